What follows belongs to an exercise in optimizing a design on an open flow for small area and a short achievable clock period; a production flow would make more cautious choices.
At most, simulation tests tie the RTL to the original design; equivalence was not proved.
Runs are listed by start time; runs that overlapped did not see each other's results, and the first one shown may already differ from the original design.
Some runs may be left out. An edit can pass the tests and still lose a function that they never use.
The RTL of runs 2, 4, 5, 7, 10, 12 and 13 was laid out without a check of its function.
Power and IR drop assume default switching activity.

### design/flow/config.mk
export PLATFORM = sky130hd
export DESIGN_NAME = mem_responder
export DESIGN_NICKNAME = mem_responder
export VERILOG_FILES = /design/flow/design.v
export SDC_FILE = /design/flow/constraint.sdc
export NUM_CORES = 4
export LEC_CHECK = 0
export CAP_MARGIN = 20
export CORE_MARGIN = 2
export CORE_UTILIZATION = 40
export SETUP_SLACK_MARGIN = 0.3
export SLEW_MARGIN = 20
### design/flow/constraint.sdc
create_clock -name core_clock -period 6.5 [get_ports {clk}]
set_input_delay 1.3000 -clock core_clock [delete_from_list [all_inputs] [get_ports {clk}]]
set_output_delay 1.3000 -clock core_clock [all_outputs]
set_load 0.01 [all_outputs]
### design/flow/design.v
package mem_responder_pkg;
  localparam int DEFAULT_AW = 8;
  localparam int DEFAULT_DW = 8;
  typedef enum logic {
    ST_LOAD = 1'b0,
    ST_RUN  = 1'b1
  } state_e;
endpackage
module ram_sp_async #(
  parameter int AW = 8,
  parameter int DW = 8
) (
  input  logic          clk,
  input  logic          i_we,
  input  logic [AW-1:0] i_waddr,
  input  logic [DW-1:0] i_wdata,
  input  logic [AW-1:0] i_raddr,
  output logic [DW-1:0] o_rdata
);
  logic [DW-1:0] r_mem [2**AW];
  always_ff @(posedge clk) begin
    if (i_we) begin
      r_mem[i_waddr] <= i_wdata;
    end
  end
  assign o_rdata = r_mem[i_raddr];
endmodule
module mem_responder #(
  parameter int AW = mem_responder_pkg::DEFAULT_AW,
  parameter int DW = mem_responder_pkg::DEFAULT_DW
) (
  input  logic          clk,
  input  logic          rst,
  input  logic [DW-1:0] bus_in,
  input  logic          AR_load,
  input  logic          memory_WE,
  output logic [DW-1:0] mem_out,
  input  logic          ld_valid,
  input  logic [DW-1:0] ld_data,
  input  logic          ld_last,
  output logic          ld_ready,
  input  logic          ld_restart,
  output logic          cpu_hold,
  output logic [AW-1:0] dev_ptr
);
  mem_responder_pkg::state_e r_state;
  mem_responder_pkg::state_e w_state_next;
  logic [AW-1:0] r_ptr;
  logic [AW-1:0] w_ptr_next;
  logic [AW-1:0] r_ar;
  logic [AW-1:0] w_ar_next;
  logic          w_we;
  logic [AW-1:0] w_waddr;
  logic [DW-1:0] w_wdata;
  logic [AW-1:0] w_bus_addr;
  assign w_bus_addr = AW'(bus_in);
  always_ff @(posedge clk) begin
    if (!rst) begin
      r_state <= mem_responder_pkg::ST_LOAD;
      r_ptr   <= '0;
      r_ar    <= '0;
    end else begin
      r_state <= w_state_next;
      r_ptr   <= w_ptr_next;
      r_ar    <= w_ar_next;
    end
  end
  always_comb begin
    w_state_next = r_state;
    w_ptr_next   = r_ptr;
    w_ar_next    = r_ar;
    w_we         = 1'b0;
    w_waddr      = r_ar;
    w_wdata      = bus_in;
    unique case (r_state)
      mem_responder_pkg::ST_LOAD: begin
        if (ld_restart) begin
          w_ptr_next = '0;
        end else if (ld_valid) begin
          w_we       = 1'b1;
          w_waddr    = r_ptr;
          w_wdata    = ld_data;
          w_ptr_next = r_ptr + 1'b1;
          if (ld_last || (r_ptr == '1)) begin
            w_state_next = mem_responder_pkg::ST_RUN;
          end
        end
      end
      mem_responder_pkg::ST_RUN: begin
        if (ld_restart) begin
          w_state_next = mem_responder_pkg::ST_LOAD;
          w_ptr_next   = '0;
        end else begin
          w_we = memory_WE;
          if (AR_load) begin
            w_ar_next = w_bus_addr;
          end
        end
      end
      default: begin
        w_state_next = mem_responder_pkg::ST_LOAD;
      end
    endcase
    if (!rst) begin
      w_we = 1'b0;
    end
  end
  ram_sp_async #(
    .AW(AW),
    .DW(DW)
  ) u_ram (
    .clk     (clk),
    .i_we    (w_we),
    .i_waddr (w_waddr),
    .i_wdata (w_wdata),
    .i_raddr (r_ar),
    .o_rdata (mem_out)
  );
  assign ld_ready = (r_state == mem_responder_pkg::ST_LOAD);
  assign cpu_hold = (r_state == mem_responder_pkg::ST_LOAD);
  assign dev_ptr  = r_ptr;
endmodule
### design/flow/run.sh
#!/bin/bash
# synth_recipe.tcl (not shown) runs the flow's synth.tcl, then flattens the netlist and writes it again
# the make line also repeats each setting of config.mk as NAME=value (left out here)
make -C /OpenROAD-flow-scripts/flow DESIGN_CONFIG=/design/flow/config.mk WORK_HOME=/design/flow/orfs CLKGATE_MAP_FILE= SYNTH_SCRIPT=/design/flow/synth_recipe.tcl finish
==> run_results.csv, run 1 <==
group,metric,value,unit
outcome,status,"no timing/DRC/antenna violations",
sta,slew_headroom,23.69,%
sta,max_freq,162.2,MHz
grt,gr-total-overflow,0,
finish,area_delta_synth_final,13.22,%
floorplanning,fp.coreArea,201700,um2
sta,rsz0062_at_grt,"yes",
logic_synthesis,ys_async_sr_fraction,0,%
clock_network,cts.clk_slew.worst_paths,0.07,ns
grt,grt_use_total,20.04,%
sta,hold_viol_final,0,
floorplanning,die_width,454.0,um
routing,ant_nets,0,
clock_network,numCtsBuffers,203,
critical_path,reg2reg_from,"r_state$_SDFF_PN0_",
finish,post-route-util,45.47,%
critical_path,r2r_end,"u_ram.r_mem[118][1]$_DFFE_PP_",
logic_synthesis,synth_area,81010,um2
critical_path,reg2reg_depth,7,
routing,wirelength,207800,um
critical_path,worst_setup_path_start_kind,"flop",
floorplanning,die_area,206100,um2
grt,grt_pass1_wl,297400,um
placed_design,pre_cts_ws,0.7361,ns
worst_hold_path,holdPathStages,2,
routing,via_per_inst,5.759,
sta,worst_pin_slew,1.145,ns
grt,grt_pass1_vias,40523,
logic_synthesis,ys_seq_area_share,76.54,%
critical_path,critPathSlowestCell,"a211oi_1",
power_and_ir_drop,p_leak,27.37,nW
logic_synthesis,synth_ff_type,"edfxtp_1",
finish,num_antenna_cells,0,
sta,period_minus_slack,6.164,ns
logic_synthesis,synth_top_area_cell,"edfxtp_1",
sta,maxSlewViolCount,0,
job,drv_cap,0,
logic_synthesis,syn_inst,3937,
critical_path,path_max_fanout,59,
clock_network,cts_root_buffer,"clkbuf_16",
finish,fill_cells,16801,
sta,setup_slack,0.3361,ns
logic_synthesis,synth.avg_cell_area,20.58,um2
routing,dr.pass1.iters,5,
critical_path,crit_buf_inv,5,
critical_path,arrival,4.86,ns
clock_network,ctsHoldBuffers,0,
sta,fin_setup_tns,0,ns
logic_synthesis,ys_top_cells_by_count,"edfxtp_1, mux4_2, nor2_1",
clock_network,cts_tree,"done",
worst_hold_path,hold_path.startpoint,"r_state$_SDFF_PN0_",
clock_network,cts.sinks,2073,
critical_path,end_kind,"primary output",
power_and_ir_drop,powerDensity,291.5,nW/um2
floorplanning,num_rows,165,
logic_synthesis,synth-seq-cells,2073,
power_and_ir_drop,swShare,20.93,%
power_and_ir_drop,p_sw,5.596,mW
logic_synthesis,synth_edf_count,2048,
floorplanning,die_h,454.0,um
critical_path,regToRegSetupSlack,2.62,ns
routing,drt_iter0_drc,4528,
logic_synthesis,ys_warn_count,2,
power_and_ir_drop,pwr-share-clk,42.0,%
critical_path,max_stage_delay,0.73,ns
power_and_ir_drop,peakVddDrop,0.2080,mV
critical_path,path_class,"flop to primary output",
critical_path,crit_family,"buffers and inverters",
logic_synthesis,yosys.area.top_type_share,75.92,%
placed_design,portBuffers,40,
logic_synthesis,yosys-top-cells-area,"edfxtp_1, mux4_2, mux2i_1",
floorplanning,ioPinCount,41,
critical_path,crit_chain,"buf_12 -> buf_12 -> buf_4 -> mux2i_1 -> o221ai_1 -> a21oi_1 -> a31oi_2 -> a211oi_1 -> nor4_2 -> buf_4 -> clkdlybuf4s50_1",
clock_network,cts_max_path_buffers,3,
power_and_ir_drop,pwr-share-comb,2.6,%
sta,finalClockSkew,0.03681,ns
placed_design,hpwl,128300,um
logic_synthesis,synthDistinctLibCells,71,
routing,drc,0,
routing,num_vias,40389,
routing,wl_per_cell,29.63,um
worst_hold_path,hold_end,"r_state$_SDFF_PN0_",
sta,setup_viol,0,
grt,grt_max_degree,171,
power_and_ir_drop,p_seq_share,55.5,%
clock_network,htree_levels,4,
power_and_ir_drop,internal_power,21.14,mW
logic_synthesis,yosysMostFrequentCell,"edfxtp_1",
floorplanning,start_util,40.16,%
critical_path,cp.required,5.20,ns
grt,antenna_found_initial,6,
finish,drive_above_1_share,22.44,%
sta,post-route-period-util,94.83,%
placed_design,routabilityCongestion,0.8665,
finish,nets,4195,
worst_hold_path,min_path_type,"flop to flop",
clock_network,clock_latency,0.85,ns
logic_synthesis,synth_fp_nets,3961,
==> layout by cell type, fill, tap and decap left out, drive strengths merged, types with 15 or more instances in the layout <==
cell type         n
edfxtp         2048
mux4            415
nor2            281
clkbuf          258
buf             230
mux2i           208
nand2           101
clkinv           99
a21oi            83
a22oi            73
a221oi           51
o221ai           50
a22o             45
o22ai            43
clkdlybuf4s50    40
nor3             38
nand3            33
o21ai            33
a211oi           26
dfxtp            25
nand3b           18
nor2b            16
nor4             15
inv              15
==> power by group through the flow <==
stage	Clock, mW	Combinational (mW)	Sequential (mW)
finish	11.2	0.684	14.8
global route	11.9	0.729	14.8
CTS	11.4	0.689	14.8
detailed placement	0	0.684	15.1
global placement	0	0.659	15.1
floorplan	0	0.317	15.2
==> what timing repair did <==
item | in CTS | in global routing
cloned | 2 | 0
pin swaps | 2 | 0
setup endpoints to repair | 8 | 4
setup buffers | 12 | 0
gates resized for setup | 7 | 6
==> worst register-to-register path: cells and delay by family, from the launching register on <==
family	cells	cell delay (ns)
buffers and inverters	1	0.31
DFF	1	0.34
and+or+nand+nor	6	2.87
==> registers in the layout (all words and copies together) (netlist names), named ones only <==
register     count
r_ptr            8
r_state          1
u_ram.r_mem   2048
r_ar             8
==> routing by layer <==
| layer | global-route usage, % | up-vias | part of all wire, % |
|---|---|---|---|
| met4 | 6.972 | 6 | 3.3 |
| met2 | 32.31 | 1563 | 49 |
| met1 | 27.60 | 21582 | 41 |
| met5 | 0 | - | 0.023 |
| met3 | 3.429 | 325 | 6.8 |
| li1 | - | 16913 | - |
==> metrics by stage <==
stage               cells  cell area [um2]  hold slack, ns  total power, mW
floorplan            3937            81010          0.5472            15.54
global placement     6624            85140          0.5216            15.78
detailed placement   6624            85140          0.5561            15.80
CTS                  7013            91650          0.5637            26.91
global route         7013            91710          0.6085            27.46
finish               7013            91710          0.5622            26.74
==> how the worst max path moves through the flow <==
stage / start / endpoint / slack, ns / depth (start not counted)
6_report: flop / mem_out[7] / 0.34 / 11
5_1_grt: flop / mem_out[7] / 0.27 / 11
4_1_cts: flop / mem_out[7] / 0.22 / 11
3_5_place_dp: flop / mem_out[7] / 0.74 / 10
3_3_place_gp: flop / mem_out[4] / 0.48 / 11
2_1_floorplan: ld_valid / u_ram.r_mem[0][0]$_DFFE_PP_ / 0.51 / 6
==> cells by family (layout without fill, tap and decap cells) <==
family,Yosys count,after routing,synth area share [%]
xor+xnor,5,5,0.05406
mux,623,623,14.12
fa+ha+maj,1,1,0.01544
compound gates,442,442,3.962
buf+inv,249,651,2.237
simple gates,544,546,3.075
flops,2073,2073,76.54
==> final cells by class <==
type / count / area [um2] / area share, %
Sequential cell: 2073 / 62010 / 67.62
Multi-Input combinational cell: 1617 / 17430 / 19.01
Clock buffer: 258 / 5390 / 5.877
Tap cell: 2672 / 3343 / 3.645
Timing Repair Buffer: 270 / 2597 / 2.832
Clock inverter: 117 / 913.4 / 0.9959
Inverter: 6 / 22.52 / 0.02456
==> run 2, diff against run 1 <==
--- a/design/flow/design.v
+++ b/design/flow/design.v
@@ -1,6 +1,7 @@
 package mem_responder_pkg;
   localparam int DEFAULT_AW = 8;
   localparam int DEFAULT_DW = 8;
+  localparam int DEFAULT_RK = 4;
   typedef enum logic {
     ST_LOAD = 1'b0,
     ST_RUN  = 1'b1
@@ -8,22 +9,51 @@
 endpackage
 module ram_sp_async #(
   parameter int AW = 8,
-  parameter int DW = 8
+  parameter int DW = 8,
+  parameter int RK = 4
 ) (
   input  logic          clk,
   input  logic          i_we,
   input  logic [AW-1:0] i_waddr,
   input  logic [DW-1:0] i_wdata,
+  input  logic [AW-1:0] i_raddr_n,
   input  logic [AW-1:0] i_raddr,
   output logic [DW-1:0] o_rdata
 );
+  localparam int NC = 2**(AW-RK);
   logic [DW-1:0] r_mem [2**AW];
-  always_ff @(posedge clk) begin
-    if (i_we) begin
-      r_mem[i_waddr] <= i_wdata;
+  logic [DW-1:0] r_cand [NC];
+  logic [DW-1:0] w_cand [NC];
+  logic          w_lo_hit;
+  logic [2**AW-1:0] w_bwe;
+  always_comb begin
+    for (int a = 0; a < 2**AW; a++) begin
+      w_bwe[a] = i_we && (i_waddr == AW'(a));
     end
   end
-  assign o_rdata = r_mem[i_raddr];
+  always_ff @(posedge clk) begin
+    for (int a = 0; a < 2**AW; a++) begin
+      if (w_bwe[a]) begin
+        r_mem[a] <= i_wdata;
+      end
+    end
+  end
+  assign w_lo_hit = i_we && (i_waddr[RK-1:0] == i_raddr_n[RK-1:0]);
+  always_comb begin
+    for (int j = 0; j < NC; j++) begin
+      if (w_lo_hit && (i_waddr[AW-1:RK] == (AW-RK)'(j))) begin
+        w_cand[j] = i_wdata;
+      end else begin
+        w_cand[j] = r_mem[{(AW-RK)'(j), i_raddr_n[RK-1:0]}];
+      end
+    end
+  end
+  always_ff @(posedge clk) begin
+    for (int j = 0; j < NC; j++) begin
+      r_cand[j] <= w_cand[j];
+    end
+  end
+  assign o_rdata = r_cand[i_raddr[AW-1:RK]];
 endmodule
 module mem_responder #(
   parameter int AW = mem_responder_pkg::DEFAULT_AW,
@@ -53,6 +83,7 @@
   logic [AW-1:0] w_waddr;
   logic [DW-1:0] w_wdata;
   logic [AW-1:0] w_bus_addr;
+  logic [AW-1:0] w_raddr_next;
   assign w_bus_addr = AW'(bus_in);
   always_ff @(posedge clk) begin
     if (!rst) begin
@@ -105,16 +136,19 @@
       w_we = 1'b0;
     end
   end
+  assign w_raddr_next = rst ? w_ar_next : '0;
   ram_sp_async #(
     .AW(AW),
-    .DW(DW)
+    .DW(DW),
+    .RK(mem_responder_pkg::DEFAULT_RK)
   ) u_ram (
-    .clk     (clk),
-    .i_we    (w_we),
-    .i_waddr (w_waddr),
-    .i_wdata (w_wdata),
-    .i_raddr (r_ar),
-    .o_rdata (mem_out)
+    .clk       (clk),
+    .i_we      (w_we),
+    .i_waddr   (w_waddr),
+    .i_wdata   (w_wdata),
+    .i_raddr_n (w_raddr_next),
+    .i_raddr   (r_ar),
+    .o_rdata   (mem_out)
   );
   assign ld_ready = (r_state == mem_responder_pkg::ST_LOAD);
   assign cpu_hold = (r_state == mem_responder_pkg::ST_LOAD);
==> run 2 against run 1 <==
Compared with the run above: count of clock-buffer cells in the layout rose by 2; sequential share of layout area increased by 1.4 points; first-iteration DRC count is 72% higher; synthesized cell count rose by 26%; setup slack improved by 0.77 ns; clock skew is 0.0068 ns higher; register-to-register slack got worse by 0.46 ns; power rose by 6.4%; non-clock buffer count decreased by 27; fmax increased by 14%; critical path depth is 3 lower; utilization increased by 0.26 points.
==> run_results.csv, run 2 <==
group,metric,value,unit
outcome,status,"no timing/DRC/antenna violations",
floorplanning,die_area,208700,um2
logic_synthesis,syn_inst,4963,
critical_path,critical_path.startpoint,"r_ar[4]$_SDFFE_PN0P_",
logic_synthesis,ys_seq_area_share,78.51,%
clock_network,cts_max_path_buffers,3,
critical_path,worst_setup_path_start_kind,"flop",
routing,num_vias,49593,
sta,hold_viol_final,0,
power_and_ir_drop,p_leak,27.24,nW
grt,grt_max_degree,158,
clock_network,post_cts_buffers,0,
placed_design,post_dp_cell_area,86560,um2
sta,rsz0062_at_grt,"no",
finish,drive_above_1_share,11.45,%
critical_path,crit_chain,"buf_4 -> mux2i_1 -> o21ai_0 -> a22oi_1 -> o21ai_0 -> a21oi_1 -> nor2_1 -> clkdlybuf4s50_1",
logic_synthesis,yosysMostFrequentCell,"edfxtp_1",
placed_design,portBuffers,40,
logic_synthesis,ys_top_cells_by_count,"edfxtp_1, a22oi_1, clkbuf_1",
critical_path,path_max_fanout,21,
placed_design,pre_cts_ws,0.9864,ns
routing,wirelength,249800,um
routing,drc,0,
logic_synthesis,ys_warn_count,5,
floorplanning,start_util,40.18,%
floorplanning,die_width,456.9,um
finish,largest_reg_flops,2048,
sta,fin_setup_tns,0,ns
logic_synthesis,synth-simple-area-share,3.051,%
logic_synthesis,synth_ff_type,"edfxtp_1",
sta,maxSlewViolCount,0,
sta,setup_slack,1.107,ns
sta,slew_headroom,19.98,%
floorplanning,num_rows,166,
clock_network,cts_tree,"done",
clock_network,cts.clk_slew.worst_paths,0.07,ns
clock_network,clock_latency,0.87,ns
worst_hold_path,hold_path.startpoint,"u_ram.r_mem[0][1]$_DFFE_PP_",
logic_synthesis,synth_compound_area_share,15.40,%
grt,grt_use_total,23.29,%
logic_synthesis,synth.avg_cell_area,16.53,um2
critical_path,max_stage_delay,0.88,ns
finish,stdcell_count,7891,
placed_design,dp.cells,7497,
sta,post-route-period-util,82.97,%
placed_design,routabilityCongestion,0.8956,
logic_synthesis,synth_xor_area_share,0.1068,%
sta,setup_viol,0,
logic_synthesis,synth_top_area_cell,"edfxtp_1",
critical_path,cp.required,5.20,ns
worst_hold_path,min_path_type,"flop to flop",
power_and_ir_drop,peakVddDrop,0.2418,mV
logic_synthesis,synthMuxAreaShare,0.8725,%
grt,grt_pass1_vias,46944,
sta,max_freq,185.4,MHz
finish,layout_common_cells,"edfxtp_1, a22oi_1, nor2_1, o22ai_1, clkbuf_16",
clock_network,cts.sinks,2193,
floorplanning,ioPinCount,41,
clock_network,numCtsBuffers,206,
sta,worst_pin_slew,1.197,ns
critical_path,arrival,4.09,ns
logic_synthesis,synth-seq-cells,2193,
logic_synthesis,synthDistinctLibCells,72,
finish,seq_area,64400,um2
clock_network,cts_root_buffer,"clkbuf_16",
finish,fill_cells,17426,
logic_synthesis,synth_area,82030,um2
critical_path,end_kind,"primary output",
logic_synthesis,synth_comb_area_leader,"compound AO/OA/AOI/OAI gates",
power_and_ir_drop,p_total,28.46,mW
logic_synthesis,yosys.area.top_type_share,74.97,%
finish,final_cell_area,93360,um2
logic_synthesis,yosys-top-cells-area,"edfxtp_1, a22oi_1, dfxtp_1",
finish,mostFrequentLayoutCell,"edfxtp_1",
grt,antenna_found_initial,3,
critical_path,reg2reg_from,"r_ar[7]$_SDFFE_PN0P_",
floorplanning,die_h,456.9,um
clock_network,post_cts_resized,0,
floorplanning,fp.coreArea,204200,um2
finish,top_register,"u_ram.r_mem",
routing,via_per_inst,6.285,
job,drv_cap,0,
routing,drt_iter0_drc,7782,
finish,nets,5042,
sta,period_minus_slack,5.393,ns
finish,area_delta_synth_final,13.82,%
routing,dr.pass1.iters,9,
finish,multiInputGateArea,16340,um2
critical_path,critPathSlowestCell,"dfxtp_1",
logic_synthesis,synth_fa_ha_area_share,0.01525,%
routing,wl_per_cell,31.66,um
critical_path,path_class,"flop to primary output",
placed_design,hpwl,145100,um
logic_synthesis,ys_async_sr_fraction,0,%
sta,finalClockSkew,0.04361,ns
clock_network,htree_levels,4,
grt,gr-total-overflow,0,
logic_synthesis,synth_edf_count,2048,
clock_network,ctsHoldBuffers,0,
grt,grt_pass1_wl,352100,um
critical_path,crit_top_cell,"o21ai_0",
finish,largestRegisters,"u_ram.r_mem: 2048 flops, u_ram.r_cand: 128 flops",
logic_synthesis,synth_fp_nets,4987,
routing,ant_nets,0,
power_and_ir_drop,powerDensity,304.8,nW/um2
[run 2: per-layer routing]
layer | vias up | GRT usage [%] | part of all wire, %
li1 | 20757 | - | -
met1 | 25504 | 31.83 | 40
met2 | 2849 | 35.90 | 46
met3 | 477 | 5.336 | 10
met4 | 6 | 9.716 | 4.2
met5 | - | 0 | 0.018
[run 2: worst paths after layout]
check | to | slack (ns) | cells past startpoint
worst max-delay path | mem_out[1] | 1.11 | 8
worst max register to register | u_ram.r_mem[179][6]$_DFFE_PP_ | 2.16 | 6
worst min-delay path | u_ram.r_cand[0][1]$_DFF_P_ | 0.53 | 2
worst min register to register | u_ram.r_cand[0][1]$_DFF_P_ | 0.53 | 2
[run 2: logic make-up (layout without fill, tap and decap cells)]
logic type,count (synthesis),after routing
flops,2193,2193
compound gates,1726,1726
simple gates,552,552
buf+inv,414,646
mux,67,67
xor+xnor,10,10
fa+ha+maj,1,1
other cells,0,8
[run 2: layout make-up]
cell class,instances,share of cell area [%]
flip-flops and latches,2193,68.98
multi-input cells,2356,17.50
clock buffers,260,6.028
well taps,2688,3.602
repair buffers,243,2.525
clock inverters,125,1.209
inverters,18,0.1367
diodes,8,0.02144
[run 2: through the flow]
step | util (%) | hold WS (ns)
floorplan | - | 0.4790
global placement | 42.40 | 0.5026
detailed placement | 42.40 | 0.5110
CTS | 45.71 | 0.5238
global route | 45.72 | 0.5443
finish | 45.73 | 0.5291
[run 2: worst max-delay path, delay by kind of cell (launching register included)]
family / cells / cell delay, ns
mux: 1 / 0.10
compound gates: 4 / 0.87
flops: 1 / 0.88
simple gates: 1 / 0.35
buf+inv: 2 / 1.01
[run 2: power breakdown]
| group | internal [mW] | leakage, nW | switching (mW) |
|---|---|---|---|
| logic | 0.161 | 4.30 | 0.686 |
| clock network | 6.77 | 3.32 | 5.26 |
| registers | 15.6 | 19.6 | 0.0253 |
==> run 3, diff against run 2 <==
==> design/flow/design.v: back to that of run 1 <==
--- a/design/flow/config.mk
+++ b/design/flow/config.mk
@@ -5,8 +5,9 @@
 export SDC_FILE = /design/flow/constraint.sdc
 export NUM_CORES = 4
 export LEC_CHECK = 0
+export ABC_CLOCK_PERIOD_IN_PS = 3000
 export CAP_MARGIN = 20
 export CORE_MARGIN = 2
 export CORE_UTILIZATION = 40
-export SETUP_SLACK_MARGIN = 0.3
+export SETUP_SLACK_MARGIN = 3.0
 export SLEW_MARGIN = 20
==> run 3 against run 2 <==
Compared with the run above: global-route usage down 2.5 points; worst hold slack better by 0.041 ns; clock skew down 0.0047 ns; power down 3.2%; first-iteration DRC count down 30%; largest power group unchanged; highest routed layer unchanged; register-to-register slack better by 1.3 ns; design area up 4.5%; critical path depth up 3; synthesized cell count down 21%.
==> run_results.csv, run 3 <==
group,metric,value,unit
clock_network,cts.clk_slew.worst_paths,0.07,ns
floorplanning,die_h,454.0,um
sta,period_minus_slack,5.180,ns
placed_design,post_dp_cell_area,84780,um2
clock_network,cts_tree,"done",
sta,hold_viol_final,0,
critical_path,max_stage_delay,0.50,ns
finish,nets,4343,
critical_path,critPathSlowestCell,"nor4_4",
critical_path,crit_buf_inv,5,
finish,drive_above_1_share,35.69,%
critical_path,end_kind,"primary output",
clock_network,numCtsBuffers,201,
logic_synthesis,syn_inst,3937,
clock_network,ctsHoldBuffers,0,
routing,num_vias,42142,
logic_synthesis,yosys-top-cells-area,"edfxtp_1, mux4_2, mux2i_1",
critical_path,crit_chain,"buf_12 -> buf_4 -> buf_6 -> mux2i_1 -> a221oi_1 -> o21ai_1 -> a211oi_2 -> a211oi_2 -> buf_4 -> nor4_4 -> buf_2",
placed_design,hpwl,127300,um
routing,drt_iter0_drc,5409,
logic_synthesis,synth-seq-cells,2073,
logic_synthesis,ys_seq_area_share,76.54,%
power_and_ir_drop,peakVddDrop,0.2119,mV
sta,worst_pin_slew,0.8562,ns
sta,max_freq,193.0,MHz
power_and_ir_drop,powerDensity,282.4,nW/um2
critical_path,arrival,3.88,ns
floorplanning,num_rows,165,
outcome,status,"no timing/DRC/antenna violations",
clock_network,cts.sinks,2073,
routing,wirelength,223800,um
clock_network,cts_root_buffer,"clkbuf_16",
placed_design,portBuffers,40,
sta,finalClockSkew,0.03888,ns
sta,setup_viol,0,
logic_synthesis,synth.avg_cell_area,20.58,um2
finish,area_delta_synth_final,20.43,%
grt,antenna_found_initial,4,
finish,num_antenna_cells,0,
finish,largestRegisters,"u_ram.r_mem: 2048 flops, r_ar: 8 flops, r_ptr: 8 flops",
floorplanning,die_width,454.0,um
routing,drc,0,
routing,ant_nets,0,
grt,grt_pass1_wl,307100,um
floorplanning,ioPinCount,41,
logic_synthesis,synthDistinctLibCells,71,
critical_path,path_class,"flop to primary output",
routing,dr.pass1.iters,12,
grt,gr-total-overflow,0,
logic_synthesis,ys_async_sr_fraction,0,%
clock_network,clock_latency,0.87,ns
logic_synthesis,synth_edf_count,2048,
critical_path,path_max_fanout,18,
finish,layout_common_cells,"edfxtp_1, mux4_2, buf_4, clkbuf_16, mux2i_1",
finish,mostFrequentLayoutCell,"edfxtp_1",
routing,via_per_inst,5.883,
critical_path,crit_family,"buffers and inverters",
finish,final_cell_area,97560,um2
sta,slew_headroom,42.92,%
grt,grt_pass1_vias,41488,
critical_path,worst_setup_path_start_kind,"flop",
power_and_ir_drop,p_total,27.55,mW
logic_synthesis,synth_fp_nets,3961,
job,drv_cap,0,
grt,grt_use_total,20.77,%
placed_design,routabilityCongestion,0.8387,
sta,rsz0062_at_grt,"yes",
floorplanning,start_util,40.16,%
logic_synthesis,yosys.area.top_type_share,75.92,%
critical_path,cp.required,5.20,ns
sta,holdWs,0.5698,ns
sta,post-route-period-util,79.69,%
logic_synthesis,synth_top_area_cell,"edfxtp_1",
clock_network,htree_levels,4,
sta,maxSlewViolCount,0,
logic_synthesis,ys_top_cells_by_count,"edfxtp_1, mux4_2, nor2_1",
logic_synthesis,synth_ff_type,"edfxtp_1",
logic_synthesis,yosysMostFrequentCell,"edfxtp_1",
logic_synthesis,ys_warn_count,2,
logic_synthesis,synth_area,81010,um2
floorplanning,fp.coreArea,201700,um2
clock_network,cts_max_path_buffers,3,
sta,fin_setup_tns,0,ns
worst_hold_path,min_path_type,"flop to flop",
power_and_ir_drop,p_leak,29.12,nW
routing,wl_per_cell,31.24,um
finish,top_register,"u_ram.r_mem",
floorplanning,die_area,206100,um2
grt,grt_max_degree,193,
finish,largest_reg_flops,2048,
[run 3: worst reg2reg max path, delay by kind of cell (launching register included)]
family	cells	cell delay [ns]
flip-flops	1	0.34
AND/OR/NAND/NOR	6	2.35
[run 3: final timing paths]
path,end,startpoint,slack (ns),cells after the start
setup reg to reg,u_ram.r_mem[85][4]$_DFFE_PP_,r_state$_SDFF_PN0_,3.46,6
hold / removal,r_state$_SDFF_PN0_,r_state$_SDFF_PN0_,0.57,2
setup / recovery,mem_out[7],flop,1.32,11
hold reg to reg,r_state$_SDFF_PN0_,r_state$_SDFF_PN0_,0.57,2
[run 3: area by class of cell]
cell class,instances,area [um2]
fillers,16070,104100
flip-flops and latches,2073,62020
multi-input cells,1628,20630
clock buffers,248,5268
repair buffers,409,4820
well taps,2672,3343
clock inverters,127,1451
inverters,6,26.28
[run 3: stage by stage]
| step | instances | utilization, % | worst slack [ns] |
|---|---|---|---|
| 2_1_floorplan | 3937 | - | 3.056 |
| 3_3_place_gp | 6588 | 42.03 | 0.4297 |
| 3_5_place_dp | 6588 | 42.03 | 0.5567 |
| 4_1_cts | 7089 | 47.21 | 1.334 |
| 5_1_grt | 7163 | 48.37 | 1.325 |
| 6_report | 7163 | 48.37 | 1.320 |
[run 3: routing by layer]
layer  vias to the layer above  wire [um]  track usage [%]
li1                      17288          -                -
met1                     22504      88870            28.30
met2                      1986     109300            33.77
met3                       362      16730            3.188
met4                         2       8807            7.896
met5                         -         75                0
[run 3: repair_timing]
| action | 4_1_cts | 5_1_grt |
|---|---|---|
| endpoints found under the hold margin | 0 | 0 |
| endpoints found under the setup margin | 3251 | 2438 |
| gates cloned | 22 | 15 |
| pin swaps | 75 | 69 |
| setup buffers | 104 | 58 |
| resized for setup | 480 | 374 |
[run 3: report_power, final]
group | internal (mW) | leakage [nW] | switching (mW)
Combinational | 0.186 | 7.20 | 0.620
Clock | 6.79 | 3.26 | 5.13
Sequential | 14.8 | 18.7 | 0.00522
Total | 21.8 | 29.1 | 5.76
[run 3: cell families (layout without fill, tap and decap cells)]
kind of cell / Yosys count / in the layout / synth area share (%)
AOI/OAI and AO/OA: 442 / 442 / 3.962
adders and majority gates: 1 / 1 / 0.01544
buffers and inverters: 249 / 790 / 2.237
xor gates and xnor gates: 5 / 5 / 0.05406
and+or+nand+nor: 544 / 557 / 3.075
muxes: 623 / 623 / 14.12
DFF: 2073 / 2073 / 76.54
==> run 4, diff against run 3 <==
==> design/flow/design.v: back to that of run 2 <==
==> run 4 against run 3 <==
Compared with the run above: clock power hardly changed; count of clock-buffer cells in the layout is 59 higher; wire length is 23% higher; largest cell class unchanged; combinational power is 19% higher; die area is 1.3% higher; critical endpoint is now mem_out[4]; critical path type unchanged; largest power group unchanged.
==> run_results.csv, run 4 <==
group,metric,value,unit
critical_path,cp.required,5.20,ns
power_and_ir_drop,p_sw,6.105,mW
grt,grt_use_total,25.40,%
finish,layout_common_cells,"edfxtp_1, a22oi_1, o22ai_1, nor2_4, clkbuf_16",
routing,via_per_inst,6.481,
finish,seq_area,64420,um2
grt,grt_max_degree,157,
finish,multiInputGateArea,19250,um2
floorplanning,num_rows,166,
sta,max_freq,235.4,MHz
finish,largest_reg_flops,2048,
logic_synthesis,synth_fp_nets,4987,
clock_network,htree_levels,4,
grt,antenna_found_initial,13,
critical_path,crit_family,"compound AO/OA/AOI/OAI gates",
critical_path,reg2reg_from,"r_state$_SDFF_PN0_",
power_and_ir_drop,powerDensity,292.2,nW/um2
clock_network,cts_tree,"done",
finish,drive_above_1_share,20.87,%
worst_hold_path,hold_path.startpoint,"u_ram.r_mem[160][4]$_DFFE_PP_",
clock_network,cts.clk_slew.worst_paths,0.07,ns
logic_synthesis,yosysMostFrequentCell,"edfxtp_1",
floorplanning,fp.coreArea,204200,um2
job,drv_cap,0,
logic_synthesis,synth.avg_cell_area,16.53,um2
sta,slew_headroom,20.58,%
logic_synthesis,yosys-top-cells-area,"edfxtp_1, a22oi_1, dfxtp_1",
grt,gr-total-overflow,0,
logic_synthesis,synth-seq-cells,2193,
finish,nets,5169,
grt,grt_pass1_vias,48880,
grt,grt_pass1_wl,380000,um
finish,fill_cells,16970,
power_and_ir_drop,p_seq_share,54.6,%
sta,period_minus_slack,4.248,ns
critical_path,arrival,2.95,ns
placed_design,hpwl,153300,um
floorplanning,start_util,40.18,%
sta,holdWs,0.5269,ns
sta,finalClockSkew,0.05575,ns
finish,stdcell_count,8021,
placed_design,dp.cells,7467,
power_and_ir_drop,p_leak,28.37,nW
sta,setup_viol,0,
critical_path,critPathSlowestCell,"mux4_2",
critical_path,max_stage_delay,0.60,ns
logic_synthesis,synth_ff_type,"edfxtp_1",
routing,num_vias,51982,
routing,dr.pass1.iters,9,
outcome,status,"no timing/DRC/antenna violations",
power_and_ir_drop,swShare,21.39,%
logic_synthesis,synth_edf_count,2048,
routing,ant_nets,0,
logic_synthesis,syn_inst,4963,
routing,drt_iter0_drc,8927,
critical_path,path_max_fanout,9,
routing,wl_per_cell,34.30,um
routing,drc,0,
sta,post-route-period-util,65.35,%
logic_synthesis,ys_seq_area_share,78.51,%
logic_synthesis,yosys.area.top_type_share,74.97,%
clock_network,cts_max_path_buffers,3,
finish,largestRegisters,"u_ram.r_mem: 2048 flops, u_ram.r_cand: 128 flops",
power_and_ir_drop,pwr-share-clk,42.0,%
worst_hold_path,min_path_type,"flop to flop",
logic_synthesis,ys_async_sr_fraction,0,%
floorplanning,die_width,456.9,um
routing,wirelength,275100,um
logic_synthesis,synth_area,82030,um2
critical_path,critical_path.startpoint,"r_ar[5]$_SDFFE_PN0P_",
critical_path,crit_chain,"buf_12 -> mux4_2 -> a32oi_2 -> nor2_2 -> o32a_1 -> buf_2",
sta,hold_viol_final,0,
logic_synthesis,synthDistinctLibCells,72,
critical_path,end_kind,"primary output",
placed_design,portBuffers,40,
sta,maxSlewViolCount,0,
finish,area_delta_synth_final,19.09,%
critical_path,crit_buf_inv,2,
power_and_ir_drop,internal_power,22.44,mW
clock_network,cts.sinks,2193,
logic_synthesis,ys_warn_count,5,
floorplanning,die_area,208700,um2
floorplanning,ioPinCount,41,
clock_network,ctsHoldBuffers,0,
power_and_ir_drop,pwr-share-comb,3.4,%
finish,mostFrequentLayoutCell,"edfxtp_1",
sta,fin_setup_tns,0,ns
sta,worst_pin_slew,1.188,ns
clock_network,clock_latency,0.87,ns
clock_network,numCtsBuffers,211,
critical_path,path_class,"flop to primary output",
logic_synthesis,synth_top_area_cell,"edfxtp_1",
finish,top_register,"u_ram.r_mem",
critical_path,worst_setup_path_start_kind,"flop",
power_and_ir_drop,peakVddDrop,0.2727,mV
floorplanning,die_h,456.9,um
placed_design,routabilityCongestion,0.9434,
sta,rsz0062_at_grt,"yes",
logic_synthesis,ys_top_cells_by_count,"edfxtp_1, a22oi_1, clkbuf_1",
clock_network,cts_root_buffer,"clkbuf_16",
==> run 4: final timing paths <==
check | to | slack, ns | depth (start not counted)
worst max register to register | u_ram.r_cand[1][7]$_DFF_P_ | 3.04 | 12
worst min-delay path | u_ram.r_cand[10][4]$_DFF_P_ | 0.53 | 2
worst min register to register | u_ram.r_cand[10][4]$_DFF_P_ | 0.53 | 2
worst max-delay path | mem_out[4] | 2.25 | 6
==> run 4: cell type report <==
type | count | share of cell area (%)
Multi-Input combinational cell | 2368 | 19.71
Clock inverter | 88 | 0.7441
Sequential cell | 2193 | 65.94
Timing Repair Buffer | 348 | 3.854
Tap cell | 2688 | 3.443
Antenna cell | 6 | 0.01537
Clock buffer | 307 | 6.157
Inverter | 18 | 0.1114
Timing Repair inverter | 5 | 0.02818
==> run 4: power by group through the flow <==
stage               Clock [mW]  Combinational, mW  Sequential [mW]
floorplan                    0              0.398             15.9
global placement             0              0.843             15.9
detailed placement           0              0.863             15.9
CTS                       12.1              0.920             15.6
global route              12.6              0.990             15.6
finish                    12.0              0.961             15.6
==> run 4: metrics by stage <==
step / total power, mW / worst slack (ns) / utilization, % / cell area [um2]
finish: 28.54 / 2.252 / 47.85 / 97690
global route: 29.19 / 2.134 / 47.84 / 97670
CTS: 28.57 / 2.304 / 47.29 / 96550
detailed placement: 16.76 / 0.7663 / 43.04 / 87880
global placement: 16.74 / 0.7521 / 43.04 / 87880
floorplan: 16.32 / 1.634 / - / 83990
==> run 4: metal layers <==
| layer | up-vias | global-route usage [%] | share of wire [%] |
|---|---|---|---|
| met2 | 3580 | 38.56 | 45 |
| met1 | 26663 | 34.47 | 38 |
| met4 | 6 | 11.78 | 5.0 |
| met3 | 615 | 6.268 | 12 |
| met5 | - | 0 | 0.013 |
| li1 | 21118 | - | - |
==> run 4: repair_timing <==
item,in CTS,in global routing
endpoints found under the setup margin,3446,1521
resized for setup,270,142
gates cloned,16,6
pin swaps,36,33
setup buffers,100,30
==> run 4: cell families after synthesis <==
family | share of synthesized area (%)
multiplexers | 0.8725
flip-flops | 78.51
buffers and inverters | 2.047
adder cells (fa/ha/maj) | 0.01525
AND/OR/NAND/NOR | 3.051
XOR/XNOR | 0.1068
AO/OA/AOI/OAI | 15.40
==> run 4: tightest hold or removal path, cell delays in order, from the launching register on <==
cell	delay, ns
edfxtp_1	0.32
o21ai_0	0.08
o22ai_1	0.10
==> run 5, diff against run 4 <==
==> design/flow/design.v (replaced) <==
package mem_responder_pkg;
  localparam int DEFAULT_AW = 8;
  localparam int DEFAULT_DW = 8;
  typedef enum logic {
    ST_LOAD = 1'b0,
    ST_RUN  = 1'b1
  } state_e;
endpackage
module ram_sp_async #(
  parameter int AW = 8,
  parameter int DW = 8
) (
  input  logic          clk,
  input  logic          i_we,
  input  logic [AW-1:0] i_waddr,
  input  logic [DW-1:0] i_wdata,
  input  logic          i_rnew,
  input  logic [AW-1:0] i_raddr,
  input  logic [AW-1:0] i_raddr_n,
  output logic [DW-1:0] o_rdata
);
  logic [DW-1:0] r_mem [2**AW];
  logic          r_pw_we;
  logic [AW-1:0] r_pw_addr;
  logic [DW-1:0] r_pw_data;
  logic [DW-1:0] r_rdata;
  logic [DW-1:0] w_rdata_new;
  logic [DW-1:0] w_rdata_next;
  always_ff @(posedge clk) begin
    r_pw_we   <= i_we;
    r_pw_addr <= i_waddr;
    r_pw_data <= i_wdata;
  end
  logic [2**AW-1:0] w_bwe;
  always_comb begin
    for (int a = 0; a < 2**AW; a++) begin
      w_bwe[a] = r_pw_we && (r_pw_addr == AW'(a));
    end
  end
  always_ff @(posedge clk) begin
    for (int a = 0; a < 2**AW; a++) begin
      if (w_bwe[a]) begin
        r_mem[a] <= r_pw_data;
      end
    end
  end
  always_comb begin
    if (r_pw_we && (r_pw_addr == i_raddr_n)) begin
      w_rdata_new = r_pw_data;
    end else begin
      w_rdata_new = r_mem[i_raddr_n];
    end
  end
  always_comb begin
    if (i_we && (i_waddr == (i_rnew ? i_raddr_n : i_raddr))) begin
      w_rdata_next = i_wdata;
    end else if (i_rnew) begin
      w_rdata_next = w_rdata_new;
    end else begin
      w_rdata_next = r_rdata;
    end
  end
  always_ff @(posedge clk) begin
    r_rdata <= w_rdata_next;
  end
  assign o_rdata = r_rdata;
endmodule
module mem_responder #(
  parameter int AW = mem_responder_pkg::DEFAULT_AW,
  parameter int DW = mem_responder_pkg::DEFAULT_DW
) (
  input  logic          clk,
  input  logic          rst,
  input  logic [DW-1:0] bus_in,
  input  logic          AR_load,
  input  logic          memory_WE,
  output logic [DW-1:0] mem_out,
  input  logic          ld_valid,
  input  logic [DW-1:0] ld_data,
  input  logic          ld_last,
  output logic          ld_ready,
  input  logic          ld_restart,
  output logic          cpu_hold,
  output logic [AW-1:0] dev_ptr
);
  mem_responder_pkg::state_e r_state;
  mem_responder_pkg::state_e w_state_next;
  logic [AW-1:0] r_ptr;
  logic [AW-1:0] w_ptr_next;
  logic [AW-1:0] r_ar;
  logic [AW-1:0] w_ar_next;
  logic          w_we;
  logic [AW-1:0] w_waddr;
  logic [DW-1:0] w_wdata;
  logic          w_ar_new;
  logic [AW-1:0] w_raddr_new;
  logic          w_load;
  assign w_load = (r_state == mem_responder_pkg::ST_LOAD);
  always_ff @(posedge clk) begin
    if (!rst) begin
      r_state <= mem_responder_pkg::ST_LOAD;
      r_ptr   <= '0;
      r_ar    <= '0;
    end else begin
      r_state <= w_state_next;
      r_ptr   <= w_ptr_next;
      r_ar    <= w_ar_next;
    end
  end
  assign w_waddr = w_load ? r_ptr : r_ar;
  assign w_wdata = w_load ? ld_data : bus_in;
  assign w_we    = rst && !ld_restart && (w_load ? ld_valid : memory_WE);
  assign w_ar_new  = !w_load && !ld_restart && AR_load;
  assign w_ar_next = w_ar_new ? AW'(bus_in) : r_ar;
  always_comb begin
    w_state_next = r_state;
    w_ptr_next   = r_ptr;
    if (ld_restart) begin
      w_state_next = mem_responder_pkg::ST_LOAD;
      w_ptr_next   = '0;
    end else if (w_load && ld_valid) begin
      w_ptr_next = r_ptr + 1'b1;
      if (ld_last || (r_ptr == '1)) begin
        w_state_next = mem_responder_pkg::ST_RUN;
      end
    end
  end
  assign w_raddr_new = rst ? AW'(bus_in) : '0;
  ram_sp_async #(
    .AW(AW),
    .DW(DW)
  ) u_ram (
    .clk       (clk),
    .i_we      (w_we),
    .i_waddr   (w_waddr),
    .i_wdata   (w_wdata),
    .i_rnew    (w_ar_new || !rst),
    .i_raddr   (r_ar),
    .i_raddr_n (w_raddr_new),
    .o_rdata   (mem_out)
  );
  assign ld_ready = w_load;
  assign cpu_hold = w_load;
  assign dev_ptr  = r_ptr;
endmodule
--- a/design/flow/config.mk
+++ b/design/flow/config.mk
@@ -8,6 +8,7 @@
 export ABC_CLOCK_PERIOD_IN_PS = 3000
 export CAP_MARGIN = 20
 export CORE_MARGIN = 2
-export CORE_UTILIZATION = 40
+export CORE_UTILIZATION = 55
+export CTS_BUF_LIST = sky130_fd_sc_hd__clkbuf_8
 export SETUP_SLACK_MARGIN = 3.0
 export SLEW_MARGIN = 20
==> run 5 against run 4 <==
Compared with the run above: the flow now stops in 5_1_grt; synthesized cell count increased by 2.0%; area after synthesis decreased by 1.5%.
==> run_results.csv, run 5 <==
group,metric,value,unit
logic_synthesis,synth_top_area_cell,"edfxtp_1",
logic_synthesis,synth_compound_area_share,12.35,%
grt,antenna_found_initial,95,
placed_design,hpwl,365400,um
outcome,error,"[ERROR GRT-0232] Routing congestion too high. Check the congestion heatmap in the GUI.",
logic_synthesis,synth_comb_area_leader,"compound AO/OA/AOI/OAI gates",
logic_synthesis,yosysMostFrequentCell,"edfxtp_1",
logic_synthesis,ys_seq_area_share,77.29,%
placed_design,dp.cells,7357,
logic_synthesis,synth_ff_type,"edfxtp_1",
grt,grt_max_degree,163,
logic_synthesis,synth_fa_ha_area_share,0.02789,%
logic_synthesis,synth_xor_area_share,0.1301,%
placed_design,post_dp_cell_area,88940,um2
sta,worst_endpoint,"u_ram.r_rdata[5]$_DFFE_PP_/D",
logic_synthesis,syn_inst,5061,
placed_design,portBuffers,40,
logic_synthesis,synthMuxAreaShare,0.8970,%
logic_synthesis,ys_warn_count,3,
clock_network,cts.sinks,2090,
floorplanning,die_h,387.2,um
logic_synthesis,synth-simple-area-share,7.153,%
logic_synthesis,synth_fp_nets,5085,
logic_synthesis,synth_area,80760,um2
placed_design,routabilityCongestion,1.321,
logic_synthesis,ys_async_sr_fraction,0,%
clock_network,ctsHoldBuffers,0,
floorplanning,ioPinCount,41,
floorplanning,die_width,387.2,um
clock_network,htree_levels,5,
logic_synthesis,ys_top_cells_by_count,"edfxtp_1, a22oi_1, nor2_1",
logic_synthesis,yosys-top-cells-area,"edfxtp_1, a22oi_1, nor2_1",
sta,worst-ep-kind,"register data pin",
floorplanning,num_rows,140,
logic_synthesis,synthDistinctLibCells,82,
grt,gr-total-overflow,6,
outcome,haltStage,"5_1_grt",
outcome,status,"stopped before the end",
logic_synthesis,synth_edf_count,2056,
floorplanning,start_util,55.41,%
logic_synthesis,synth-seq-cells,2090,
grt,grt_use_total,76.83,%
clock_network,cts_max_path_buffers,4,
logic_synthesis,synth.avg_cell_area,15.96,um2
logic_synthesis,yosys.area.top_type_share,76.45,%
clock_network,numCtsBuffers,349,
clock_network,cts_root_buffer,"clkbuf_8",
==> run 5: cell types whose count changed after synthesis, moves of 98 or more <==
cell and change:
nand4_1 +98, nor2_1 +120, o22a_1 -117, nor4_1 +98, nand3_1 +160, a222oi_1 -98, dfxtp_1 -111, a32oi_1 +137
clkbuf_1 -180
==> run 5: cells by family after synthesis <==
kind of cell | count (synthesis)
xor gates and xnor gates | 12
muxes | 70
and+or+nand+nor | 1163
adders and majority gates | 2
DFF | 2090
buffers and inverters | 378
AOI/OAI and AO/OA | 1346
==> run 5: metrics by stage <==
step,setup slack (ns),util [%]
floorplan,2.661,-
global placement,-0.2272,60.77
detailed placement,0.04436,61.03
CTS,2.629,67.81
==> run 5: power groups by stage <==
| stage | registers, mW | logic (mW) | clock network, mW |
|---|---|---|---|
| 4_1_cts | 15.0 | 1.29 | 10.4 |
| 3_5_place_dp | 15.3 | 1.12 | 0 |
| 3_3_place_gp | 15.3 | 1.11 | 0 |
| 2_1_floorplan | 15.3 | 0.336 | 0 |
==> run 5: metal layers <==
metal,GRT overflow,GRT usage [%]
met5,0,54.99
met2,2,85.20
met1,0,78.97
met4,4,71.26
met3,0,69.09
==> run 5: how the worst max path moves through the flow <==
stage,from,endpoint,slack (ns),cells after the start
after floorplan,rst,u_ram.r_rdata[5]$_DFFE_PP_,2.66,11
after global placement,bus_in[2],u_ram.r_rdata[5]$_DFFE_PP_,-0.23,12
after detailed placement,bus_in[7],u_ram.r_rdata[3]$_DFFE_PP_,0.04,13
after CTS,rst,u_ram.r_rdata[5]$_DFFE_PP_,2.63,13
==> run 5: what timing repair did <==
action,CTS
setup endpoints to repair,173
gates resized for setup,450
cloned,9
pin swaps,94
setup buffers,163
==> run 6, diff against run 5 <==
==> design/flow/design.v (replaced) <==
package mem_responder_pkg;
  localparam int DEFAULT_AW = 8;
  localparam int DEFAULT_DW = 8;
  localparam int DEFAULT_RK = 4;
  typedef enum logic {
    ST_LOAD = 1'b0,
    ST_RUN  = 1'b1
  } state_e;
endpackage
module ram_sp_async #(
  parameter int AW = 8,
  parameter int DW = 8,
  parameter int RK = 4
) (
  input  logic          clk,
  input  logic          i_we,
  input  logic [AW-1:0] i_waddr,
  input  logic [DW-1:0] i_wdata,
  input  logic [AW-1:0] i_raddr_n,
  input  logic [AW-1:0] i_raddr,
  output logic [DW-1:0] o_rdata
);
  localparam int NC = 2**(AW-RK);
  logic [DW-1:0] r_mem [2**AW];
  logic [DW-1:0] r_cand [NC];
  logic [DW-1:0] w_cand [NC];
  logic          r_pw_we;
  logic [AW-1:0] r_pw_addr;
  logic [DW-1:0] r_pw_data;
  logic          w_hit_now;
  logic          w_hit_pw;
  always_ff @(posedge clk) begin
    r_pw_we   <= i_we;
    r_pw_addr <= i_waddr;
    r_pw_data <= i_wdata;
  end
  logic [2**AW-1:0] w_bwe;
  always_comb begin
    for (int a = 0; a < 2**AW; a++) begin
      w_bwe[a] = r_pw_we && (r_pw_addr == AW'(a));
    end
  end
  always_ff @(posedge clk) begin
    for (int a = 0; a < 2**AW; a++) begin
      if (w_bwe[a]) begin
        r_mem[a] <= r_pw_data;
      end
    end
  end
  assign w_hit_now = i_we && (i_waddr[RK-1:0] == i_raddr_n[RK-1:0]);
  assign w_hit_pw  = r_pw_we && (r_pw_addr[RK-1:0] == i_raddr_n[RK-1:0]);
  always_comb begin
    for (int j = 0; j < NC; j++) begin
      if (w_hit_now && (i_waddr[AW-1:RK] == (AW-RK)'(j))) begin
        w_cand[j] = i_wdata;
      end else if (w_hit_pw && (r_pw_addr[AW-1:RK] == (AW-RK)'(j))) begin
        w_cand[j] = r_pw_data;
      end else begin
        w_cand[j] = r_mem[{(AW-RK)'(j), i_raddr_n[RK-1:0]}];
      end
    end
  end
  always_ff @(posedge clk) begin
    for (int j = 0; j < NC; j++) begin
      r_cand[j] <= w_cand[j];
    end
  end
  assign o_rdata = r_cand[i_raddr[AW-1:RK]];
endmodule
module mem_responder #(
  parameter int AW = mem_responder_pkg::DEFAULT_AW,
  parameter int DW = mem_responder_pkg::DEFAULT_DW
) (
  input  logic          clk,
  input  logic          rst,
  input  logic [DW-1:0] bus_in,
  input  logic          AR_load,
  input  logic          memory_WE,
  output logic [DW-1:0] mem_out,
  input  logic          ld_valid,
  input  logic [DW-1:0] ld_data,
  input  logic          ld_last,
  output logic          ld_ready,
  input  logic          ld_restart,
  output logic          cpu_hold,
  output logic [AW-1:0] dev_ptr
);
  mem_responder_pkg::state_e r_state;
  mem_responder_pkg::state_e w_state_next;
  logic [AW-1:0] r_ptr;
  logic [AW-1:0] w_ptr_next;
  logic [AW-1:0] r_ar;
  logic [AW-1:0] w_ar_next;
  logic          w_we;
  logic [AW-1:0] w_waddr;
  logic [DW-1:0] w_wdata;
  logic [AW-1:0] w_bus_addr;
  logic [AW-1:0] w_raddr_next;
  assign w_bus_addr = AW'(bus_in);
  always_ff @(posedge clk) begin
    if (!rst) begin
      r_state <= mem_responder_pkg::ST_LOAD;
      r_ptr   <= '0;
      r_ar    <= '0;
    end else begin
      r_state <= w_state_next;
      r_ptr   <= w_ptr_next;
      r_ar    <= w_ar_next;
    end
  end
  always_comb begin
    w_state_next = r_state;
    w_ptr_next   = r_ptr;
    w_ar_next    = r_ar;
    w_we         = 1'b0;
    w_waddr      = r_ar;
    w_wdata      = bus_in;
    unique case (r_state)
      mem_responder_pkg::ST_LOAD: begin
        if (ld_restart) begin
          w_ptr_next = '0;
        end else if (ld_valid) begin
          w_we       = 1'b1;
          w_waddr    = r_ptr;
          w_wdata    = ld_data;
          w_ptr_next = r_ptr + 1'b1;
          if (ld_last || (r_ptr == '1)) begin
            w_state_next = mem_responder_pkg::ST_RUN;
          end
        end
      end
      mem_responder_pkg::ST_RUN: begin
        if (ld_restart) begin
          w_state_next = mem_responder_pkg::ST_LOAD;
          w_ptr_next   = '0;
        end else begin
          w_we = memory_WE;
          if (AR_load) begin
            w_ar_next = w_bus_addr;
          end
        end
      end
      default: begin
        w_state_next = mem_responder_pkg::ST_LOAD;
      end
    endcase
    if (!rst) begin
      w_we = 1'b0;
    end
  end
  assign w_raddr_next = rst ? w_ar_next : '0;
  ram_sp_async #(
    .AW(AW),
    .DW(DW),
    .RK(mem_responder_pkg::DEFAULT_RK)
  ) u_ram (
    .clk       (clk),
    .i_we      (w_we),
    .i_waddr   (w_waddr),
    .i_wdata   (w_wdata),
    .i_raddr_n (w_raddr_next),
    .i_raddr   (r_ar),
    .o_rdata   (mem_out)
  );
  assign ld_ready = (r_state == mem_responder_pkg::ST_LOAD);
  assign cpu_hold = (r_state == mem_responder_pkg::ST_LOAD);
  assign dev_ptr  = r_ptr;
endmodule
--- a/design/flow/config.mk
+++ b/design/flow/config.mk
@@ -8,7 +8,6 @@
 export ABC_CLOCK_PERIOD_IN_PS = 3000
 export CAP_MARGIN = 20
 export CORE_MARGIN = 2
-export CORE_UTILIZATION = 55
-export CTS_BUF_LIST = sky130_fd_sc_hd__clkbuf_8
+export CORE_UTILIZATION = 40
 export SETUP_SLACK_MARGIN = 3.0
 export SLEW_MARGIN = 20
==> run 6 against run 5 <==
Compared with the run above: synthesized cell count increased by 3.1%; the run now finishes clean; area after synthesis grew 2.0%.
==> run_results.csv, run 6 <==
group,metric,value,unit
power_and_ir_drop,p_seq_share,55.1,%
grt,antenna_found_initial,12,
routing,wirelength,261600,um
logic_synthesis,ys_async_sr_fraction,0,%
logic_synthesis,syn_inst,5218,
sta,hold_viol_final,0,
finish,mostFrequentLayoutCell,"edfxtp_1",
logic_synthesis,ys_warn_count,5,
logic_synthesis,synth_area,82400,um2
finish,post-route-util,47.01,%
sta,finalClockSkew,0.04840,ns
floorplanning,die_h,457.9,um
placed_design,portBuffers,40,
placed_design,pre_cts_ws,0.8583,ns
sta,period_minus_slack,4.233,ns
grt,grt_pass1_wl,366400,um
sta,rsz0062_at_grt,"yes",
logic_synthesis,synth-seq-cells,2210,
critical_path,path_class,"flop to primary output",
routing,dr.pass1.iters,8,
finish,top_register,"u_ram.r_mem",
grt,gr-total-overflow,0,
clock_network,htree_levels,4,
clock_network,clock_latency,0.88,ns
power_and_ir_drop,p_total,28.65,mW
placed_design,hpwl,140900,um
clock_network,ctsHoldBuffers,0,
finish,nets,5408,
placed_design,dp.cells,7710,
finish,drive_above_1_share,15.27,%
floorplanning,ioPinCount,41,
routing,num_vias,51135,
critical_path,reg2reg_from,"r_state$_SDFF_PN0_",
power_and_ir_drop,peakVddDrop,0.2754,mV
critical_path,regToRegSetupSlack,3.08,ns
critical_path,cp.required,5.20,ns
routing,wl_per_cell,31.68,um
critical_path,worstSetupEndpoint,"mem_out[3]",
routing,ant_nets,0,
clock_network,cts_root_buffer,"clkbuf_16",
power_and_ir_drop,p_leak,30.05,nW
grt,grt_use_total,24.32,%
power_and_ir_drop,internal_power,22.59,mW
logic_synthesis,yosysMostFrequentCell,"edfxtp_1",
sta,maxSlewViolCount,0,
critical_path,worst_setup_path_start_kind,"flop",
sta,max_freq,236.2,MHz
logic_synthesis,synth_top_area_cell,"edfxtp_1",
routing,drc,0,
sta,worst_pin_slew,1.368,ns
critical_path,r2r_end,"u_ram.r_cand[6][6]$_DFF_P_",
outcome,status,"no timing/DRC/antenna violations",
sta,setup_viol,0,
logic_synthesis,synth_ff_type,"edfxtp_1",
floorplanning,die_area,209700,um2
critical_path,end_kind,"primary output",
sta,holdWs,0.6156,ns
power_and_ir_drop,pwr-share-clk,42.3,%
clock_network,cts_max_path_buffers,3,
finish,largest_reg_flops,2048,
floorplanning,num_rows,166,
routing,drt_iter0_drc,8489,
clock_network,numCtsBuffers,215,
placed_design,routabilityCongestion,0.9353,
logic_synthesis,ys_top_cells_by_count,"edfxtp_1, a22oi_1, nand2_1",
placed_design,post_dp_cell_area,86520,um2
critical_path,arrival,2.93,ns
sta,slew_headroom,7.022,%
logic_synthesis,synth_edf_count,2048,
power_and_ir_drop,pwr-share-comb,2.6,%
sta,post-route-period-util,65.13,%
finish,area_delta_synth_final,16.83,%
finish,stdcell_count,8257,
job,drv_cap,0,
logic_synthesis,synthDistinctLibCells,67,
logic_synthesis,synth.avg_cell_area,15.79,um2
logic_synthesis,yosys-top-cells-area,"edfxtp_1, a22oi_1, dfxtp_1",
critical_path,critical_path.startpoint,"r_ar[5]$_SDFFE_PN0P_",
power_and_ir_drop,p_sw,6.057,mW
critical_path,reg2reg_depth,6,
clock_network,cts.clk_slew.worst_paths,0.06,ns
finish,final_cell_area,96270,um2
logic_synthesis,synth_fp_nets,5242,
floorplanning,fp.coreArea,204800,um2
finish,largestRegisters,"u_ram.r_mem: 2048 flops, u_ram.r_cand: 128 flops",
critical_path,path_max_fanout,7,
logic_synthesis,ys_seq_area_share,78.57,%
sta,setup_slack,2.267,ns
power_and_ir_drop,powerDensity,297.6,nW/um2
logic_synthesis,yosys.area.top_type_share,74.63,%
finish,layout_common_cells,"edfxtp_1, a22oi_1, nand2_1, nor2_1, clkbuf_16",
sta,fin_setup_tns,0,ns
power_and_ir_drop,swShare,21.14,%
floorplanning,die_width,457.9,um
grt,grt_pass1_vias,47935,
clock_network,cts.sinks,2210,
clock_network,cts_tree,"done",
worst_hold_path,min_path_type,"flop to flop",
routing,via_per_inst,6.193,
floorplanning,start_util,40.24,%
grt,grt_max_degree,188,
run 6: power groups by stage:
stage / clock network [mW] / logic, mW / registers (mW)
2_1_floorplan: 0 / 0.194 / 16.2
3_3_place_gp: 0 / 0.674 / 16.1
3_5_place_dp: 0 / 0.686 / 16.1
4_1_cts: 12.2 / 0.731 / 15.8
5_1_grt: 12.8 / 0.777 / 15.8
6_report: 12.1 / 0.750 / 15.8
run 6: layer usage:
metal  global-route usage (%)  part of all wire, %  wire length (um)  vias up
li1                         -                    -                 -    21210
met1                    34.20                   39            102900    26146
met2                    37.19                   45            118900     3291
met3                    5.524                   12             30320      484
met4                    8.535                  3.6              9375        4
met5                        0               0.0088                23        -
run 6: cell families (layout without fill, tap and decap cells):
kind of cell | count (synthesis) | in the layout | share of synthesized area [%]
compound gates | 1270 | 1273 | 11.43
xor+xnor | 14 | 14 | 0.1488
fa+ha+maj | 1 | 1 | 0.01518
buf+inv | 382 | 713 | 1.869
flops | 2210 | 2210 | 78.57
mux | 109 | 109 | 1.479
other cells | 0 | 8 | 0
simple gates | 1232 | 1241 | 6.493
run 6: how the worst min path moves through the flow:
stage / from / slack, ns / endpoint / cells after the start
after global routing: r_state$_SDFF_PN0_ / 0.64 / r_state$_SDFF_PN0_ / 2
after CTS: r_ptr[6]$_SDFFE_PN0P_ / 0.65 / r_ptr[6]$_SDFFE_PN0P_ / 2
after detailed placement: r_ar[6]$_SDFFE_PN0P_ / 0.60 / r_ar[6]$_SDFFE_PN0P_ / 2
after global placement: r_ar[6]$_SDFFE_PN0P_ / 0.59 / r_ar[6]$_SDFFE_PN0P_ / 2
final: r_state$_SDFF_PN0_ / 0.62 / r_state$_SDFF_PN0_ / 2
after floorplan: r_ptr[6]$_SDFFE_PN0P_ / 0.53 / r_ptr[6]$_SDFFE_PN0P_ / 2
run 6: layout make-up:
cell class,count,area (um2)
sequential,2210,64790
clock buffer,289,5829
multi-input combinational,2638,17410
tap,2688,3363
timing repair buffer,303,3797
antenna,8,20.02
clock inverter,105,988.4
inverter,16,71.32
fill,17288,108500
run 6: timing repair:
action | 4_1_cts | 5_1_grt
endpoints found under the setup margin | 137 | 135
setup buffers | 99 | 12
resized for setup | 256 | 68
cloned | 32 | 2
hold endpoints to repair | 0 | 0
pin swaps | 52 | 24
run 6: worst max-delay path, cell delays in order, from the launching register on:
cell and delay (ns):
dfxtp_4 0.45, buf_12 0.13, buf_16 0.12, mux2i_4 0.28, o22ai_2 0.12, a22oi_2 0.18, o21ai_2 0.10, o32a_1 0.47
buf_2 0.19
==> run 7, diff against run 6 <==
==> design/flow/design.v (replaced) <==
package mem_responder_pkg;
  localparam int DEFAULT_AW = 8;
  localparam int DEFAULT_DW = 8;
  localparam int DEFAULT_RK = 6;
  typedef enum logic {
    ST_LOAD = 1'b0,
    ST_RUN  = 1'b1
  } state_e;
endpackage
module ram_sp_async #(
  parameter int AW = 8,
  parameter int DW = 8,
  parameter int RK = 6
) (
  input  logic          clk,
  input  logic          i_we,
  input  logic [AW-1:0] i_waddr,
  input  logic [DW-1:0] i_wdata,
  input  logic          i_rnew,
  input  logic [AW-1:0] i_raddr,
  input  logic [AW-1:0] i_raddr_n,
  output logic [DW-1:0] o_rdata
);
  localparam int NC = 2**(AW-RK);
  logic [DW-1:0] r_mem [2**AW];
  logic          r_pw_we;
  logic [AW-1:0] r_pw_addr;
  logic [DW-1:0] r_pw_data;
  logic [DW-1:0] r_cand [NC];
  logic [DW-1:0] w_cand [NC];
  logic          w_hit_pw;
  logic          w_hit_now;
  always_ff @(posedge clk) begin
    r_pw_we   <= i_we;
    r_pw_addr <= i_waddr;
    r_pw_data <= i_wdata;
  end
  logic [2**AW-1:0] w_bwe;
  always_comb begin
    for (int a = 0; a < 2**AW; a++) begin
      w_bwe[a] = r_pw_we && (r_pw_addr == AW'(a));
    end
  end
  always_ff @(posedge clk) begin
    for (int a = 0; a < 2**AW; a++) begin
      if (w_bwe[a]) begin
        r_mem[a] <= r_pw_data;
      end
    end
  end
  logic [DW*(2**AW)-1:0] w_lvl [RK+1];
  always_comb begin
    for (int a = 0; a < 2**AW; a++) begin
      w_lvl[0][a*DW +: DW] = r_mem[a];
    end
    for (int l = 0; l < RK; l++) begin
      w_lvl[l+1] = '0;
      for (int i = 0; i < 2**(AW-l-1); i++) begin
        w_lvl[l+1][i*DW +: DW] = i_raddr_n[l] ? w_lvl[l][(2*i+1)*DW +: DW]
                                              : w_lvl[l][(2*i)*DW +: DW];
      end
    end
  end
  assign w_hit_pw  = r_pw_we && (r_pw_addr[RK-1:0] == i_raddr_n[RK-1:0]);
  assign w_hit_now = i_we && (i_waddr[RK-1:0] == (i_rnew ? i_raddr_n[RK-1:0] : i_raddr[RK-1:0]));
  always_comb begin
    for (int j = 0; j < NC; j++) begin
      if (w_hit_now && ((int'(i_waddr) >> RK) == j)) begin
        w_cand[j] = i_wdata;
      end else if (!i_rnew) begin
        w_cand[j] = r_cand[j];
      end else if (w_hit_pw && ((int'(r_pw_addr) >> RK) == j)) begin
        w_cand[j] = r_pw_data;
      end else begin
        w_cand[j] = w_lvl[RK][j*DW +: DW];
      end
    end
  end
  always_ff @(posedge clk) begin
    for (int j = 0; j < NC; j++) begin
      r_cand[j] <= w_cand[j];
    end
  end
  assign o_rdata = r_cand[int'(i_raddr) >> RK];
endmodule
module mem_responder #(
  parameter int AW = mem_responder_pkg::DEFAULT_AW,
  parameter int DW = mem_responder_pkg::DEFAULT_DW
) (
  input  logic          clk,
  input  logic          rst,
  input  logic [DW-1:0] bus_in,
  input  logic          AR_load,
  input  logic          memory_WE,
  output logic [DW-1:0] mem_out,
  input  logic          ld_valid,
  input  logic [DW-1:0] ld_data,
  input  logic          ld_last,
  output logic          ld_ready,
  input  logic          ld_restart,
  output logic          cpu_hold,
  output logic [AW-1:0] dev_ptr
);
  mem_responder_pkg::state_e r_state;
  mem_responder_pkg::state_e w_state_next;
  logic [AW-1:0] r_ptr;
  logic [AW-1:0] w_ptr_next;
  logic [AW-1:0] r_ar;
  logic [AW-1:0] w_ar_next;
  logic          w_we;
  logic [AW-1:0] w_waddr;
  logic [DW-1:0] w_wdata;
  logic          w_ar_new;
  logic [AW-1:0] w_raddr_new;
  logic          w_load;
  assign w_load = (r_state == mem_responder_pkg::ST_LOAD);
  always_ff @(posedge clk) begin
    if (!rst) begin
      r_state <= mem_responder_pkg::ST_LOAD;
      r_ptr   <= '0;
      r_ar    <= '0;
    end else begin
      r_state <= w_state_next;
      r_ptr   <= w_ptr_next;
      r_ar    <= w_ar_next;
    end
  end
  assign w_waddr = w_load ? r_ptr : r_ar;
  assign w_wdata = w_load ? ld_data : bus_in;
  assign w_we    = rst && !ld_restart && (w_load ? ld_valid : memory_WE);
  assign w_ar_new  = !w_load && !ld_restart && AR_load;
  assign w_ar_next = w_ar_new ? AW'(bus_in) : r_ar;
  always_comb begin
    w_state_next = r_state;
    w_ptr_next   = r_ptr;
    if (ld_restart) begin
      w_state_next = mem_responder_pkg::ST_LOAD;
      w_ptr_next   = '0;
    end else if (w_load && ld_valid) begin
      w_ptr_next = r_ptr + 1'b1;
      if (ld_last || (r_ptr == '1)) begin
        w_state_next = mem_responder_pkg::ST_RUN;
      end
    end
  end
  assign w_raddr_new = rst ? AW'(bus_in) : '0;
  ram_sp_async #(
    .AW(AW),
    .DW(DW),
    .RK(mem_responder_pkg::DEFAULT_RK)
  ) u_ram (
    .clk       (clk),
    .i_we      (w_we),
    .i_waddr   (w_waddr),
    .i_wdata   (w_wdata),
    .i_rnew    (w_ar_new || !rst),
    .i_raddr   (r_ar),
    .i_raddr_n (w_raddr_new),
    .o_rdata   (mem_out)
  );
  assign ld_ready = w_load;
  assign cpu_hold = w_load;
  assign dev_ptr  = r_ptr;
endmodule
==> run 7 against run 6 <==
Compared with the run above: still clean; worst hold slack worse by 0.076 ns; combinational power increased by 120%; synthesized cell count grew 0.59%; clock power barely moved; critical path depth down 5; final cell count is essentially flat; register-to-register slack worse by 0.20 ns; largest cell class unchanged.
==> run_results.csv, run 7 <==
group,metric,value,unit
floorplanning,start_util,40.15,%
sta,holdWs,0.5395,ns
power_and_ir_drop,internal_power,22.27,mW
routing,met2WireLength,114200,um
sta,finalClockSkew,0.03541,ns
floorplanning,die_h,461.9,um
finish,drive_above_1_share,13.23,%
critical_path,arrival,4.09,ns
critical_path,cp.required,6.97,ns
logic_synthesis,yosys.area.top_type_share,74.46,%
sta,fin_setup_tns,0,ns
sta,hold_viol_final,0,
sta,max_freq,276.3,MHz
sta,maxSlewViolCount,0,
logic_synthesis,yosysMostFrequentCell,"edfxtp_1",
grt,antenna_found_initial,7,
finish,post-route-util,45.31,%
logic_synthesis,synth_fp_nets,5273,
logic_synthesis,ys_warn_count,6,
floorplanning,num_rows,168,
power_and_ir_drop,p_sw,6.427,mW
finish,nets,5289,
routing,drt_iter0_drc,7972,
logic_synthesis,synthDistinctLibCells,88,
routing,ant_nets,0,
power_and_ir_drop,pwr-share-clk,41.5,%
grt,gr-total-overflow,0,
routing,routed-wl-met3,28250,um
critical_path,end_kind,"flop",
finish,top_register,"u_ram.r_mem",
power_and_ir_drop,swShare,22.40,%
critical_path,worst_setup_path_start_kind,"flop",
clock_network,cts_tree,"done",
power_and_ir_drop,peakVddDrop,0.2464,mV
critical_path,path_max_fanout,16,
sta,setup_slack,2.881,ns
outcome,status,"no timing/DRC/antenna violations",
routing,via_per_inst,6.101,
logic_synthesis,ys_async_sr_fraction,0,%
logic_synthesis,synth.avg_cell_area,15.98,um2
clock_network,cts_root_buffer,"clkbuf_16",
grt,grt_pass1_wl,359700,um
sta,post-route-period-util,55.68,%
logic_synthesis,synth_ff_type,"edfxtp_1",
clock_network,cts_max_path_buffers,3,
grt,grt_max_degree,222,
floorplanning,die_width,461.9,um
floorplanning,fp.coreArea,208900,um2
sta,setup_viol,0,
finish,largestRegisters,"u_ram.r_mem: 2048 flops, u_ram.r_cand: 32 flops",
routing,wirelength,256200,um
power_and_ir_drop,p_leak,29.76,nW
power_and_ir_drop,p_total,28.69,mW
placed_design,hpwl,152700,um
clock_network,htree_levels,4,
placed_design,portBuffers,40,
placed_design,pre_cts_ws,1.229,ns
sta,worst_pin_slew,1.217,ns
finish,layout_common_cells,"edfxtp_1, nand2_1, nor2_1, mux2i_1, o21ai_0",
grt,grt_pass1_vias,47373,
routing,num_vias,50327,
logic_synthesis,ys_top_cells_by_count,"edfxtp_1, nand2_1, nor2_1",
logic_synthesis,synth-seq-cells,2114,
placed_design,routabilityCongestion,0.9639,
logic_synthesis,syn_inst,5249,
clock_network,clock_latency,0.87,ns
power_and_ir_drop,p_seq_share,52.9,%
logic_synthesis,ys_seq_area_share,75.27,%
floorplanning,die_area,213400,um2
critical_path,path_class,"flop to flop",
logic_synthesis,yosys-top-cells-area,"edfxtp_1, mux4_2, mux2i_1",
logic_synthesis,synth_edf_count,2080,
routing,dr.pass1.iters,10,
power_and_ir_drop,pwr-share-comb,5.7,%
power_and_ir_drop,powerDensity,303.1,nW/um2
finish,largest_reg_flops,2048,
finish,mostFrequentLayoutCell,"edfxtp_1",
floorplanning,ioPinCount,41,
routing,wl_per_cell,31.06,um
sta,slew_headroom,18.86,%
clock_network,cts.sinks,2114,
grt,grt_use_total,23.59,%
sta,period_minus_slack,3.619,ns
clock_network,cts.clk_slew.worst_paths,0.07,ns
critical_path,reg2reg_depth,3,
clock_network,numCtsBuffers,207,
worst_hold_path,min_path_type,"flop to flop",
logic_synthesis,synth_top_area_cell,"edfxtp_1",
worst_hold_path,holdPathStages,2,
routing,drc,0,
routing,top_layer,"met5",
finish,area_delta_synth_final,12.87,%
clock_network,ctsHoldBuffers,0,
job,drv_cap,0,
logic_synthesis,synth_area,83890,um2
sta,rsz0062_at_grt,"yes",
routing,met1Wirelength,100500,um
[run 7: cells by family after synthesis]
kind of cell / Yosys count / synth area share (%)
AO/OA/AOI/OAI: 1102 / 8.881
XOR/XNOR: 12 / 0.1253
adder cells (fa/ha/maj): 1 / 0.01491
buffers and inverters: 399 / 2.495
flip-flops: 2114 / 75.27
multiplexers: 396 / 6.776
AND/OR/NAND/NOR: 1225 / 6.438
[run 7: power groups by stage]
stage / clock (mW) / sequential (mW) / combinational, mW
2_1_floorplan: 0 / 15.5 / 0.767
3_3_place_gp: 0 / 15.5 / 1.52
3_5_place_dp: 0 / 15.5 / 1.53
4_1_cts: 12.0 / 15.2 / 1.58
5_1_grt: 12.5 / 15.2 / 1.69
6_report: 11.9 / 15.2 / 1.63
[run 7: path summary, 6_finish.rpt]
| path | startpoint | endpoint | slack, ns |
|---|---|---|---|
| worst max register to register | u_ram.r_pw_addr[6]$_DFF_P_ | u_ram.r_mem[100][0]$_DFFE_PP_ | 2.88 |
| worst max-delay path | u_ram.r_pw_addr[6]$_DFF_P_ | u_ram.r_mem[100][0]$_DFFE_PP_ | 2.88 |
| worst min register to register | r_ptr[7]$_SDFFE_PP0P_ | r_state$_SDFFE_PP0P_ | 0.54 |
| worst min-delay path | r_ptr[7]$_SDFFE_PP0P_ | r_state$_SDFFE_PP0P_ | 0.54 |
[run 7: worst max-delay path: stages (launching register included)]
cell,delay (ns)
dfxtp_1,0.36
nor2b_1,0.90
nand2_1,0.89
nor2_1,1.06
[run 7: per-stage QoR]
step | area (um2) | cells
finish | 94680 | 8249
global route | 94680 | 8248
CTS | 94310 | 8236
detailed placement | 87100 | 7833
global placement | 87050 | 7831
floorplan | 83900 | 5249
[run 7: layout make-up]
cell class	count	area (um2)
antenna	2	5.005
clock buffer	256	5416
clock inverter	130	1239
fill	18076	114300
inverter	22	97.59
multi-input combinational	2741	19280
sequential	2114	63180
tap	2805	3510
timing repair buffer	179	1958
[run 7: layer usage]
layer | track usage [%] | vias up
met4 | 10.77 | 6
li1 | - | 20900
met5 | 0.2036 | -
met3 | 5.885 | 550
met2 | 35.21 | 3128
met1 | 32.54 | 25743
[run 7: timing repair]
| item | 4_1_cts | 5_1_grt |
|---|---|---|
| gates cloned | 9 | 2 |
| setup buffers | 8 | 9 |
| endpoints found under the setup margin | 73 | 74 |
| pin swaps | 7 | 6 |
| gates resized for setup | 103 | 66 |
==> run 8, diff against run 7 <==
--- a/design/flow/design.v
+++ b/design/flow/design.v
@@ -16,6 +16,7 @@
   input  logic          i_we,
   input  logic [AW-1:0] i_waddr,
   input  logic [DW-1:0] i_wdata,
+  input  logic          i_rzero,
   input  logic          i_rnew,
   input  logic [AW-1:0] i_raddr,
   input  logic [AW-1:0] i_raddr_n,
@@ -29,7 +30,11 @@
   logic [DW-1:0] r_cand [NC];
   logic [DW-1:0] w_cand [NC];
   logic          w_hit_pw;
+  logic          w_hit_pw0;
   logic          w_hit_now;
+  logic [NC-1:0] r_psel;
+  logic [AW-1:0] w_raddr_next;
+  logic [DW-1:0] w_rdata;
   always_ff @(posedge clk) begin
     r_pw_we   <= i_we;
     r_pw_addr <= i_waddr;
@@ -62,11 +67,18 @@
     end
   end
   assign w_hit_pw  = r_pw_we && (r_pw_addr[RK-1:0] == i_raddr_n[RK-1:0]);
+  assign w_hit_pw0 = r_pw_we && (r_pw_addr[RK-1:0] == '0);
   assign w_hit_now = i_we && (i_waddr[RK-1:0] == (i_rnew ? i_raddr_n[RK-1:0] : i_raddr[RK-1:0]));
   always_comb begin
     for (int j = 0; j < NC; j++) begin
       if (w_hit_now && ((int'(i_waddr) >> RK) == j)) begin
         w_cand[j] = i_wdata;
+      end else if (i_rzero) begin
+        if (w_hit_pw0 && ((int'(r_pw_addr) >> RK) == j)) begin
+          w_cand[j] = r_pw_data;
+        end else begin
+          w_cand[j] = r_mem[j << RK];
+        end
       end else if (!i_rnew) begin
         w_cand[j] = r_cand[j];
       end else if (w_hit_pw && ((int'(r_pw_addr) >> RK) == j)) begin
@@ -81,7 +93,19 @@
       r_cand[j] <= w_cand[j];
     end
   end
-  assign o_rdata = r_cand[int'(i_raddr) >> RK];
+  assign w_raddr_next = i_rzero ? '0 : (i_rnew ? i_raddr_n : i_raddr);
+  always_ff @(posedge clk) begin
+    for (int j = 0; j < NC; j++) begin
+      r_psel[j] <= ((int'(w_raddr_next) >> RK) == j);
+    end
+  end
+  always_comb begin
+    w_rdata = '0;
+    for (int j = 0; j < NC; j++) begin
+      w_rdata = w_rdata | (r_cand[j] & {DW{r_psel[j]}});
+    end
+  end
+  assign o_rdata = w_rdata;
 endmodule
 module mem_responder #(
   parameter int AW = mem_responder_pkg::DEFAULT_AW,
@@ -143,7 +167,7 @@
       end
     end
   end
-  assign w_raddr_new = rst ? AW'(bus_in) : '0;
+  assign w_raddr_new = AW'(bus_in);
   ram_sp_async #(
     .AW(AW),
     .DW(DW),
@@ -153,7 +177,8 @@
     .i_we      (w_we),
     .i_waddr   (w_waddr),
     .i_wdata   (w_wdata),
-    .i_rnew    (w_ar_new || !rst),
+    .i_rzero   (!rst),
+    .i_rnew    (w_ar_new),
     .i_raddr   (r_ar),
     .i_raddr_n (w_raddr_new),
     .o_rdata   (mem_out)
--- a/design/flow/config.mk
+++ b/design/flow/config.mk
@@ -9,5 +9,6 @@
 export CAP_MARGIN = 20
 export CORE_MARGIN = 2
 export CORE_UTILIZATION = 40
+export CTS_BUF_LIST = sky130_fd_sc_hd__clkbuf_8
 export SETUP_SLACK_MARGIN = 3.0
 export SLEW_MARGIN = 20
==> run 8 against run 7 <==
Compared with the run above: critical endpoint is now u_ram.r_mem[126][5]$_DFFE_PP_; via count is 13% lower; still clean on timing, DRC and antenna; sequential power hardly changed; die area is 0.93% lower; flip-flop and latch count is 4 higher; final cell count is 12% lower; sequential share of layout area is 1.3 points higher; setup slack better by 0.052 ns; worst hold slack worse by 0.021 ns; register-to-register slack better by 0.05 ns.
==> run_results.csv, run 8 <==
group,metric,value,unit
grt,grt_max_degree,107,
grt,grt_pass1_vias,43214,
floorplanning,die_width,459.8,um
sta,post-route-period-util,54.88,%
floorplanning,fp.coreArea,206900,um2
routing,ant_nets,0,
logic_synthesis,syn_inst,4029,
clock_network,cts.clk_slew.worst_paths,0.07,ns
worst_hold_path,min_path_type,"flop to flop",
logic_synthesis,yosysMostFrequentCell,"edfxtp_1",
power_and_ir_drop,powerDensity,291.1,nW/um2
floorplanning,die_h,459.8,um
finish,top_register,"u_ram.r_mem",
logic_synthesis,synth-seq-cells,2118,
power_and_ir_drop,p_leak,29.30,nW
sta,max_freq,280.3,MHz
logic_synthesis,synth_area,83100,um2
placed_design,pre_cts_ws,1.210,ns
critical_path,path_max_fanout,16,
floorplanning,num_rows,167,
critical_path,crit_buf_inv,0,
finish,layout_common_cells,"edfxtp_1, mux4_2, clkbuf_8, nor2_1, inv_1",
clock_network,cts_root_buffer,"clkbuf_8",
critical_path,path_class,"flop to flop",
grt,grt.busiest_layer,"met2",
placed_design,portBuffers,40,
routing,wl_per_cell,32.68,um
grt,grt_use_total,22.21,%
clock_network,cts_tree,"done",
finish,seq_area,63260,um2
critical_path,critPathSlowestCell,"nor2_1",
outcome,status,"no timing/DRC/antenna violations",
logic_synthesis,synth_edf_count,2080,
power_and_ir_drop,peakVddDrop,0.2036,mV
logic_synthesis,synth.avg_cell_area,20.63,um2
routing,num_vias,43571,
logic_synthesis,ys_seq_area_share,76.08,%
logic_synthesis,synth_ff_type,"edfxtp_1",
finish,fill_cells,17628,
routing,via_per_inst,6.000,
finish,stdcell_count,7262,
critical_path,arrival,4.19,ns
sta,period_minus_slack,3.567,ns
finish,final_cell_area,93050,um2
finish,area_delta_synth_final,11.97,%
routing,wirelength,237300,um
placed_design,hpwl,145800,um
logic_synthesis,synth_fp_nets,4053,
clock_network,ctsHoldBuffers,0,
grt,grt_pass1_wl,330800,um
sta,maxSlewViolCount,0,
grt,grtUsageMet3,5.308,%
floorplanning,start_util,40.17,%
clock_network,clock_latency,1.04,ns
finish,nets,4325,
routing,drt_iter0_drc,5761,
clock_network,cts.sinks,2118,
finish,mostFrequentLayoutCell,"edfxtp_1",
critical_path,worst_setup_path_start_kind,"flop",
sta,hold_viol_final,0,
clock_network,cts_max_path_buffers,4,
critical_path,end_kind,"flop",
sta,slew_headroom,22.38,%
logic_synthesis,ys_top_cells_by_count,"edfxtp_1, mux4_2, nor2_1",
placed_design,routabilityCongestion,0.9925,
grt,gr-total-overflow,0,
grt,met2_usage,34.32,%
clock_network,numCtsBuffers,350,
finish,largestRegisters,"u_ram.r_mem: 2048 flops, u_ram.r_cand: 32 flops",
job,drv_cap,0,
finish,multiInputGateArea,18660,um2
sta,setup_slack,2.933,ns
grt,met1_usage,30.10,%
critical_path,crit_chain,"nor2b_1 -> nand3_1 -> nor2_1",
sta,setup_viol,0,
floorplanning,ioPinCount,41,
finish,drive_above_1_share,25.40,%
grt,antenna_found_initial,10,
floorplanning,die_area,211400,um2
sta,finalClockSkew,0.08498,ns
sta,worst_pin_slew,1.160,ns
placed_design,dp.cells,6643,
placed_design,post_dp_cell_area,86570,um2
sta,rsz0062_at_grt,"yes",
routing,drc,0,
critical_path,max_stage_delay,1.03,ns
logic_synthesis,yosys.area.top_type_share,75.16,%
finish,largest_reg_flops,2048,
logic_synthesis,ys_warn_count,6,
critical_path,crit_family,"simple AND/OR/NAND/NOR gates",
clock_network,htree_levels,5,
logic_synthesis,synth_top_area_cell,"edfxtp_1",
critical_path,cp.required,7.12,ns
routing,dr.pass1.iters,6,
logic_synthesis,ys_async_sr_fraction,0,%
logic_synthesis,yosys-top-cells-area,"edfxtp_1, mux4_2, mux2i_1",
logic_synthesis,synthDistinctLibCells,79,
sta,fin_setup_tns,0,ns
## run 8: final timing paths
check                                        to  depth (start not counted)                       start  slack (ns)
setup / recovery  u_ram.r_mem[126][5]$_DFFE_PP_                          3  u_ram.r_pw_addr[6]$_DFF_P_        2.93
hold / removal             r_ar[5]$_SDFFE_PN0P_                          2        r_ar[5]$_SDFFE_PN0P_        0.52
setup reg to reg  u_ram.r_mem[126][5]$_DFFE_PP_                          3  u_ram.r_pw_addr[6]$_DFF_P_        2.93
hold reg to reg            r_ar[5]$_SDFFE_PN0P_                          2        r_ar[5]$_SDFFE_PN0P_        0.52
## run 8: worst reg2reg max path: cells and delay by family, from the launching register on
family	cells	cell delay (ns)
and+or+nand+nor	3	2.62
DFF	1	0.55
## run 8: cell type report
class | instances | share of cell area (%)
sequential | 2118 | 67.99
multi-input combinational | 1647 | 20.05
clock buffer | 360 | 5.325
tap | 2704 | 3.636
timing repair buffer | 167 | 1.744
clock inverter | 242 | 1.164
inverter | 17 | 0.07261
antenna | 7 | 0.01883
## run 8: layer usage
| metal | wire length, um | share of wire, % |
|---|---|---|
| met1 | 93580 | 39 |
| met2 | 111100 | 47 |
| met3 | 22040 | 9.3 |
| met4 | 10580 | 4.5 |
| met5 | 27 | 0.011 |
## run 8: timing repair
item                                    4_1_cts  5_1_grt
gates cloned                                  1        3
setup buffers                                 2        3
resized for setup                            41       42
endpoints found under the setup margin       74       83
pin swaps                                     3       13
## run 8: power breakdown
group | internal (mW) | leakage (nW) | switching, mW
sequential | 15.1 | 19.0 | 0.101
clock | 5.26 | 3.54 | 5.18
combinational | 0.489 | 6.74 | 0.960
total | 20.9 | 29.3 | 6.24
## run 8: through the flow
stage	utilization, %	hold slack (ns)	power (mW)
6_report	44.98	0.5186	27.09
4_1_cts	44.85	0.5086	27.27
5_1_grt	44.98	0.5224	27.94
3_3_place_gp	41.85	0.4921	16.88
3_5_place_dp	41.85	0.5005	16.90
2_1_floorplan	-	0.4759	16.29
## run 8: cells by family after synthesis
family | synth area share [%]
AND/OR/NAND/NOR | 3.109
buffers and inverters | 1.798
adder cells (fa/ha/maj) | 0.01505
flip-flops | 76.08
AO/OA/AOI/OAI | 3.341
XOR/XNOR | 0.2304
multiplexers | 15.43
==> run 9, diff against run 8 <==
==> design/flow/config.mk (replaced) <==
export PLATFORM = sky130hd
export DESIGN_NAME = mem_responder
export DESIGN_NICKNAME = mem_responder
export VERILOG_FILES = /design/flow/design.v
export SDC_FILE = /design/flow/constraint.sdc
export NUM_CORES = 4
export LEC_CHECK = 0
export CAP_MARGIN = 20
export CORE_MARGIN = 2
export CORE_UTILIZATION = 40
export CTS_BUF_LIST = sky130_fd_sc_hd__clkbuf_8
export SETUP_SLACK_MARGIN = 3.6
export SLEW_MARGIN = 20
==> run 9 against run 8 <==
Compared with the run above: worst hold slack improved by 0.011 ns; die area unchanged; global-route usage is 0.65 points higher; fmax grew 4.7%; flip-flop and latch count is the same; critical path type is now flop to primary output; largest cell class unchanged.
==> run_results.csv, run 9 <==
group,metric,value,unit
logic_synthesis,synth-seq-cells,2118,
placed_design,routabilityCongestion,0.9763,
sta,max_freq,293.5,MHz
finish,fill_cells,17200,
finish,largestRegisters,"u_ram.r_mem: 2048 flops, u_ram.r_cand: 32 flops",
logic_synthesis,syn_inst,4029,
critical_path,crit_chain,"a22oi_2 -> nand2_1 -> buf_2",
sta,hold_viol_final,0,
job,drv_cap,0,
sta,period_minus_slack,3.407,ns
floorplanning,ioPinCount,41,
critical_path,path_class,"flop to primary output",
logic_synthesis,ys_async_sr_fraction,0,%
sta,maxSlewViolCount,0,
logic_synthesis,synth_edf_count,2080,
sta,setup_viol,0,
critical_path,regToRegSetupSlack,3.38,ns
power_and_ir_drop,p_total,27.56,mW
finish,nets,4397,
placed_design,portBuffers,40,
finish,multiInputGateArea,20280,um2
power_and_ir_drop,powerDensity,286.2,nW/um2
routing,wirelength,245600,um
clock_network,cts_root_buffer,"clkbuf_8",
outcome,status,"no timing/DRC/antenna violations",
sta,holdWs,0.5297,ns
finish,mostFrequentLayoutCell,"edfxtp_1",
worst_hold_path,min_path_type,"flop to flop",
logic_synthesis,yosysMostFrequentCell,"edfxtp_1",
critical_path,r2r_end,"u_ram.r_mem[96][0]$_DFFE_PP_",
power_and_ir_drop,peakVddDrop,0.1430,mV
sta,post-route-period-util,52.42,%
critical_path,critical_path.startpoint,"u_ram.r_cand[2][7]$_DFFE_PP_",
critical_path,end_kind,"primary output",
logic_synthesis,synth_top_area_cell,"edfxtp_1",
clock_network,clock_latency,1.07,ns
clock_network,htree_levels,5,
power_and_ir_drop,p_seq_share,55.1,%
power_and_ir_drop,p_leak,30.24,nW
logic_synthesis,yosys-top-cells-area,"edfxtp_1, mux4_2, mux2i_1",
routing,drc,0,
logic_synthesis,ys_warn_count,6,
logic_synthesis,synth_ff_type,"edfxtp_1",
logic_synthesis,ys_top_cells_by_count,"edfxtp_1, mux4_2, nor2_1",
clock_network,cts_max_path_buffers,4,
sta,slew_headroom,25.11,%
finish,layout_common_cells,"edfxtp_1, mux4_2, clkbuf_8, nor2_2, buf_4",
clock_network,cts.clk_slew.worst_paths,0.07,ns
sta,rsz0062_at_grt,"yes",
power_and_ir_drop,swShare,23.08,%
routing,dr.pass1.iters,5,
finish,area_delta_synth_final,15.90,%
critical_path,cp.required,5.20,ns
routing,ant_nets,0,
logic_synthesis,synth_area,83100,um2
critical_path,reg2reg_depth,3,
floorplanning,die_width,459.8,um
routing,drt_iter0_drc,6083,
clock_network,cts.sinks,2118,
clock_network,numCtsBuffers,351,
critical_path,crit_buf_inv,1,
grt,gr-total-overflow,0,
finish,drive_above_1_share,34.53,%
routing,via_per_inst,6.025,
logic_synthesis,ys_seq_area_share,76.08,%
power_and_ir_drop,p_sw,6.361,mW
sta,fin_setup_tns,0,ns
clock_network,ctsHoldBuffers,0,
floorplanning,start_util,40.17,%
sta,worst_pin_slew,1.123,ns
floorplanning,fp.coreArea,206900,um2
routing,wl_per_cell,33.48,um
grt,grt_max_degree,167,
logic_synthesis,synth.avg_cell_area,20.63,um2
placed_design,hpwl,147400,um
critical_path,worst_setup_path_start_kind,"flop",
logic_synthesis,synth_fp_nets,4053,
logic_synthesis,yosys.area.top_type_share,75.16,%
finish,seq_area,63290,um2
critical_path,path_max_fanout,1,
floorplanning,die_h,459.8,um
critical_path,crit_family,"flip-flops",
floorplanning,die_area,211400,um2
critical_path,reg2reg_from,"u_ram.r_pw_addr[6]$_DFF_P_",
clock_network,cts_tree,"done",
worst_hold_path,holdPathStages,2,
routing,num_vias,44191,
finish,top_register,"u_ram.r_mem",
power_and_ir_drop,pwr-share-comb,6.0,%
logic_synthesis,synthDistinctLibCells,79,
finish,largest_reg_flops,2048,
worst_hold_path,hold_end,"r_ar[5]$_SDFFE_PN0P_",
critical_path,arrival,2.11,ns
grt,grt_pass1_wl,339000,um
power_and_ir_drop,internal_power,21.20,mW
grt,grt_pass1_vias,43363,
grt,grt_use_total,22.87,%
grt,antenna_found_initial,4,
critical_path,critPathSlowestCell,"edfxtp_1",
critical_path,max_stage_delay,0.43,ns
floorplanning,num_rows,167,
worst_hold_path,hold_path.startpoint,"r_ar[5]$_SDFFE_PN0P_",
sta,finalClockSkew,0.09313,ns
power_and_ir_drop,pwr-share-clk,38.9,%
[run 9: cell families after synthesis]
group | after synthesis | share of synthesized area (%)
AND/OR/NAND/NOR | 590 | 3.109
AO/OA/AOI/OAI | 384 | 3.341
XOR/XNOR | 21 | 0.2304
buffers and inverters | 264 | 1.798
flip-flops | 2118 | 76.08
adder cells (fa/ha/maj) | 1 | 0.01505
multiplexers | 651 | 15.43
[run 9: per-layer routing]
layer	vias up	routed length (um)	part of all wire (%)	GRT usage [%]
li1	17577	-	-	-
met1	23655	98300	40	32.02
met2	2525	113200	46	35.06
met3	430	24440	10	5.286
met4	4	9594	3.9	8.386
met5	-	30	0.012	0
[run 9: worst max-delay path by stage]
stage,end,slack (ns),depth (start not counted)
3_3_place_gp,u_ram.r_cand[3][7]$_DFFE_PP_,1.59,9
6_report,mem_out[7],3.09,3
3_5_place_dp,u_ram.r_cand[3][2]$_DFFE_PP_,1.60,9
4_1_cts,mem_out[5],3.06,3
2_1_floorplan,u_ram.r_cand[1][7]$_DFFE_PP_,3.16,10
5_1_grt,mem_out[0],3.06,3
[run 9: layout make-up]
cell class | count | share of cell area [%]
Sequential cell | 2118 | 65.71
Multi-Input combinational cell | 1647 | 21.06
Inverter | 17 | 0.08834
Tap cell | 2704 | 3.513
Timing Repair Buffer | 238 | 3.141
Clock buffer | 363 | 5.187
Clock inverter | 245 | 1.293
Antenna cell | 3 | 0.007795
[run 9: power groups by stage]
stage / Clock [mW] / Sequential, mW / Combinational, mW
after global placement: 0 / 15.5 / 1.44
after CTS: 10.9 / 15.2 / 1.57
after floorplan: 0 / 15.5 / 0.765
final: 10.7 / 15.2 / 1.65
after detailed placement: 0 / 15.5 / 1.45
after global routing: 11.5 / 15.2 / 1.71
[run 9: repair_timing]
item                                    4_1_cts  5_1_grt
pin swaps                                    17       13
endpoints found under the setup margin     1739     1505
gates cloned                                 17        7
resized for setup                           433      215
setup buffers                                26       39
[run 9: worst register-to-register path, cell delays in order (launching register included)]
cell	delay (ns)
dfxtp_1	0.67
nor2b_2	0.70
nand2_2	0.64
nor2_2	0.68
[run 9: through the flow]
step / cells / area (um2) / utilization (%) / worst slack (ns)
after floorplan: 4029 / 83430 / - / 3.157
after global placement: 6634 / 86670 / 41.90 / 1.595
after detailed placement: 6634 / 86670 / 41.90 / 1.604
after CTS: 7285 / 94870 / 45.86 / 3.060
after global routing: 7333 / 96310 / 46.56 / 3.057
final: 7335 / 96310 / 46.56 / 3.093
==> run 10, diff against run 9 <==
--- a/design/flow/design.v
+++ b/design/flow/design.v
@@ -53,16 +53,25 @@
       end
     end
   end
-  logic [DW*(2**AW)-1:0] w_lvl [RK+1];
+  localparam int NL = RK / 2;
+  logic [3:0]            w_q   [NL];
+  logic [DW*(2**AW)-1:0] w_lvl [NL+1];
   always_comb begin
+    for (int t = 0; t < NL; t++) begin
+      for (int k = 0; k < 4; k++) begin
+        w_q[t][k] = (i_raddr_n[2*t +: 2] == 2'(k));
+      end
+    end
     for (int a = 0; a < 2**AW; a++) begin
       w_lvl[0][a*DW +: DW] = r_mem[a];
     end
-    for (int l = 0; l < RK; l++) begin
-      w_lvl[l+1] = '0;
-      for (int i = 0; i < 2**(AW-l-1); i++) begin
-        w_lvl[l+1][i*DW +: DW] = i_raddr_n[l] ? w_lvl[l][(2*i+1)*DW +: DW]
-                                              : w_lvl[l][(2*i)*DW +: DW];
+    for (int t = 0; t < NL; t++) begin
+      w_lvl[t+1] = '0;
+      for (int i = 0; i < 2**(AW-2*t-2); i++) begin
+        for (int k = 0; k < 4; k++) begin
+          w_lvl[t+1][i*DW +: DW] = w_lvl[t+1][i*DW +: DW]
+                                 | (w_lvl[t][(4*i+k)*DW +: DW] & {DW{w_q[t][k]}});
+        end
       end
     end
   end
@@ -84,7 +93,7 @@
       end else if (w_hit_pw && ((int'(r_pw_addr) >> RK) == j)) begin
         w_cand[j] = r_pw_data;
       end else begin
-        w_cand[j] = w_lvl[RK][j*DW +: DW];
+        w_cand[j] = w_lvl[NL][j*DW +: DW];
       end
     end
   end
==> run 10 against run 9 <==
Compared with the run above: still clean; count of clock-buffer cells in the layout is the same; sequential share of layout area shrank 1.6 points; sequential power barely moved; critical endpoint is now mem_out[5].
==> run_results.csv, run 10 <==
group,metric,value,unit
finish,largest_reg_flops,2048,
finish,nets,4824,
placed_design,hpwl,146200,um
finish,top_register,"u_ram.r_mem",
logic_synthesis,ys_seq_area_share,75.36,%
logic_synthesis,synth_fp_nets,4419,
sta,fin_setup_tns,0,ns
grt,grt_pass1_vias,45628,
grt,antenna_found_initial,6,
logic_synthesis,syn_inst,4395,
floorplanning,fp.coreArea,208900,um2
clock_network,htree_levels,5,
grt,grt_max_degree,211,
logic_synthesis,ys_top_cells_by_count,"edfxtp_1, mux2i_1, nor2_1",
floorplanning,die_width,462.0,um
power_and_ir_drop,p_seq_share,55.0,%
grt,gr-total-overflow,0,
floorplanning,num_rows,168,
finish,mostFrequentLayoutCell,"edfxtp_1",
logic_synthesis,ys_async_sr_fraction,0,%
logic_synthesis,yosys-top-cells-area,"edfxtp_1, mux4_2, mux2i_1",
logic_synthesis,synth.avg_cell_area,19.09,um2
floorplanning,die_area,213400,um2
power_and_ir_drop,p_sw,6.425,mW
critical_path,regToRegSetupSlack,3.35,ns
routing,via_per_inst,5.928,
routing,num_vias,46611,
finish,fill_cells,17340,
worst_hold_path,min_path_type,"flop to flop",
finish,largestRegisters,"u_ram.r_mem: 2048 flops, u_ram.r_cand: 32 flops",
worst_hold_path,hold_path.startpoint,"r_ar[1]$_SDFFE_PN0P_",
logic_synthesis,synthDistinctLibCells,73,
placed_design,portBuffers,40,
sta,max_freq,280.2,MHz
routing,drt_iter0_drc,6335,
clock_network,numCtsBuffers,355,
logic_synthesis,yosysMostFrequentCell,"edfxtp_1",
critical_path,reg2reg_depth,3,
floorplanning,start_util,40.15,%
clock_network,cts.sinks,2118,
clock_network,cts_root_buffer,"clkbuf_8",
critical_path,path_max_fanout,1,
logic_synthesis,synth_top_area_cell,"edfxtp_1",
finish,area_delta_synth_final,17.75,%
critical_path,r2r_end,"u_ram.r_mem[228][3]$_DFFE_PP_",
sta,slew_headroom,24.30,%
grt,grt_pass1_wl,350100,um
routing,wl_per_cell,32.36,um
worst_hold_path,holdPathStages,2,
critical_path,end_kind,"primary output",
critical_path,critical_path.startpoint,"u_ram.r_cand[2][5]$_DFFE_PP_",
routing,wirelength,254400,um
clock_network,cts_tree,"done",
power_and_ir_drop,p_leak,31.99,nW
logic_synthesis,synth_ff_type,"edfxtp_1",
placed_design,routabilityCongestion,0.9562,
sta,maxSlewViolCount,0,
worst_hold_path,hold_end,"r_ar[1]$_SDFFE_PN0P_",
power_and_ir_drop,swShare,23.31,%
power_and_ir_drop,p_total,27.57,mW
critical_path,reg2reg_from,"u_ram.r_pw_addr[5]$_DFF_P_",
routing,drc,0,
power_and_ir_drop,pwr-share-comb,6.6,%
sta,finalClockSkew,0.08303,ns
logic_synthesis,ys_warn_count,7,
critical_path,arrival,2.27,ns
routing,dr.pass1.iters,6,
power_and_ir_drop,pwr-share-clk,38.4,%
floorplanning,ioPinCount,41,
power_and_ir_drop,internal_power,21.14,mW
sta,period_minus_slack,3.569,ns
logic_synthesis,synth_area,83900,um2
power_and_ir_drop,powerDensity,279.1,nW/um2
critical_path,path_class,"flop to primary output",
clock_network,cts_max_path_buffers,4,
clock_network,clock_latency,1.07,ns
sta,hold_viol_final,0,
sta,rsz0062_at_grt,"yes",
finish,layout_common_cells,"edfxtp_1, mux2i_1, clkbuf_8, mux4_2, buf_4",
job,drv_cap,0,
logic_synthesis,synth-seq-cells,2118,
finish,drive_above_1_share,30.90,%
floorplanning,die_h,462.0,um
critical_path,cp.required,5.20,ns
sta,post-route-period-util,54.90,%
power_and_ir_drop,peakVddDrop,0.2277,mV
grt,grt_use_total,23.28,%
logic_synthesis,yosys.area.top_type_share,74.45,%
clock_network,cts.clk_slew.worst_paths,0.06,ns
outcome,status,"no timing/DRC/antenna violations",
logic_synthesis,synth_edf_count,2080,
routing,ant_nets,0,
sta,setup_viol,0,
critical_path,worst_setup_path_start_kind,"flop",
sta,worst_pin_slew,1.136,ns
## run 10: cells by family after synthesis
family	share of synthesized area [%]
fa+ha+maj	0.01491
mux	13.72
simple gates	3.227
buf+inv	1.905
xor+xnor	0.1566
compound gates	5.617
flops	75.36
## run 10: final cells by class
cell class	count	area [um2]	share of cell area [%]
antenna	9	22.52	0.02280
inverter	16	63.81	0.06459
clock inverter	243	1134	1.147
clock buffer	363	4996	5.057
timing repair buffer	329	4182	4.233
tap	2805	3510	3.553
multi-input combinational	1980	21590	21.85
sequential	2118	63290	64.07
## run 10: power by group through the flow
stage | Combinational [mW] | Sequential (mW) | Clock (mW)
5_1_grt | 1.87 | 15.2 | 11.3
6_report | 1.81 | 15.2 | 10.6
4_1_cts | 1.66 | 15.2 | 10.7
3_5_place_dp | 1.48 | 15.5 | 0
2_1_floorplan | 0.797 | 15.5 | 0
3_3_place_gp | 1.46 | 15.5 | 0
## run 10: how the worst max path moves through the flow
stage | to | slack [ns] | cells after the start
after CTS | mem_out[5] | 2.91 | 3
after detailed placement | u_ram.r_cand[3][6]$_DFFE_PP_ | 1.28 | 7
after floorplan | u_ram.r_cand[0][5]$_DFFE_PP_ | 3.04 | 9
after global routing | mem_out[5] | 2.96 | 3
after global placement | u_ram.r_cand[0][6]$_DFFE_PP_ | 1.01 | 8
final | mem_out[5] | 2.93 | 3
## run 10: timing repair
item | in CTS | in global routing
hold buffers | 0 | 0
gates resized for setup | 546 | 221
cloned | 21 | 12
pin swaps | 34 | 34
setup buffers | 63 | 73
setup endpoints to repair | 2042 | 1452
## run 10: stage by stage
| step | util [%] | cell area [um2] | worst slack [ns] | hold slack (ns) | std cells |
|---|---|---|---|---|---|
| 2_1_floorplan | - | 84420 | 3.043 | 0.4629 | 4395 |
| 3_3_place_gp | 41.94 | 87630 | 1.013 | 0.4752 | 7078 |
| 3_5_place_dp | 41.95 | 87650 | 1.283 | 0.4933 | 7079 |
| 4_1_cts | 46.27 | 96680 | 2.913 | 0.5024 | 7769 |
| 5_1_grt | 47.27 | 98770 | 2.955 | 0.5324 | 7855 |
| 6_report | 47.28 | 98790 | 2.932 | 0.5086 | 7863 |
## run 10: layer usage
metal  track usage (%)  up-vias  part of all wire [%]
li1                  -    18913                     -
met1             30.73    24479                    38
met2             36.35     2666                    47
met3             5.409      551                   9.7
met4             11.37        2                   4.8
met5                 0        -                0.0063
## run 10: worst max-delay path, stage by stage (launching register included)
cell	delay, ns
edfxtp_1	0.47
a22oi_2	0.41
nand2_4	0.16
buf_6	0.16
==> run 11, diff against run 10 <==
--- a/design/flow/design.v
+++ b/design/flow/design.v
@@ -53,25 +53,16 @@
       end
     end
   end
-  localparam int NL = RK / 2;
-  logic [3:0]            w_q   [NL];
-  logic [DW*(2**AW)-1:0] w_lvl [NL+1];
+  logic [DW*(2**AW)-1:0] w_lvl [RK+1];
   always_comb begin
-    for (int t = 0; t < NL; t++) begin
-      for (int k = 0; k < 4; k++) begin
-        w_q[t][k] = (i_raddr_n[2*t +: 2] == 2'(k));
-      end
-    end
     for (int a = 0; a < 2**AW; a++) begin
       w_lvl[0][a*DW +: DW] = r_mem[a];
     end
-    for (int t = 0; t < NL; t++) begin
-      w_lvl[t+1] = '0;
-      for (int i = 0; i < 2**(AW-2*t-2); i++) begin
-        for (int k = 0; k < 4; k++) begin
-          w_lvl[t+1][i*DW +: DW] = w_lvl[t+1][i*DW +: DW]
-                                 | (w_lvl[t][(4*i+k)*DW +: DW] & {DW{w_q[t][k]}});
-        end
+    for (int l = 0; l < RK; l++) begin
+      w_lvl[l+1] = '0;
+      for (int i = 0; i < 2**(AW-l-1); i++) begin
+        w_lvl[l+1][i*DW +: DW] = i_raddr_n[l] ? w_lvl[l][(2*i+1)*DW +: DW]
+                                              : w_lvl[l][(2*i)*DW +: DW];
       end
     end
   end
@@ -93,7 +84,7 @@
       end else if (w_hit_pw && ((int'(r_pw_addr) >> RK) == j)) begin
         w_cand[j] = r_pw_data;
       end else begin
-        w_cand[j] = w_lvl[NL][j*DW +: DW];
+        w_cand[j] = w_lvl[RK][j*DW +: DW];
       end
     end
   end
--- a/design/flow/config.mk
+++ b/design/flow/config.mk
@@ -9,5 +9,5 @@
 export CORE_MARGIN = 2
 export CORE_UTILIZATION = 40
 export CTS_BUF_LIST = sky130_fd_sc_hd__clkbuf_8
-export SETUP_SLACK_MARGIN = 3.6
+export SETUP_SLACK_MARGIN = 4.2
 export SLEW_MARGIN = 20
==> run 11 against run 10 <==
Compared with the run above: still clean; clock power about the same; die area down 0.94%; register-to-register slack better by 0.40 ns; sequential power about the same; fmax up 3.1%; count of clock-buffer cells in the layout down 2; largest cell class unchanged; highest routed layer is now met4.
==> run_results.csv, run 11 <==
group,metric,value,unit
logic_synthesis,synth_edf_count,2080,
floorplanning,die_area,211400,um2
placed_design,hpwl,143600,um
sta,slew_headroom,30.64,%
finish,nets,4612,
placed_design,pre_cts_ws,1.466,ns
logic_synthesis,ys_warn_count,6,
floorplanning,die_h,459.8,um
placed_design,portBuffers,40,
clock_network,numCtsBuffers,350,
grt,grt_pass1_vias,44868,
sta,hold_viol_final,0,
critical_path,worst_setup_path_start_kind,"flop",
grt,gr-total-overflow,0,
critical_path,end_kind,"primary output",
logic_synthesis,synthDistinctLibCells,79,
logic_synthesis,synth.avg_cell_area,20.63,um2
routing,drt_iter0_drc,6729,
grt,grt_pass1_wl,352300,um
finish,top_register,"u_ram.r_mem",
sta,finalClockSkew,0.1283,ns
grt,antenna_found_initial,2,
finish,largest_reg_flops,2048,
finish,post-route-util,49.20,%
sta,setup_viol,0,
logic_synthesis,synth_top_area_cell,"edfxtp_1",
finish,largestRegisters,"u_ram.r_mem: 2048 flops, u_ram.r_cand: 32 flops",
floorplanning,start_util,40.17,%
sta,maxSlewViolCount,0,
grt,grt_use_total,23.81,%
clock_network,cts.sinks,2118,
routing,via_per_inst,6.090,
logic_synthesis,synth_area,83100,um2
job,drv_cap,0,
grt,grt_max_degree,113,
sta,fin_setup_tns,0,ns
power_and_ir_drop,p_leak,32.09,nW
placed_design,routabilityCongestion,0.9557,
routing,dr.pass1.iters,6,
sta,holdWs,0.5402,ns
finish,drive_above_1_share,41.38,%
floorplanning,ioPinCount,41,
sta,setup_slack,3.040,ns
routing,wl_per_cell,33.80,um
sta,max_freq,289.0,MHz
sta,period_minus_slack,3.460,ns
placed_design,post_dp_cell_area,86550,um2
clock_network,cts.clk_slew.worst_paths,0.06,ns
critical_path,path_class,"flop to primary output",
logic_synthesis,synth_fp_nets,4053,
logic_synthesis,ys_seq_area_share,76.08,%
critical_path,arrival,2.16,ns
finish,area_delta_synth_final,22.47,%
floorplanning,num_rows,167,
finish,final_cell_area,101800,um2
worst_hold_path,min_path_type,"flop to flop",
logic_synthesis,syn_inst,4029,
logic_synthesis,ys_top_cells_by_count,"edfxtp_1, mux4_2, nor2_1",
logic_synthesis,yosys-top-cells-area,"edfxtp_1, mux4_2, mux2i_1",
sta,post-route-period-util,53.24,%
routing,num_vias,45981,
clock_network,cts_root_buffer,"clkbuf_8",
outcome,status,"no timing/DRC/antenna violations",
logic_synthesis,yosysMostFrequentCell,"edfxtp_1",
routing,drc,0,
clock_network,ctsHoldBuffers,0,
logic_synthesis,ys_async_sr_fraction,0,%
logic_synthesis,synth_ff_type,"edfxtp_1",
finish,layout_common_cells,"edfxtp_1, mux4_2, clkbuf_8, nor2_4, buf_4",
power_and_ir_drop,powerDensity,271.9,nW/um2
finish,mostFrequentLayoutCell,"edfxtp_1",
clock_network,cts_max_path_buffers,4,
power_and_ir_drop,peakVddDrop,0.2553,mV
floorplanning,fp.coreArea,206900,um2
floorplanning,die_width,459.8,um
clock_network,htree_levels,5,
routing,wirelength,255200,um
critical_path,cp.required,5.20,ns
logic_synthesis,synth-seq-cells,2118,
sta,worst_pin_slew,1.040,ns
logic_synthesis,yosys.area.top_type_share,75.16,%
routing,ant_nets,0,
critical_path,path_max_fanout,1,
clock_network,cts_tree,"done",
sta,rsz0062_at_grt,"yes",
clock_network,clock_latency,1.13,ns
==> run 11: cell types whose count changed after synthesis, sizes merged, moves of 33 or more <==
cell and delta:
mux4 +180, a21oi -91, nor2b -42, a211oi -58
mux2i -282, o22ai +77, a221oi -33, a22oi -125
==> run 11: per-layer routing <==
metal / wire length [um] / share of wire, % / vias up / GRT usage (%)
met5: 0 / 0 / - / 0
met4: 12910 / 5.1 / 0 / 11.30
met3: 27540 / 11 / 555 / 5.722
met2: 117500 / 46 / 2987 / 36.19
met1: 97280 / 38 / 24402 / 32.42
li1: - / - / 18037 / -
==> run 11: path summary, 6_finish.rpt <==
check	from	end	slack, ns	cells past startpoint
hold reg to reg	r_ar[5]$_SDFFE_PN0P_	r_ar[5]$_SDFFE_PN0P_	0.54	2
hold / removal	r_ar[5]$_SDFFE_PN0P_	r_ar[5]$_SDFFE_PN0P_	0.54	2
setup / recovery	u_ram.r_cand[0][2]$_DFFE_PP_	mem_out[2]	3.04	3
setup reg to reg	r_state$_SDFFE_PP0P_	u_ram.r_cand[1][7]$_DFFE_PP_	3.75	9
==> run 11: kinds of logic (layout without fill, tap and decap cells) <==
kind of cell	after synthesis	count (layout)	share of synthesized area (%)
AOI/OAI and AO/OA	384	384	3.341
xor gates and xnor gates	21	21	0.2304
adders and majority gates	1	1	0.01505
and+or+nand+nor	590	592	3.109
muxes	651	651	15.43
buffers and inverters	264	1073	1.798
other	0	6	0
DFF	2118	2118	76.08
==> run 11: timing repair <==
action                     in CTS  in global routing
setup endpoints to repair    2591               1656
resized for setup            1047                216
setup buffers                 164                108
pin swaps                     103                137
gates cloned                   39                  2
==> run 11: layout make-up <==
type / count / area (um2)
Sequential cell: 2118 / 63300
Multi-Input combinational cell: 1649 / 22810
Fill cell: 16484 / 105100
Inverter: 17 / 93.84
Antenna cell: 6 / 15.01
Timing Repair Buffer: 452 / 6093
Tap cell: 2704 / 3383
Clock inverter: 243 / 1115
Clock buffer: 361 / 4969
==> run 11: critical path: stages (launching register included) <==
cell	delay (ns)
edfxtp_1	0.43
a22oi_2	0.29
nand2_2	0.18
buf_6	0.17
==> run 11: power by group <==
| group | internal, mW | leakage [nW] | switching (mW) |
|---|---|---|---|
| registers | 15.1 | 19.0 | 0.0797 |
| logic | 0.759 | 9.54 | 1.19 |
| clock network | 5.32 | 3.51 | 5.23 |
==> run 11: per-stage QoR <==
| stage | cells | total power [mW] |
|---|---|---|
| 6_report | 7550 | 27.68 |
| 5_1_grt | 7549 | 28.43 |
| 4_1_cts | 7434 | 27.69 |
| 3_5_place_dp | 6627 | 16.90 |
| 3_3_place_gp | 6627 | 16.88 |
| 2_1_floorplan | 4029 | 16.30 |
==> run 12, diff against run 11 <==
--- a/design/flow/design.v
+++ b/design/flow/design.v
@@ -1,7 +1,7 @@
 package mem_responder_pkg;
   localparam int DEFAULT_AW = 8;
   localparam int DEFAULT_DW = 8;
-  localparam int DEFAULT_RK = 6;
+  localparam int DEFAULT_RK = 8;
   typedef enum logic {
     ST_LOAD = 1'b0,
     ST_RUN  = 1'b1
--- a/design/flow/config.mk
+++ b/design/flow/config.mk
@@ -9,5 +9,5 @@
 export CORE_MARGIN = 2
 export CORE_UTILIZATION = 40
 export CTS_BUF_LIST = sky130_fd_sc_hd__clkbuf_8
-export SETUP_SLACK_MARGIN = 4.2
+export SETUP_SLACK_MARGIN = 3.6
 export SLEW_MARGIN = 20
==> run 12 against run 11 <==
Compared with the run above: count of clock-buffer cells in the layout is 6 lower; die area is 1.5% lower; flip-flop and latch count is 28 lower; sequential power hardly changed; register-to-register slack worse by 0.63 ns; final cell count is 2.9% lower; worst hold slack better by 0.0057 ns; clock skew is 0.027 ns lower; synthesized cell count is 0.25% lower; design area is 6.9% lower; critical path depth stayed put; largest power group unchanged; highest routed layer is now met5.
==> run_results.csv, run 12 <==
group,metric,value,unit
logic_synthesis,yosys.area.top_type_share,75.13,%
sta,slew_headroom,19.72,%
critical_path,path_max_fanout,16,
critical_path,cp.required,7.15,ns
power_and_ir_drop,p_total,27.01,mW
routing,wirelength,250300,um
sta,hold_viol_final,0,
finish,top_register,"u_ram.r_mem",
logic_synthesis,ys_warn_count,6,
clock_network,cts_max_path_buffers,4,
placed_design,hpwl,146900,um
outcome,status,"no timing/DRC/antenna violations",
logic_synthesis,synth_fp_nets,4043,
routing,num_vias,44331,
finish,layout_common_cells,"edfxtp_1, mux4_2, clkbuf_8, mux2i_1, nor2_2",
clock_network,cts_root_buffer,"clkbuf_8",
finish,area_delta_synth_final,15.71,%
critical_path,critPathSlowestCell,"nand2_1",
clock_network,cts_tree,"done",
finish,final_cell_area,94710,um2
job,drv_cap,0,
floorplanning,num_rows,166,
grt,grt_use_total,23.54,%
worst_hold_path,min_path_type,"flop to flop",
power_and_ir_drop,pwr-share-clk,38.1,%
routing,ant_nets,0,
sta,finalClockSkew,0.1013,ns
logic_synthesis,ys_seq_area_share,76.16,%
critical_path,crit_chain,"nor2b_1 -> nand2_1 -> nor2_2",
worst_hold_path,hold_path.startpoint,"u_ram.r_mem[0][4]$_DFF_P_",
grt,gr-total-overflow,0,
routing,wl_per_cell,34.14,um
logic_synthesis,synth_ff_type,"edfxtp_1",
sta,post-route-period-util,52.04,%
floorplanning,die_width,456.4,um
critical_path,arrival,4.03,ns
power_and_ir_drop,internal_power,20.69,mW
logic_synthesis,yosys-top-cells-area,"edfxtp_1, mux4_2, mux2i_1",
placed_design,post_dp_cell_area,85210,um2
clock_network,ctsHoldBuffers,0,
logic_synthesis,synthDistinctLibCells,73,
clock_network,htree_levels,5,
finish,nets,4427,
routing,dr.pass1.iters,6,
grt,grt_pass1_wl,344000,um
critical_path,critical_path.startpoint,"u_ram.r_pw_addr[7]$_DFF_P_",
logic_synthesis,ys_top_cells_by_count,"edfxtp_1, mux4_2, nor2_1",
routing,via_per_inst,6.047,
logic_synthesis,synth_top_area_cell,"edfxtp_1",
clock_network,cts.sinks,2090,
logic_synthesis,synth.avg_cell_area,20.37,um2
critical_path,max_stage_delay,0.85,ns
power_and_ir_drop,p_sw,6.317,mW
finish,drive_above_1_share,32.82,%
floorplanning,fp.coreArea,204000,um2
floorplanning,die_area,208300,um2
placed_design,portBuffers,40,
critical_path,reg2reg_from,"u_ram.r_pw_addr[7]$_DFF_P_",
floorplanning,start_util,40.13,%
critical_path,path_class,"flop to flop",
grt,grt_pass1_vias,43348,
sta,maxSlewViolCount,0,
critical_path,end_kind,"flop",
sta,fin_setup_tns,0,ns
sta,setup_viol,0,
sta,period_minus_slack,3.383,ns
power_and_ir_drop,swShare,23.39,%
sta,max_freq,295.6,MHz
logic_synthesis,ys_async_sr_fraction,0,%
logic_synthesis,synth_area,81850,um2
power_and_ir_drop,peakVddDrop,0.2234,mV
placed_design,routabilityCongestion,0.9457,
routing,drt_iter0_drc,6543,
clock_network,clock_latency,1.06,ns
power_and_ir_drop,p_leak,29.93,nW
power_and_ir_drop,p_seq_share,55.5,%
grt,grt_max_degree,170,
floorplanning,die_h,456.4,um
critical_path,worst_setup_path_start_kind,"flop",
clock_network,cts.clk_slew.worst_paths,0.06,ns
sta,worst_pin_slew,1.201,ns
sta,rsz0062_at_grt,"yes",
grt,antenna_found_initial,13,
power_and_ir_drop,powerDensity,285.2,nW/um2
logic_synthesis,synth-seq-cells,2090,
floorplanning,ioPinCount,41,
logic_synthesis,syn_inst,4019,
finish,largest_reg_flops,2048,
logic_synthesis,yosysMostFrequentCell,"edfxtp_1",
routing,drc,0,
logic_synthesis,synth_edf_count,2048,
clock_network,numCtsBuffers,345,
power_and_ir_drop,pwr-share-comb,6.4,%
finish,mostFrequentLayoutCell,"edfxtp_1",
-- run 12: cell count changes in the layout (fill, tap and decap cells not counted), sizes merged, moves of 17 or more --
cell and change:
mux4 -58, mux2i +77, a22o -17, o21ai +28, o22ai -34, clkinv -31
nand2 -20, edfxtp -32, a22oi +26, buf -182
-- run 12: through the flow --
| stage | instances | hold slack [ns] | setup slack, ns | utilization (%) |
|---|---|---|---|---|
| after CTS | 7275 | 0.5336 | 3.349 | 45.68 |
| final | 7331 | 0.5460 | 3.117 | 46.44 |
| after detailed placement | 6630 | 0.5200 | 1.070 | 41.78 |
| after global routing | 7328 | 0.5473 | 3.199 | 46.43 |
| after floorplan | 4019 | 0.4823 | 3.130 | - |
| after global placement | 6629 | 0.5137 | 1.088 | 41.77 |
-- run 12: final timing paths --
check                                   to  slack, ns  cells past startpoint
max          u_ram.r_mem[128][0]$_DFFE_PP_       3.12                      3
min              u_ram.r_mem[0][4]$_DFF_P_       0.55                      1
max reg2reg  u_ram.r_mem[128][0]$_DFFE_PP_       3.12                      3
min reg2reg      u_ram.r_mem[0][4]$_DFF_P_       0.55                      1
-- run 12: timing repair --
| action | in CTS | in global routing |
|---|---|---|
| setup buffers | 41 | 44 |
| endpoints found under the setup margin | 1583 | 1729 |
| pin swaps | 15 | 19 |
| gates resized for setup | 409 | 280 |
| gates cloned | 23 | 5 |
-- run 12: kinds of logic (layout without fill, tap and decap cells) --
family | after synthesis | count (layout) | share of synthesized area (%)
AO/OA/AOI/OAI | 380 | 380 | 3.227
XOR/XNOR | 31 | 31 | 0.3317
adder cells (fa/ha/maj) | 1 | 1 | 0.01528
buffers and inverters | 254 | 871 | 2.019
flip-flops | 2090 | 2090 | 76.16
multiplexers | 677 | 677 | 15.11
other | 0 | 6 | 0
AND/OR/NAND/NOR | 586 | 587 | 3.135
-- run 12: layout make-up --
type / instances / area [um2]
sequential: 2090 / 62410
fill: 17080 / 109200
clock buffer: 355 / 4886
inverter: 13 / 83.83
multi-input combinational: 1676 / 19530
clock inverter: 226 / 1007
antenna: 6 / 15.01
tap: 2688 / 3363
timing repair buffer: 277 / 3422
-- run 12: power by group through the flow --
stage          Sequential, mW  Clock, mW  Combinational, mW
4_1_cts                  15.0       10.4               1.62
6_report                 15.0       10.3               1.72
5_1_grt                  15.0       11.0               1.76
3_5_place_dp             15.3          0               1.46
2_1_floorplan            15.3          0              0.775
3_3_place_gp             15.3          0               1.45
-- run 12: routing by layer --
layer / wire length [um] / track usage (%) / part of all wire [%] / up-vias
met2: 115700 / 35.80 / 46 / 2718
met5: 62 / 0 / 0.025 / -
li1: - / - / - / 17449
met4: 11610 / 10.90 / 4.6 / 8
met3: 27040 / 6.112 / 11 / 530
met1: 95920 / 31.82 / 38 / 23626
-- run 12: worst max-delay path: cells and delay by family (launching register included) --
kind	cells	cell delay, ns
simple gates	3	2.21
flops	1	0.74
==> run 13, diff against run 12 <==
--- a/design/flow/config.mk
+++ b/design/flow/config.mk
@@ -9,5 +9,5 @@
 export CORE_MARGIN = 2
 export CORE_UTILIZATION = 40
 export CTS_BUF_LIST = sky130_fd_sc_hd__clkbuf_8
-export SETUP_SLACK_MARGIN = 3.6
+export SETUP_SLACK_MARGIN = 3.4
 export SLEW_MARGIN = 20
==> run 13 against run 12 <==
Compared with the run above: flip-flop and latch count is the same; synthesized cell count is the same; critical endpoint is now u_ram.r_mem[135][0]$_DFFE_PP_; critical path type unchanged; utilization shrank 1.0 points.
==> run_results.csv, run 13 <==
group,metric,value,unit
sta,slew_headroom,13.85,%
placed_design,pre_cts_ws,1.070,ns
finish,top_register,"u_ram.r_mem",
sta,max_freq,293.4,MHz
logic_synthesis,yosysMostFrequentCell,"edfxtp_1",
sta,setup_viol,0,
logic_synthesis,synth_fp_nets,4043,
floorplanning,ioPinCount,41,
job,drv_cap,0,
logic_synthesis,ys_seq_area_share,76.16,%
sta,hold_viol_final,0,
clock_network,cts.clk_slew.worst_paths,0.07,ns
routing,drc,0,
logic_synthesis,synth_edf_count,2048,
clock_network,cts_tree,"done",
routing,wirelength,245300,um
finish,largest_reg_flops,2048,
grt,grt_pass1_vias,43014,
grt,gr-total-overflow,0,
grt,grt_pass1_wl,338800,um
routing,drt_iter0_drc,6019,
routing,dr.pass1.iters,5,
routing,wl_per_cell,33.84,um
floorplanning,die_h,456.4,um
logic_synthesis,yosys.area.top_type_share,75.13,%
logic_synthesis,synth_top_area_cell,"edfxtp_1",
routing,ant_nets,0,
sta,setup_slack,3.092,ns
critical_path,cp.required,7.14,ns
logic_synthesis,ys_warn_count,6,
critical_path,arrival,4.05,ns
critical_path,path_class,"flop to flop",
clock_network,numCtsBuffers,345,
finish,nets,4348,
floorplanning,num_rows,166,
logic_synthesis,syn_inst,4019,
clock_network,cts_max_path_buffers,4,
finish,final_cell_area,92590,um2
floorplanning,die_area,208300,um2
routing,via_per_inst,5.990,
logic_synthesis,synthDistinctLibCells,73,
logic_synthesis,synth-seq-cells,2090,
power_and_ir_drop,powerDensity,290.2,nW/um2
critical_path,end_kind,"flop",
logic_synthesis,yosys-top-cells-area,"edfxtp_1, mux4_2, mux2i_1",
critical_path,critical_path.startpoint,"u_ram.r_pw_addr[7]$_DFF_P_",
worst_hold_path,hold_path.startpoint,"u_ram.r_mem[0][6]$_DFF_P_",
logic_synthesis,ys_top_cells_by_count,"edfxtp_1, mux4_2, nor2_1",
finish,mostFrequentLayoutCell,"edfxtp_1",
critical_path,path_max_fanout,16,
critical_path,worst_setup_path_start_kind,"flop",
clock_network,cts_root_buffer,"clkbuf_8",
finish,area_delta_synth_final,13.12,%
logic_synthesis,synth_ff_type,"edfxtp_1",
logic_synthesis,synth.avg_cell_area,20.37,um2
finish,layout_common_cells,"edfxtp_1, mux4_2, clkbuf_8, nor2_1, mux2i_1",
outcome,status,"no timing/DRC/antenna violations",
floorplanning,die_width,456.4,um
logic_synthesis,synth_area,81850,um2
power_and_ir_drop,peakVddDrop,0.2210,mV
sta,post-route-period-util,52.44,%
sta,fin_setup_tns,0,ns
clock_network,clock_latency,1.06,ns
clock_network,htree_levels,5,
floorplanning,start_util,40.13,%
placed_design,hpwl,146900,um
sta,rsz0062_at_grt,"yes",
finish,fill_cells,17278,
placed_design,routabilityCongestion,0.9457,
grt,grt_max_degree,170,
grt,antenna_found_initial,13,
finish,drive_above_1_share,27.64,%
sta,finalClockSkew,0.09770,ns
sta,period_minus_slack,3.408,ns
routing,num_vias,43423,
critical_path,reg2reg_from,"u_ram.r_pw_addr[7]$_DFF_P_",
finish,post-route-util,45.40,%
placed_design,post_dp_cell_area,85210,um2
power_and_ir_drop,p_leak,29.21,nW
clock_network,cts.sinks,2090,
grt,grt_use_total,23.12,%
floorplanning,fp.coreArea,204000,um2
placed_design,portBuffers,40,
sta,maxSlewViolCount,0,
logic_synthesis,ys_async_sr_fraction,0,%
sta,worst_pin_slew,1.289,ns
worst_hold_path,min_path_type,"flop to flop",
run 13: cell counts after synthesis:
Identical to the previous run, type by type.
run 13: path summary, 6_finish.rpt:
check	endpoint	slack [ns]	depth (start not counted)
hold reg to reg	u_ram.r_mem[0][6]$_DFF_P_	0.55	1
setup reg to reg	u_ram.r_mem[135][0]$_DFFE_PP_	3.09	3
setup / recovery	u_ram.r_mem[135][0]$_DFFE_PP_	3.09	3
hold / removal	u_ram.r_mem[0][6]$_DFF_P_	0.55	1
run 13: kinds of logic (layout without fill, tap and decap cells):
logic type | count (synthesis) | after routing | synth area share (%)
other | 0 | 3 | 0
XOR/XNOR | 31 | 31 | 0.3317
AO/OA/AOI/OAI | 380 | 380 | 3.227
adder cells (fa/ha/maj) | 1 | 1 | 0.01528
AND/OR/NAND/NOR | 586 | 587 | 3.135
flip-flops | 2090 | 2090 | 76.16
multiplexers | 677 | 677 | 15.11
buffers and inverters | 254 | 792 | 2.019
run 13: power breakdown:
group | internal [mW] | leakage [nW] | total [mW] | switching (mW)
clock network | 5.18 | 3.48 | 10.3 | 5.10
registers | 14.9 | 18.8 | 15.0 | 0.107
logic | 0.541 | 6.97 | 1.59 | 1.05
run 13: critical path, cell delays in order (launching register included):
cell and delay, ns:
dfxtp_1 0.71, nor2b_1 0.55, nand2_1 0.78, nor2_1 0.93
run 13: area by class of cell:
| type | instances | area (um2) | area share (%) |
|---|---|---|---|
| Tap cell | 2688 | 3363 | 3.632 |
| Sequential cell | 2090 | 62400 | 67.39 |
| Antenna cell | 3 | 7.507 | 0.008108 |
| Timing Repair Buffer | 198 | 2290 | 2.473 |
| Clock inverter | 226 | 1007 | 1.088 |
| Inverter | 13 | 63.81 | 0.06892 |
| Clock buffer | 355 | 4886 | 5.277 |
| Multi-Input combinational cell | 1676 | 18580 | 20.06 |
run 13: metal layers:
| metal | vias up | share of wire, % | global-route usage (%) |
|---|---|---|---|
| met5 | - | 0.037 | 0 |
| met4 | 14 | 4.9 | 10.91 |
| met3 | 555 | 10 | 5.863 |
| met2 | 2510 | 46 | 35.03 |
| met1 | 23097 | 39 | 31.40 |
| li1 | 17247 | - | - |
run 13: stage by stage:
stage / power [mW] / hold WS (ns) / instances
6_report: 26.87 / 0.5476 / 7249
5_1_grt: 27.67 / 0.5474 / 7249
4_1_cts: 27.00 / 0.5336 / 7238
3_5_place_dp: 16.76 / 0.5200 / 6630
3_3_place_gp: 16.74 / 0.5137 / 6629
2_1_floorplan: 16.12 / 0.4823 / 4019
run 13: what timing repair did:
| item | 4_1_cts | 5_1_grt |
|---|---|---|
| gates cloned | 13 | 3 |
| setup buffers | 14 | 1 |
| endpoints found under the setup margin | 784 | 1120 |
| hold endpoints to repair | 0 | 0 |
| pin swaps | 7 | 5 |
| gates resized for setup | 190 | 152 |
| hold buffers | 0 | 0 |
==> run 14, diff against run 13 <==
--- a/design/flow/design.v
+++ b/design/flow/design.v
@@ -40,10 +40,21 @@
     r_pw_addr <= i_waddr;
     r_pw_data <= i_wdata;
   end
+  localparam int HW = AW / 2;
+  logic [2**HW-1:0]      r_pw_lo;
+  logic [2**(AW-HW)-1:0] r_pw_hi;
+  always_ff @(posedge clk) begin
+    for (int i = 0; i < 2**HW; i++) begin
+      r_pw_lo[i] <= i_we && (i_waddr[HW-1:0] == HW'(i));
+    end
+    for (int i = 0; i < 2**(AW-HW); i++) begin
+      r_pw_hi[i] <= (i_waddr[AW-1:HW] == (AW-HW)'(i));
+    end
+  end
   logic [2**AW-1:0] w_bwe;
   always_comb begin
     for (int a = 0; a < 2**AW; a++) begin
-      w_bwe[a] = r_pw_we && (r_pw_addr == AW'(a));
+      w_bwe[a] = r_pw_hi[a >> HW] && r_pw_lo[a % (2**HW)];
     end
   end
   always_ff @(posedge clk) begin
--- a/design/flow/config.mk
+++ b/design/flow/config.mk
@@ -9,5 +9,5 @@
 export CORE_MARGIN = 2
 export CORE_UTILIZATION = 40
 export CTS_BUF_LIST = sky130_fd_sc_hd__clkbuf_8
-export SETUP_SLACK_MARGIN = 3.4
+export SETUP_SLACK_MARGIN = 3.5
 export SLEW_MARGIN = 20
==> run 14 against run 13 <==
Compared with the run above: fmax is 5.9% higher; flip-flop and latch count is 32 higher; critical path type is now input pin to flop; non-clock buffer count is 13 higher; register-to-register slack better by 0.51 ns; wire length is 5.5% higher; critical path depth is 6 higher; synthesized cell count is 2.5% higher; combinational power hardly changed; largest cell class unchanged; final cell count is 4.0% higher; highest routed layer unchanged; still clean; via count is 3.6% higher.
==> run_results.csv, run 14 <==
group,metric,value,unit
outcome,status,"no timing/DRC/antenna violations",
logic_synthesis,yosysMostFrequentCell,"edfxtp_1",
clock_network,cts.sinks,2122,
logic_synthesis,synth_top_area_cell,"edfxtp_1",
finish,post-route-util,45.54,%
sta,slew_headroom,14.11,%
critical_path,path_max_fanout,32,
clock_network,cts_root_buffer,"clkbuf_8",
critical_path,regToRegSetupSlack,3.60,ns
power_and_ir_drop,p_total,27.72,mW
floorplanning,die_width,462.1,um
sta,maxSlewViolCount,0,
placed_design,pre_cts_ws,1.285,ns
placed_design,portBuffers,40,
logic_synthesis,ys_async_sr_fraction,0,%
finish,stdcell_count,7539,
critical_path,critPathSlowestCell,"or4_1",
power_and_ir_drop,peakVddDrop,0.1881,mV
logic_synthesis,synth.avg_cell_area,20.38,um2
placed_design,routabilityCongestion,0.9550,
worst_hold_path,min_path_type,"flop to flop",
sta,setup_slack,3.281,ns
grt,gr-total-overflow,0,
sta,finalClockSkew,0.07790,ns
routing,num_vias,44991,
critical_path,crit_family,"simple AND/OR/NAND/NOR gates",
critical_path,crit_buf_inv,2,
routing,drt_iter0_drc,6599,
finish,layout_common_cells,"edfxtp_1, clkbuf_8, mux4_2, and2_1, mux2i_1",
critical_path,max_stage_delay,0.61,ns
critical_path,path_class,"input pin to flop",
finish,area_delta_synth_final,13.49,%
placed_design,hpwl,153300,um
routing,ant_nets,0,
critical_path,end_kind,"flop",
routing,wl_per_cell,34.34,um
clock_network,cts_tree,"done",
finish,final_cell_area,95250,um2
logic_synthesis,yosys-top-cells-area,"edfxtp_1, mux4_2, mux2i_1",
logic_synthesis,ys_top_cells_by_count,"edfxtp_1, mux4_2, and2_1",
finish,top_register,"u_ram.r_mem",
grt,grt_pass1_wl,354900,um
critical_path,arrival,4.08,ns
placed_design,dp.cells,6828,
sta,holdWs,0.5305,ns
finish,fill_cells,17674,
logic_synthesis,synth_edf_count,2056,
logic_synthesis,synthDistinctLibCells,80,
grt,antenna_found_initial,21,
sta,setup_viol,0,
sta,post-route-period-util,49.52,%
grt,grt_pass1_vias,44423,
sta,fin_setup_tns,0,ns
floorplanning,fp.coreArea,209200,um2
logic_synthesis,yosys.area.top_type_share,73.56,%
placed_design,post_dp_cell_area,87090,um2
sta,rsz0062_at_grt,"yes",
sta,worst_pin_slew,1.288,ns
floorplanning,ioPinCount,41,
finish,largest_reg_flops,2048,
logic_synthesis,synth_fp_nets,4143,
clock_network,numCtsBuffers,362,
finish,mostFrequentLayoutCell,"edfxtp_1",
clock_network,ctsHoldBuffers,0,
logic_synthesis,synth_area,83930,um2
critical_path,cp.required,7.37,ns
grt,grt_max_degree,207,
sta,max_freq,310.7,MHz
finish,drive_above_1_share,24.53,%
sta,period_minus_slack,3.219,ns
floorplanning,num_rows,168,
power_and_ir_drop,p_leak,31.03,nW
finish,largestRegisters,"u_ram.r_mem: 2048 flops, u_ram.r_pw_hi: 16 flops, u_ram.r_pw_lo: 16 flops",
job,drv_cap,0,
logic_synthesis,ys_seq_area_share,75.14,%
floorplanning,die_h,462.1,um
logic_synthesis,ys_warn_count,6,
floorplanning,die_area,213500,um2
routing,wirelength,258900,um
routing,dr.pass1.iters,8,
clock_network,cts.clk_slew.worst_paths,0.06,ns
floorplanning,start_util,40.13,%
critical_path,worst_setup_path_start_kind,"input pin",
logic_synthesis,syn_inst,4119,
critical_path,crit_chain,"buf_6 -> buf_12 -> nand2b_4 -> or3_1 -> o211ai_1 -> nor3_1 -> nand4_1 -> or4_1 -> a31oi_1",
clock_network,htree_levels,5,
finish,nets,4477,
clock_network,cts_max_path_buffers,4,
logic_synthesis,synth-seq-cells,2122,
grt,grt_use_total,23.93,%
logic_synthesis,synth_ff_type,"edfxtp_1",
clock_network,clock_latency,1.03,ns
routing,drc,0,
power_and_ir_drop,powerDensity,291.1,nW/um2
sta,hold_viol_final,0,
routing,via_per_inst,5.968,
[run 14: cell types whose count changed in the layout (fill, tap and decap cells not counted), moves of 16 or more]
cell / delta
nor2_2: -104
nor2_1: -107
mux4_2: -76
clkinv_2: +16
mux2i_1: +23
mux4_1: +60
clkbuf_8: +24
and2_1: +259
dfxtp_1: +22
[run 14: layer usage]
| metal | routed length [um] | track usage [%] | up-vias | part of all wire, % |
|---|---|---|---|---|
| met5 | 41 | 0 | - | 0.016 |
| met4 | 14180 | 12.40 | 6 | 5.5 |
| met3 | 26990 | 5.706 | 619 | 10 |
| met2 | 118700 | 36.41 | 2891 | 46 |
| met1 | 98900 | 32.09 | 23680 | 38 |
| li1 | - | - | 17795 | - |
[run 14: tightest hold or removal path, cell delays in order (launching register included)]
cell and delay [ns]:
dfxtp_4 0.36, o21ai_0 0.07, a21oi_1 0.06
[run 14: where the power goes]
part | switching (mW) | internal (mW)
Clock | 5.29 | 5.66
Sequential | 0.100 | 15.1
Combinational | 1.06 | 0.533
[run 14: worst paths after layout]
kind / from / end / depth (start not counted)
setup / recovery: bus_in[3] / u_ram.r_cand[0][5]$_DFFE_PP_ / 9
hold / removal: r_ptr[2]$_SDFFE_PP0P_ / r_ptr[2]$_SDFFE_PP0P_ / 2
setup reg to reg: u_ram.r_pw_data[7]$_DFF_P_ / u_ram.r_cand[0][7]$_DFFE_PP_ / 5
hold reg to reg: r_ptr[2]$_SDFFE_PP0P_ / r_ptr[2]$_SDFFE_PP0P_ / 2
[run 14: area by class of cell]
class,count,area (um2),area share [%]
inverter,14,75.07,0.07882
clock inverter,255,1222,1.283
antenna,10,25.02,0.02627
multi-input combinational,1742,19500,20.47
sequential,2122,63120,66.27
clock buffer,380,5230,5.491
timing repair buffer,211,2562,2.690
tap,2805,3510,3.685
[run 14: timing repair]
action / 4_1_cts / 5_1_grt
pin swaps: 5 / 4
endpoints found under the setup margin: 34 / 17
setup buffers: 43 / 2
gates cloned: 14 / 6
resized for setup: 211 / 38
[run 14: cell families (layout without fill, tap and decap cells)]
kind of cell,after synthesis,in the layout,synth area share (%)
muxes,684,684,14.87
other,0,10,0
adders and majority gates,1,1,0.01491
buffers and inverters,258,860,2.273
xor gates and xnor gates,28,28,0.2922
and+or+nand+nor,641,644,4.147
DFF,2122,2122,75.14
AOI/OAI and AO/OA,385,385,3.263
==> run 15, diff against run 14 <==
--- a/design/flow/config.mk
+++ b/design/flow/config.mk
@@ -8,6 +8,8 @@
 export CAP_MARGIN = 20
 export CORE_MARGIN = 2
 export CORE_UTILIZATION = 40
-export CTS_BUF_LIST = sky130_fd_sc_hd__clkbuf_8
+export CTS_BUF_LIST = sky130_fd_sc_hd__clkbuf_16
+export CTS_CLUSTER_DIAMETER = 80
+export CTS_CLUSTER_SIZE = 24
 export SETUP_SLACK_MARGIN = 3.5
 export SLEW_MARGIN = 20
==> run 15 against run 14 <==
Compared with the run above: die area stayed put; non-clock buffer count up 75; area after synthesis did not move; clock power is 27% lower; clock skew down 0.038 ns; combinational power up 9%; power fell by 11%; critical endpoint is now u_ram.r_cand[0][0]$_DFFE_PP_; highest routed layer unchanged.
==> run_results.csv, run 15 <==
group,metric,value,unit
clock_network,cts_max_path_buffers,3,
clock_network,cts_tree,"done",
finish,final_cell_area,93990,um2
logic_synthesis,synth_fp_nets,4143,
worst_hold_path,min_path_type,"flop to flop",
sta,setup_slack,3.233,ns
clock_network,htree_levels,3,
placed_design,pre_cts_ws,1.285,ns
logic_synthesis,synth_edf_count,2056,
critical_path,worst_setup_path_start_kind,"input pin",
floorplanning,die_h,462.1,um
finish,top_register,"u_ram.r_mem",
logic_synthesis,syn_inst,4119,
grt,grt_pass1_wl,353500,um
sta,maxSlewViolCount,0,
routing,wl_per_cell,36.11,um
clock_network,clock_latency,0.80,ns
routing,dr.pass1.iters,6,
placed_design,routabilityCongestion,0.9550,
critical_path,cp.required,7.07,ns
grt,grt_max_degree,207,
logic_synthesis,yosysMostFrequentCell,"edfxtp_1",
floorplanning,die_width,462.1,um
critical_path,arrival,3.84,ns
routing,via_per_inst,6.173,
sta,max_freq,306.1,MHz
grt,gr-total-overflow,0,
power_and_ir_drop,p_leak,29.72,nW
logic_synthesis,ys_async_sr_fraction,0,%
routing,drt_iter0_drc,6723,
power_and_ir_drop,p_total,24.81,mW
finish,mostFrequentLayoutCell,"edfxtp_1",
finish,post-route-util,44.94,%
sta,period_minus_slack,3.267,ns
logic_synthesis,ys_warn_count,6,
clock_network,cts.sinks,2122,
power_and_ir_drop,powerDensity,264.0,nW/um2
clock_network,cts_root_buffer,"clkbuf_16",
logic_synthesis,synth.avg_cell_area,20.38,um2
finish,drive_above_1_share,23.38,%
placed_design,portBuffers,40,
finish,layout_common_cells,"edfxtp_1, mux4_2, and2_1, mux2i_1, buf_4",
floorplanning,fp.coreArea,209200,um2
logic_synthesis,synthDistinctLibCells,80,
critical_path,max_stage_delay,0.58,ns
sta,fin_setup_tns,0,ns
clock_network,cts.clk_slew.worst_paths,0.09,ns
logic_synthesis,yosys.area.top_type_share,73.56,%
routing,num_vias,44361,
logic_synthesis,yosys-top-cells-area,"edfxtp_1, mux4_2, mux2i_1",
routing,wirelength,259500,um
logic_synthesis,synth_ff_type,"edfxtp_1",
finish,nets,4300,
clock_network,numCtsBuffers,110,
placed_design,hpwl,153300,um
floorplanning,ioPinCount,41,
sta,setup_viol,0,
outcome,status,"no timing/DRC/antenna violations",
routing,drc,0,
finish,largest_reg_flops,2048,
floorplanning,start_util,40.13,%
grt,grt_use_total,23.96,%
routing,ant_nets,0,
floorplanning,num_rows,168,
sta,post-route-period-util,50.26,%
critical_path,path_class,"input pin to flop",
sta,rsz0062_at_grt,"yes",
logic_synthesis,synth_top_area_cell,"edfxtp_1",
power_and_ir_drop,peakVddDrop,0.2204,mV
grt,antenna_found_initial,24,
finish,area_delta_synth_final,11.99,%
sta,finalClockSkew,0.03996,ns
logic_synthesis,synth-seq-cells,2122,
grt,grt_pass1_vias,42360,
critical_path,critPathSlowestCell,"a2111oi_2",
finish,largestRegisters,"u_ram.r_mem: 2048 flops, u_ram.r_pw_hi: 16 flops, u_ram.r_pw_lo: 16 flops",
placed_design,post_dp_cell_area,87090,um2
critical_path,end_kind,"flop",
sta,slew_headroom,17.78,%
clock_network,ctsHoldBuffers,0,
sta,hold_viol_final,0,
logic_synthesis,synth_area,83930,um2
logic_synthesis,ys_seq_area_share,75.14,%
sta,worst_pin_slew,1.233,ns
logic_synthesis,ys_top_cells_by_count,"edfxtp_1, mux4_2, and2_1",
critical_path,path_max_fanout,15,
critical_path,crit_chain,"buf_8 -> nor2b_4 -> buf_4 -> a22oi_1 -> and3_1 -> a2111oi_2 -> a211oi_1 -> a221oi_1",
job,drv_cap,0,
floorplanning,die_area,213500,um2
-- run 15: cells by family after synthesis --
group / count (synthesis) / share of synthesized area (%)
simple gates: 641 / 4.147
fa+ha+maj: 1 / 0.01491
xor+xnor: 28 / 0.2922
buf+inv: 258 / 2.273
compound gates: 385 / 3.263
mux: 684 / 14.87
flops: 2122 / 75.14
-- run 15: worst max-delay path, delay by kind of cell --
kind                   cells  cell delay, ns
buffers and inverters      2            0.71
AND/OR/NAND/NOR            2            0.59
AO/OA/AOI/OAI              4            1.19
-- run 15: routing by layer --
metal / vias up / track usage (%) / share of wire [%]
li1: 17300 / - / -
met3: 585 / 5.018 / 10
met5: - / 0 / 0.034
met1: 23636 / 32.75 / 38
met2: 2828 / 36.35 / 46
met4: 12 / 12.32 / 6.0
-- run 15: path summary, 6_finish.rpt --
path                            slack [ns]  depth (start not counted)                  start                           end
worst min-delay path                  0.53                          2  r_ptr[2]$_SDFFE_PP0P_         r_ptr[2]$_SDFFE_PP0P_
worst min register to register        0.53                          2  r_ptr[2]$_SDFFE_PP0P_         r_ptr[2]$_SDFFE_PP0P_
worst max register to register        3.56                          9   r_state$_SDFFE_PP0P_  u_ram.r_cand[0][0]$_DFFE_PP_
worst max-delay path                  3.23                          8              bus_in[3]  u_ram.r_cand[0][0]$_DFFE_PP_
-- run 15: power breakdown --
group / leakage [nW] / total (mW) / switching [mW] / internal (mW)
clock network: 1.77 / 7.92 / 4.46 / 3.46
logic: 8.93 / 1.73 / 1.11 / 0.619
registers: 19.0 / 15.2 / 0.101 / 15.1
total: 29.7 / 24.8 / 5.68 / 19.1
-- run 15: timing repair --
item / 4_1_cts / 5_1_grt
gates resized for setup: 303 / 72
setup buffers: 81 / 28
endpoints found under the setup margin: 34 / 12
pin swaps: 27 / 22
cloned: 26 / 5
-- run 15: per-stage QoR --
| step | hold slack, ns | cells |
|---|---|---|
| after floorplan | 0.5363 | 4119 |
| after global placement | 0.5395 | 6827 |
| after detailed placement | 0.5548 | 6828 |
| after CTS | 0.5278 | 7121 |
| after global routing | 0.5833 | 7159 |
| final | 0.5273 | 7186 |
-- run 15: cell type report --
class                      count  area, um2
antenna                       31      77.57
clock buffer                 113       2828
clock inverter                73      648.1
fill                       17601     115200
inverter                      14      75.07
multi-input combinational   1742      20000
sequential                  2122      63120
tap                         2805       3510
timing repair buffer         286       3740
==> run 16, diff against run 15 <==
==> design/flow/config.mk (replaced) <==
export PLATFORM = sky130hd
export DESIGN_NAME = mem_responder
export DESIGN_NICKNAME = mem_responder
export VERILOG_FILES = /design/flow/design.v
export SDC_FILE = /design/flow/constraint.sdc
export NUM_CORES = 4
export LEC_CHECK = 0
export CAP_MARGIN = 20
export CORE_MARGIN = 2
export CORE_UTILIZATION = 50
export CTS_BUF_LIST = sky130_fd_sc_hd__clkbuf_8
export SETUP_SLACK_MARGIN = 3.5
export SLEW_MARGIN = 20
==> run 16 against run 15 <==
Compared with the run above: still clean on timing, DRC and antenna; wire length down 0.54%; final cell count is 2.9% lower; count of clock-buffer cells in the layout grew 268; combinational power is 6% lower; first-iteration DRC count up 8.1%; register-to-register slack improved by 0.06 ns; sequential power about the same; power is 11% higher; design area grew 0.69%; area after synthesis unchanged; non-clock buffer count decreased by 50.
==> run_results.csv, run 16 <==
group,metric,value,unit
critical_path,arrival,4.26,ns
sta,finalClockSkew,0.07498,ns
routing,drc,0,
grt,grt_use_total,30.12,%
finish,largest_reg_flops,2048,
routing,wirelength,258100,um
sta,fin_setup_tns,0,ns
power_and_ir_drop,p_sw,6.427,mW
sta,maxSlewViolCount,0,
floorplanning,die_width,413.7,um
logic_synthesis,ys_warn_count,6,
finish,drive_above_1_share,24.08,%
routing,num_vias,45482,
floorplanning,ioPinCount,41,
logic_synthesis,synth-seq-cells,2122,
power_and_ir_drop,pwr-share-clk,39.1,%
finish,layout_common_cells,"edfxtp_1, clkbuf_8, mux4_2, and2_1, mux2i_1",
critical_path,end_kind,"flop",
grt,gr-total-overflow,0,
grt,grt_max_degree,206,
outcome,status,"no timing/DRC/antenna violations",
finish,fill_cells,12591,
finish,area_delta_synth_final,12.76,%
power_and_ir_drop,powerDensity,291.5,nW/um2
sta,slew_headroom,26.41,%
clock_network,clock_latency,1.04,ns
sta,post-route-period-util,51.74,%
critical_path,regToRegSetupSlack,3.62,ns
placed_design,dp.cells,6235,
critical_path,critPathSlowestCell,"nand4_1",
clock_network,cts_max_path_buffers,4,
worst_hold_path,holdPathStages,2,
grt,grt_pass1_wl,353300,um
finish,post-route-util,56.66,%
logic_synthesis,synth.avg_cell_area,20.38,um2
routing,drt_iter0_drc,7267,
finish,top_register,"u_ram.r_mem",
sta,worst_pin_slew,1.102,ns
power_and_ir_drop,peakVddDrop,0.2723,mV
power_and_ir_drop,swShare,23.29,%
power_and_ir_drop,pwr-share-comb,5.9,%
logic_synthesis,synth_area,83930,um2
critical_path,reg2reg_depth,8,
logic_synthesis,synth_edf_count,2056,
sta,period_minus_slack,3.363,ns
clock_network,ctsHoldBuffers,0,
finish,seq_area,63120,um2
routing,via_per_inst,6.516,
power_and_ir_drop,p_leak,31.09,nW
sta,rsz0062_at_grt,"yes",
job,drv_cap,0,
floorplanning,fp.coreArea,167000,um2
critical_path,path_class,"input pin to flop",
clock_network,cts_tree,"done",
logic_synthesis,synth_top_area_cell,"edfxtp_1",
sta,setup_viol,0,
power_and_ir_drop,p_seq_share,55.0,%
power_and_ir_drop,p_total,27.59,mW
finish,multiInputGateArea,19360,um2
placed_design,hpwl,151100,um
logic_synthesis,yosysMostFrequentCell,"edfxtp_1",
routing,dr.pass1.iters,10,
clock_network,htree_levels,5,
worst_hold_path,hold_path.startpoint,"r_ptr[2]$_SDFFE_PP0P_",
placed_design,post_dp_cell_area,86380,um2
logic_synthesis,ys_top_cells_by_count,"edfxtp_1, mux4_2, and2_1",
clock_network,cts.clk_slew.worst_paths,0.06,ns
logic_synthesis,synth_ff_type,"edfxtp_1",
logic_synthesis,yosys.area.top_type_share,73.56,%
finish,mostFrequentLayoutCell,"edfxtp_1",
clock_network,cts_root_buffer,"clkbuf_8",
clock_network,numCtsBuffers,356,
placed_design,routabilityCongestion,0.9085,
floorplanning,num_rows,150,
critical_path,path_max_fanout,28,
logic_synthesis,ys_async_sr_fraction,0,%
critical_path,crit_chain,"clkbuf_4 -> buf_8 -> clkinv_4 -> nand2b_2 -> nor3_2 -> nor4_2 -> nand4_1 -> o2111ai_2 -> o21a_1",
logic_synthesis,yosys-top-cells-area,"edfxtp_1, mux4_2, mux2i_1",
worst_hold_path,hold_end,"r_ptr[2]$_SDFFE_PP0P_",
critical_path,r2r_end,"u_ram.r_cand[0][1]$_DFFE_PP_",
sta,hold_viol_final,0,
logic_synthesis,ys_seq_area_share,75.14,%
sta,max_freq,297.3,MHz
clock_network,cts.sinks,2122,
finish,nets,4495,
worst_hold_path,min_path_type,"flop to flop",
grt,antenna_found_initial,27,
critical_path,reg2reg_from,"u_ram.r_mem[243][1]$_DFFE_PP_",
floorplanning,die_area,171100,um2
critical_path,worst_setup_path_start_kind,"input pin",
logic_synthesis,synthDistinctLibCells,80,
logic_synthesis,syn_inst,4119,
finish,final_cell_area,94630,um2
critical_path,cp.required,7.39,ns
routing,ant_nets,0,
placed_design,portBuffers,40,
routing,wl_per_cell,36.98,um
floorplanning,die_h,413.7,um
grt,grt_pass1_vias,43824,
logic_synthesis,synth_fp_nets,4143,
critical_path,max_stage_delay,0.57,ns
finish,stdcell_count,6980,
finish,largestRegisters,"u_ram.r_mem: 2048 flops, u_ram.r_pw_hi: 16 flops, u_ram.r_pw_lo: 16 flops",
floorplanning,start_util,50.24,%
power_and_ir_drop,internal_power,21.16,mW
## run 16: worst max path at each step
stage	cells after the start	to	slack [ns]	from
floorplan	8	u_ram.r_cand[0][6]$_DFFE_PP_	3.07	bus_in[0]
global placement	8	u_ram.r_cand[0][0]$_DFFE_PP_	0.86	bus_in[4]
detailed placement	9	u_ram.r_cand[0][4]$_DFFE_PP_	1.08	bus_in[7]
CTS	1	mem_out[6]	3.26	u_ram.r_cand[0][6]$_DFFE_PP_
global route	9	u_ram.r_cand[0][4]$_DFFE_PP_	3.31	bus_in[7]
finish	9	u_ram.r_cand[0][4]$_DFFE_PP_	3.14	bus_in[7]
## run 16: kinds of logic (layout without fill, tap and decap cells)
family          count (synthesis)  after routing  share of synthesized area (%)
fa+ha+maj                       1              1                        0.01491
buf+inv                       258            876                          2.273
xor+xnor                       28             28                         0.2922
simple gates                  641            643                          4.147
compound gates                385            385                          3.263
other cells                     0             37                              0
flops                        2122           2122                          75.14
mux                           684            684                          14.87
## run 16: cell type report
cell class / count / share of cell area (%)
well taps: 2204 / 2.914
multi-input cells: 1741 / 20.45
repair buffers: 236 / 3.069
flip-flops and latches: 2122 / 66.70
clock buffers: 381 / 5.541
inverters: 14 / 0.07536
diodes: 37 / 0.09784
clock inverters: 245 / 1.148
## run 16: routing by layer
metal	vias to the layer above	wire length [um]	global-route usage [%]
li1	17850	-	-
met1	23955	100900	43.49
met2	3174	116400	44.03
met3	501	30310	7.618
met4	2	10530	12.36
met5	-	13	0
## run 16: power groups by stage
stage	combinational, mW	sequential [mW]	clock (mW)
after floorplan	0.744	15.5	0
after CTS	1.54	15.2	10.9
after detailed placement	1.43	15.5	0
after global routing	1.66	15.2	11.5
final	1.63	15.2	10.8
after global placement	1.40	15.5	0
## run 16: stage by stage
stage | worst slack, ns | hold slack (ns)
2_1_floorplan | 3.070 | 0.5363
3_3_place_gp | 0.8638 | 0.5376
3_5_place_dp | 1.076 | 0.5475
4_1_cts | 3.259 | 0.5277
5_1_grt | 3.310 | 0.5949
6_report | 3.137 | 0.5426
## run 16: critical path, delay by kind of cell
kind	cells	cell delay, ns
simple gates	4	1.52
buf+inv	3	0.96
compound gates	2	0.43
## run 16: timing repair
item	CTS	global route
endpoints found under the hold margin	0	0
pin swaps	5	9
resized for setup	207	43
gates cloned	14	5
setup buffers	42	19
setup endpoints to repair	34	16
==> run 17, diff against run 16 <==
--- a/design/flow/config.mk
+++ b/design/flow/config.mk
@@ -7,7 +7,9 @@
 export LEC_CHECK = 0
 export CAP_MARGIN = 20
 export CORE_MARGIN = 2
-export CORE_UTILIZATION = 50
+export CORE_UTILIZATION = 40
 export CTS_BUF_LIST = sky130_fd_sc_hd__clkbuf_8
+export CTS_CLUSTER_DIAMETER = 60
+export CTS_CLUSTER_SIZE = 16
 export SETUP_SLACK_MARGIN = 3.5
 export SLEW_MARGIN = 20
==> run 17 against run 16 <==
Compared with the run above: still clean on timing, DRC and antenna; final cell count increased by 3.1%; combinational power is 2% lower; die area increased by 25%; global-route usage down 6.5 points; register-to-register slack improved by 0.06 ns; largest power group unchanged.
==> run_results.csv, run 17 <==
group,metric,value,unit
floorplanning,ioPinCount,41,
logic_synthesis,synth_ff_type,"edfxtp_1",
critical_path,crit_chain,"buf_16 -> buf_12 -> nor2_2 -> a22oi_1 -> a21oi_1 -> nor4_2 -> nand4_1 -> a41oi_1",
sta,max_freq,310.1,MHz
worst_hold_path,min_path_type,"flop to flop",
routing,drc,0,
logic_synthesis,synth.avg_cell_area,20.38,um2
power_and_ir_drop,p_sw,5.706,mW
logic_synthesis,synth_top_area_cell,"edfxtp_1",
routing,drt_iter0_drc,6504,
critical_path,end_kind,"flop",
logic_synthesis,synth-seq-cells,2122,
sta,hold_viol_final,0,
job,drv_cap,0,
finish,layout_common_cells,"edfxtp_1, mux4_2, and2_1, mux2i_1, clkbuf_8",
clock_network,htree_levels,4,
critical_path,critical_path.startpoint,"bus_in[1]",
logic_synthesis,yosysMostFrequentCell,"edfxtp_1",
floorplanning,num_rows,168,
sta,setup_viol,0,
finish,drive_above_1_share,21.44,%
critical_path,regToRegSetupSlack,3.68,ns
power_and_ir_drop,peakVddDrop,0.1569,mV
finish,largest_reg_flops,2048,
logic_synthesis,synthDistinctLibCells,80,
logic_synthesis,ys_seq_area_share,75.14,%
grt,gr-total-overflow,0,
critical_path,worstSetupEndpoint,"u_ram.r_cand[0][6]$_DFFE_PP_",
sta,slew_headroom,21.44,%
sta,fin_setup_tns,0,ns
power_and_ir_drop,p_total,24.13,mW
finish,multiInputGateArea,19510,um2
critical_path,reg2reg_depth,5,
critical_path,worst_setup_path_start_kind,"input pin",
critical_path,reg2reg_from,"u_ram.r_pw_data[7]$_DFF_P_",
clock_network,ctsHoldBuffers,0,
critical_path,path_class,"input pin to flop",
logic_synthesis,synth_area,83930,um2
sta,rsz0062_at_grt,"yes",
critical_path,max_stage_delay,0.92,ns
grt,grt_pass1_vias,42504,
critical_path,critPathSlowestCell,"nor2_2",
critical_path,cp.required,7.18,ns
floorplanning,die_width,462.1,um
routing,via_per_inst,6.103,
clock_network,cts_root_buffer,"clkbuf_8",
finish,largestRegisters,"u_ram.r_mem: 2048 flops, u_ram.r_pw_hi: 16 flops, u_ram.r_pw_lo: 16 flops",
power_and_ir_drop,pwr-share-comb,6.6,%
power_and_ir_drop,p_leak,29.04,nW
clock_network,numCtsBuffers,165,
critical_path,r2r_end,"u_ram.r_cand[0][7]$_DFFE_PP_",
clock_network,cts_max_path_buffers,3,
grt,grt_max_degree,207,
power_and_ir_drop,powerDensity,262.2,nW/um2
power_and_ir_drop,p_seq_share,62.8,%
critical_path,arrival,3.91,ns
logic_synthesis,yosys-top-cells-area,"edfxtp_1, mux4_2, mux2i_1",
logic_synthesis,synth_edf_count,2056,
clock_network,cts_tree,"done",
finish,post-route-util,44.01,%
clock_network,cts.sinks,2122,
sta,post-route-period-util,49.62,%
logic_synthesis,synth_fp_nets,4143,
finish,top_register,"u_ram.r_mem",
power_and_ir_drop,pwr-share-clk,30.6,%
clock_network,cts.clk_slew.worst_paths,0.11,ns
logic_synthesis,ys_async_sr_fraction,0,%
routing,num_vias,43937,
power_and_ir_drop,internal_power,18.43,mW
logic_synthesis,yosys.area.top_type_share,73.56,%
routing,wirelength,255500,um
clock_network,clock_latency,0.97,ns
outcome,status,"no timing/DRC/antenna violations",
placed_design,portBuffers,40,
grt,grt_pass1_wl,348900,um
placed_design,routabilityCongestion,0.9550,
logic_synthesis,ys_warn_count,6,
floorplanning,start_util,40.13,%
floorplanning,fp.coreArea,209200,um2
critical_path,path_max_fanout,28,
grt,antenna_found_initial,19,
logic_synthesis,ys_top_cells_by_count,"edfxtp_1, mux4_2, and2_1",
sta,maxSlewViolCount,0,
finish,seq_area,63120,um2
worst_hold_path,holdPathStages,2,
finish,mostFrequentLayoutCell,"edfxtp_1",
finish,area_delta_synth_final,9.668,%
sta,period_minus_slack,3.225,ns
floorplanning,die_h,462.1,um
routing,dr.pass1.iters,6,
logic_synthesis,syn_inst,4119,
grt,grt_use_total,23.57,%
sta,finalClockSkew,0.07829,ns
finish,nets,4277,
power_and_ir_drop,swShare,23.64,%
sta,worst_pin_slew,1.177,ns
floorplanning,die_area,213500,um2
routing,wl_per_cell,35.50,um
routing,ant_nets,0,
finish,fill_cells,17840,
placed_design,hpwl,153300,um
[run 17: cell count changes in the layout (fill, tap and decap cells not counted), moves of 5 or more]
cell	before	now
nor4_1	16	11
nor4_2	1	6
clkdlybuf4s15_1	0	5
clkdlybuf4s15_2	7	2
clkinv_1	92	11
buf_12	21	16
inv_8	1	8
clkinv_2	29	8
buf_8	10	5
clkbuf_8	382	169
inv_1	124	59
diode_2	37	28
buf_4	115	105
[run 17: stage by stage]
stage                     hold WS, ns  worst slack, ns  std cells  area (um2)
after floorplan                0.5363            3.070       4119       83980
after global placement         0.5395            1.102       6827       87060
after detailed placement       0.5548            1.285       6828       87090
after CTS                      0.5309            3.231       7160       91450
after global routing           0.5774            3.385       7177       91990
final                          0.5344            3.275       7199       92040
[run 17: critical path, delay by kind of cell]
kind	cells	cell delay [ns]
AOI/OAI and AO/OA	3	0.88
buffers and inverters	2	0.41
and+or+nand+nor	3	1.25
[run 17: timing repair]
action,4_1_cts,5_1_grt
resized for setup,191,64
pin swaps,6,5
setup endpoints to repair,34,18
cloned,12,8
setup buffers,40,2
[run 17: per-layer routing]
metal	part of all wire, %	up-vias	track usage (%)
li1	-	17246	-
met3	10	519	5.494
met1	39	23472	31.86
met5	0.017	-	0
met4	5.0	8	11.04
met2	46	2692	36.24
[run 17: worst min path at each step]
stage,startpoint,to
after floorplan,r_ar[3]$_SDFF_PN0_,r_ar[3]$_SDFF_PN0_
after CTS,r_ptr[2]$_SDFFE_PP0P_,r_ptr[2]$_SDFFE_PP0P_
after detailed placement,r_ptr[2]$_SDFFE_PP0P_,r_ptr[2]$_SDFFE_PP0P_
after global placement,r_ptr[2]$_SDFFE_PP0P_,r_ptr[2]$_SDFFE_PP0P_
after global routing,r_ptr[7]$_SDFFE_PP0P_,r_state$_SDFFE_PP0P_
final,r_ptr[7]$_SDFFE_PP0P_,r_state$_SDFFE_PP0P_
[run 17: logic make-up (layout without fill, tap and decap cells)]
group | after synthesis | in the layout | share of synthesized area (%)
multiplexers | 684 | 684 | 14.87
buffers and inverters | 258 | 502 | 2.273
AND/OR/NAND/NOR | 641 | 644 | 4.147
adder cells (fa/ha/maj) | 1 | 1 | 0.01491
XOR/XNOR | 28 | 28 | 0.2922
other | 0 | 28 | 0
AO/OA/AOI/OAI | 385 | 385 | 3.263
flip-flops | 2122 | 2122 | 75.14
[run 17: power groups by stage]
stage	Clock, mW	Sequential [mW]	Combinational (mW)
detailed placement	0	15.5	1.43
floorplan	0	15.5	0.744
CTS	7.51	15.2	1.52
finish	7.39	15.2	1.59
global route	7.97	15.2	1.63
global placement	0	15.5	1.41
[run 17: final cells by class]
cell class / count / share of cell area (%)
clock inverters: 111 / 0.9543
flip-flops and latches: 2122 / 68.58
diodes: 28 / 0.07613
clock buffers: 169 / 2.527
repair buffers: 208 / 2.775
multi-input cells: 1742 / 21.19
well taps: 2805 / 3.813
inverters: 14 / 0.08292
==> run 18, diff against run 17 <==
--- a/design/flow/config.mk
+++ b/design/flow/config.mk
@@ -11,5 +11,5 @@
 export CTS_BUF_LIST = sky130_fd_sc_hd__clkbuf_8
 export CTS_CLUSTER_DIAMETER = 60
 export CTS_CLUSTER_SIZE = 16
-export SETUP_SLACK_MARGIN = 3.5
+export SETUP_SLACK_MARGIN = 3.7
 export SLEW_MARGIN = 20
==> run 18 against run 17 <==
Compared with the run above: non-clock buffer count increased by 77; largest power group unchanged; sequential power about the same; utilization increased by 0.72 points; highest routed layer unchanged; design area increased by 1.6%; count of clock-buffer cells in the layout unchanged; critical path depth increased by 2; critical path type unchanged; flip-flop and latch count unchanged; clock skew about the same; via count increased by 1.2%; die area unchanged; still clean on timing, DRC and antenna.
==> run_results.csv, run 18 <==
group,metric,value,unit
outcome,status,"no timing/DRC/antenna violations",
critical_path,arrival,4.00,ns
power_and_ir_drop,swShare,23.71,%
grt,grtUsageMet3,5.403,%
floorplanning,fp.coreArea,209200,um2
critical_path,end_kind,"flop",
grt,antenna_found_initial,20,
sta,maxSlewViolCount,0,
logic_synthesis,synth_fp_nets,4143,
clock_network,cts.clk_slew.worst_paths,0.10,ns
clock_network,clock_latency,0.98,ns
logic_synthesis,synth.avg_cell_area,20.38,um2
routing,via_per_inst,6.107,
finish,top_register,"u_ram.r_mem",
clock_network,cts.sinks,2122,
routing,wl_per_cell,35.54,um
critical_path,crit_chain,"buf_16 -> buf_16 -> nand2_8 -> buf_6 -> o221ai_1 -> a21oi_1 -> a21oi_2 -> nand4_1 -> or4_1 -> a31oi_1",
finish,layout_common_cells,"edfxtp_1, mux4_2, and2_1, mux2i_1, clkbuf_8",
logic_synthesis,ys_top_cells_by_count,"edfxtp_1, mux4_2, and2_1",
sta,period_minus_slack,3.200,ns
routing,wirelength,258700,um
sta,finalClockSkew,0.07824,ns
critical_path,path_class,"input pin to flop",
sta,setup_viol,0,
clock_network,ctsHoldBuffers,0,
logic_synthesis,synth_edf_count,2056,
logic_synthesis,ys_warn_count,6,
logic_synthesis,synth_area,83930,um2
finish,final_cell_area,93540,um2
logic_synthesis,yosys.area.top_type_share,73.56,%
placed_design,hpwl,153300,um
logic_synthesis,synth-seq-cells,2122,
finish,nets,4354,
routing,drc,0,
sta,worst_pin_slew,1.124,ns
grt,grt_pass1_vias,42935,
power_and_ir_drop,p_seq_share,62.5,%
critical_path,crit_family,"simple AND/OR/NAND/NOR gates",
placed_design,post_dp_cell_area,87090,um2
power_and_ir_drop,powerDensity,259.3,nW/um2
grt,grt.busiest_layer,"met2",
clock_network,cts_root_buffer,"clkbuf_8",
power_and_ir_drop,peakVddDrop,0.1536,mV
worst_hold_path,min_path_type,"flop to flop",
power_and_ir_drop,internal_power,18.50,mW
clock_network,cts_max_path_buffers,3,
floorplanning,die_width,462.1,um
critical_path,max_stage_delay,0.61,ns
floorplanning,die_h,462.1,um
finish,drive_above_1_share,24.47,%
finish,mostFrequentLayoutCell,"edfxtp_1",
power_and_ir_drop,p_sw,5.750,mW
logic_synthesis,synth_top_area_cell,"edfxtp_1",
grt,grt_pass1_wl,353900,um
critical_path,path_max_fanout,20,
finish,largestRegisters,"u_ram.r_mem: 2048 flops, u_ram.r_pw_hi: 16 flops, u_ram.r_pw_lo: 16 flops",
logic_synthesis,yosysMostFrequentCell,"edfxtp_1",
logic_synthesis,ys_async_sr_fraction,0,%
critical_path,regToRegSetupSlack,3.75,ns
power_and_ir_drop,pwr-share-comb,7.1,%
sta,slew_headroom,25.04,%
floorplanning,die_area,213500,um2
job,drv_cap,0,
critical_path,crit_top_cell,"buf_16",
routing,dr.pass1.iters,6,
grt,met2_usage,36.44,%
finish,area_delta_synth_final,11.46,%
logic_synthesis,ys_seq_area_share,75.14,%
clock_network,numCtsBuffers,165,
grt,grt_use_total,23.97,%
power_and_ir_drop,pwr-share-clk,30.5,%
finish,fill_cells,17708,
logic_synthesis,yosys-top-cells-area,"edfxtp_1, mux4_2, mux2i_1",
sta,fin_setup_tns,0,ns
sta,hold_viol_final,0,
critical_path,critPathSlowestCell,"or4_1",
clock_network,htree_levels,4,
placed_design,portBuffers,40,
routing,num_vias,44452,
sta,max_freq,312.5,MHz
placed_design,routabilityCongestion,0.9550,
worst_hold_path,holdPathStages,2,
clock_network,cts_tree,"done",
critical_path,worst_setup_path_start_kind,"input pin",
logic_synthesis,syn_inst,4119,
grt,gr-total-overflow,0,
critical_path,cp.required,7.30,ns
logic_synthesis,synthDistinctLibCells,80,
floorplanning,start_util,40.13,%
sta,rsz0062_at_grt,"yes",
logic_synthesis,synth_ff_type,"edfxtp_1",
sta,post-route-period-util,49.23,%
finish,largest_reg_flops,2048,
grt,grt_max_degree,207,
critical_path,reg2reg_depth,5,
power_and_ir_drop,p_leak,29.68,nW
routing,drt_iter0_drc,6673,
grt,met1_usage,32.34,%
critical_path,crit_buf_inv,3,
routing,ant_nets,0,
floorplanning,ioPinCount,41,
floorplanning,num_rows,168,
critical_path,cp.depth,10,
==> run 18: cells by family (layout without fill, tap and decap cells) <==
logic type | count (synthesis) | in the layout | synth area share [%]
flops | 2122 | 2122 | 75.14
simple gates | 641 | 644 | 4.147
other cells | 0 | 31 | 0
mux | 684 | 684 | 14.87
fa+ha+maj | 1 | 1 | 0.01491
xor+xnor | 28 | 28 | 0.2922
compound gates | 385 | 385 | 3.263
buf+inv | 258 | 579 | 2.273
==> run 18: area by class of cell <==
type / count / area [um2] / area share [%]
antenna: 31 / 77.57 / 0.08293
clock buffer: 169 / 2326 / 2.486
clock inverter: 111 / 878.3 / 0.9390
inverter: 14 / 85.08 / 0.09095
multi-input combinational: 1742 / 19880 / 21.25
sequential: 2122 / 63120 / 67.48
tap: 2805 / 3510 / 3.752
timing repair buffer: 285 / 3662 / 3.915
==> run 18: what timing repair did <==
| action | 4_1_cts | 5_1_grt |
|---|---|---|
| setup endpoints to repair | 34 | 30 |
| cloned | 25 | 3 |
| gates resized for setup | 346 | 74 |
| pin swaps | 22 | 21 |
| setup buffers | 71 | 39 |
==> run 18: worst register-to-register path: stages, from the launching register on <==
cell	delay [ns]
dfxtp_4	1.03
buf_6	0.74
mux2i_1	0.34
o21ai_0	0.24
a31oi_1	0.08
a31oi_1	0.19
==> run 18: power by group through the flow <==
stage,Sequential [mW],Clock (mW),Combinational [mW]
after floorplan,15.5,0,0.744
after global placement,15.5,0,1.41
after detailed placement,15.5,0,1.43
after CTS,15.2,7.51,1.63
after global routing,15.2,7.97,1.75
final,15.2,7.39,1.71
==> run 18: path summary, 6_finish.rpt <==
path | startpoint | endpoint
setup / recovery | bus_in[2] | u_ram.r_cand[0][5]$_DFFE_PP_
setup reg to reg | u_ram.r_pw_data[3]$_DFF_P_ | u_ram.r_cand[0][3]$_DFFE_PP_
hold / removal | r_ar[1]$_SDFF_PN0_ | r_ar[1]$_SDFF_PN0_
hold reg to reg | r_ar[1]$_SDFF_PN0_ | r_ar[1]$_SDFF_PN0_
==> run 18: routing by layer <==
| metal | wire [um] | up-vias |
|---|---|---|
| met2 | 119000 | 2834 |
| met5 | 38 | - |
| met1 | 99740 | 23689 |
| li1 | - | 17391 |
| met3 | 25680 | 532 |
| met4 | 14260 | 6 |
==> run 18: stage by stage <==
stage	hold WS (ns)	setup WS, ns	util (%)	std cells	total power [mW]
after floorplan	0.5363	3.070	-	4119	16.28
after global placement	0.5395	1.102	41.63	6827	16.88
after detailed placement	0.5548	1.285	41.64	6828	16.90
after CTS	0.5942	3.323	44.30	7204	24.29
after global routing	0.6209	3.385	44.69	7253	24.87
final	0.5924	3.300	44.73	7279	24.25
==> run 19, diff against run 18 <==
--- a/design/flow/config.mk
+++ b/design/flow/config.mk
@@ -11,5 +11,5 @@
 export CTS_BUF_LIST = sky130_fd_sc_hd__clkbuf_8
 export CTS_CLUSTER_DIAMETER = 60
 export CTS_CLUSTER_SIZE = 16
-export SETUP_SLACK_MARGIN = 3.7
+export SETUP_SLACK_MARGIN = 3.9
 export SLEW_MARGIN = 20
==> run 19 against run 18 <==
Compared with the run above: area after synthesis unchanged; register-to-register slack about the same; fmax down 0.99%; power down 0.17%; utilization up 0.32 points; clock power down 1%; via count up 0.99%; wire length up 1.3%; largest cell class unchanged; largest power group unchanged.
==> run_results.csv, run 19 <==
group,metric,value,unit
logic_synthesis,ys_top_cells_by_count,"edfxtp_1, mux4_2, and2_1",
finish,drive_above_1_share,25.48,%
routing,drt_iter0_drc,6792,
sta,hold_viol_final,0,
floorplanning,die_area,213500,um2
clock_network,ctsHoldBuffers,0,
routing,wirelength,262000,um
clock_network,cts.sinks,2122,
grt,met1_usage,32.74,%
critical_path,end_kind,"flop",
routing,drc,0,
job,drv_cap,0,
clock_network,numCtsBuffers,164,
critical_path,path_class,"input pin to flop",
logic_synthesis,ys_async_sr_fraction,0,%
routing,num_vias,44894,
clock_network,cts_root_buffer,"clkbuf_8",
sta,setup_slack,3.268,ns
power_and_ir_drop,p_leak,29.98,nW
sta,slew_headroom,20.48,%
critical_path,crit_family,"compound AO/OA/AOI/OAI gates",
placed_design,routabilityCongestion,0.9111,
critical_path,cp.required,7.19,ns
logic_synthesis,syn_inst,4119,
logic_synthesis,synthMuxAreaShare,14.87,%
critical_path,worst_setup_path_start_kind,"input pin",
logic_synthesis,yosys-top-cells-area,"edfxtp_1, mux4_2, mux2i_1",
logic_synthesis,yosysMostFrequentCell,"edfxtp_1",
finish,mostFrequentLayoutCell,"edfxtp_1",
outcome,status,"no timing/DRC/antenna violations",
grt,gr-total-overflow,0,
logic_synthesis,ys_seq_area_share,75.14,%
grt,grt.busiest_layer,"met2",
critical_path,path_max_fanout,13,
clock_network,htree_levels,4,
logic_synthesis,synth-seq-cells,2122,
floorplanning,num_rows,168,
grt,grtUsageMet3,6.115,%
floorplanning,ioPinCount,41,
routing,via_per_inst,6.136,
worst_hold_path,holdPathStages,2,
finish,area_delta_synth_final,12.26,%
sta,holdWs,0.5884,ns
clock_network,cts.clk_slew.worst_paths,0.10,ns
sta,fin_setup_tns,0,ns
grt,grt_pass1_vias,42716,
sta,worst_pin_slew,1.193,ns
floorplanning,die_width,462.1,um
floorplanning,start_util,40.13,%
floorplanning,die_h,462.1,um
power_and_ir_drop,peakVddDrop,0.1563,mV
logic_synthesis,yosys.area.top_type_share,73.56,%
placed_design,hpwl,156200,um
grt,grt_use_total,24.28,%
finish,top_register,"u_ram.r_mem",
sta,rsz0062_at_grt,"yes",
sta,post-route-period-util,49.73,%
sta,max_freq,309.4,MHz
placed_design,pre_cts_ws,1.223,ns
grt,antenna_found_initial,29,
sta,finalClockSkew,0.1103,ns
logic_synthesis,synth_edf_count,2056,
critical_path,crit_chain,"buf_16 -> buf_12 -> buf_16 -> buf_12 -> mux4_1 -> a22oi_1 -> nand3_4 -> o31a_1 -> nand4_1 -> o2111ai_1 -> o21a_1",
critical_path,max_stage_delay,0.57,ns
critical_path,arrival,3.93,ns
critical_path,critPathSlowestCell,"mux4_1",
logic_synthesis,synth_area,83930,um2
finish,layout_common_cells,"edfxtp_1, mux4_2, and2_1, mux2i_1, clkbuf_8",
logic_synthesis,synth.avg_cell_area,20.38,um2
finish,nets,4389,
logic_synthesis,synthDistinctLibCells,80,
logic_synthesis,synth_comb_area_leader,"multiplexers",
worst_hold_path,min_path_type,"flop to flop",
power_and_ir_drop,powerDensity,257.0,nW/um2
placed_design,portBuffers,40,
routing,dr.pass1.iters,5,
sta,maxSlewViolCount,0,
logic_synthesis,ys_warn_count,6,
logic_synthesis,synth_top_area_cell,"edfxtp_1",
clock_network,cts_tree,"done",
clock_network,clock_latency,1.02,ns
critical_path,cp.depth,11,
routing,wl_per_cell,35.81,um
sta,period_minus_slack,3.232,ns
sta,setup_viol,0,
logic_synthesis,synth_fa_ha_area_share,0.01491,%
finish,largestRegisters,"u_ram.r_mem: 2048 flops, u_ram.r_pw_hi: 16 flops, u_ram.r_pw_lo: 16 flops",
clock_network,cts_max_path_buffers,3,
grt,grt_max_degree,203,
logic_synthesis,synth_compound_area_share,3.263,%
routing,ant_nets,0,
logic_synthesis,synth_ff_type,"edfxtp_1",
finish,largest_reg_flops,2048,
logic_synthesis,synth-simple-area-share,4.147,%
critical_path,crit_buf_inv,4,
floorplanning,fp.coreArea,209200,um2
logic_synthesis,synth_xor_area_share,0.2922,%
grt,grt_pass1_wl,355800,um
critical_path,reg2reg_depth,8,
grt,met2_usage,36.58,%
critical_path,regToRegSetupSlack,3.74,ns
logic_synthesis,synth_fp_nets,4143,
==> run 19: cell counts after synthesis <==
No cell type changed its count.
==> run 19: final timing paths <==
kind | startpoint | end
min reg2reg | r_ar[7]$_SDFF_PN0_ | r_ar[7]$_SDFF_PN0_
max reg2reg | r_ar[1]$_SDFF_PN0_ | u_ram.r_cand[0][5]$_DFFE_PP_
min | r_ar[7]$_SDFF_PN0_ | r_ar[7]$_SDFF_PN0_
max | bus_in[0] | u_ram.r_cand[0][4]$_DFFE_PP_
==> run 19: worst reg2reg max path, delay by kind of cell (launching register included) <==
family	cells	cell delay, ns
buffers and inverters	1	0.19
AOI/OAI and AO/OA	4	0.79
xor gates and xnor gates	1	0.52
and+or+nand+nor	2	0.34
DFF	1	0.61
==> run 19: cell families after synthesis <==
logic type | count (synthesis)
flops | 2122
fa+ha+maj | 1
mux | 684
buf+inv | 258
compound gates | 385
simple gates | 641
xor+xnor | 28
==> run 19: timing repair <==
| item | CTS | global route |
|---|---|---|
| gates resized for setup | 373 | 101 |
| pin swaps | 39 | 34 |
| setup endpoints to repair | 39 | 43 |
| gates cloned | 27 | 3 |
| setup buffers | 100 | 32 |
==> run 19: per-stage QoR <==
step / total power [mW] / area [um2] / cells / utilization (%)
3_3_place_gp: 16.89 / 87230 / 6842 / 41.71
3_5_place_dp: 16.91 / 87230 / 6842 / 41.71
4_1_cts: 24.26 / 93320 / 7241 / 44.62
5_1_grt: 24.83 / 94140 / 7285 / 45.01
2_1_floorplan: 16.28 / 83990 / 4119 / -
6_report: 24.21 / 94210 / 7316 / 45.05
==> run 19: final cells by class <==
type | instances | area (um2)
sequential | 2122 | 63120
fill | 17588 | 114900
inverter | 14 | 83.83
tap | 2805 | 3510
multi-input combinational | 1739 | 20040
clock inverter | 104 | 809.5
clock buffer | 168 | 2312
antenna | 40 | 100.1
timing repair buffer | 324 | 4235
==> run 19: per-layer routing <==
metal	up-vias	share of wire, %
met1	23944	38
met4	4	5.3
met2	2923	46
met3	562	11
met5	-	0.010
li1	17461	-
==> run 19: power by group <==
| part | switching (mW) | total, mW | internal (mW) |
|---|---|---|---|
| Sequential | 0.101 | 15.2 | 15.1 |
| Clock | 4.51 | 7.28 | 2.77 |
| Combinational | 1.12 | 1.77 | 0.649 |
| Total | 5.73 | 24.2 | 18.5 |

-- re-timing with driven ports --
The flow's constraints put no driver on any port. The routed layouts listed below were extracted and timed again, unchanged, in two steps. Step 1: set_driving_cell puts a clkbuf_16 on clk and a buf_2 on each other input, an assumption about the parent block. Step 2 also shifts input and output timing later by t, the mid clock arrival at the registers, as if the neighbouring blocks saw the same clock. a / b / c = ideal ports / drivers / drivers and shift; a / b = the first two.
run	shift t [ns]	setup slack, ns	latest minus earliest clock arrival (ns)	worst slew at a driven data input, ns
run 1	0.925	0.336 / 0.245 / 1.171	0.052 / 0.053	0.04
run 2	0.933	1.107 / 1.020 / 0.893	0.052 / 0.052	0.04
run 3	0.929	1.320 / 1.231 / 2.039	0.053 / 0.053	0.04
run 4	0.923	2.252 / 2.173 / 2.051	0.058 / 0.058	0.05
run 6	0.949	2.267 / 2.179 / 1.990	0.065 / 0.065	0.06
run 7	0.933	2.881 / 2.717 / 1.784	0.036 / 0.035	0.48
run 8	1.087	2.933 / 2.915 / 1.828	0.089 / 0.090	0.22
run 9	1.114	3.093 / 3.012 / 2.201	0.108 / 0.108	0.42
run 10	1.114	2.932 / 2.853 / 1.924	0.105 / 0.104	0.57
run 11	1.156	3.040 / 2.953 / 2.172	0.136 / 0.136	0.34
run 12	1.097	3.117 / 3.113 / 2.016	0.102 / 0.102	0.53
run 13	1.095	3.092 / 3.092 / 2.057	0.098 / 0.097	0.32
run 14	1.082	3.281 / 3.103 / 2.021	0.102 / 0.102	0.36
run 15	0.858	3.233 / 2.965 / 2.107	0.041 / 0.040	0.49
run 16	1.089	3.137 / 2.998 / 1.909	0.093 / 0.092	0.36
run 17	1.024	3.275 / 3.119 / 2.095	0.082 / 0.083	0.37
run 18	1.024	3.300 / 3.082 / 2.058	0.087 / 0.088	0.40
run 19	1.040	3.268 / 3.023 / 1.983	0.117 / 0.117	0.36
After both steps every run listed still meets setup and hold. The setup slack of run 19, which loses most, moves by -0.245 ns with the drivers and by -1.285 ns with both steps.
